Context: an optimization exercise on an open-source flow, tuned for small area. The choices shown serve that exercise and are no tape-out recipe. Only simulation tests tie the RTL to the original design; equivalence was not proved. Runs are listed by start time; runs that overlapped did not see each other's results, and the first one shown may already differ from the original design. Not every run is shown, and edits may drop behaviour that the tests do not exercise. Power is estimated from default activity; no workload was simulated. The clock port is modelled as an ideal driver; clocking choices that lean on that would not hold on a real chip.

[run.sh]
#!/bin/bash
# synth_recipe.tcl (not shown) runs the flow's synth.tcl, then flattens the netlist and writes it again
# the make line also repeats each setting of config.mk as NAME=value (left out here)
make -C /OpenROAD-flow-scripts/flow DESIGN_CONFIG=/design/flow/config.mk WORK_HOME=/design/flow/orfs CLKGATE_MAP_FILE= SYNTH_SCRIPT=/design/flow/synth_recipe.tcl finish
[config.mk]
export PLATFORM = sky130hd
export DESIGN_NAME = thread_mmu
export DESIGN_NICKNAME = thread_mmu
export VERILOG_FILES = /design/flow/design.v
export SDC_FILE = /design/flow/constraint.sdc
export NUM_CORES = 4
export LEC_CHECK = 0
export CAP_MARGIN = 20
export CORE_MARGIN = 2
export CORE_UTILIZATION = 40
export PLACE_DENSITY = 0.6
export SLEW_MARGIN = 20
[constraint.sdc]
create_clock -name core_clock -period 7.0 [get_ports {clk}]
set_input_delay 1.4000 -clock core_clock [delete_from_list [all_inputs] [get_ports {clk}]]
set_output_delay 1.4000 -clock core_clock [all_outputs]
set_load 0.01 [all_outputs]
[design.v]
module thread_mmu #(
   parameter int NUM_TRD = 8,
   parameter int TRD_W   = 3,
   parameter int AW      = 32
) (
   input  logic             clk,
   input  logic             rst_n,
   input  logic [AW-1:0]    i_addr,
   input  logic [TRD_W-1:0] i_trd,
   input  logic             i_rd,
   input  logic [AW-1:0]    d_addr,
   input  logic [TRD_W-1:0] d_trd,
   input  logic             d_rd,
   input  logic             d_wr,
   output logic             i_segfault,
   output logic             d_segfault,
   input  logic             i_fill_req,
   input  logic             d_fill_req,
   input  logic             d_fill_wr,
   output logic             i_fill_done,
   output logic             d_fill_done,
   output logic             fill_err,
   input  logic             cfg_we,
   input  logic             cfg_side,
   input  logic [TRD_W-1:0] cfg_trd,
   input  logic [AW-1:0]    cfg_base,
   input  logic [AW-1:0]    cfg_limit,
   input  logic             ready,
   input  logic             tx_done,
   output logic [1:0]       mem_op,
   output logic [63:0]      cpu_addr
);
   typedef enum logic [1:0] {ST_IDLE, ST_ISSUE, ST_WAIT, ST_DONE} state_t;
   state_t        r_state, w_nxt;
   logic [AW-1:0] r_i_base [NUM_TRD];
   logic [AW-1:0] r_i_lim  [NUM_TRD];
   logic [AW-1:0] r_d_base [NUM_TRD];
   logic [AW-1:0] r_d_lim  [NUM_TRD];
   logic          r_side, r_last_d, r_err;
   logic          r_i_done, r_d_done, r_fill_err;
   logic [1:0]    r_op;
   logic [AW-1:0] r_addr;
   logic [AW:0]   w_i_chk, w_d_chk;
   logic          w_i_pend, w_d_pend, w_grant, w_gnt_d, w_sel_valid;
   logic [AW-1:0] w_sel_phys;
   logic [1:0]    w_mem_op;
   function automatic logic [AW:0] f_xlate(input logic [AW-1:0] base,
                                           input logic [AW-1:0] limit,
                                           input logic [AW-1:0] addr);
      f_xlate = {(base <= addr) && (addr <= limit), addr};
   endfunction
   assign w_i_chk    = f_xlate(r_i_base[i_trd], r_i_lim[i_trd], i_addr);
   assign w_d_chk    = f_xlate(r_d_base[d_trd], r_d_lim[d_trd], d_addr);
   assign i_segfault = i_rd & ~w_i_chk[AW];
   assign d_segfault = (d_rd | d_wr) & ~w_d_chk[AW];
   always_ff @(posedge clk or negedge rst_n) begin
      if (!rst_n) begin
         for (int t = 0; t < NUM_TRD; t++) begin
            r_i_base[t] <= '1;
            r_i_lim[t]  <= '0;
            r_d_base[t] <= '1;
            r_d_lim[t]  <= '0;
         end
         r_i_base[0] <= AW'(32'h0001_0000);
         r_i_lim[0]  <= AW'(32'h0001_01FF);
         r_d_base[0] <= AW'(32'h0001_0200);
         r_d_lim[0]  <= AW'(32'h0001_02FF);
      end else if (cfg_we) begin
         if (cfg_side) begin
            r_d_base[cfg_trd] <= cfg_base;
            r_d_lim[cfg_trd]  <= cfg_limit;
         end else begin
            r_i_base[cfg_trd] <= cfg_base;
            r_i_lim[cfg_trd]  <= cfg_limit;
         end
      end
   end
   always_ff @(posedge clk or negedge rst_n) begin
      if (!rst_n) r_state <= ST_IDLE;
      else        r_state <= w_nxt;
   end
   always_comb begin
      w_nxt       = r_state;
      w_grant     = 1'b0;
      w_gnt_d     = 1'b0;
      w_mem_op    = 2'b00;
      w_i_pend    = i_fill_req & ~r_i_done;
      w_d_pend    = d_fill_req & ~r_d_done;
      w_sel_valid = 1'b0;
      w_sel_phys  = '0;
      case (r_state)
         ST_IDLE: begin
            if (w_i_pend || w_d_pend) begin
               w_grant     = 1'b1;
               w_gnt_d     = w_d_pend && (!w_i_pend || !r_last_d);
               w_sel_valid = w_gnt_d ? w_d_chk[AW] : w_i_chk[AW];
               w_sel_phys  = w_gnt_d ? w_d_chk[AW-1:0] : w_i_chk[AW-1:0];
               w_nxt       = w_sel_valid ? ST_ISSUE : ST_DONE;
            end
         end
         ST_ISSUE: begin
            w_mem_op = r_op;
            if (ready) w_nxt = ST_WAIT;
         end
         ST_WAIT: if (tx_done) w_nxt = ST_DONE;
         ST_DONE: w_nxt = ST_IDLE;
         default: w_nxt = ST_IDLE;
      endcase
   end
   always_ff @(posedge clk or negedge rst_n) begin
      if (!rst_n) begin
         r_side     <= 1'b0;
         r_last_d   <= 1'b0;
         r_err      <= 1'b0;
         r_op       <= 2'b00;
         r_addr     <= '0;
         r_i_done   <= 1'b0;
         r_d_done   <= 1'b0;
         r_fill_err <= 1'b0;
      end else begin
         r_i_done   <= (r_state == ST_DONE) && !r_side;
         r_d_done   <= (r_state == ST_DONE) && r_side;
         r_fill_err <= (r_state == ST_DONE) && r_err;
         if (w_grant) begin
            r_side   <= w_gnt_d;
            r_last_d <= w_gnt_d;
            r_op     <= (w_gnt_d && d_fill_wr) ? 2'b11 : 2'b01;
            r_err    <= !w_sel_valid;
            if (w_sel_valid) r_addr <= w_sel_phys;
         end
      end
   end
   assign mem_op      = w_mem_op;
   assign cpu_addr    = {{(64-AW){1'b0}}, r_addr};
   assign i_fill_done = r_i_done;
   assign d_fill_done = r_d_done;
   assign fill_err    = r_fill_err;
endmodule
==> summary.md, run 1 <==
| Metric | Value |
|---|---|
| Status | complete, no violations |
| Unique masters post-synth | 56 |
| Mapped Area | 51,680 µm² |
| Number of flops mapped to enable cells by yosys | 0 |
| Crit end category | output port |
| # placed instances | 5,694 |
| Asr flop ratio synth | 100.0% |
| Slew @ Worst Pin | 1.070 ns |
| Share of the synthesized area in the top cell type | 28.76% |
| CTS tree | built |
| Crit share post-route | 98.34% |
| Worst setup path end | d_segfault |
| Most common library cells after synthesis | mux2_2, dfrtp_1, dfstp_2 |
| Vias in the first global route | 34,290 |
| Share of post-route cells with drive strength above 1 | 47.66% |
| Finished Layout Cells | 5,911 |
| First-pass detailed-route iteration total | 5 |
| Clock share of power | 33.1% |
| DP Area | 56,410 µm² |
| Clock slew at reported path FFs | 0.06 ns |
| Reg power frac | 46.0% |
| Reg2reg path depth | 14 |
| Synth Instances | 3,953 |
| Antenna violations before repair | 9 |
| Final net count | 4,430 |
| Drc violations | 0 |
| Crit path from | d_trd[0] |
| Relative slew slack | 28.68% |
| Mean area per synthesized cell | 13.07 µm² |
| Final setup fails | 0 |
| Root Buffer | clkbuf_16 |
| Area Overhead vs Synth | 16.96% |
| PortBufs | 187 |
| Fin. Hold Viols | 0 |
| RSZ-0062 raised after global routing | false |
| Worst-Skew Late Latency | 0.74 ns |
| Reg-to-Reg End | r_addr[31]$_DFFE_PN0P_ |
| Setup Buffers After CTS | 0 |
| CP max FO | 10 |
| GP Congestion | 0.8869 |
| Largest cells by area after synthesis | dfrtp_1, dfstp_2, mux2_2 |
| Post-DR vias/cell | 5.702 |
| Most common cell in the netlist | mux2_2 |
| DRT iter0 DRCs | 2,648 |
| #FFs+latches synth | 1,065 |
| Fin crit period | 6.883 ns |
| Clock skew | 0.04490 ns |
| PD cells | 318.7 nW/µm² |
| Max Clock Freq | 145.3 MHz |
| First-pass GRT wire length | 234,400 µm |
| Part of the Yosys area used for sequential elements | 52.71% |
| Cell-internal power | 0.01408 W |
| Wire length per cell | 26.70 µm |
| Overflow after GRT | 0 |
| Peak supply drop | 0.2106 mV |
| Ports | 220 |
| Final-report max-slew violation count | 0 |
| H-tree depth | 3 |
| Post-DP HPWL | 103,600 µm |
| Via count | 33,710 |
| CP arrival | 5.48 ns |
| Net Sw Frac | 26.90% |
| Hold_ws | 0.4639 ns |
| DIE WIDTH | 363.5 µm |
| ANT cells | 0 |
| Reg2reg setup slack | 2.62 ns |
| Yosys warnings | 5 |
| Die footprint | 132,100 µm² |
| Critical R2R Launch | r_i_lim[7][15]$_DFFE_PN0P_ |
| Clk sinks | 1,065 |
| Static Leak | 25.47 nW |
| Num rows | 131 |
| Hold crit path type | reg -> reg |
| GRT Total Usage | 23.90% |
| CTS max path bufs | 3 |
| Num CTS Buffers | 115 |
| DRT Wirelength | 157,800 µm |
| Sw power | 0.005182 W |
| Final Instance Area | 60,450 µm² |
| Starting density of the core | 40.43% |
| Crit start category | input port |
| Core ar. | 127,800 µm² |
| CP Class | in -> out |
| Logic pwr share | 20.9% |
| Largest net degree at the start of global routing | 161 |
| Critical Path RT | 5.60 ns |
| Final Util | 47.28% |
| Predominant post-synthesis flop cell | dfrtp_1 |
| ANT nets after route | 0 |
| Max_cap viols | 0 |
| Leading area contributor after synthesis | dfrtp_1 |
| Die height | 363.5 µm |
[power by group through the flow]
stage	Sequential, W	Clock [W]	Combinational (W)
floorplan	0.00872	0	0.00267
global placement	0.00888	0	0.00393
detailed placement	0.00892	0	0.00403
CTS	0.00883	0.00650	0.00405
global route	0.00903	0.00675	0.00440
finish	0.00885	0.00638	0.00404
[routing by layer]
layer / share of wire [%] / GRT usage [%]
met2: 44 / 35.87
met5: 0.032 / 0
met1: 47 / 35.14
met3: 6.0 / 4.566
met4: 2.7 / 6.737
[flip-flops by register name, summed over array words and instances (netlist names)]
name and flops:
r_i_lim 256, r_d_base 256, r_i_base 256, r_fill_err 1
r_d_done 1, r_addr 32, r_i_done 1, r_op 2
r_last_d 1, r_state 2, r_err 1, r_d_lim 256
[cells by family after synthesis]
family	after synthesis	synth area share, %
AOI/OAI and AO/OA	560	6.653
adders and majority gates	132	3.196
buffers and inverters	430	3.423
DFF	1065	52.71
muxes	1283	29.87
other	1	0.007256
and+or+nand+nor	482	4.147
[final cells by class]
| cell class | count | area (µm²) |
|---|---|---|
| clock buffer | 182 | 3513 |
| fill | 11300 | 67400 |
| clock inverter | 35 | 498.0 |
| inverter | 100 | 375.4 |
| multi-input combinational | 2489 | 22930 |
| sequential | 1065 | 27240 |
| timing repair buffer | 378 | 3806 |
| tap | 1662 | 2079 |
[critical path: stages]
cell and delay (ns):
buf_6 0.12, buf_12 0.15, nor2b_1 0.26, buf_4 0.24
a22oi_1 0.11, nand2_1 0.08, o21ai_0 0.07, a21oi_1 0.50
ha_1 0.36, nand4_1 0.08, buf_4 0.18, nor4_2 0.06
buf_4 0.15, o21ai_1 0.25, a31oi_2 0.21, buf_4 0.18
o21ai_1 0.21, nand3_1 0.21, o21a_1 0.16, clkdlybuf4s50_1 0.47
[stage by stage]
stage,total power (W),setup WS [ns],setup TNS [ns]
after global placement,0.01281,-0.1519,-0.1519
after global routing,0.02018,0.005907,0
after floorplan,0.01139,0.7711,0
after detailed placement,0.01295,-0.1421,-0.1421
after CTS,0.01938,0.04482,0
final,0.01926,0.1166,0
[cells in the final DEF, fill, tap and decap left out, types with 10 or more instances in the layout]
cell type	count
mux2_2	1042
dfrtp_1	594
dfstp_2	471
nand2_1	182
clkdlybuf4s50_1	180
o21ai_0	175
a21oi_1	166
buf_4	152
nor2_1	150
ha_1	132
clkbuf_16	118
mux2i_1	109
mux4_2	100
inv_1	99
buf_12	39
o22ai_1	38
nor2b_1	35
a211oi_1	33
mux2_1	32
conb_1	32
clkbuf_1	32
clkbuf_8	32
a22oi_1	31
nand4_1	30
a22o_1	29
a221oi_1	28
nand3_1	21
clkinv_2	18
nand2b_1	11
a221o_1	10
[what timing repair did]
item | 4_1_cts | 5_1_grt
hold buffers | 0 | 0
pin swaps | 1 | 0
endpoints found under the hold margin | 0 | 0
setup endpoints to repair | 1 | 1
gates resized for setup | 2 | 4
[worst min-delay path by stage]
| stage | startpoint | endpoint | slack, ns | cells past startpoint |
|---|---|---|---|---|
| final | r_op[0]$_DFFE_PN0P_ | r_op[0]$_DFFE_PN0P_ | 0.46 | 1 |
| after global routing | r_last_d$_DFFE_PN0P_ | r_i_done$_DFF_PN0_ | 0.50 | 1 |
| after CTS | r_op[0]$_DFFE_PN0P_ | r_op[0]$_DFFE_PN0P_ | 0.46 | 1 |
| after detailed placement | r_op[0]$_DFFE_PN0P_ | r_op[0]$_DFFE_PN0P_ | 0.45 | 1 |
| after global placement | r_op[0]$_DFFE_PN0P_ | r_op[0]$_DFFE_PN0P_ | 0.45 | 1 |
| after floorplan | r_op[0]$_DFFE_PN0P_ | r_op[0]$_DFFE_PN0P_ | 0.43 | 1 |
==> run 2: changes to the inputs <==
==> design.v (replaced) <==
module thread_mmu #(
   parameter int NUM_TRD = 8,
   parameter int TRD_W   = 3,
   parameter int AW      = 32
) (
   input  logic             clk,
   input  logic             rst_n,
   input  logic [AW-1:0]    i_addr,
   input  logic [TRD_W-1:0] i_trd,
   input  logic             i_rd,
   input  logic [AW-1:0]    d_addr,
   input  logic [TRD_W-1:0] d_trd,
   input  logic             d_rd,
   input  logic             d_wr,
   output logic             i_segfault,
   output logic             d_segfault,
   input  logic             i_fill_req,
   input  logic             d_fill_req,
   input  logic             d_fill_wr,
   output logic             i_fill_done,
   output logic             d_fill_done,
   output logic             fill_err,
   input  logic             cfg_we,
   input  logic             cfg_side,
   input  logic [TRD_W-1:0] cfg_trd,
   input  logic [AW-1:0]    cfg_base,
   input  logic [AW-1:0]    cfg_limit,
   input  logic             ready,
   input  logic             tx_done,
   output logic [1:0]       mem_op,
   output logic [63:0]      cpu_addr
);
   logic [AW-1:0] w_ib [NUM_TRD];
   logic [AW-1:0] w_il [NUM_TRD];
   logic [AW-1:0] w_db [NUM_TRD];
   logic [AW-1:0] w_dl [NUM_TRD];
   logic          r_v0_i, r_v0_d;
   for (genvar t = 0; t < NUM_TRD; t++) begin : g_trd
      logic          w_we_i, w_we_d;
      logic [AW-2:0] r_ib, r_il, r_db, r_dl;
      logic          r_ib_h, r_il_h, r_db_h, r_dl_h;
      assign w_we_i = cfg_we & ~cfg_side & (cfg_trd == TRD_W'(t));
      assign w_we_d = cfg_we &  cfg_side & (cfg_trd == TRD_W'(t));
      always_ff @(posedge clk) begin
         if (w_we_i) begin
            r_ib <= cfg_base[AW-2:0];
            r_il <= cfg_limit[AW-2:0];
         end
         if (w_we_d) begin
            r_db <= cfg_base[AW-2:0];
            r_dl <= cfg_limit[AW-2:0];
         end
      end
      if (t == 0) begin : g_t0
         always_ff @(posedge clk) begin
            if (w_we_i) begin
               r_ib_h <= cfg_base[AW-1];
               r_il_h <= cfg_limit[AW-1];
            end
            if (w_we_d) begin
               r_db_h <= cfg_base[AW-1];
               r_dl_h <= cfg_limit[AW-1];
            end
         end
         always_ff @(posedge clk or negedge rst_n) begin
            if (!rst_n) begin
               r_v0_i <= 1'b0;
               r_v0_d <= 1'b0;
            end else begin
               if (w_we_i) r_v0_i <= 1'b1;
               if (w_we_d) r_v0_d <= 1'b1;
            end
         end
      end else begin : g_tn
         always_ff @(posedge clk or negedge rst_n) begin
            if (!rst_n) begin
               r_ib_h <= 1'b1;
               r_il_h <= 1'b0;
               r_db_h <= 1'b1;
               r_dl_h <= 1'b0;
            end else begin
               if (w_we_i) begin
                  r_ib_h <= cfg_base[AW-1];
                  r_il_h <= cfg_limit[AW-1];
               end
               if (w_we_d) begin
                  r_db_h <= cfg_base[AW-1];
                  r_dl_h <= cfg_limit[AW-1];
               end
            end
         end
      end
      assign w_ib[t] = {r_ib_h, r_ib};
      assign w_il[t] = {r_il_h, r_il};
      assign w_db[t] = {r_db_h, r_db};
      assign w_dl[t] = {r_dl_h, r_dl};
   end
   function automatic logic f_le(input logic [AW-1:0] a, input logic [AW-1:0] b);
      logic le;
      le = 1'b1;
      for (int k = 0; k < AW; k++) le = (~a[k] & b[k]) | (~a[k] & le) | (b[k] & le);
      f_le = le;
   endfunction
   logic [AW-1:0] w_ib_s, w_il_s, w_db_s, w_dl_s;
   logic          w_i_in, w_d_in;
   assign w_ib_s = w_ib[i_trd];
   assign w_il_s = w_il[i_trd];
   assign w_db_s = w_db[d_trd];
   assign w_dl_s = w_dl[d_trd];
   assign w_i_in = (i_trd == '0 && !r_v0_i) ? (i_addr[AW-1:9] == 23'h80)
                                             : (f_le(w_ib_s, i_addr) & f_le(i_addr, w_il_s));
   assign w_d_in = (d_trd == '0 && !r_v0_d) ? (d_addr[AW-1:8] == 24'h102)
                                             : (f_le(w_db_s, d_addr) & f_le(d_addr, w_dl_s));
   assign i_segfault = i_rd & ~w_i_in;
   assign d_segfault = (d_rd | d_wr) & ~w_d_in;
   typedef enum logic [1:0] {ST_IDLE, ST_ISSUE, ST_WAIT, ST_DONE} state_t;
   state_t        r_state, w_nxt;
   logic          r_side, r_last_d, r_err;
   logic          r_i_done, r_d_done, r_fill_err;
   logic [1:0]    r_op;
   logic [AW-1:0] r_addr;
   logic          w_i_pend, w_d_pend, w_grant, w_gnt_d, w_sel_valid;
   assign w_i_pend    = i_fill_req & ~r_i_done;
   assign w_d_pend    = d_fill_req & ~r_d_done;
   assign w_grant     = (r_state == ST_IDLE) & (w_i_pend | w_d_pend);
   assign w_gnt_d     = w_d_pend & (~w_i_pend | ~r_last_d);
   assign w_sel_valid = w_gnt_d ? w_d_in : w_i_in;
   always_comb begin
      w_nxt = r_state;
      case (r_state)
         ST_IDLE:  if (w_i_pend || w_d_pend) begin
                      if (w_sel_valid) w_nxt = ST_ISSUE;
                      else             w_nxt = ST_DONE;
                   end
         ST_ISSUE: if (ready) w_nxt = ST_WAIT;
         ST_WAIT:  if (tx_done) w_nxt = ST_DONE;
         default:  w_nxt = ST_IDLE;
      endcase
   end
   always_ff @(posedge clk or negedge rst_n) begin
      if (!rst_n) begin
         r_state    <= ST_IDLE;
         r_side     <= 1'b0;
         r_last_d   <= 1'b0;
         r_err      <= 1'b0;
         r_op       <= 2'b00;
         r_addr     <= '0;
         r_i_done   <= 1'b0;
         r_d_done   <= 1'b0;
         r_fill_err <= 1'b0;
      end else begin
         r_state    <= w_nxt;
         r_i_done   <= (r_state == ST_DONE) && !r_side;
         r_d_done   <= (r_state == ST_DONE) && r_side;
         r_fill_err <= (r_state == ST_DONE) && r_err;
         if (w_grant) begin
            r_side   <= w_gnt_d;
            r_last_d <= w_gnt_d;
            r_op     <= (w_gnt_d && d_fill_wr) ? 2'b11 : 2'b01;
            r_err    <= !w_sel_valid;
            if (w_sel_valid) r_addr <= w_gnt_d ? d_addr : i_addr;
         end
      end
   end
   assign mem_op      = (r_state == ST_ISSUE) ? r_op : 2'b00;
   assign cpu_addr    = {{(64-AW){1'b0}}, r_addr};
   assign i_fill_done = r_i_done;
   assign d_fill_done = r_d_done;
   assign fill_err    = r_fill_err;
endmodule
--- a/config.mk
+++ b/config.mk
@@ -6,4 +6,5 @@
 export NUM_CORES = 4
 export LEC_CHECK = 0
+export ABC_AREA = 1
 export CAP_MARGIN = 20
 export CORE_MARGIN = 2
==> summary.md, run 2 <==
| Metric | Value |
|---|---|
| Status | complete, no violations |
| Final setup fails | 0 (unchanged) |
| Relative slew slack | 22.16% (-6.5 points) |
| Slew @ Worst Pin | 1.168 ns (+0.09787 ns) |
| Post-DR vias/cell | 5.616 (-1.5%) |
| ANT cells | 0 (unchanged) |
| Most common cell in the netlist | edfxtp_1 |
| Num CTS Buffers | 108 (-6.1%) |
| # placed instances | 4,521 (-21%) |
| Antenna violations before repair | 8 (-1) |
| Asr flop ratio synth | 6.654% (-93 points) |
| Crit path max-delay cell type | a31oi_1 |
| Die footprint | 106,100 µm² (-20%) |
| Overflow after GRT | 0 (unchanged) |
| Final-report max-slew violation count | 0 (unchanged) |
| Starting density of the core | 40.19% (-0.23 points) |
| Part of the Yosys area used for sequential elements | 76.54% (+24 points) |
| Share of post-route cells with drive strength above 1 | 14.66% (-33 points) |
| Synth Instances | 2,908 (-26%) |
| CP arrival | 5.30 ns (-0.18 ns) |
| Largest cells by area after synthesis | edfxtp_1, a22oi_1, nand2_1 |
| Hold crit path type | reg -> reg |
| Finished Layout Cells | 4,736 (-20%) |
| Die height | 325.8 µm (-10%) |
| GRT Total Usage | 23.11% (-0.80 points) |
| Commonest non-fill, non-tap cell in the layout | edfxtp_1 |
| Max Clock Freq | 149.3 MHz (+2.8%) |
| CP Class | in -> out |
| Peak supply drop | 0.1944 mV (-7.7%) |
| Hold_ws | 0.4739 ns (+0.009992 ns) |
| Area Overhead vs Synth | 20.66% |
| Most common library cells after synthesis | edfxtp_1, nand2_1, a22oi_1 |
| DRT Wirelength | 124,500 µm (-21%) |
| Num rows | 118 (-9.9%) |
| DRT iter0 DRCs | 3,230 (+22%) |
| Max_cap viols | 0 (unchanged) |
| Root Buffer | clkbuf_16 |
| CTS max path bufs | 3 (unchanged) |
| #FFs+latches synth | 1,067 (+0.19%) |
| DIE WIDTH | 325.8 µm (-10%) |
| Critical Path RT | 5.60 ns (about the same) |
| Worst-Skew Late Latency | 0.71 ns (-0.03 ns) |
| Clock skew | 0.03933 ns (-0.005576 ns) |
| Yosys warnings | 5 (unchanged) |
| Static Leak | 17.26 nW (-32%) |
| Clock slew at reported path FFs | 0.06 ns (about the same) |
| Ports | 220 (unchanged) |
| PD cells | 295.9 nW/µm² (-7.1%) |
| Crit end category | output port |
| Clk sinks | 1,067 (+0.19%) |
| CP max FO | 12 (+2) |
| Core ar. | 103,100 µm² (-19%) |
| Predominant post-synthesis flop cell | edfxtp_1 |
| Fin crit period | 6.696 ns (-0.1873 ns) |
| Share of the synthesized area in the top cell type | 72.21% (+43 points) |
| Most frequent cells in the layout | edfxtp_1, nand2_1, a22oi_1, o21ai_0, clkdlybuf4s50_1 |
| Number of flops mapped to enable cells by yosys | 996 (+996) |
| CP max stage delay | 0.31 ns (-0.19 ns) |
| Largest net degree at the start of global routing | 66 (-59%) |
| ANT nets after route | 0 (unchanged) |
| Vias in the first global route | 25,600 (-25%) |
| GP Congestion | 0.8799 (-0.79%) |
| CTS tree | built |
| Leading area contributor after synthesis | edfxtp_1 |
| Mean area per synthesized cell | 14.24 µm² (+8.9%) |
| Mapped Area | 41,420 µm² (-20%) |
| First-pass detailed-route iteration total | 6 (+1) |
| H-tree depth | 3 (unchanged) |
| CP dominant cell by count | nand2_1 |
| Drc violations | 0 (unchanged) |
| First-pass GRT wire length | 178,700 µm (-24%) |
| Fin. Hold Viols | 0 (unchanged) |
| RSZ-0062 raised after global routing | true |
| Final net count | 3,416 (-23%) |
| Wire length per cell | 26.30 µm (-1.5%) |
| PortBufs | 187 (unchanged) |
| Post-DP HPWL | 77,010 µm (-26%) |
| Crit share post-route | 95.66% (-2.7 points) |
| Via count | 26,600 (-21%) |
| Crit start category | input port |
| Reg2reg setup slack | 2.56 ns (-0.06 ns) |
| Unique masters post-synth | 45 (-20%) |
-- run 2: cell count changes after synthesis, moves of 138 or more --
cell	delta
mux2_2	-1042
edfxtp_1	+996
a21oi_1	-138
a22oi_1	+283
dfrtp_1	-537
nand2_1	+300
clkbuf_1	-201
dfstp_2	-457
-- run 2: kinds of logic after synthesis --
logic type,after synthesis,share of synthesized area (%)
other,1,0.009053
AND/OR/NAND/NOR,749,7.953
buffers and inverters,326,3.507
flip-flops,1067,76.54
AO/OA/AOI/OAI,761,11.87
adder cells (fa/ha/maj),4,0.1208
-- run 2: power breakdown --
| part | internal, W | total, W | switching (W) |
|---|---|---|---|
| logic | 0.000605 | 0.00167 | 0.00106 |
| registers | 0.00725 | 0.00737 | 0.000116 |
| clock network | 0.00329 | 0.00575 | 0.00246 |
| total | 0.0112 | 0.0148 | 0.00364 |
-- run 2: final timing paths --
path,from,to,cells past startpoint
worst max-delay path,d_trd[1],d_segfault,38
worst min-delay path,r_op[0]$_DFFE_PN0P_,r_op[0]$_DFFE_PN0P_,2
worst max register to register,g_trd[6].r_dl[1]$_DFFE_PP_,r_state[1]$_DFFE_PN0P_,51
worst min register to register,r_op[0]$_DFFE_PN0P_,r_op[0]$_DFFE_PN0P_,2
max in group asynchronous,rst_n,r_addr[26]$_DFFE_PN0P_,2
min in group asynchronous,rst_n,r_addr[30]$_DFFE_PN0P_,1
-- run 2: final cells by class --
cell class              instances  area [µm²]
flip-flops and latches       1067       31700
clock inverters                68       685.7
inverters                     164       638.1
repair buffers                375        3546
clock buffers                 135        2874
well taps                    1380        1727
repair inverters                1       7.507
fillers                      8941       53080
multi-input cells            1546        8796
-- run 2: metrics by stage --
| step | area, µm² | setup WS, ns | utilization (%) | setup TNS [ns] | power [W] |
|---|---|---|---|---|---|
| global placement | 45930 | -0.6827 | 44.57 | -1.234 | 0.009094 |
| floorplan | 41540 | 1.281 | - | 0 | 0.008229 |
| CTS | 49680 | -0.1331 | 48.21 | -0.1331 | 0.01483 |
| global route | 49980 | -0.04630 | 48.50 | -0.05068 | 0.01527 |
| finish | 49980 | 0.3039 | 48.50 | 0 | 0.01479 |
| detailed placement | 45950 | -0.6547 | 44.59 | -1.245 | 0.009108 |
-- run 2: what timing repair did --
item	4_1_cts	5_1_grt
resized for setup	46	96
hold buffers	0	0
setup buffers	3	8
cloned	1	0
hold endpoints to repair	0	0
pin swaps	4	42
endpoints found under the setup margin	2	2
-- run 2: per-layer routing --
metal / vias up / track usage, % / share of wire, %
li1: 11790 / - / -
met1: 13290 / 32.46 / 42
met2: 1294 / 35.43 / 45
met3: 215 / 5.785 / 9.7
met4: 10 / 7.293 / 2.8
met5: - / 0 / 0.057
-- run 2: worst max-delay path: cells and delay by family --
kind	cells	cell delay (ns)
and+or+nand+nor	25	1.90
buffers and inverters	5	0.65
AOI/OAI and AO/OA	8	1.32
==> run 3: changes to the inputs <==
--- a/config.mk
+++ b/config.mk
@@ -7,7 +7,9 @@
 export LEC_CHECK = 0
 export ABC_AREA = 1
-export CAP_MARGIN = 20
+export CAP_MARGIN = 0
 export CORE_MARGIN = 2
 export CORE_UTILIZATION = 40
+export CTS_BUF_LIST = sky130_fd_sc_hd__clkbuf_8
+export CTS_CLUSTER_SIZE = 20
 export PLACE_DENSITY = 0.6
-export SLEW_MARGIN = 20
+export SLEW_MARGIN = 0
==> summary.md, run 3 <==
| Metric | Value |
|---|---|
| Status | complete, no violations |
| Most common library cells after synthesis | edfxtp_1, nand2_1, a22oi_1 |
| Num rows | 118 (unchanged) |
| Crit end category | output port |
| Crit start category | input port |
| Number of flops mapped to enable cells by yosys | 996 (unchanged) |
| Worst-Skew Late Latency | 0.84 ns (+0.13 ns) |
| PortBufs | 187 (unchanged) |
| Critical Path RT | 5.60 ns (about the same) |
| Commonest non-fill, non-tap cell in the layout | edfxtp_1 |
| GP Congestion | 0.8799 (unchanged) |
| Predominant post-synthesis flop cell | edfxtp_1 |
| # placed instances | 4,520 (-0.022%) |
| Fin crit period | 6.628 ns (-0.06844 ns) |
| Asr flop ratio synth | 6.654% (unchanged) |
| DRT iter0 DRCs | 3,167 (-2.0%) |
| Final net count | 3,484 (+2.0%) |
| Vias in the first global route | 26,350 (+2.9%) |
| Hold_ws | 0.4522 ns (-0.02169 ns) |
| Area Overhead vs Synth | 19.63% |
| Finished Layout Cells | 4,852 (+2.4%) |
| Num CTS Buffers | 174 (+61%) |
| Slew @ Worst Pin | 1.233 ns (+0.06536 ns) |
| Yosys warnings | 5 (unchanged) |
| Final setup fails | 0 (unchanged) |
| Max Clock Freq | 150.9 MHz (+1.0%) |
| Overflow after GRT | 0 (unchanged) |
| Hold crit path type | in -> async |
| Unique masters post-synth | 45 (unchanged) |
| Fin. Hold Viols | 0 (unchanged) |
| Post-DP HPWL | 77,230 µm (+0.29%) |
| Share of the synthesized area in the top cell type | 72.21% (unchanged) |
| Share of post-route cells with drive strength above 1 | 15.59% (+0.93 points) |
| Die footprint | 106,100 µm² (unchanged) |
| Via count | 27,250 (+2.5%) |
| First-pass GRT wire length | 181,000 µm (+1.3%) |
| Synth Instances | 2,908 (unchanged) |
| Crit path max-delay cell type | a31oi_1 |
| Relative slew slack | 17.80% (-4.4 points) |
| Die height | 325.8 µm (unchanged) |
| CTS tree | built |
| Static Leak | 17.41 nW (+0.87%) |
| Post-DR vias/cell | 5.616 (about the same) |
| Part of the Yosys area used for sequential elements | 76.54% (unchanged) |
| Mapped Area | 41,420 µm² (unchanged) |
| GRT Total Usage | 23.45% (+0.34 points) |
| CP max stage delay | 0.28 ns (-0.03 ns) |
| Peak supply drop | 0.1528 mV (-21%) |
| CP Class | in -> out |
| Drc violations | 0 (unchanged) |
| PD cells | 282.7 nW/µm² (-4.5%) |
| Crit share post-route | 94.68% (-0.98 points) |
| ANT nets after route | 0 (unchanged) |
| Core ar. | 103,100 µm² (unchanged) |
| Clock slew at reported path FFs | 0.06 ns (about the same) |
| Starting density of the core | 40.19% (unchanged) |
| DRT Wirelength | 125,900 µm (+1.1%) |
| Ports | 220 (unchanged) |
| Root Buffer | clkbuf_8 |
| Largest net degree at the start of global routing | 66 (unchanged) |
| Clock skew | 0.03583 ns (-0.003491 ns) |
| CTS max path bufs | 3 (unchanged) |
| #FFs+latches synth | 1,067 (unchanged) |
| DIE WIDTH | 325.8 µm (unchanged) |
| Wire length per cell | 25.95 µm (-1.3%) |
| Mean area per synthesized cell | 14.24 µm² (unchanged) |
| H-tree depth | 4 (+1) |
| Leading area contributor after synthesis | edfxtp_1 |
| Antenna violations before repair | 5 (-3) |
| Reg2reg path depth | 57 (+12%) |
| Most frequent cells in the layout | edfxtp_1, nand2_1, a22oi_1, o21ai_0, inv_1 |
| Most common cell in the netlist | edfxtp_1 |
| CP dominant cell by count | nand2_1 |
| Largest cells by area after synthesis | edfxtp_1, a22oi_1, nand2_1 |
| CP max FO | 12 (unchanged) |
| Max_cap viols | 0 (unchanged) |
| CP arrival | 5.23 ns (-0.07 ns) |
| Clk sinks | 1,067 (unchanged) |
| Final-report max-slew violation count | 0 (unchanged) |
| RSZ-0062 raised after global routing | true |
| First-pass detailed-route iteration total | 5 (-1) |
run 3: final timing paths:
kind | slack, ns | endpoint | startpoint
worst max-delay path | 0.37 | d_segfault | d_trd[1]
worst min-delay path | 0.45 | r_addr[6]$_DFFE_PN0P_ | rst_n
worst max register to register | 2.59 | r_addr[25]$_DFFE_PN0P_ | g_trd[7].r_il[2]$_DFFE_PP_
worst min register to register | 0.47 | r_op[0]$_DFFE_PN0P_ | r_op[0]$_DFFE_PN0P_
max in group asynchronous | 5.42 | r_addr[17]$_DFFE_PN0P_ | rst_n
min in group core_clock | 0.47 | r_op[0]$_DFFE_PN0P_ | r_op[0]$_DFFE_PN0P_
run 3: kinds of logic after synthesis:
| family | Yosys count | share of synthesized area [%] |
|---|---|---|
| adders and majority gates | 4 | 0.1208 |
| buffers and inverters | 326 | 3.507 |
| other | 1 | 0.009053 |
| AOI/OAI and AO/OA | 761 | 11.87 |
| and+or+nand+nor | 749 | 7.953 |
| DFF | 1067 | 76.54 |
run 3: layer usage:
layer | vias up | routed length [µm] | GRT usage (%)
met5 | - | 39 | 0
met1 | 13660 | 52150 | 32.42
met4 | 6 | 3620 | 7.874
li1 | 11920 | - | -
met2 | 1445 | 57130 | 35.97
met3 | 219 | 12950 | 6.333
run 3: final cells by class:
class | count | area, µm²
clock inverter | 138 | 704.4
sequential | 1067 | 31700
inverter | 164 | 635.6
timing repair buffer | 377 | 3552
clock buffer | 178 | 2450
timing repair inverter | 1 | 7.507
tap | 1380 | 1727
antenna | 1 | 2.502
multi-input combinational | 1546 | 8771
fill | 9027 | 53500
run 3: timing repair:
action / in CTS / in global routing
gates cloned: 1 / 0
pin swaps: 10 / 21
setup buffers: 8 / 6
gates resized for setup: 65 / 68
setup endpoints to repair: 2 / 2
hold buffers: 0 / 0
run 3: worst max-delay path, delay by kind of cell:
| kind | cells | cell delay [ns] |
|---|---|---|
| AND/OR/NAND/NOR | 25 | 1.85 |
| AO/OA/AOI/OAI | 8 | 1.31 |
| buffers and inverters | 5 | 0.67 |
run 3: through the flow:
| step | setup WS [ns] | total power, W | cell area, µm² | TNS, ns | util [%] |
|---|---|---|---|---|---|
| 2_1_floorplan | 1.281 | 0.008229 | 41540 | 0 | - |
| 3_3_place_gp | -0.6827 | 0.009094 | 45930 | -1.234 | 44.57 |
| 3_5_place_dp | -0.6561 | 0.009110 | 45930 | -1.253 | 44.57 |
| 4_1_cts | 0.008314 | 0.01406 | 49340 | 0 | 47.88 |
| 5_1_grt | -0.09279 | 0.01452 | 49550 | -0.09279 | 48.08 |
| 6_report | 0.3723 | 0.01401 | 49550 | 0 | 48.08 |
run 3: where the power goes:
part           internal, W  leakage [nW]  switching, W
clock              0.00246          1.87       0.00251
sequential         0.00725          9.85      0.000115
combinational     0.000605          5.69       0.00107
==> run 4: changes to the inputs <==
--- a/config.mk
+++ b/config.mk
@@ -10,6 +10,6 @@
 export CORE_MARGIN = 2
 export CORE_UTILIZATION = 40
-export CTS_BUF_LIST = sky130_fd_sc_hd__clkbuf_8
-export CTS_CLUSTER_SIZE = 20
+export CTS_BUF_LIST = sky130_fd_sc_hd__clkbuf_4 sky130_fd_sc_hd__clkbuf_8
+export CTS_CLUSTER_SIZE = 30
 export PLACE_DENSITY = 0.6
 export SLEW_MARGIN = 0
==> summary.md, run 4 <==
| Metric | Value |
|---|---|
| Post-DR vias/cell | 5.586 (-0.54%) |
| Share of post-route cells with drive strength above 1 | 17.43% (+1.8 points) |
| Hold crit path type | in -> async |
| Hold buffers post-CTS | 0 (unchanged) |
| Overflow after GRT | 0 (unchanged) |
| Final setup margin | 0.3660 ns (-0.006298 ns) |
| Final Instance Area | 49,730 µm² (+0.36%) |
| Slew @ Worst Pin | 1.232 ns (-0.0007249 ns) |
| Part of the Yosys area used for sequential elements | 76.54% (unchanged) |
| Vias in the first global route | 26,340 (-0.0076%) |
| CP max FO | 7 (-5) |
| Mean area per synthesized cell | 14.24 µm² (unchanged) |
| Number of flops mapped to enable cells by yosys | 996 (unchanged) |
| DRT Wirelength | 126,000 µm (+0.11%) |
| Static Leak | 17.32 nW (-0.50%) |
| Asr flop ratio synth | 6.654% (unchanged) |
| Crit start category | input port |
| Most common cell in the netlist | edfxtp_1 |
| Max Clock Freq | 150.7 MHz (about the same) |
| Num CTS Buffers | 174 (unchanged) |
| CTS max path bufs | 3 (unchanged) |
| Die footprint | 106,100 µm² (unchanged) |
| Via count | 27,100 (-0.54%) |
| Final setup fails | 0 (unchanged) |
| Largest net degree at the start of global routing | 66 (unchanged) |
| Starting density of the core | 40.19% (unchanged) |
| Root Buffer | clkbuf_8 |
| Share of the synthesized area in the top cell type | 72.21% (unchanged) |
| Fin crit period | 6.634 ns (+0.006298 ns) |
| CP Class | in -> out |
| Core ar. | 103,100 µm² (unchanged) |
| Post-Place Worst Slack | -0.6561 ns (unchanged) |
| Clock slew at reported path FFs | 0.06 ns (about the same) |
| Post-DP HPWL | 77,230 µm (unchanged) |
| First-pass detailed-route iteration total | 6 (+1) |
| Ports | 220 (unchanged) |
| Critical Path RT | 5.60 ns (about the same) |
| Peak supply drop | 0.1525 mV (-0.19%) |
| GRT Total Usage | 23.47% (about the same) |
| Leading area contributor after synthesis | edfxtp_1 |
| FF/Latch Area | 31,700 µm² (unchanged) |
| First-pass GRT wire length | 181,100 µm (about the same) |
| Final-report max-slew violation count | 0 (unchanged) |
| Cell-internal power | 0.01069 W (+3.6%) |
| Mapped Area | 41,420 µm² (unchanged) |
| Setup TNS | 0 ns (unchanged) |
| Num rows | 118 (unchanged) |
| Area Overhead vs Synth | 20.06% |
| Worst-Skew Late Latency | 0.84 ns (about the same) |
| Crit end category | output port |
| DRT iter0 DRCs | 3,222 (+1.7%) |
| Antenna violations before repair | 5 (unchanged) |
| Unique masters post-synth | 45 (unchanged) |
| RSZ-0062 raised after global routing | true |
| PortBufs | 187 (unchanged) |
| WP buf/inv | 5 (unchanged) |
| Net Sw Frac | 25.64% (-0.71 points) |
| FILL cells | 8,996 (-0.34%) |
| #FFs+latches synth | 1,067 (unchanged) |
| Reg power frac | 51.3% (-1.3 points) |
| Drc violations | 0 (unchanged) |
| Clock skew | 0.03586 ns (+0.00002820 ns) |
| Crit path max-delay cell type | a221oi_1 |
| Status | complete, no violations |
| Clock share of power | 37.1% (+1.6 points) |
| Die height | 325.8 µm (unchanged) |
| Logic pwr share | 11.6% (-0.3 points) |
| Clk sinks | 1,067 (unchanged) |
| Crit path max-delay family | simple AND/OR/NAND/NOR gates |
| Multi-input gate area | 8747 µm² (-0.27%) |
| DIE WIDTH | 325.8 µm (unchanged) |
| PD cells | 289.0 nW/µm² (+2.2%) |
| Sw power | 0.003684 W (-0.16%) |
| ANT nets after route | 0 (unchanged) |
| Commonest non-fill, non-tap cell in the layout | edfxtp_1 |
| CP dominant cell by count | nand2_1 |
| Final net count | 3,484 (unchanged) |
| CP arrival | 5.23 ns (about the same) |
| Yosys warnings | 5 (unchanged) |
| CP max stage delay | 0.21 ns (-0.07 ns) |
| Wire length per cell | 25.97 µm (+0.11%) |
| Crit share post-route | 94.77% (about the same) |
| GP Congestion | 0.8799 (unchanged) |
| Max_cap viols | 0 (unchanged) |
| Largest cells by area after synthesis | edfxtp_1, a22oi_1, nand2_1 |
| CTS tree | built |
| Most common library cells after synthesis | edfxtp_1, nand2_1, a22oi_1 |
| Fin. Hold Viols | 0 (unchanged) |
| Relative slew slack | 17.85% (+0.048 points) |
| Synth Instances | 2,908 (unchanged) |
| DP Area | 45,930 µm² (unchanged) |
| H-tree depth | 4 (unchanged) |
| Most frequent cells in the layout | edfxtp_1, nand2_1, a22oi_1, o21ai_0 |
| Final Util | 48.26% (+0.17 points) |
| Hold_ws | 0.4524 ns (+0.0002120 ns) |
| Predominant post-synthesis flop cell | edfxtp_1 |
[run 4: cell types whose count changed in the layout (fill, tap and decap cells not counted), moves of 2 or more]
cell / before / now
o21ai_0: 275 / 277
nor2_1: 41 / 43
clkbuf_2: 2 / 4
buf_6: 17 / 13
inv_1: 215 / 145
nor2_2: 5 / 3
buf_8: 5 / 2
clkbuf_4: 0 / 70
buf_2: 1 / 3
nand2_1: 468 / 470
buf_4: 159 / 163
[run 4: repair_timing]
item	4_1_cts	5_1_grt
pin swaps	10	16
gates resized for setup	65	44
setup buffers	8	6
setup endpoints to repair	2	2
gates cloned	1	0
[run 4: area by class of cell]
cell class	count	share of cell area [%]
Timing Repair Buffer	377	7.017
Sequential cell	1067	63.75
Multi-Input combinational cell	1546	17.59
Timing Repair inverter	1	0.01510
Tap cell	1380	3.472
Antenna cell	1	0.005032
Clock inverter	68	0.8881
Inverter	164	1.283
Clock buffer	248	5.983
[run 4: worst paths after layout]
kind | startpoint | endpoint | slack (ns) | cells past startpoint
min | rst_n | r_addr[30]$_DFFE_PN0P_ | 0.45 | 1
max in group asynchronous | rst_n | r_addr[17]$_DFFE_PN0P_ | 5.42 | 2
max | i_trd[1] | i_segfault | 0.37 | 43
max reg2reg | g_trd[5].r_il[2]$_DFFE_PP_ | r_addr[13]$_DFFE_PN0P_ | 2.63 | 57
min reg2reg | r_v0_d$_DFFE_PN0P_ | r_v0_d$_DFFE_PN0P_ | 0.47 | 1
min in group core_clock | r_v0_d$_DFFE_PN0P_ | r_v0_d$_DFFE_PN0P_ | 0.47 | 1
[run 4: metal layers]
layer / share of wire, % / up-vias / GRT usage, %
met5: 0.031 / - / 0
met4: 2.8 / 6 / 7.904
met3: 10 / 208 / 6.266
met2: 45 / 1415 / 35.89
met1: 41 / 13560 / 32.59
li1: - / 11920 / -
[run 4: cell families after synthesis]
| logic type | after synthesis | synth area share (%) |
|---|---|---|
| AO/OA/AOI/OAI | 761 | 11.87 |
| adder cells (fa/ha/maj) | 4 | 0.1208 |
| buffers and inverters | 326 | 3.507 |
| flip-flops | 1067 | 76.54 |
| other | 1 | 0.009053 |
| AND/OR/NAND/NOR | 749 | 7.953 |
[run 4: power groups by stage]
| stage | clock network (W) | logic [W] | registers [W] |
|---|---|---|---|
| 2_1_floorplan | 0 | 0.000722 | 0.00751 |
| 3_3_place_gp | 0 | 0.00160 | 0.00749 |
| 3_5_place_dp | 0 | 0.00162 | 0.00749 |
| 4_1_cts | 0.00542 | 0.00164 | 0.00737 |
| 5_1_grt | 0.00569 | 0.00180 | 0.00739 |
| 6_report | 0.00534 | 0.00167 | 0.00737 |
[run 4: per-stage QoR]
stage | instances | total power (W)
final | 4852 | 0.01437
after global routing | 4852 | 0.01489
after CTS | 4845 | 0.01443
after detailed placement | 4520 | 0.009110
after global placement | 4520 | 0.009094
after floorplan | 2939 | 0.008229
==> run 5: changes to the inputs <==
==> design.v (replaced) <==
module tm_ao22 (input logic a, b, c, d, output logic y);
   assign y = (a & b) | (c & d);
endmodule
module tm_ao222 (input logic a, b, c, d, e, f, output logic y);
   assign y = (a & b) | (c & d) | (e & f);
endmodule
module tm_aoi222 (input logic a, b, c, d, e, f, output logic y);
   assign y = ~((a & b) | (c & d) | (e & f));
endmodule
module tm_nand3b (input logic an, b, c, output logic y);
   assign y = ~(~an & b & c);
endmodule
module tm_nand2 (input logic a, b, output logic y);
   assign y = ~(a & b);
endmodule
module tm_nor2 (input logic a, b, output logic y);
   assign y = ~(a | b);
endmodule
module tm_and2 (input logic a, b, output logic y);
   assign y = a & b;
endmodule
module tm_inv (input logic a, output logic y);
   assign y = ~a;
endmodule
module tm_oai21 (input logic a1, a2, b1, output logic y);
   assign y = ~((a1 | a2) & b1);
endmodule
module tm_rd8 (input logic [7:0] s, input logic [7:0] x, output logic y);
   logic n0, n1, t67;
   tm_aoi222 u_0 (.a(s[0]), .b(x[0]), .c(s[1]), .d(x[1]), .e(s[2]), .f(x[2]), .y(n0));
   tm_aoi222 u_1 (.a(s[3]), .b(x[3]), .c(s[4]), .d(x[4]), .e(s[5]), .f(x[5]), .y(n1));
   tm_ao22   u_2 (.a(s[6]), .b(x[6]), .c(s[7]), .d(x[7]), .y(t67));
   tm_nand3b u_3 (.an(t67), .b(n0), .c(n1), .y(y));
endmodule
module tm_lookup #(
   parameter int NT = 8,
   parameter int AW = 32
) (
   input  logic [NT*AW-1:0] base,     
   input  logic [NT*AW-1:0] limit,    
   input  logic [NT-1:0]    sel,
   input  logic [AW-1:0]    addr,
   output logic             hit
);
   logic [AW-1:0] w_sb, w_sl, w_an;
   logic [AW:0]   w_cb, w_cl;    
   for (genvar k = 0; k < AW; k++) begin : g_bit
      logic [NT-1:0] xb, xl;
      for (genvar t = 0; t < NT; t++) begin : g_t
         assign xb[t] = base[t*AW+k];
         assign xl[t] = limit[t*AW+k];
      end
      tm_rd8 u_rb (.s(sel), .x(xb), .y(w_sb[k]));
      tm_rd8 u_rl (.s(sel), .x(xl), .y(w_sl[k]));
      if (k == 0) begin : g_first
         tm_nor2 u_cb (.a(w_sb[k]), .b(addr[k]), .y(w_cb[k+1]));
         tm_and2 u_cl (.a(addr[k]),  .b(w_sl[k]), .y(w_cl[k+1]));
      end else begin : g_rest
         logic gb, pb, gl, pl;
         tm_inv u_an (.a(addr[k]), .y(w_an[k]));
         if (k % 2 == 0) begin : g_even
            tm_nor2  u_gb (.a(w_sb[k]), .b(w_an[k]), .y(gb));
            tm_nand2 u_pb (.a(w_sb[k]), .b(w_an[k]), .y(pb));
            tm_oai21 u_cb (.a1(gb), .a2(w_cb[k]), .b1(pb), .y(w_cb[k+1]));
            tm_nor2  u_gl (.a(addr[k]), .b(w_sl[k]), .y(gl));
            tm_nand2 u_pl (.a(addr[k]), .b(w_sl[k]), .y(pl));
            tm_oai21 u_cl (.a1(gl), .a2(w_cl[k]), .b1(pl), .y(w_cl[k+1]));
         end else begin : g_odd
            tm_nand2 u_gb (.a(w_sb[k]), .b(addr[k]),  .y(gb));
            tm_nor2  u_pb (.a(w_sb[k]), .b(addr[k]),  .y(pb));
            tm_oai21 u_cb (.a1(pb), .a2(w_cb[k]), .b1(gb), .y(w_cb[k+1]));
            tm_nand2 u_gl (.a(w_an[k]), .b(w_sl[k]), .y(gl));
            tm_nor2  u_pl (.a(w_an[k]), .b(w_sl[k]), .y(pl));
            tm_oai21 u_cl (.a1(pl), .a2(w_cl[k]), .b1(gl), .y(w_cl[k+1]));
         end
      end
   end
   assign w_cb[0] = 1'b1;
   assign w_cl[0] = 1'b1;
   assign hit = w_cb[AW] & w_cl[AW];
endmodule
module thread_mmu #(
   parameter int NUM_TRD = 8,
   parameter int TRD_W   = 3,
   parameter int AW      = 32
) (
   input  logic             clk,
   input  logic             rst_n,
   input  logic [AW-1:0]    i_addr,
   input  logic [TRD_W-1:0] i_trd,
   input  logic             i_rd,
   input  logic [AW-1:0]    d_addr,
   input  logic [TRD_W-1:0] d_trd,
   input  logic             d_rd,
   input  logic             d_wr,
   output logic             i_segfault,
   output logic             d_segfault,
   input  logic             i_fill_req,
   input  logic             d_fill_req,
   input  logic             d_fill_wr,
   output logic             i_fill_done,
   output logic             d_fill_done,
   output logic             fill_err,
   input  logic             cfg_we,
   input  logic             cfg_side,
   input  logic [TRD_W-1:0] cfg_trd,
   input  logic [AW-1:0]    cfg_base,
   input  logic [AW-1:0]    cfg_limit,
   input  logic             ready,
   input  logic             tx_done,
   output logic [1:0]       mem_op,
   output logic [63:0]      cpu_addr
);
   logic [NUM_TRD*AW-1:0] w_ib, w_il, w_db, w_dl;
   logic                  r_v0_i, r_v0_d;
   logic [AW-1:0]         w_wb, w_wl;    
   assign w_wb = cfg_base  ^ 32'hAAAA_AAAB;
   assign w_wl = cfg_limit ^ 32'h5555_5555;
   for (genvar t = 0; t < NUM_TRD; t++) begin : g_trd
      logic          w_we_i, w_we_d, w_hold_i, w_hold_d;
      logic [AW-1:0] r_ib, r_il, r_db, r_dl;
      logic [AW-1:0] w_ib_d, w_il_d, w_db_d, w_dl_d;
      assign w_we_i   = cfg_we & ~cfg_side & (cfg_trd == TRD_W'(t));
      assign w_we_d   = cfg_we &  cfg_side & (cfg_trd == TRD_W'(t));
      assign w_hold_i = ~w_we_i;
      assign w_hold_d = ~w_we_d;
      for (genvar k = 0; k < AW; k++) begin : g_bit
         tm_ao22 u_ib (.a(r_ib[k]), .b(w_hold_i), .c(w_wb[k]),      .d(w_we_i), .y(w_ib_d[k]));
         tm_ao22 u_il (.a(r_il[k]), .b(w_hold_i), .c(w_wl[k]),     .d(w_we_i), .y(w_il_d[k]));
         tm_ao22 u_db (.a(r_db[k]), .b(w_hold_d), .c(w_wb[k]),      .d(w_we_d), .y(w_db_d[k]));
         tm_ao22 u_dl (.a(r_dl[k]), .b(w_hold_d), .c(w_wl[k]),     .d(w_we_d), .y(w_dl_d[k]));
      end
      always_ff @(posedge clk) begin
         r_ib[AW-2:0] <= w_ib_d[AW-2:0];
         r_il[AW-2:0] <= w_il_d[AW-2:0];
         r_db[AW-2:0] <= w_db_d[AW-2:0];
         r_dl[AW-2:0] <= w_dl_d[AW-2:0];
      end
      if (t == 0) begin : g_t0
         always_ff @(posedge clk) begin
            r_ib[AW-1] <= w_ib_d[AW-1];
            r_il[AW-1] <= w_il_d[AW-1];
            r_db[AW-1] <= w_db_d[AW-1];
            r_dl[AW-1] <= w_dl_d[AW-1];
         end
         always_ff @(posedge clk or negedge rst_n) begin
            if (!rst_n) begin
               r_v0_i <= 1'b0;
               r_v0_d <= 1'b0;
            end else begin
               r_v0_i <= r_v0_i | w_we_i;
               r_v0_d <= r_v0_d | w_we_d;
            end
         end
      end else begin : g_tn
         always_ff @(posedge clk or negedge rst_n) begin
            if (!rst_n) begin
               r_ib[AW-1] <= 1'b0;
               r_il[AW-1] <= 1'b0;
               r_db[AW-1] <= 1'b0;
               r_dl[AW-1] <= 1'b0;
            end else begin
               r_ib[AW-1] <= w_ib_d[AW-1];
               r_il[AW-1] <= w_il_d[AW-1];
               r_db[AW-1] <= w_db_d[AW-1];
               r_dl[AW-1] <= w_dl_d[AW-1];
            end
         end
      end
      assign w_ib[t*AW +: AW] = r_ib;
      assign w_il[t*AW +: AW] = r_il;
      assign w_db[t*AW +: AW] = r_db;
      assign w_dl[t*AW +: AW] = r_dl;
   end
   logic [NUM_TRD-1:0] w_i_sel, w_d_sel;
   logic               w_i_cmp, w_d_cmp, w_i_in, w_d_in;
   for (genvar t = 0; t < NUM_TRD; t++) begin : g_sel
      assign w_i_sel[t] = (i_trd == TRD_W'(t));
      assign w_d_sel[t] = (d_trd == TRD_W'(t));
   end
   tm_lookup #(.NT(NUM_TRD), .AW(AW)) u_i_look (
      .base(w_ib), .limit(w_il), .sel(w_i_sel), .addr(i_addr), .hit(w_i_cmp));
   tm_lookup #(.NT(NUM_TRD), .AW(AW)) u_d_look (
      .base(w_db), .limit(w_dl), .sel(w_d_sel), .addr(d_addr), .hit(w_d_cmp));
   assign w_i_in = (w_i_sel[0] & ~r_v0_i) ? (i_addr[AW-1:9] == 23'h80)  : w_i_cmp;
   assign w_d_in = (w_d_sel[0] & ~r_v0_d) ? (d_addr[AW-1:8] == 24'h102) : w_d_cmp;
   assign i_segfault = i_rd & ~w_i_in;
   assign d_segfault = (d_rd | d_wr) & ~w_d_in;
   typedef enum logic [1:0] {ST_IDLE, ST_ISSUE, ST_WAIT, ST_DONE} state_t;
   state_t        r_state, w_nxt;
   logic          r_side, r_last_d, r_err;
   logic          r_i_done, r_d_done, r_fill_err;
   logic [1:0]    r_op;
   logic [AW-1:0] r_addr, w_addr_d;
   logic          w_i_pend, w_d_pend, w_grant, w_gnt_d, w_sel_valid;
   logic          w_ld_i, w_ld_d, w_ld_n;
   assign w_i_pend    = i_fill_req & ~r_i_done;
   assign w_d_pend    = d_fill_req & ~r_d_done;
   assign w_grant     = (r_state == ST_IDLE) & (w_i_pend | w_d_pend);
   assign w_gnt_d     = w_d_pend & (~w_i_pend | ~r_last_d);
   assign w_sel_valid = w_gnt_d ? w_d_in : w_i_in;
   always_comb begin
      w_nxt = r_state;
      case (r_state)
         ST_IDLE:  if (w_i_pend || w_d_pend) begin
                      if (w_sel_valid) w_nxt = ST_ISSUE;
                      else             w_nxt = ST_DONE;
                   end
         ST_ISSUE: if (ready) w_nxt = ST_WAIT;
         ST_WAIT:  if (tx_done) w_nxt = ST_DONE;
         default:  w_nxt = ST_IDLE;
      endcase
   end
   assign w_ld_d = w_grant & w_sel_valid & w_gnt_d;
   assign w_ld_i = w_grant & w_sel_valid & ~w_gnt_d;
   assign w_ld_n = ~(w_grant & w_sel_valid);
   for (genvar k = 0; k < AW; k++) begin : g_addr
      tm_ao222 u_a (.a(r_addr[k]), .b(w_ld_n), .c(d_addr[k]), .d(w_ld_d), .e(i_addr[k]),
                    .f(w_ld_i), .y(w_addr_d[k]));
   end
   always_ff @(posedge clk or negedge rst_n) begin
      if (!rst_n) begin
         r_state    <= ST_IDLE;
         r_side     <= 1'b0;
         r_last_d   <= 1'b0;
         r_err      <= 1'b0;
         r_op       <= 2'b00;
         r_addr     <= '0;
         r_i_done   <= 1'b0;
         r_d_done   <= 1'b0;
         r_fill_err <= 1'b0;
      end else begin
         r_state    <= w_nxt;
         r_addr     <= w_addr_d;
         r_i_done   <= (r_state == ST_DONE) && !r_side;
         r_d_done   <= (r_state == ST_DONE) && r_side;
         r_fill_err <= (r_state == ST_DONE) && r_err;
         if (w_grant) begin
            r_side   <= w_gnt_d;
            r_last_d <= w_gnt_d;
            r_op     <= (w_gnt_d && d_fill_wr) ? 2'b11 : 2'b01;
            r_err    <= !w_sel_valid;
         end
      end
   end
   assign mem_op      = (r_state == ST_ISSUE) ? r_op : 2'b00;
   assign cpu_addr    = {{(64-AW){1'b0}}, r_addr};
   assign i_fill_done = r_i_done;
   assign d_fill_done = r_d_done;
   assign fill_err    = r_fill_err;
endmodule
--- a/config.mk
+++ b/config.mk
@@ -6,5 +6,4 @@
 export NUM_CORES = 4
 export LEC_CHECK = 0
-export ABC_AREA = 1
 export CAP_MARGIN = 0
 export CORE_MARGIN = 2
@@ -14,2 +13,3 @@
 export PLACE_DENSITY = 0.6
 export SLEW_MARGIN = 0
+export SYNTH_HIERARCHICAL = 1
==> summary.md, run 5 <==
| Metric | Value |
|---|---|
| CP Class | in -> out |
| CP max FO | 5 (-2) |
| Crit end category | output port |
| Final setup fails | 32 (+32) |
| Layout check faults | negative setup slack |
| Status | failed layout checks |
| Predominant post-synthesis flop cell | dfxtp_1 |
| Final net count | 4,043 (+16%) |
| ANT nets after route | 0 (unchanged) |
| Part of the Yosys area used for sequential elements | 55.87% (-21 points) |
| Commonest non-fill, non-tap cell in the layout | a22o_1 |
| Starting density of the core | 40.25% (+0.060 points) |
| Clock skew | 0.04328 ns (+0.007421 ns) |
| Reg2reg path depth | 44 (-23%) |
| Crit path max-delay cell type | a222oi_1 |
| Antenna violations before repair | 4 (-1) |
| Largest net degree at the start of global routing | 66 (unchanged) |
| Vias in the first global route | 33,150 (+26%) |
| DRT iter0 DRCs | 5,177 (+61%) |
| Reg2reg setup slack | 0.60 ns (-2.03 ns) |
| Critical R2R Launch | g_trd[0].r_il[0]$_DFF_P_ |
| Post-Place Worst Slack | -2.326 ns (-1.670 ns) |
| Final-report max-slew violation count | 0 (unchanged) |
| PD cells | 360.7 nW/µm² (+25%) |
| Final Util | 50.32% (+2.1 points) |
| Overflow after GRT | 0 (unchanged) |
| Crit start category | input port |
| Drc violations | 0 (unchanged) |
| PortBufs | 187 (unchanged) |
| Share of post-route cells with drive strength above 1 | 15.83% (-1.6 points) |
| Mapped Area | 38,870 µm² (-6.2%) |
| DIE WIDTH | 315.7 µm (-3.1%) |
| First-pass GRT wire length | 225,800 µm (+25%) |
| Mean area per synthesized cell | 11.72 µm² (-18%) |
| Largest cells by area after synthesis | dfxtp_1, a22o_1, a222oi_1 |
| Yosys warnings | 7 (+2) |
| Hold crit path type | in -> async |
| Area Overhead vs Synth | 25.01% |
| Ports | 220 (unchanged) |
| Core ar. | 96,570 µm² (-6.3%) |
| Hold buffers post-CTS | 0 (unchanged) |
| Via count | 34,450 (+27%) |
| FILL cells | 8,609 (-4.3%) |
| Most common cell in the netlist | a22o_1 |
| CP dominant cell by count | o21ai_1 |
| GP Congestion | 0.8398 (-4.6%) |
| CP max stage delay | 0.35 ns (+0.14 ns) |
| Share of the synthesized area in the top cell type | 51.30% (-21 points) |
| GRT Total Usage | 30.26% (+6.8 points) |
| CTS max path bufs | 3 (unchanged) |
| Leading area contributor after synthesis | dfxtp_1 |
| Post-DR vias/cell | 6.489 (+16%) |
| Multi-input gate area | 16,860 µm² (+93%) |
| RSZ-0062 raised after global routing | true |
| Post-DP HPWL | 88,080 µm (+14%) |
| Num rows | 114 (-3.4%) |
| Root Buffer | clkbuf_8 |
| Tot Pwr | 0.01752 W (+22%) |
| CP arrival | 6.94 ns (+1.71 ns) |
| Relative slew slack | 15.38% (-2.5 points) |
| Slew @ Worst Pin | 1.269 ns (+0.03702 ns) |
| Worst-Skew Late Latency | 0.86 ns (+0.02 ns) |
| Wire length per cell | 29.30 µm (+13%) |
| Clk sinks | 1,067 (unchanged) |
| Fin crit period | 8.339 ns (+1.705 ns) |
| Max Clock Freq | 119.9 MHz (-20%) |
| Number of flops mapped to enable cells by yosys | 0 (-100%) |
| Asr flop ratio synth | 6.654% (unchanged) |
| Crit share post-route | 119.1% (+24 points) |
| First-pass detailed-route iteration total | 9 (+3) |
| #FFs+latches synth | 1,067 (unchanged) |
| Static Leak | 20.08 nW (+16%) |
| Unique masters post-synth | 44 (-2.2%) |
| Clock slew at reported path FFs | 0.07 ns (about the same) |
| Max_cap viols | 0 (unchanged) |
| Most frequent cells in the layout | a22o_1, dfxtp_1, a222oi_1, clkbuf_8, buf_4 |
| Synth Instances | 3,318 (+14%) |
| Fin. Hold Viols | 0 (unchanged) |
| Final setup margin | -1.339 ns (-1.705 ns) |
| Most common library cells after synthesis | a22o_1, dfxtp_1, a222oi_1 |
| Critical Path RT | 5.60 ns (about the same) |
| FF/Latch Area | 21,720 µm² (-32%) |
| DRT Wirelength | 155,600 µm (+23%) |
| Num CTS Buffers | 174 (unchanged) |
| H-tree depth | 4 (unchanged) |
| Die footprint | 99,690 µm² (-6.1%) |
| Peak supply drop | 0.1633 mV (+7.1%) |
| Die height | 315.7 µm (-3.1%) |
| Reg-to-Reg End | r_addr[24]$_DFF_PN0_ |
| CTS tree | built |
run 5: cell count changes in the layout (fill, tap and decap cells not counted), moves of 276 or more:
cell      delta
o21ai_0    -276
a22o_1    +1122
a222oi_1   +288
dfxtp_1    +996
nand2_1    -342
a22oi_1    -312
edfxtp_1   -996
run 5: routing by layer:
metal	share of wire [%]	wire length [µm]	global-route usage, %
met4	3.0	4597	10.70
met3	12	17990	8.304
met5	0	0	0
met2	43	66500	44.98
met1	43	66490	42.11
run 5: stage by stage:
stage / area [µm²] / hold slack [ns] / TNS, ns / std cells
3_3_place_gp: 44050 / 0.4543 / -56.58 / 4963
5_1_grt: 48590 / 0.4780 / -20.01 / 5309
4_1_cts: 48430 / 0.4357 / -11.42 / 5300
3_5_place_dp: 44050 / 0.4690 / -58.31 / 4963
6_report: 48590 / 0.4724 / -5.623 / 5309
2_1_floorplan: 39150 / 0.4301 / -18.10 / 3349
run 5: timing repair:
action / 4_1_cts / 5_1_grt
gates resized for setup: 93 / 28
cloned: 6 / 1
pin swaps: 79 / 58
setup endpoints to repair: 36 / 36
endpoints found under the hold margin: 0 / 0
setup buffers: 14 / 8
run 5: worst max path at each step:
stage | start | endpoint | slack, ns | cells past startpoint
after CTS | i_trd[2] | i_segfault | -1.64 | 44
after global routing | i_trd[2] | i_segfault | -1.73 | 42
after global placement | i_trd[1] | i_segfault | -2.31 | 43
final | i_trd[2] | i_segfault | -1.34 | 44
after detailed placement | d_trd[1] | d_segfault | -2.33 | 43
after floorplan | d_trd[2] | d_segfault | -0.72 | 40
run 5: area by class of cell:
type / instances / area share (%)
inverter: 145 / 1.161
clock inverter: 37 / 0.9295
timing repair buffer: 406 / 8.080
tap: 1276 / 3.286
antenna: 3 / 0.01545
multi-input combinational: 2095 / 34.69
sequential: 1067 / 44.69
clock buffer: 280 / 7.145
run 5: worst max-delay path: cells and delay by family:
kind | cells | cell delay (ns)
compound gates | 33 | 4.06
buf+inv | 6 | 0.76
simple gates | 5 | 0.70
run 5: per-module statistics from Yosys (local to each module, per instance), a selection:
| module | cells inside | copies in the design | area [µm²] |
|---|---|---|---|
| tm_nand2 | 1 | 124 | 3.754 |
| tm_nor2 | 1 | 126 | 3.754 |
| tm_ao22 | 1 | 1152 | 8.758 |
| tm_inv | 1 | 62 | 3.754 |
| tm_ao222 | 2 | 32 | 13.76 |
| thread_mmu | 1278 | 1 | 23000 |
run 5: power by group:
| part | total (W) | internal [W] | leakage, nW | switching [W] |
|---|---|---|---|---|
| clock network | 0.00604 | 0.00342 | 2.08 | 0.00262 |
| logic | 0.00324 | 0.00188 | 8.77 | 0.00135 |
| registers | 0.00825 | 0.00747 | 9.23 | 0.000779 |
| total | 0.0175 | 0.0128 | 20.1 | 0.00475 |
run 5: logic make-up after synthesis:
family | Yosys count | share of synthesized area [%]
mux | 1 | 0.02575
other cells | 1 | 0.009647
flops | 1067 | 55.87
buf+inv | 187 | 2.173
compound gates | 1578 | 35.32
simple gates | 479 | 6.444
fa+ha+maj | 5 | 0.1609
==> run 6: changes to the inputs <==
==> config.mk (replaced) <==
export PLATFORM = sky130hd
export DESIGN_NAME = thread_mmu
export DESIGN_NICKNAME = thread_mmu
export VERILOG_FILES = /design/flow/design.v
export SDC_FILE = /design/flow/constraint.sdc
export NUM_CORES = 4
export LEC_CHECK = 0
export CAP_MARGIN = 20
export CORE_MARGIN = 2
export CORE_UTILIZATION = 40
export PLACE_DENSITY = 0.6
export SLEW_MARGIN = 20
export SYNTH_HIERARCHICAL = 1
==> summary.md, run 6 <==
| Metric | Value |
|---|---|
| Hold crit path type | reg -> reg |
| Root Buffer | clkbuf_16 |
| DIE WIDTH | 315.7 µm (unchanged) |
| Critical Path RT | 5.60 ns (about the same) |
| First-pass detailed-route iteration total | 9 (unchanged) |
| Die footprint | 99,690 µm² (unchanged) |
| CP max FO | 5 (unchanged) |
| Crit path max-delay family | compound AO/OA/AOI/OAI gates |
| Max_cap viols | 0 (unchanged) |
| CTS max path bufs | 3 (unchanged) |
| Number of flops mapped to enable cells by yosys | 0 (unchanged) |
| CP max stage delay | 0.25 ns (-0.10 ns) |
| Layout check faults | negative setup slack |
| Clock slew at reported path FFs | 0.06 ns (about the same) |
| Most common cell in the netlist | a22o_1 |
| Hold buffers post-CTS | 0 (unchanged) |
| Predominant post-synthesis flop cell | dfxtp_1 |
| Most common library cells after synthesis | a22o_1, dfxtp_1, a222oi_1 |
| Fin crit period | 8.438 ns (+0.09925 ns) |
| Part of the Yosys area used for sequential elements | 55.87% (unchanged) |
| RSZ-0062 raised after global routing | true |
| Asr flop ratio synth | 6.654% (unchanged) |
| #FFs+latches synth | 1,067 (unchanged) |
| Most frequent cells in the layout | a22o_1, dfxtp_1, a222oi_1, buf_4, clkdlybuf4s50_1 |
| Fin. Hold Viols | 0 (unchanged) |
| DRT iter0 DRCs | 5,412 (+4.5%) |
| Clk sinks | 1,067 (unchanged) |
| GRT Total Usage | 29.89% (-0.37 points) |
| Crit end category | output port |
| CP dominant cell by count | o21ai_1 |
| Die height | 315.7 µm (unchanged) |
| Hold depth | 1 |
| PortBufs | 187 (unchanged) |
| Final setup margin | -1.438 ns (-0.09925 ns) |
| Peak supply drop | 0.2496 mV (+53%) |
| Area Overhead vs Synth | 24.39% |
| PD cells | 356.9 nW/µm² (-1.0%) |
| Via count | 34,110 (-0.98%) |
| Share of post-route cells with drive strength above 1 | 12.95% (-2.9 points) |
| Crit start category | input port |
| Ports | 220 (unchanged) |
| Core ar. | 96,570 µm² (unchanged) |
| Unique masters post-synth | 44 (unchanged) |
| First-pass GRT wire length | 224,300 µm (-0.67%) |
| Antenna violations before repair | 1 (-3) |
| Starting density of the core | 40.25% (unchanged) |
| Post-DR vias/cell | 6.549 (+0.92%) |
| Final setup fails | 34 (+6.3%) |
| Finished Layout Cells | 5,209 (-1.9%) |
| CP Class | in -> out |
| Relative slew slack | 17.74% (+2.4 points) |
| # placed instances | 4,964 (+0.020%) |
| Slew @ Worst Pin | 1.234 ns (-0.03529 ns) |
| Commonest non-fill, non-tap cell in the layout | a22o_1 |
| ANT nets after route | 0 (unchanged) |
| Mapped Area | 38,870 µm² (unchanged) |
| Final net count | 3,994 (-1.2%) |
| Crit path max-delay cell type | and3_4 |
| Largest net degree at the start of global routing | 66 (unchanged) |
| Crit share post-route | 120.5% (+1.4 points) |
| Static Leak | 19.81 nW (-1.3%) |
| Drc violations | 0 (unchanged) |
| Largest cells by area after synthesis | dfxtp_1, a22o_1, a222oi_1 |
| DRT Wirelength | 153,900 µm (-1.1%) |
| Post-DP HPWL | 88,160 µm (about the same) |
| Num rows | 114 (unchanged) |
| Clock skew | 0.02473 ns (-0.01855 ns) |
| Synth Instances | 3,318 (unchanged) |
| Leading area contributor after synthesis | dfxtp_1 |
| Status | failed layout checks |
| Reg2reg path depth | 44 (unchanged) |
| Vias in the first global route | 32,540 (-1.9%) |
| Overflow after GRT | 0 (unchanged) |
| GP Congestion | 0.8398 (unchanged) |
| Num CTS Buffers | 109 (-37%) |
| H-tree depth | 3 (-1) |
| Final-report max-slew violation count | 0 (unchanged) |
| CTS tree | built |
| Yosys warnings | 7 (unchanged) |
| WP buf/inv | 6 (unchanged) |
| Mean area per synthesized cell | 11.72 µm² (unchanged) |
| Levels on crit path | 44 (unchanged) |
| Max Clock Freq | 118.5 MHz (-1.2%) |
| Hold_ws | 0.4826 ns (+0.01023 ns) |
| Worst-Skew Late Latency | 0.70 ns (-0.16 ns) |
| CP arrival | 7.04 ns (+0.10 ns) |
| Share of the synthesized area in the top cell type | 51.30% (unchanged) |
| Wire length per cell | 29.55 µm (+0.85%) |
[run 6: cell count changes in the layout (fill, tap and decap cells not counted), moves of 3 or more]
cell	delta
clkbuf_8	-195
clkbuf_1	+35
clkbuf_16	+109
buf_6	+16
bufinv_16	-4
o21ai_1	-4
clkbuf_4	-61
inv_8	-4
o21ai_2	+4
buf_4	+3
[run 6: final timing paths]
path | from | endpoint | slack [ns]
min reg2reg | g_trd[6].r_dl[9]$_DFF_P_ | g_trd[6].r_dl[9]$_DFF_P_ | 0.48
max reg2reg | g_trd[0].r_dl[0]$_DFF_P_ | r_addr[25]$_DFF_PN0_ | 0.70
max in group asynchronous | rst_n | r_addr[10]$_DFF_PN0_ | 5.11
min in group asynchronous | rst_n | g_trd[2].r_il[31]$_DFF_PN0_ | 0.63
max | i_trd[2] | i_segfault | -1.44
min | g_trd[6].r_dl[9]$_DFF_P_ | g_trd[6].r_dl[9]$_DFF_P_ | 0.48
[run 6: Yosys stat by module (local to each module, per instance), excerpt]
module / cells / area [µm²] / flip-flops and latches / copies in the design
tm_aoi222: 1 / 10.01 / 0 / 256
tm_nand3b: 1 / 7.507 / 0 / 128
thread_mmu: 1278 / 23000 / 1067 / 1
tm_oai21: 1 / 5.005 / 0 / 124
tm_and2: 1 / 6.256 / 0 / 2
tm_ao222: 2 / 13.76 / 0 / 32
tm_ao22: 1 / 8.758 / 0 / 1152
tm_nor2: 1 / 3.754 / 0 / 126
tm_nand2: 1 / 3.754 / 0 / 124
tm_inv: 1 / 3.754 / 0 / 62
[run 6: layout make-up]
class	instances	area, µm²
Clock inverter	35	337.8
Sequential cell	1067	21720
Tap cell	1276	1597
Fill cell	8561	48210
Antenna cell	1	2.502
Inverter	145	565.5
Clock buffer	168	3189
Timing Repair Buffer	422	4056
Multi-Input combinational cell	2095	16890
[run 6: cells by family after synthesis]
logic type	Yosys count	share of synthesized area, %
other	1	0.009647
multiplexers	1	0.02575
buffers and inverters	187	2.173
AND/OR/NAND/NOR	479	6.444
adder cells (fa/ha/maj)	5	0.1609
flip-flops	1067	55.87
AO/OA/AOI/OAI	1578	35.32
[run 6: where the power goes]
part | switching (W) | internal [W]
Combinational | 0.00136 | 0.00189
Clock | 0.00252 | 0.00326
Sequential | 0.000774 | 0.00747
Total | 0.00465 | 0.0126
[run 6: metal layers]
layer	up-vias	part of all wire [%]	GRT usage (%)
met5	-	0	0
met4	0	3.1	9.533
met3	292	11	6.323
met2	1979	43	44.75
met1	17050	43	42.89
li1	14790	-	-
[run 6: timing repair]
item                       in CTS  in global routing
resized for setup              95                 48
pin swaps                      79                101
cloned                          4                  1
setup buffers                  19                 26
setup endpoints to repair      36                 36
[run 6: metrics by stage]
stage / total power (W) / worst slack (ns) / util (%) / instance area [µm²] / TNS, ns
6_report: 0.01726 / -1.438 / 50.07 / 48350 / -11.23
2_1_floorplan: 0.01021 / -0.7232 / - / 39150 / -18.10
4_1_cts: 0.01720 / -1.585 / 49.74 / 48030 / -14.63
3_3_place_gp: 0.01134 / -2.314 / 45.62 / 44050 / -56.58
5_1_grt: 0.01797 / -1.797 / 50.07 / 48350 / -25.48
3_5_place_dp: 0.01140 / -2.313 / 45.64 / 44070 / -57.54
==> run 7: changes to the inputs <==
--- a/design.v
+++ b/design.v
@@ -32,4 +32,32 @@
    tm_ao22   u_2 (.a(s[6]), .b(x[6]), .c(s[7]), .d(x[7]), .y(t67));
    tm_nand3b u_3 (.an(t67), .b(n0), .c(n1), .y(y));
+endmodule
+module tm_ao21 (input logic a1, a2, b1, output logic y);
+   assign y = (a1 & a2) | b1;
+endmodule
+module tm_cmp (
+   input  logic [31:0] a1,
+   input  logic [31:0] b1,
+   input  logic        cn1,
+   output logic        c32
+);
+   logic [32:0] w_c;     
+   logic [32:0] w_c0;    
+   logic [32:0] w_c1;    
+   assign w_c[1] = cn1;
+   for (genvar k = 1; k < 10; k++) begin : g_b0
+      tm_oai21 u_c (.a1(a1[k]), .a2(w_c[k]), .b1(b1[k]), .y(w_c[k+1]));
+   end
+   for (genvar k = 10; k < 32; k++) begin : g_b12
+      if (k == 10 || k == 20) begin : g_start
+         tm_inv u_0 (.a(a1[k]), .y(w_c0[k+1]));
+         tm_inv u_1 (.a(b1[k]), .y(w_c1[k+1]));
+      end else begin : g_next
+         tm_oai21 u_0 (.a1(a1[k]), .a2(w_c0[k]), .b1(b1[k]), .y(w_c0[k+1]));
+         tm_oai21 u_1 (.a1(a1[k]), .a2(w_c1[k]), .b1(b1[k]), .y(w_c1[k+1]));
+      end
+   end
+   tm_ao21 u_s1 (.a1(w_c1[20]), .a2(w_c[10]), .b1(w_c0[20]), .y(w_c[20]));
+   tm_ao21 u_s2 (.a1(w_c1[32]), .a2(w_c[20]), .b1(w_c0[32]), .y(c32));
 endmodule
 module tm_lookup #(
@@ -44,5 +72,6 @@
 );
    logic [AW-1:0] w_sb, w_sl, w_an;
-   logic [AW:0]   w_cb, w_cl;    
+   logic [AW-1:0] w_ab, w_bb, w_al, w_bl;    
+   logic          w_cb1, w_cl1, w_hb, w_hl;
    for (genvar k = 0; k < AW; k++) begin : g_bit
       logic [NT-1:0] xb, xl;
@@ -54,29 +83,28 @@
       tm_rd8 u_rl (.s(sel), .x(xl), .y(w_sl[k]));
       if (k == 0) begin : g_first
-         tm_nor2 u_cb (.a(w_sb[k]), .b(addr[k]), .y(w_cb[k+1]));
-         tm_and2 u_cl (.a(addr[k]),  .b(w_sl[k]), .y(w_cl[k+1]));
+         tm_nor2 u_cb (.a(w_sb[k]), .b(addr[k]), .y(w_cb1));
+         tm_and2 u_cl (.a(addr[k]),  .b(w_sl[k]), .y(w_cl1));
+         assign w_ab[k] = 1'b0;
+         assign w_bb[k] = 1'b0;
+         assign w_al[k] = 1'b0;
+         assign w_bl[k] = 1'b0;
       end else begin : g_rest
-         logic gb, pb, gl, pl;
          tm_inv u_an (.a(addr[k]), .y(w_an[k]));
          if (k % 2 == 0) begin : g_even
-            tm_nor2  u_gb (.a(w_sb[k]), .b(w_an[k]), .y(gb));
-            tm_nand2 u_pb (.a(w_sb[k]), .b(w_an[k]), .y(pb));
-            tm_oai21 u_cb (.a1(gb), .a2(w_cb[k]), .b1(pb), .y(w_cb[k+1]));
-            tm_nor2  u_gl (.a(addr[k]), .b(w_sl[k]), .y(gl));
-            tm_nand2 u_pl (.a(addr[k]), .b(w_sl[k]), .y(pl));
-            tm_oai21 u_cl (.a1(gl), .a2(w_cl[k]), .b1(pl), .y(w_cl[k+1]));
+            tm_nor2  u_gb (.a(w_sb[k]), .b(w_an[k]), .y(w_ab[k]));
+            tm_nand2 u_pb (.a(w_sb[k]), .b(w_an[k]), .y(w_bb[k]));
+            tm_nor2  u_gl (.a(addr[k]), .b(w_sl[k]), .y(w_al[k]));
+            tm_nand2 u_pl (.a(addr[k]), .b(w_sl[k]), .y(w_bl[k]));
          end else begin : g_odd
-            tm_nand2 u_gb (.a(w_sb[k]), .b(addr[k]),  .y(gb));
-            tm_nor2  u_pb (.a(w_sb[k]), .b(addr[k]),  .y(pb));
-            tm_oai21 u_cb (.a1(pb), .a2(w_cb[k]), .b1(gb), .y(w_cb[k+1]));
-            tm_nand2 u_gl (.a(w_an[k]), .b(w_sl[k]), .y(gl));
-            tm_nor2  u_pl (.a(w_an[k]), .b(w_sl[k]), .y(pl));
-            tm_oai21 u_cl (.a1(pl), .a2(w_cl[k]), .b1(gl), .y(w_cl[k+1]));
-         end
-      end
-   end
-   assign w_cb[0] = 1'b1;
-   assign w_cl[0] = 1'b1;
-   assign hit = w_cb[AW] & w_cl[AW];
+            tm_nor2  u_pb (.a(w_sb[k]), .b(addr[k]),  .y(w_ab[k]));
+            tm_nand2 u_gb (.a(w_sb[k]), .b(addr[k]),  .y(w_bb[k]));
+            tm_nor2  u_pl (.a(w_an[k]), .b(w_sl[k]), .y(w_al[k]));
+            tm_nand2 u_gl (.a(w_an[k]), .b(w_sl[k]), .y(w_bl[k]));
+         end
+      end
+   end
+   tm_cmp u_cb (.a1(w_ab), .b1(w_bb), .cn1(w_cb1), .c32(w_hb));
+   tm_cmp u_cl (.a1(w_al), .b1(w_bl), .cn1(w_cl1), .c32(w_hl));
+   assign hit = w_hb & w_hl;
 endmodule
 module thread_mmu #(
--- a/config.mk
+++ b/config.mk
@@ -6,8 +6,11 @@
 export NUM_CORES = 4
 export LEC_CHECK = 0
-export CAP_MARGIN = 20
+export CAP_MARGIN = 0
 export CORE_MARGIN = 2
 export CORE_UTILIZATION = 40
+export CTS_BUF_LIST = sky130_fd_sc_hd__clkbuf_8 sky130_fd_sc_hd__clkbuf_16
+export CTS_CLUSTER_DIAMETER = 120
+export CTS_CLUSTER_SIZE = 30
 export PLACE_DENSITY = 0.6
-export SLEW_MARGIN = 20
+export SLEW_MARGIN = 0
 export SYNTH_HIERARCHICAL = 1
==> summary.md, run 7 <==
| Metric | Value |
|---|---|
| Status | complete, no violations |
| Vias in the first global route | 31,920 (-1.9%) |
| PD cells | 315.6 nW/µm² (-12%) |
| DRT Wirelength | 148,800 µm (-3.4%) |
| Max_cap viols | 0 (unchanged) |
| Hold Crit Start | r_last_d$_DFFE_PN0P_ |
| Critical Path RT | 5.60 ns (about the same) |
| Hold crit path type | reg -> reg |
| Reg-to-Reg End | r_addr[3]$_DFF_PN0_ |
| Num CTS Buffers | 41 (-62%) |
| Largest net degree at the start of global routing | 67 (+1.5%) |
| Clock skew | 0.02794 ns (+0.003209 ns) |
| Peak supply drop | 0.1720 mV (-31%) |
| CTS tree | built |
| Wire length per cell | 29.03 µm (-1.8%) |
| Yosys warnings | 7 (unchanged) |
| Hold depth | 1 (unchanged) |
| Logic pwr share | 22.5% (+3.7 points) |
| Critical R2R Launch | g_trd[0].r_il[0]$_DFF_P_ |
| Final setup fails | 0 (-100%) |
| Worst-Skew Late Latency | 0.64 ns (-0.06 ns) |
| CTS max path bufs | 3 (unchanged) |
| Die footprint | 100,900 µm² (+1.2%) |
| CP max FO | 9 (+4) |
| Cell-internal power | 0.01040 W (-18%) |
| First-pass GRT wire length | 218,900 µm (-2.4%) |
| GP Congestion | 0.8787 (+4.6%) |
| DIE WIDTH | 317.7 µm (+0.61%) |
| Area Overhead vs Synth | 16.70% |
| Clock slew at reported path FFs | 0.12 ns (+0.06 ns) |
| Fin crit period | 6.821 ns (-1.617 ns) |
| FILL cells | 8,939 (+4.4%) |
| Starting density of the core | 40.16% (-0.094 points) |
| Hold_ws | 0.4830 ns (+0.0003140 ns) |
| CP Class | in -> out |
| Mapped Area | 39,350 µm² (+1.2%) |
| Antenna violations before repair | 5 (+4) |
| First-pass detailed-route iteration total | 13 (+4) |
| Core ar. | 97,990 µm² (+1.5%) |
| Multi-input gate area | 17,190 µm² (+1.8%) |
| Crit path from | d_trd[0] |
| # placed instances | 5,053 (+1.8%) |
| Finished Layout Cells | 5,124 (-1.6%) |
| Reg power frac | 56.7% (+8.9 points) |
| CP arrival | 5.42 ns (-1.62 ns) |
| H-tree depth | 2 (-1) |
| Sw power | 0.004094 W (-12%) |
| Share of post-route cells with drive strength above 1 | 7.955% (-5.0 points) |
| Drc violations | 0 (unchanged) |
| Crit end category | output port |
| Final net count | 3,970 (-0.60%) |
| Ports | 220 (unchanged) |
| Clock share of power | 20.9% (-12 points) |
| Slew @ Worst Pin | 1.156 ns (-0.07750 ns) |
| Synth Instances | 3,414 (+2.9%) |
| Crit share post-route | 97.45% (-23 points) |
| Most frequent cells in the layout | a22o_1, dfxtp_1, a222oi_1, o21ai_1, clkdlybuf4s50_1 |
| FF/Latch Area | 21,720 µm² (unchanged) |
| Reg2reg path depth | 23 (-48%) |
| Setup TNS | 0 ns (+11.23 ns) |
| Num rows | 115 (+0.88%) |
| Relative slew slack | 21.82% (+4.1 points) |
| Mean area per synthesized cell | 11.53 µm² (-1.6%) |
| Overflow after GRT | 0 (unchanged) |
| Max Clock Freq | 146.6 MHz (+24%) |
| Final-report max-slew violation count | 0 (unchanged) |
| PortBufs | 187 (unchanged) |
| Commonest non-fill, non-tap cell in the layout | a22o_1 |
| Net Sw Frac | 28.24% (+1.3 points) |
| Root Buffer | clkbuf_16 |
| Post-DP HPWL | 93,080 µm (+5.6%) |
| Crit start category | input port |
| Clk sinks | 1,067 (unchanged) |
| Post-DR vias/cell | 6.590 (+0.63%) |
| GRT Total Usage | 28.10% (-1.8 points) |
| ANT nets after route | 0 (unchanged) |
| DRT iter0 DRCs | 4,935 (-8.8%) |
| Static Leak | 18.66 nW (-5.8%) |
| Via count | 33,770 (-1.0%) |
| Fin. Hold Viols | 0 (unchanged) |
| WHS Endpoint | r_i_done$_DFF_PN0_ |
| Die height | 317.7 µm (+0.61%) |
| Reg2reg setup slack | 2.59 ns (+1.89 ns) |
run 7: critical path: stages:
cell,delay [ns]
clkdlybuf4s50_1,0.45
buf_12,0.17
nand2_1,0.11
nor2_4,0.05
buf_12,0.14
a222oi_1,0.35
nand3b_1,0.20
nor2_1,0.14
o21ai_1,0.06
o21ai_1,0.17
o21ai_1,0.09
o21ai_1,0.17
o21ai_1,0.12
o21ai_1,0.17
o21ai_1,0.10
o21ai_2,0.17
o21ai_1,0.14
a21o_1,0.26
a21o_1,0.17
and2_1,0.14
o41ai_2,0.12
o21ai_1,0.22
nor2_1,0.14
clkbuf_2,0.14
run 7: per-layer routing:
layer / up-vias / routed length (µm) / track usage (%)
li1: 14820 / - / -
met1: 16990 / 65270 / 40.12
met2: 1766 / 66550 / 44.62
met3: 193 / 13310 / 3.999
met4: 2 / 3614 / 7.132
met5: - / 9 / 0
run 7: layout make-up:
class	count	share of cell area, %
flip-flops and latches	1067	47.29
multi-input cells	2175	37.44
repair buffers	370	7.934
well taps	1287	3.507
clock buffers	42	2.289
inverters	161	1.360
clock inverters	19	0.1716
diodes	3	0.01635
run 7: worst max-delay path by stage:
| stage | slack, ns | end | cells after the start |
|---|---|---|---|
| detailed placement | -0.58 | i_segfault | 24 |
| floorplan | 0.44 | d_segfault | 23 |
| CTS | -0.02 | i_segfault | 24 |
| finish | 0.18 | d_segfault | 24 |
| global route | -0.01 | d_segfault | 25 |
| global placement | -0.56 | i_segfault | 24 |
run 7: power by group through the flow:
stage               clock, W  sequential (W)  combinational [W]
finish               0.00303         0.00821            0.00325
CTS                  0.00307         0.00818            0.00320
global route         0.00328         0.00836            0.00351
floorplan                  0         0.00814            0.00216
global placement           0         0.00831            0.00312
detailed placement         0         0.00830            0.00319
run 7: through the flow:
step / util, % / instance area (µm²) / power (W) / setup WS, ns
after CTS: 46.72 / 45780 / 0.01445 / -0.02174
after floorplan: - / 39550 / 0.01030 / 0.4439
final: 46.87 / 45920 / 0.01449 / 0.1786
after global placement: 45.53 / 44610 / 0.01144 / -0.5612
after global routing: 46.86 / 45920 / 0.01514 / -0.01053
after detailed placement: 45.53 / 44610 / 0.01149 / -0.5769
run 7: what timing repair did:
action | CTS | global route
setup buffers | 0 | 5
hold buffers | 0 | 0
resized for setup | 14 | 25
cloned | 0 | 2
pin swaps | 16 | 32
setup endpoints to repair | 2 | 2
==> run 8: changes to the inputs <==
==> flow/run.sh (new file) <==
#!/bin/bash
# The standard layout (standard.sh, with the standard synthesis unchanged), with:
#  - port buffers as buf_1 cells (buffer_ports -buffer_cell),
#  - CTS with larger sink clusters and no dummy loads,
#  - non-critical gates downsized after global routing (RECOVER_POWER).
# The make output goes to standard_flow.log; each ORFS step keeps its own log under orfs/logs.
set -euo pipefail
bash standard.sh \
  BUFFER_PORTS_ARGS="-buffer_cell sky130_fd_sc_hd__buf_1" \
  CTS_ARGS="-sink_clustering_enable -repair_clock_nets -sink_clustering_size 25 -sink_clustering_max_diameter 80 -buf_list sky130_fd_sc_hd__clkbuf_16 -dont_use_dummy_load" \
  RECOVER_POWER=100 \
  finish > standard_flow.log 2>&1
==> standard.sh (new file) <==
#!/bin/bash
# synth_recipe.tcl (not shown) runs the flow's synth.tcl, then flattens the netlist and writes it again
# the make line also repeats each setting of config.mk as NAME=value (left out here)
make -C /OpenROAD-flow-scripts/flow DESIGN_CONFIG=/design/flow/config.mk WORK_HOME=/design/flow/orfs CLKGATE_MAP_FILE= SYNTH_SCRIPT=/design/flow/synth_recipe.tcl "${@:-finish}"
--- a/config.mk
+++ b/config.mk
@@ -9,7 +9,4 @@
 export CORE_MARGIN = 2
 export CORE_UTILIZATION = 40
-export CTS_BUF_LIST = sky130_fd_sc_hd__clkbuf_8 sky130_fd_sc_hd__clkbuf_16
-export CTS_CLUSTER_DIAMETER = 120
-export CTS_CLUSTER_SIZE = 30
 export PLACE_DENSITY = 0.6
 export SLEW_MARGIN = 0
removed: run.sh
==> summary.md, run 8 <==
| Metric | Value |
|---|---|
| CP dominant cell by count | o21ai_1 |
| Net Sw Frac | 28.65% (+0.40 points) |
| Largest net degree at the start of global routing | 66 (-1.5%) |
| Starting density of the core | 40.16% (unchanged) |
| Num CTS Buffers | 52 (+27%) |
| Ports | 220 (unchanged) |
| DIE WIDTH | 317.7 µm (unchanged) |
| First-pass GRT wire length | 225,400 µm (+3.0%) |
| Commonest non-fill, non-tap cell in the layout | a22o_1 |
| CTS max path bufs | 3 (unchanged) |
| FILL cells | 9,100 (+1.8%) |
| Reg2reg setup slack | 2.14 ns (-0.45 ns) |
| Reg power frac | 56.4% (-0.3 points) |
| DRT iter0 DRCs | 5,526 (+12%) |
| Hold Crit Start | r_op[0]$_DFFE_PN0P_ |
| WP buf/inv | 5 (+1) |
| Hold depth | 1 (unchanged) |
| Sw power | 0.004184 W (+2.2%) |
| CP Class | in -> out |
| Crit share post-route | 97.05% (-0.40 points) |
| CP max FO | 16 (+7) |
| Crit path max-delay family | compound AO/OA/AOI/OAI gates |
| Final setup fails | 0 (unchanged) |
| DRT Wirelength | 155,700 µm (+4.6%) |
| Reg-to-Reg End | r_addr[14]$_DFF_PN0_ |
| CTS tree | built |
| Slew @ Worst Pin | 4.403 ns (+3.246 ns) |
| Fin crit period | 6.793 ns (-0.02824 ns) |
| Post-DR vias/cell | 6.751 (+2.4%) |
| Share of post-route cells with drive strength above 1 | 5.931% (-2.0 points) |
| GP Congestion | 0.8641 (-1.7%) |
| Drc violations | 0 (unchanged) |
| Post-DP HPWL | 96,700 µm (+3.9%) |
| Hold buffers post-CTS | 0 (unchanged) |
| Crit path from | d_trd[0] |
| Critical R2R Launch | g_trd[3].r_dl[0]$_DFF_P_ |
| Crit end category | output port |
| Mapped Area | 39,350 µm² (unchanged) |
| Die height | 317.7 µm (unchanged) |
| H-tree depth | 2 (unchanged) |
| Reg2reg path depth | 22 (-4.3%) |
| CP arrival | 5.39 ns (-0.03 ns) |
| Clock slew at reported path FFs | 0.08 ns (-0.04 ns) |
| Core ar. | 97,990 µm² (unchanged) |
| Root Buffer | clkbuf_16 |
| PortBufs | 187 (unchanged) |
| RSZ-0062 raised after global routing | false |
| Tot Pwr | 0.01461 W (+0.77%) |
| Num rows | 115 (unchanged) |
| Setup TNS | 0 ns (unchanged) |
| Status | failed layout checks |
| Hold crit path type | reg -> reg |
| CP max stage delay | 0.35 ns (-0.10 ns) |
| Static Leak | 17.66 nW (-5.3%) |
| Vias in the first global route | 31,900 (-0.072%) |
| Synth Instances | 3,414 (unchanged) |
| ANT nets after route | 0 (unchanged) |
| Fin. Hold Viols | 0 (unchanged) |
| First-pass detailed-route iteration total | 10 (-3) |
| Worst-Skew Late Latency | 0.67 ns (+0.03 ns) |
| Logic pwr share | 21.0% (-1.5 points) |
| Antenna violations before repair | 5 (unchanged) |
| Via count | 34,200 (+1.3%) |
| Area Overhead vs Synth | 12.66% |
| PD cells | 329.5 nW/µm² (+4.4%) |
| Peak supply drop | 0.2149 mV (+25%) |
| CP cell instances | clkbuf_2 > buf_4 > and3b_4 > buf_12 > a222oi_1 > nand3b_1 > nor2_1 > inv_1 > o21ai_1 > o21ai_1 > o21ai_1 > o21ai_1 > o21ai_1 > o21ai_1 > o21ai_1 > o21ai_1 > o21ai_1 > a21o_1 > a21o_1 > and2_1 > o41ai_2 > o21ai_0 > nor2_1 > buf_1 |
| Die footprint | 100,900 µm² (unchanged) |
| GRT Total Usage | 29.35% (+1.2 points) |
| Relative slew slack | -193.5% (-220 points) |
| Cell-internal power | 0.01042 W (+0.21%) |
| Clk sinks | 1,067 (unchanged) |
| Overflow after GRT | 0 (unchanged) |
| Final net count | 3,933 (-0.93%) |
| Max_cap viols | 27 (+27) |
| Mean area per synthesized cell | 11.53 µm² (unchanged) |
| Final-report max-slew violation count | 1,060 (+1,060) |
| Clock skew | 0.04407 ns (+0.01614 ns) |
| Crit path max-delay cell type | a222oi_1 |
| Critical Path RT | 5.60 ns (about the same) |
| Most frequent cells in the layout | a22o_1, dfxtp_1, a222oi_1, o21ai_1, buf_1 |
| Layout check faults | max-capacitance violations, max-slew violations |
| Crit start category | input port |
| Max Clock Freq | 147.2 MHz (+0.42%) |
| Yosys warnings | 7 (unchanged) |
| Clock share of power | 22.6% (+1.7 points) |
| Wire length per cell | 30.73 µm (+5.9%) |
| WHS Endpoint | r_op[0]$_DFFE_PN0P_ |
==> run 8: metrics by stage <==
| step | hold slack, ns | area, µm² | worst slack [ns] | std cells | util [%] |
|---|---|---|---|---|---|
| after global placement | 0.4518 | 43150 | 0.04612 | 5012 | 44.04 |
| after CTS | 0.4706 | 44450 | 0.04699 | 5064 | 45.37 |
| after global routing | 0.4935 | 44330 | 0.01469 | 5064 | 45.24 |
| final | 0.4706 | 44330 | 0.2068 | 5065 | 45.24 |
| after detailed placement | 0.4535 | 43150 | 0.06858 | 5012 | 44.04 |
| after floorplan | 0.4301 | 39550 | 0.4439 | 3445 | - |
==> run 8: power by group through the flow <==
stage | clock network, W | logic (W) | registers [W]
global route | 0.00354 | 0.00329 | 0.00837
detailed placement | 0 | 0.00303 | 0.00832
finish | 0.00330 | 0.00307 | 0.00824
CTS | 0.00334 | 0.00302 | 0.00820
global placement | 0 | 0.00296 | 0.00834
floorplan | 0 | 0.00216 | 0.00814
==> run 8: timing repair <==
action,CTS,global route
setup buffers,0,0
endpoints found under the hold margin,0,0
endpoints found under the setup margin,0,2
gates resized for setup,0,4
==> run 8: worst max-delay path by stage <==
| stage | end | slack [ns] | cells after the start |
|---|---|---|---|
| 6_report | d_segfault | 0.21 | 24 |
| 4_1_cts | d_segfault | 0.05 | 24 |
| 5_1_grt | d_segfault | 0.01 | 24 |
| 2_1_floorplan | d_segfault | 0.44 | 23 |
| 3_3_place_gp | d_segfault | 0.05 | 24 |
| 3_5_place_dp | d_segfault | 0.07 | 24 |
==> run 8: worst register-to-register path, stage by stage (launching register included) <==
cell and delay [ns]:
dfxtp_1 0.33, a222oi_1 0.51, nand3b_1 0.12, and2_0 0.16, o21ai_1 0.12, o21ai_1 0.08
o21ai_1 0.14, o21ai_1 0.08, o21ai_1 0.14, o21ai_1 0.09, o21ai_1 0.17, o21ai_2 0.13
o21ai_1 0.24, a21o_1 0.30, a21o_1 0.15, and2_1 0.25, o41ai_2 0.13, nor3b_1 0.16
o21ai_0 0.15, nand3_2 0.13, clkbuf_2 0.56, a222oi_1 0.53, inv_1 0.08
==> run 8: final cells by class <==
| type | count | area, µm² | share of cell area [%] |
|---|---|---|---|
| flip-flops and latches | 1067 | 21720 | 48.98 |
| multi-input cells | 2175 | 17070 | 38.50 |
| repair buffers | 322 | 2009 | 4.533 |
| well taps | 1287 | 1610 | 3.632 |
| clock buffers | 52 | 1301 | 2.935 |
| inverters | 161 | 624.3 | 1.408 |
| diodes | 1 | 2.502 | 0.005645 |
==> run 8: routing by layer <==
layer | track usage (%) | routed length (µm) | vias up
met2 | 45.38 | 68000 | 2026
li1 | - | - | 14720
met3 | 5.961 | 16390 | 267
met5 | 0 | 21 | -
met4 | 9.153 | 5090 | 4
met1 | 41.14 | 66150 | 17180
==> run 9: changes to the inputs <==
==> run.sh (new file) <==
#!/bin/bash
# synth_recipe.tcl (not shown) runs the flow's synth.tcl, then flattens the netlist and writes it again
# the make line also repeats each setting of config.mk as NAME=value (left out here)
make -C /OpenROAD-flow-scripts/flow DESIGN_CONFIG=/design/flow/config.mk WORK_HOME=/design/flow/orfs CLKGATE_MAP_FILE= SYNTH_SCRIPT=/design/flow/synth_recipe.tcl finish
--- a/config.mk
+++ b/config.mk
@@ -9,4 +9,7 @@
 export CORE_MARGIN = 2
 export CORE_UTILIZATION = 40
+export CTS_BUF_LIST = sky130_fd_sc_hd__clkbuf_16
+export CTS_CLUSTER_DIAMETER = 80
+export CTS_CLUSTER_SIZE = 25
 export PLACE_DENSITY = 0.6
 export SLEW_MARGIN = 0
removed: flow/run.sh
removed: standard.sh
==> summary.md, run 9 <==
| Metric | Value |
|---|---|
| Status | complete, no violations |
| Die footprint | 100,900 µm² (unchanged) |
| First-pass GRT wire length | 219,600 µm (-2.6%) |
| Largest net degree at the start of global routing | 67 (+1.5%) |
| Overflow after GRT | 0 (unchanged) |
| H-tree depth | 2 (unchanged) |
| # placed instances | 5,053 (+0.82%) |
| Post-DR vias/cell | 6.589 (-2.4%) |
| Synth Instances | 3,414 (unchanged) |
| Num CTS Buffers | 53 (+1.9%) |
| Commonest non-fill, non-tap cell in the layout | a22o_1 |
| Crit end category | output port |
| First-pass detailed-route iteration total | 8 (-2) |
| Met2 Use GR | 44.49% (-0.89 points) |
| Yosys warnings | 7 (unchanged) |
| Ports | 220 (unchanged) |
| Reg2reg setup slack | 2.60 ns (+0.46 ns) |
| Crit start category | input port |
| Setup TNS | 0 ns (unchanged) |
| CTS max path bufs | 3 (unchanged) |
| Hold buffers post-CTS | 0 (unchanged) |
| Core ar. | 97,990 µm² (unchanged) |
| DRT Wirelength | 149,600 µm (-3.9%) |
| Root Buffer | clkbuf_16 |
| Post-DP HPWL | 93,080 µm (-3.7%) |
| GRT busiest layer | met2 |
| DRT iter0 DRCs | 4,816 (-13%) |
| Multi-input gate area | 17,200 µm² (+0.75%) |
| PD cells | 325.4 nW/µm² (-1.2%) |
| Num rows | 115 (unchanged) |
| Worst-Skew Late Latency | 0.66 ns (about the same) |
| Die height | 317.7 µm (unchanged) |
| Max Clock Freq | 146.9 MHz (-0.23%) |
| Vias in the first global route | 32,110 (+0.64%) |
| GP Congestion | 0.8787 (+1.7%) |
| Peak supply drop | 0.2167 mV (+0.86%) |
| Post-Place Worst Slack | -0.5769 ns (-0.6455 ns) |
| Clock slew at reported path FFs | 0.08 ns (about the same) |
| Static Leak | 18.92 nW (+7.1%) |
| CP Class | in -> out |
| CTS tree | built |
| GRT met3 Usage | 4.343% (-1.6 points) |
| Fin crit period | 6.809 ns (+0.01579 ns) |
| Mean area per synthesized cell | 11.53 µm² (unchanged) |
| Area Overhead vs Synth | 18.17% |
| Clock skew | 0.03351 ns (-0.01056 ns) |
| Final setup margin | 0.1910 ns (-0.01579 ns) |
| DIE WIDTH | 317.7 µm (unchanged) |
| Wire length per cell | 29.04 µm (-5.5%) |
| Hold_ws | 0.4771 ns (+0.006508 ns) |
| Fin. Hold Viols | 0 (unchanged) |
| Slew @ Worst Pin | 1.169 ns (-3.234 ns) |
| GRT Total Usage | 28.16% (-1.2 points) |
| Relative slew slack | 20.99% (+210 points) |
| Critical Path RT | 5.60 ns (about the same) |
| CP arrival | 5.41 ns (+0.02 ns) |
| Final-report max-slew violation count | 0 (-100%) |
| CP max FO | 11 (-5) |
| FILL cells | 8,915 (-2.0%) |
| Crit share post-route | 97.27% (+0.23 points) |
| Drc violations | 0 (unchanged) |
| Finished Layout Cells | 5,150 (+1.7%) |
| Starting density of the core | 40.16% (unchanged) |
| Hold crit path type | reg -> reg |
| Mapped Area | 39,350 µm² (unchanged) |
| Met1 Use GR | 40.07% (-1.1 points) |
| Final setup fails | 0 (unchanged) |
| FF/Latch Area | 21,720 µm² (unchanged) |
| Most frequent cells in the layout | a22o_1, dfxtp_1, a222oi_1, o21ai_1, clkdlybuf4s50_1 |
| Antenna violations before repair | 6 (+1) |
| Final net count | 3,983 (+1.3%) |
| Clk sinks | 1,067 (unchanged) |
| Max_cap viols | 0 (-100%) |
| Share of post-route cells with drive strength above 1 | 8.629% (+2.7 points) |
| Via count | 33,930 (-0.77%) |
| Tot Pwr | 0.01513 W (+3.6%) |
| ANT nets after route | 0 (unchanged) |
| PortBufs | 187 (unchanged) |
==> run 9: changes by cell type in the layout (fill, tap and decap cells not counted), moves of 5 or more <==
cell | before | now
clkdlybuf4s50_1 | 0 | 180
o21ai_1 | 194 | 183
buf_4 | 85 | 147
clkbuf_16 | 52 | 59
and2_0 | 5 | 0
clkbuf_1 | 20 | 0
inv_1 | 145 | 158
buf_6 | 0 | 5
buf_1 | 180 | 0
clkinvlp_2 | 16 | 0
clkinv_2 | 0 | 17
o21ai_2 | 2 | 14
clkbuf_2 | 8 | 2
==> run 9: where the power goes <==
group	switching (W)	total, W	internal (W)
clock	0.00211	0.00366	0.00155
combinational	0.00141	0.00326	0.00185
sequential	0.000766	0.00821	0.00745
==> run 9: worst paths after layout <==
kind | from | endpoint | depth (start not counted)
max | d_trd[0] | d_segfault | 24
min | r_op[0]$_DFFE_PN0P_ | r_op[0]$_DFFE_PN0P_ | 1
max reg2reg | g_trd[0].r_il[0]$_DFF_P_ | r_addr[3]$_DFF_PN0_ | 23
min reg2reg | r_op[0]$_DFFE_PN0P_ | r_op[0]$_DFFE_PN0P_ | 1
max in group asynchronous | rst_n | r_addr[2]$_DFF_PN0_ | 2
min in group asynchronous | rst_n | r_addr[11]$_DFF_PN0_ | 1
==> run 9: worst max-delay path, cell delays in order <==
cell and delay [ns]:
clkdlybuf4s50_1 0.51, buf_12 0.16, nor3_4 0.06, buf_12 0.15, buf_4 0.17, a222oi_1 0.36, nand3b_1 0.13, and2_1 0.16
o21ai_1 0.12, o21ai_1 0.10, o21ai_1 0.14, o21ai_1 0.10, o21ai_1 0.19, o21ai_1 0.11, o21ai_1 0.17, o21ai_2 0.09
o21ai_1 0.25, a21o_1 0.24, a21o_1 0.13, and2_1 0.12, o41ai_2 0.14, o21ai_1 0.17, nor2_1 0.06, clkbuf_2 0.13
==> run 9: what timing repair did <==
action / CTS / global route
resized for setup: 14 / 28
cloned: 0 / 2
endpoints found under the setup margin: 2 / 2
setup buffers: 0 / 6
pin swaps: 16 / 36
==> run 9: area by class of cell <==
class	instances	share of cell area, %
well taps	1287	3.463
flip-flops and latches	1067	46.70
clock inverters	28	0.4978
clock buffers	57	3.067
inverters	161	1.343
repair buffers	371	7.929
diodes	4	0.02152
multi-input cells	2175	36.98
==> run 9: through the flow <==
stage	utilization, %	instance area [µm²]
floorplan	-	39550
global placement	45.53	44610
detailed placement	45.53	44610
CTS	47.26	46310
global route	47.46	46500
finish	47.46	46500
==> run 9: metal layers <==
metal  share of wire [%]  wire length (µm)
met2                  44             66510
met5              0.0060                 9
met3                 9.3             13880
met1                  44             65220
met4                 2.6              3948
==> run 10: changes to the inputs <==
==> flow/run.sh (new file) <==
#!/bin/bash
# The standard layout (standard.sh, with the standard synthesis unchanged), with:
#  - port buffers as buf_1 cells (buffer_ports -buffer_cell),
#  - CTS with larger sink clusters and no dummy loads.
# The make output goes to standard_flow.log; each ORFS step keeps its own log under orfs/logs.
set -euo pipefail
bash standard.sh \
  BUFFER_PORTS_ARGS="-buffer_cell sky130_fd_sc_hd__buf_1" \
  CTS_ARGS="-sink_clustering_enable -repair_clock_nets -sink_clustering_size 25 -sink_clustering_max_diameter 80 -buf_list sky130_fd_sc_hd__clkbuf_16 -dont_use_dummy_load" \
  finish > standard_flow.log 2>&1
==> standard.sh (new file) <==
#!/bin/bash
# synth_recipe.tcl (not shown) runs the flow's synth.tcl, then flattens the netlist and writes it again
# the make line also repeats each setting of config.mk as NAME=value (left out here)
make -C /OpenROAD-flow-scripts/flow DESIGN_CONFIG=/design/flow/config.mk WORK_HOME=/design/flow/orfs CLKGATE_MAP_FILE= SYNTH_SCRIPT=/design/flow/synth_recipe.tcl "${@:-finish}"
--- a/config.mk
+++ b/config.mk
@@ -9,7 +9,4 @@
 export CORE_MARGIN = 2
 export CORE_UTILIZATION = 40
-export CTS_BUF_LIST = sky130_fd_sc_hd__clkbuf_16
-export CTS_CLUSTER_DIAMETER = 80
-export CTS_CLUSTER_SIZE = 25
 export PLACE_DENSITY = 0.6
 export SLEW_MARGIN = 0
removed: run.sh
==> summary.md, run 10 <==
| Metric | Value |
|---|---|
| RSZ-0062 raised after global routing | false |
| Relative slew slack | 17.87% (-3.1 points) |
| Reg power frac | 56.4% (+2.1 points) |
| Clock skew | 0.04389 ns (+0.01037 ns) |
| ANT nets after route | 0 (unchanged) |
| Clk sinks | 1,067 (unchanged) |
| Critical R2R Launch | g_trd[3].r_dl[0]$_DFF_P_ |
| Crit end category | output port |
| PortBufs | 187 (unchanged) |
| Reg2reg path depth | 22 (-4.3%) |
| GP Congestion | 0.8641 (-1.7%) |
| Via count | 34,310 (+1.1%) |
| Commonest non-fill, non-tap cell in the layout | a22o_1 |
| Max Clock Freq | 146.8 MHz (about the same) |
| Ports | 220 (unchanged) |
| Post-DR vias/cell | 6.774 (+2.8%) |
| GRT Total Usage | 29.35% (+1.2 points) |
| Starting density of the core | 40.16% (unchanged) |
| Fin. Hold Viols | 0 (unchanged) |
| Hold depth | 1 (unchanged) |
| Final-report max-slew violation count | 0 (unchanged) |
| Area Overhead vs Synth | 12.99% |
| # placed instances | 5,012 (-0.81%) |
| Hold crit path type | reg -> reg |
| Clock share of power | 22.6% (-1.6 points) |
| Status | complete, no violations |
| Final Util | 45.38% (-2.1 points) |
| Sw power | 0.004194 W (-2.1%) |
| Share of post-route cells with drive strength above 1 | 6.566% (-2.1 points) |
| DIE WIDTH | 317.7 µm (unchanged) |
| WHS Endpoint | r_op[0]$_DFFE_PN0P_ |
| Clock slew at reported path FFs | 0.08 ns (about the same) |
| Crit share post-route | 97.33% (about the same) |
| Net Sw Frac | 28.69% (+0.37 points) |
| Crit path max-delay cell type | and3b_4 |
| Core ar. | 97,990 µm² (unchanged) |
| Die height | 317.7 µm (unchanged) |
| CP arrival | 5.41 ns (about the same) |
| Num rows | 115 (unchanged) |
| Logic pwr share | 21.0% (-0.5 points) |
| Mapped Area | 39,350 µm² (unchanged) |
| DRT iter0 DRCs | 5,562 (+15%) |
| DRT Wirelength | 155,700 µm (+4.1%) |
| WP buf/inv | 4 (-1) |
| CP dominant cell by count | o21ai_1 |
| CP cell instances | buf_1 > buf_12 > and3b_4 > buf_4 > a22o_1 > nand3b_1 > and2_1 > o21ai_1 > o21ai_1 > o21ai_1 > o21ai_1 > o21ai_1 > o21ai_1 > o21ai_1 > o21ai_2 > o21ai_1 > a21o_1 > a21o_1 > and2_1 > o41ai_2 > o21ai_0 > nor2_1 > buf_1 |
| CTS max path bufs | 3 (unchanged) |
| Fin crit period | 6.813 ns (+0.004422 ns) |
| Slew @ Worst Pin | 1.232 ns (+0.06323 ns) |
| CP Class | in -> out |
| Max_cap viols | 0 (unchanged) |
| Reg-to-Reg End | r_addr[3]$_DFF_PN0_ |
| Most frequent cells in the layout | a22o_1, dfxtp_1, a222oi_1, o21ai_1, buf_1 |
| Yosys warnings | 7 (unchanged) |
| Crit path max-delay family | compound AO/OA/AOI/OAI gates |
| Wire length per cell | 30.75 µm (+5.9%) |
| Root Buffer | clkbuf_16 |
| Peak supply drop | 0.2151 mV (-0.73%) |
| Critical Path RT | 5.60 ns (about the same) |
| First-pass GRT wire length | 225,400 µm (+2.7%) |
| Overflow after GRT | 0 (unchanged) |
| Reg2reg setup slack | 2.54 ns (-0.06 ns) |
| Setup TNS | 0 ns (unchanged) |
| Final net count | 3,933 (-1.3%) |
| Post-DP HPWL | 96,700 µm (+3.9%) |
| Hold buffers post-CTS | 0 (unchanged) |
| Worst-Skew Late Latency | 0.67 ns (about the same) |
| First-pass detailed-route iteration total | 9 (+1) |
| Cell-internal power | 0.01042 W (-3.9%) |
| Final setup fails | 0 (unchanged) |
| PD cells | 328.7 nW/µm² (+1.0%) |
| Hold Crit Start | r_op[0]$_DFFE_PN0P_ |
| Mean area per synthesized cell | 11.53 µm² (unchanged) |
| Num CTS Buffers | 52 (-1.9%) |
| CP max stage delay | 0.48 ns (-0.03 ns) |
| Synth Instances | 3,414 (unchanged) |
| Die footprint | 100,900 µm² (unchanged) |
| Crit start category | input port |
| Vias in the first global route | 31,900 (-0.64%) |
| Drc violations | 0 (unchanged) |
| Largest net degree at the start of global routing | 66 (-1.5%) |
| CP max FO | 14 (+3) |
| Static Leak | 17.88 nW (-5.5%) |
| CTS tree | built |
| H-tree depth | 2 (unchanged) |
| Antenna violations before repair | 5 (-1) |
| Finished Layout Cells | 5,065 (-1.7%) |
==> run 10: how the worst max path moves through the flow <==
stage                     startpoint    endpoint  slack, ns  depth (start not counted)
after floorplan             d_trd[1]  d_segfault       0.44                         23
after global placement      d_trd[0]  d_segfault       0.05                         24
after detailed placement    d_trd[0]  d_segfault       0.07                         24
after CTS                   d_trd[0]  d_segfault       0.05                         24
after global routing        d_trd[0]  d_segfault       0.02                         24
final                       d_trd[2]  d_segfault       0.19                         23
==> run 10: worst register-to-register path: cells and delay by family, from the launching register on <==
family	cells	cell delay, ns
flops	1	0.33
buf+inv	2	0.39
simple gates	5	0.82
compound gates	15	2.79
==> run 10: cell type report <==
| class | instances | area (µm²) |
|---|---|---|
| diodes | 1 | 2.502 |
| clock buffers | 52 | 1301 |
| fillers | 9078 | 53520 |
| inverters | 161 | 624.3 |
| multi-input cells | 2175 | 17130 |
| flip-flops and latches | 1067 | 21720 |
| well taps | 1287 | 1610 |
| repair buffers | 322 | 2085 |
==> run 10: power by group through the flow <==
stage	registers (W)	clock network, W	logic, W
floorplan	0.00814	0	0.00216
global placement	0.00834	0	0.00296
detailed placement	0.00832	0	0.00303
CTS	0.00820	0.00334	0.00302
global route	0.00837	0.00354	0.00330
finish	0.00824	0.00331	0.00307
==> run 10: per-layer routing <==
layer	global-route usage (%)	vias to the layer above	wire, µm
met5	0	-	21
met1	41.14	17230	66220
met2	45.38	2096	67960
met3	5.961	266	16520
met4	9.153	4	5006
li1	-	14720	-
==> run 10: what timing repair did <==
item / 4_1_cts / 5_1_grt
setup buffers: 0 / 0
resized for setup: 0 / 4
endpoints found under the setup margin: 0 / 2
==> run 10: through the flow <==
step                instance area (µm²)  power (W)  worst slack, ns  hold WS [ns]
global placement                  43150    0.01130          0.04612        0.4518
finish                            44470    0.01462           0.1866        0.4726
floorplan                         39550    0.01030           0.4439        0.4301
global route                      44460    0.01521          0.01871        0.4924
detailed placement                43150    0.01134          0.06858        0.4535
CTS                               44450    0.01457          0.04699        0.4706
==> run 11: changes to the inputs <==
==> run.sh (new file) <==
#!/bin/bash
# synth_recipe.tcl (not shown) runs the flow's synth.tcl, then flattens the netlist and writes it again
# the make line also repeats each setting of config.mk as NAME=value (left out here)
make -C /OpenROAD-flow-scripts/flow DESIGN_CONFIG=/design/flow/config.mk WORK_HOME=/design/flow/orfs CLKGATE_MAP_FILE= SYNTH_SCRIPT=/design/flow/synth_recipe.tcl finish
--- a/config.mk
+++ b/config.mk
@@ -8,6 +8,9 @@
 export CAP_MARGIN = 0
 export CORE_MARGIN = 2
-export CORE_UTILIZATION = 40
-export PLACE_DENSITY = 0.6
+export CORE_UTILIZATION = 65
+export CTS_BUF_LIST = sky130_fd_sc_hd__clkbuf_16
+export CTS_CLUSTER_DIAMETER = 80
+export CTS_CLUSTER_SIZE = 25
+export PLACE_DENSITY = 0.75
 export SLEW_MARGIN = 0
 export SYNTH_HIERARCHICAL = 1
removed: flow/run.sh
removed: standard.sh
==> summary.md, run 11 <==
| Metric | Value |
|---|---|
| Status | complete, no violations |
| Crit start category | input port |
| Slew @ Worst Pin | 1.371 ns (+0.1392 ns) |
| Peak supply drop | 0.3177 mV (+48%) |
| CTS tree | built |
| Reg power frac | 55.9% (-0.5 points) |
| Levels on crit path | 24 (+4.3%) |
| Relative slew slack | 8.454% (-9.4 points) |
| CP arrival | 5.50 ns (+0.09 ns) |
| Reg-to-Reg End | r_addr[1]$_DFF_PN0_ |
| Clock share of power | 21.7% (-0.9 points) |
| Crit share post-route | 98.59% (+1.3 points) |
| Clk sinks | 1,067 (unchanged) |
| Num CTS Buffers | 48 (-7.7%) |
| Overflow after GRT | 0 (unchanged) |
| CP max stage delay | 0.40 ns (-0.08 ns) |
| PortBufs | 187 (unchanged) |
| Max Clock Freq | 144.9 MHz (-1.3%) |
| Starting density of the core | 65.44% (+25 points) |
| Antenna violations before repair | 2 (-3) |
| Largest net degree at the start of global routing | 67 (+1.5%) |
| Num rows | 90 (-22%) |
| Mean area per synthesized cell | 11.53 µm² (unchanged) |
| Worst setup path end | i_segfault |
| GP Congestion | 0.9486 (+9.8%) |
| Sw power | 0.004167 W (-0.66%) |
| Ports | 220 (unchanged) |
| H-tree depth | 2 (unchanged) |
| CP max FO | 27 (+13) |
| Setup TNS | 0 ns (unchanged) |
| DRT iter0 DRCs | 5,922 (+6.5%) |
| Final Instance Area | 45,490 µm² (+2.3%) |
| GRT Total Usage | 44.29% (+15 points) |
| Area Overhead vs Synth | 15.60% |
| Root Buffer | clkbuf_16 |
| Share of post-route cells with drive strength above 1 | 8.124% (+1.6 points) |
| Crit path max-delay cell type | a222oi_1 |
| Fin crit period | 6.901 ns (+0.08757 ns) |
| First-pass detailed-route iteration total | 13 (+4) |
| Fin. Hold Viols | 0 (unchanged) |
| Hold depth | 1 (unchanged) |
| CP Class | in -> out |
| PD cells | 324.4 nW/µm² (-1.3%) |
| Crit end category | output port |
| Reg2reg setup slack | 2.06 ns (-0.48 ns) |
| Critical R2R Launch | g_trd[3].r_il[0]$_DFF_P_ |
| Worst-Skew Late Latency | 0.64 ns (-0.03 ns) |
| Net Sw Frac | 28.24% (-0.45 points) |
| Synth Instances | 3,414 (unchanged) |
| Vias in the first global route | 35,350 (+11%) |
| Mapped Area | 39,350 µm² (unchanged) |
| DIE WIDTH | 250.1 µm (-21%) |
| Core ar. | 60,130 µm² (-39%) |
| Post-DP HPWL | 89,980 µm (-7.0%) |
| Commonest non-fill, non-tap cell in the layout | a22o_1 |
| Cell-internal power | 0.01059 W (+1.6%) |
| CP cell instances | dlygate4sd2_1 > buf_12 > nor3b_4 > buf_12 > buf_6 > a222oi_1 > nand3b_1 > nand2_1 > inv_1 > o21ai_1 > o21ai_1 > o21ai_1 > o21ai_1 > o21ai_1 > o21ai_1 > o21ai_1 > o21ai_1 > o21ai_1 > a21o_1 > a21o_1 > and2_1 > o41ai_4 > and3_1 > dlymetal6s2s_1 |
| Final setup fails | 0 (unchanged) |
| Die footprint | 62,530 µm² (-38%) |
| Clock slew at reported path FFs | 0.09 ns (about the same) |
| Critical Path RT | 5.60 ns (about the same) |
| DP Area | 44,020 µm² (+2.0%) |
| Logic pwr share | 22.4% (+1.4 points) |
| Post-DR vias/cell | 7.755 (+14%) |
| Drc violations | 0 (unchanged) |
| CTS max path bufs | 3 (unchanged) |
| Most frequent cells in the layout | a22o_1, dfxtp_1, a222oi_1, o21ai_1, clkdlybuf4s50_1 |
| Crit path max-delay family | compound AO/OA/AOI/OAI gates |
| Die height | 250.1 µm (-21%) |
| Tot Pwr | 0.01475 W (+0.94%) |
| Crit path from | i_trd[1] |
| DRT Wirelength | 144,600 µm (-7.2%) |
| Hold buffers post-CTS | 0 (unchanged) |
| Wire length per cell | 31.18 µm (+1.4%) |
| Static Leak | 18.80 nW (+5.2%) |
| CP dominant cell by count | o21ai_1 |
| Reg2reg path depth | 23 (+4.5%) |
| Via count | 35,950 (+4.8%) |
| Final net count | 3,989 (+1.4%) |
| ANT nets after route | 0 (unchanged) |
| Max_cap viols | 0 (unchanged) |
| Final-report max-slew violation count | 0 (unchanged) |
| First-pass GRT wire length | 214,600 µm (-4.8%) |
| WP buf/inv | 6 (+2) |
| Hold crit path type | reg -> reg |
| Clock skew | 0.01997 ns (-0.02392 ns) |
| Yosys warnings | 7 (unchanged) |
[run 11: cell count changes in the layout (fill, tap and decap cells not counted), moves of 16 or more]
cell / previous run / this run
buf_4: 106 / 161
buf_1: 184 / 0
inv_1: 145 / 161
clkinv_2: 16 / 0
inv_2: 0 / 16
clkdlybuf4s50_1: 0 / 179
[run 11: worst min-delay path by stage]
stage                               startpoint                   to
after global placement     r_op[0]$_DFFE_PN0P_  r_op[0]$_DFFE_PN0P_
after global routing       r_op[0]$_DFFE_PN0P_  r_op[0]$_DFFE_PN0P_
after CTS                 r_last_d$_DFFE_PN0P_   r_i_done$_DFF_PN0_
final                     r_last_d$_DFFE_PN0P_   r_i_done$_DFF_PN0_
after detailed placement   r_op[0]$_DFFE_PN0P_  r_op[0]$_DFFE_PN0P_
after floorplan            r_op[0]$_DFFE_PN0P_  r_op[0]$_DFFE_PN0P_
[run 11: through the flow]
stage                     setup slack (ns)  util (%)  hold slack, ns  cells
after floorplan                     0.4439         -          0.4301   3445
after global placement             -0.4008     73.21          0.4451   4558
after detailed placement           -0.3947     73.21          0.4565   4558
after CTS                         0.001247     75.52          0.4722   4630
after global routing             -0.002220     75.65          0.4915   4636
final                              0.09903     75.65          0.4706   4636
[run 11: power groups by stage]
stage | logic (W) | clock network [W] | registers [W]
after CTS | 0.00322 | 0.00318 | 0.00821
final | 0.00331 | 0.00320 | 0.00825
after floorplan | 0.00216 | 0 | 0.00814
after detailed placement | 0.00320 | 0 | 0.00833
after global routing | 0.00350 | 0.00338 | 0.00838
after global placement | 0.00308 | 0 | 0.00825
[run 11: worst register-to-register path: cells and delay by family, from the launching register on]
family / cells / cell delay [ns]
buffers and inverters: 5 / 1.07
AND/OR/NAND/NOR: 3 / 0.43
AO/OA/AOI/OAI: 15 / 3.05
flip-flops: 1 / 0.32
[run 11: layer usage]
metal | part of all wire (%) | track usage (%) | vias to the layer above
met5 | 0.0090 | 0 | -
met4 | 5.7 | 24.38 | 2
met3 | 14 | 12.62 | 609
met2 | 44 | 68.16 | 2952
met1 | 36 | 56.47 | 17520
li1 | - | - | 14870
[run 11: cell type report]
| class | count | area, µm² |
|---|---|---|
| Antenna cell | 1 | 2.502 |
| Clock buffer | 50 | 1251 |
| Clock inverter | 18 | 67.56 |
| Fill cell | 4097 | 14640 |
| Inverter | 161 | 604.3 |
| Multi-Input combinational cell | 2177 | 17170 |
| Sequential cell | 1067 | 21720 |
| Tap cell | 782 | 978.4 |
| Timing Repair Buffer | 380 | 3699 |
[run 11: timing repair]
action,in CTS,in global routing
cloned,1,2
gates resized for setup,18,9
pin swaps,6,19
setup buffers,3,3
endpoints found under the setup margin,2,2
==> run 12: changes to the inputs <==
==> flow/run.sh (new file) <==
#!/bin/bash
# The standard layout (standard.sh, with the standard synthesis unchanged), with:
#  - port buffers as buf_1 cells (buffer_ports -buffer_cell),
#  - CTS with larger sink clusters and no dummy loads.
# The make output goes to standard_flow.log; each ORFS step keeps its own log under orfs/logs.
set -euo pipefail
bash standard.sh \
  BUFFER_PORTS_ARGS="-buffer_cell sky130_fd_sc_hd__buf_1" \
  CTS_ARGS="-sink_clustering_enable -repair_clock_nets -sink_clustering_size 30 -sink_clustering_max_diameter 100 -buf_list sky130_fd_sc_hd__clkbuf_16 -dont_use_dummy_load" \
  finish > standard_flow.log 2>&1
==> standard.sh (new file) <==
#!/bin/bash
# synth_recipe.tcl (not shown) runs the flow's synth.tcl, then flattens the netlist and writes it again
# the make line also repeats each setting of config.mk as NAME=value (left out here)
make -C /OpenROAD-flow-scripts/flow DESIGN_CONFIG=/design/flow/config.mk WORK_HOME=/design/flow/orfs CLKGATE_MAP_FILE= SYNTH_SCRIPT=/design/flow/synth_recipe.tcl "${@:-finish}"
--- a/config.mk
+++ b/config.mk
@@ -8,9 +8,6 @@
 export CAP_MARGIN = 0
 export CORE_MARGIN = 2
-export CORE_UTILIZATION = 65
-export CTS_BUF_LIST = sky130_fd_sc_hd__clkbuf_16
-export CTS_CLUSTER_DIAMETER = 80
-export CTS_CLUSTER_SIZE = 25
-export PLACE_DENSITY = 0.75
+export CORE_UTILIZATION = 40
+export PLACE_DENSITY = 0.6
 export SLEW_MARGIN = 0
 export SYNTH_HIERARCHICAL = 1
removed: run.sh
==> summary.md, run 12 <==
| Metric | Value |
|---|---|
| Fin. Hold Viols | 0 (unchanged) |
| DRT iter0 DRCs | 5,344 (-9.8%) |
| Worst-Skew Late Latency | 0.67 ns (+0.03 ns) |
| Most frequent cells in the layout | a22o_1, dfxtp_1, a222oi_1, o21ai_1, buf_1 |
| Critical Path RT | 5.60 ns (about the same) |
| CP max FO | 14 (-48%) |
| Vias in the first global route | 31,780 (-10%) |
| Slew @ Worst Pin | 1.235 ns (-0.1359 ns) |
| Reg2reg path depth | 22 (-4.3%) |
| Drc violations | 0 (unchanged) |
| Clock slew at reported path FFs | 0.09 ns (about the same) |
| Tot Pwr | 0.01434 W (-2.8%) |
| Hold_ws | 0.4723 ns (+0.001710 ns) |
| Multi-input gate area | 17,130 µm² (-0.26%) |
| Final setup margin | 0.2116 ns (+0.1126 ns) |
| Final-report max-slew violation count | 0 (unchanged) |
| Post-Place Worst Slack | 0.06858 ns (+0.4633 ns) |
| Crit end category | output port |
| Synth Instances | 3,414 (unchanged) |
| Via count | 34,080 (-5.2%) |
| Peak supply drop | 0.1617 mV (-49%) |
| Final net count | 3,924 (-1.6%) |
| FF/Latch Area | 21,720 µm² (unchanged) |
| Clk sinks | 1,067 (unchanged) |
| CP arrival | 5.39 ns (-0.11 ns) |
| First-pass GRT wire length | 224,900 µm (+4.8%) |
| Post-DP HPWL | 96,700 µm (+7.5%) |
| Crit path max-delay cell type | and3b_4 |
| Status | complete, no violations |
| Relative slew slack | 17.65% (+9.2 points) |
| Num CTS Buffers | 43 (-10%) |
| Ports | 220 (unchanged) |
| Mapped Area | 39,350 µm² (unchanged) |
| Max Clock Freq | 147.3 MHz (+1.7%) |
| CTS max path bufs | 3 (unchanged) |
| FILL cells | 9,113 (+120%) |
| Max_cap viols | 0 (unchanged) |
| Final Util | 45.15% (-31 points) |
| DRT Wirelength | 155,200 µm (+7.3%) |
| Die height | 317.7 µm (+27%) |
| First-pass detailed-route iteration total | 7 (-6) |
| Root Buffer | clkbuf_16 |
| Largest net degree at the start of global routing | 66 (-1.5%) |
| Static Leak | 17.76 nW (-5.5%) |
| Die footprint | 100,900 µm² (+61%) |
| Overflow after GRT | 0 (unchanged) |
| Num rows | 115 (+28%) |
| RSZ-0062 raised after global routing | false |
| Hold depth | 1 (unchanged) |
| CP dominant cell by count | o21ai_1 |
| PD cells | 324.1 nW/µm² (about the same) |
| CTS tree | built |
| CP Class | in -> out |
| Hold crit path type | reg -> reg |
| ANT nets after route | 0 (unchanged) |
| Setup Buffers After CTS | 0 (-3) |
| Setup TNS | 0 ns (unchanged) |
| Commonest non-fill, non-tap cell in the layout | a22o_1 |
| DIE WIDTH | 317.7 µm (+27%) |
| Starting density of the core | 40.16% (-25 points) |
| PortBufs | 187 (unchanged) |
| H-tree depth | 2 (unchanged) |
| Hold buffers post-CTS | 0 (unchanged) |
| Crit share post-route | 96.98% (-1.6 points) |
| ANT cells | 0 (-1) |
| Antenna violations before repair | 5 (+3) |
| Yosys warnings | 7 (unchanged) |
| Wire length per cell | 30.70 µm (-1.6%) |
| GRT Total Usage | 29.31% (-15 points) |
| CP max stage delay | 0.47 ns (+0.07 ns) |
| Crit start category | input port |
| GP Congestion | 0.8641 (-8.9%) |
| Area Overhead vs Synth | 12.42% |
| CP cell instances | buf_1 > buf_12 > and3b_4 > buf_4 > a22o_1 > nand3b_1 > and2_1 > o21ai_1 > o21ai_1 > o21ai_1 > o21ai_1 > o21ai_1 > o21ai_1 > o21ai_1 > o21ai_2 > o21ai_1 > a21o_1 > a21o_1 > and2_1 > o41ai_2 > o21ai_0 > nor2_1 > buf_1 |
| Final setup fails | 0 (unchanged) |
| Clock skew | 0.09513 ns (+0.07516 ns) |
| Mean area per synthesized cell | 11.53 µm² (unchanged) |
| Share of post-route cells with drive strength above 1 | 6.343% (-1.8 points) |
| Core ar. | 97,990 µm² (+63%) |
| Fin crit period | 6.788 ns (-0.1126 ns) |
| Post-DR vias/cell | 6.742 (-13%) |
[run 12: final cells by class]
class / instances / area share [%]
flip-flops and latches: 1067 / 49.09
clock buffers: 43 / 2.432
multi-input cells: 2175 / 38.71
inverters: 161 / 1.411
well taps: 1287 / 3.640
repair buffers: 322 / 4.712
[run 12: stage by stage]
stage          area, µm²  std cells
6_report           44240       5055
5_1_grt            44240       5055
4_1_cts            44230       5055
3_5_place_dp       43150       5012
3_3_place_gp       43150       5012
2_1_floorplan      39550       3445
[run 12: power breakdown]
part,switching (W),total (W),internal (W)
Clock,0.00192,0.00303,0.00111
Combinational,0.00142,0.00307,0.00165
Sequential,0.000789,0.00824,0.00745
[run 12: final timing paths]
path	slack, ns	endpoint	startpoint
max	0.21	d_segfault	d_trd[2]
min in group asynchronous	0.64	r_err$_DFFE_PN0P_	rst_n
min	0.47	r_i_done$_DFF_PN0_	r_last_d$_DFFE_PN0P_
min reg2reg	0.47	r_i_done$_DFF_PN0_	r_last_d$_DFFE_PN0P_
max in group asynchronous	5.00	r_addr[4]$_DFF_PN0_	rst_n
max reg2reg	2.58	r_addr[14]$_DFF_PN0_	g_trd[3].r_dl[0]$_DFF_P_
[run 12: what timing repair did]
| action | 4_1_cts | 5_1_grt |
|---|---|---|
| endpoints found under the setup margin | 0 | 2 |
| resized for setup | 0 | 4 |
| hold endpoints to repair | 0 | 0 |
[run 12: metal layers]
| metal | global-route usage [%] | share of wire (%) | vias to the layer above | wire length (µm) |
|---|---|---|---|---|
| met1 | 41.13 | 43 | 17140 | 66890 |
| met2 | 45.29 | 44 | 1962 | 67740 |
| li1 | - | - | 14700 | - |
| met3 | 5.834 | 9.9 | 275 | 15380 |
| met5 | 0 | 0.014 | - | 21 |
| met4 | 9.291 | 3.3 | 4 | 5147 |
[run 12: worst max-delay path, delay by kind of cell]
family                 cells  cell delay [ns]
AO/OA/AOI/OAI             14             2.13
buffers and inverters      4             0.79
AND/OR/NAND/NOR            5             1.03
==> run 13: changes to the inputs <==
--- a/flow/run.sh
+++ b/flow/run.sh
@@ -7,4 +7,4 @@
 bash standard.sh \
   BUFFER_PORTS_ARGS="-buffer_cell sky130_fd_sc_hd__buf_1" \
-  CTS_ARGS="-sink_clustering_enable -repair_clock_nets -sink_clustering_size 30 -sink_clustering_max_diameter 100 -buf_list sky130_fd_sc_hd__clkbuf_16 -dont_use_dummy_load" \
+  CTS_ARGS="-sink_clustering_enable -repair_clock_nets -sink_clustering_size 25 -sink_clustering_max_diameter 80 -buf_list sky130_fd_sc_hd__clkbuf_16 -dont_use_dummy_load" \
   finish > standard_flow.log 2>&1
--- a/config.mk
+++ b/config.mk
@@ -8,6 +8,6 @@
 export CAP_MARGIN = 0
 export CORE_MARGIN = 2
-export CORE_UTILIZATION = 40
-export PLACE_DENSITY = 0.6
+export CORE_UTILIZATION = 60
+export PLACE_DENSITY = 0.7
 export SLEW_MARGIN = 0
 export SYNTH_HIERARCHICAL = 1
==> summary.md, run 13 <==
| Metric | Value |
|---|---|
| CP arrival | 5.42 ns (+0.03 ns) |
| Net Sw Frac | 28.25% (-0.55 points) |
| DIE WIDTH | 260.1 µm (-18%) |
| WHS Endpoint | r_op[0]$_DFFE_PN0P_ |
| Max_cap viols | 0 (unchanged) |
| Most frequent cells in the layout | a22o_1, dfxtp_1, a222oi_1, o21ai_1, buf_1 |
| GRT Total Usage | 40.92% (+12 points) |
| Reg-to-Reg End | r_addr[7]$_DFF_PN0_ |
| Hold buffers post-CTS | 0 (unchanged) |
| Fin. Hold Viols | 0 (unchanged) |
| Yosys warnings | 7 (unchanged) |
| FILL cells | 4,989 (-45%) |
| Wire length per cell | 31.15 µm (+1.5%) |
| Clock slew at reported path FFs | 0.09 ns (about the same) |
| Via count | 35,150 (+3.1%) |
| Drc violations | 0 (unchanged) |
| Static Leak | 17.81 nW (+0.28%) |
| Reg2reg setup slack | 2.49 ns (-0.09 ns) |
| Crit end category | output port |
| Relative slew slack | 17.75% (+0.10 points) |
| Mean area per synthesized cell | 11.53 µm² (unchanged) |
| Synth Instances | 3,414 (unchanged) |
| FF/Latch Area | 21,720 µm² (unchanged) |
| GP Congestion | 0.9288 (+7.5%) |
| CP Class | in -> out |
| Die height | 260.1 µm (-18%) |
| Num CTS Buffers | 50 (+16%) |
| Starting density of the core | 60.82% (+21 points) |
| Final setup fails | 0 (unchanged) |
| Final-report max-slew violation count | 0 (unchanged) |
| Cell-internal power | 0.01037 W (+1.6%) |
| Antenna violations before repair | 2 (-3) |
| Ports | 220 (unchanged) |
| DRT Wirelength | 144,000 µm (-7.2%) |
| Share of post-route cells with drive strength above 1 | 6.394% (+0.051 points) |
| CP max FO | 29 (+15) |
| Critical Path RT | 5.60 ns (about the same) |
| PD cells | 330.6 nW/µm² (+2.0%) |
| Peak supply drop | 0.2437 mV (+51%) |
| Hold_ws | 0.4836 ns (+0.01134 ns) |
| First-pass detailed-route iteration total | 10 (+3) |
| Logic pwr share | 21.2% (-0.2 points) |
| Slew @ Worst Pin | 1.234 ns (-0.001504 ns) |
| ANT nets after route | 0 (unchanged) |
| ANT cells | 0 (unchanged) |
| Status | complete, no violations |
| Max Clock Freq | 146.6 MHz (-0.46%) |
| Reg2reg path depth | 23 (+4.5%) |
| Commonest non-fill, non-tap cell in the layout | a22o_1 |
| Overflow after GRT | 0 (unchanged) |
| Largest net degree at the start of global routing | 67 (+1.5%) |
| H-tree depth | 2 (unchanged) |
| Hold depth | 1 (unchanged) |
| CTS max path bufs | 3 (unchanged) |
| Vias in the first global route | 33,640 (+5.9%) |
| CTS tree | built |
| Final net count | 3,925 (+0.025%) |
| Root Buffer | clkbuf_16 |
| Post-DP HPWL | 85,820 µm (-11%) |
| Sw power | 0.004082 W (-1.1%) |
| First-pass GRT wire length | 212,200 µm (-5.6%) |
| Clk sinks | 1,067 (unchanged) |
| Area Overhead vs Synth | 11.10% |
| Mapped Area | 39,350 µm² (unchanged) |
| PortBufs | 187 (unchanged) |
| Clock skew | 0.03018 ns (-0.06495 ns) |
| Crit share post-route | 97.42% (+0.44 points) |
| Die footprint | 67,650 µm² (-33%) |
| Hold crit path type | reg -> reg |
| Multi-input gate area | 17,130 µm² (about the same) |
| Post-DR vias/cell | 7.601 (+13%) |
| Core ar. | 64,700 µm² (-34%) |
| Num rows | 93 (-19%) |
| Critical R2R Launch | g_trd[0].r_il[0]$_DFF_P_ |
| Reg power frac | 56.9% (-0.5 points) |
| Finished Layout Cells | 4,624 (-8.5%) |
| # placed instances | 4,573 (-8.8%) |
| Crit start category | input port |
| Clock share of power | 21.9% (+0.8 points) |
| DRT iter0 DRCs | 5,716 (+7.0%) |
| Fin crit period | 6.820 ns (+0.03113 ns) |
| Hold Crit Start | r_op[0]$_DFFE_PN0P_ |
| Worst-Skew Late Latency | 0.64 ns (-0.03 ns) |
==> run 13: worst max-delay path by stage <==
stage,slack (ns),to,from,cells after the start
2_1_floorplan,0.44,d_segfault,d_trd[1],23
3_3_place_gp,0.17,d_segfault,d_trd[1],23
3_5_place_dp,0.12,d_segfault,d_trd[0],26
4_1_cts,0.10,d_segfault,d_trd[1],26
5_1_grt,-0.01,d_segfault,d_trd[0],26
6_report,0.18,d_segfault,d_trd[0],26
==> run 13: layer usage <==
| layer | up-vias | wire, µm | GRT usage (%) |
|---|---|---|---|
| met5 | - | 13 | 0 |
| met4 | 2 | 7563 | 19.41 |
| met3 | 458 | 18080 | 8.713 |
| met2 | 2661 | 64150 | 64.44 |
| met1 | 17310 | 54210 | 53.82 |
| li1 | 14720 | - | - |
==> run 13: timing repair <==
action	CTS	global route
endpoints found under the hold margin	0	0
gates resized for setup	0	10
endpoints found under the setup margin	0	2
setup buffers	0	0
==> run 13: critical path: stages <==
cell and delay (ns):
buf_2 0.37, buf_4 0.21, nor3_4 0.05, buf_12 0.19
buf_4 0.20, a222oi_1 0.40, nand3b_1 0.20, nand2_1 0.10
inv_1 0.04, o21ai_1 0.12, o21ai_1 0.09, o21ai_1 0.17
o21ai_1 0.10, o21ai_1 0.15, o21ai_1 0.09, o21ai_1 0.22
o21ai_1 0.11, o21ai_1 0.15, o21ai_1 0.09, o21ai_1 0.15
a21o_1 0.14, and2_1 0.19, o41ai_2 0.11, o21ai_0 0.14
nor2_1 0.08, buf_1 0.14
==> run 13: final cells by class <==
| class | instances | area share, % |
|---|---|---|
| clock buffer | 50 | 2.862 |
| inverter | 161 | 1.405 |
| multi-input combinational | 2176 | 39.18 |
| sequential | 1067 | 49.67 |
| tap | 855 | 2.447 |
| timing repair buffer | 315 | 4.436 |
==> run 13: power groups by stage <==
stage               combinational [W]  sequential (W)  clock, W
floorplan                     0.00216         0.00814         0
global placement              0.00287         0.00823         0
detailed placement            0.00298         0.00831         0
CTS                           0.00299         0.00819   0.00318
global route                  0.00327         0.00836   0.00338
finish                        0.00306         0.00822   0.00317
==> run 13: per-stage QoR <==
| step | setup slack, ns | instance area (µm²) | utilization (%) | TNS [ns] | power [W] |
|---|---|---|---|---|---|
| floorplan | 0.4439 | 39550 | - | 0 | 0.01030 |
| global placement | 0.1698 | 42450 | 65.61 | 0 | 0.01110 |
| detailed placement | 0.1234 | 42450 | 65.61 | 0 | 0.01130 |
| CTS | 0.1003 | 43700 | 67.54 | 0 | 0.01436 |
| global route | -0.01171 | 43720 | 67.57 | -0.01171 | 0.01501 |
| finish | 0.1805 | 43720 | 67.57 | 0 | 0.01445 |
==> run 14: changes to the inputs <==
--- a/design.v
+++ b/design.v
@@ -36,8 +36,10 @@
    assign y = (a1 & a2) | b1;
 endmodule
-module tm_cmp (
+module tm_cmp #(
+   parameter bit INV1 = 1'b0
+) (
    input  logic [31:0] a1,
    input  logic [31:0] b1,
-   input  logic        cn1,
+   input  logic        c1,
    output logic        c32
 );
@@ -45,5 +47,5 @@
    logic [32:0] w_c0;    
    logic [32:0] w_c1;    
-   assign w_c[1] = cn1;
+   assign w_c[1] = c1;
    for (genvar k = 1; k < 10; k++) begin : g_b0
       tm_oai21 u_c (.a1(a1[k]), .a2(w_c[k]), .b1(b1[k]), .y(w_c[k+1]));
@@ -51,6 +53,6 @@
    for (genvar k = 10; k < 32; k++) begin : g_b12
       if (k == 10 || k == 20) begin : g_start
-         tm_inv u_0 (.a(a1[k]), .y(w_c0[k+1]));
-         tm_inv u_1 (.a(b1[k]), .y(w_c1[k+1]));
+         tm_inv u_0 (.a(INV1 ? b1[k] : a1[k]), .y(w_c0[k+1]));
+         tm_inv u_1 (.a(INV1 ? a1[k] : b1[k]), .y(w_c1[k+1]));
       end else begin : g_next
          tm_oai21 u_0 (.a1(a1[k]), .a2(w_c0[k]), .b1(b1[k]), .y(w_c0[k+1]));
@@ -58,6 +60,11 @@
       end
    end
-   tm_ao21 u_s1 (.a1(w_c1[20]), .a2(w_c[10]), .b1(w_c0[20]), .y(w_c[20]));
-   tm_ao21 u_s2 (.a1(w_c1[32]), .a2(w_c[20]), .b1(w_c0[32]), .y(c32));
+   if (INV1) begin : g_sel_n
+      tm_ao21 u_s1 (.a1(w_c0[20]), .a2(w_c[10]), .b1(w_c1[20]), .y(w_c[20]));
+      tm_ao21 u_s2 (.a1(w_c0[32]), .a2(w_c[20]), .b1(w_c1[32]), .y(c32));
+   end else begin : g_sel_p
+      tm_ao21 u_s1 (.a1(w_c1[20]), .a2(w_c[10]), .b1(w_c0[20]), .y(w_c[20]));
+      tm_ao21 u_s2 (.a1(w_c1[32]), .a2(w_c[20]), .b1(w_c0[32]), .y(c32));
+   end
 endmodule
 module tm_lookup #(
@@ -73,5 +80,5 @@
    logic [AW-1:0] w_sb, w_sl, w_an;
    logic [AW-1:0] w_ab, w_bb, w_al, w_bl;    
-   logic          w_cb1, w_cl1, w_hb, w_hl;
+   logic          w_cb1, w_cl1, w_hb, w_hln;
    for (genvar k = 0; k < AW; k++) begin : g_bit
       logic [NT-1:0] xb, xl;
@@ -83,28 +90,26 @@
       tm_rd8 u_rl (.s(sel), .x(xl), .y(w_sl[k]));
       if (k == 0) begin : g_first
-         tm_nor2 u_cb (.a(w_sb[k]), .b(addr[k]), .y(w_cb1));
-         tm_and2 u_cl (.a(addr[k]),  .b(w_sl[k]), .y(w_cl1));
+         tm_nor2  u_cb (.a(w_sb[k]), .b(addr[k]), .y(w_cb1));
+         tm_nand2 u_cl (.a(addr[k]), .b(w_sl[k]), .y(w_cl1));
          assign w_ab[k] = 1'b0;
          assign w_bb[k] = 1'b0;
          assign w_al[k] = 1'b0;
          assign w_bl[k] = 1'b0;
-      end else begin : g_rest
-         tm_inv u_an (.a(addr[k]), .y(w_an[k]));
-         if (k % 2 == 0) begin : g_even
-            tm_nor2  u_gb (.a(w_sb[k]), .b(w_an[k]), .y(w_ab[k]));
-            tm_nand2 u_pb (.a(w_sb[k]), .b(w_an[k]), .y(w_bb[k]));
-            tm_nor2  u_gl (.a(addr[k]), .b(w_sl[k]), .y(w_al[k]));
-            tm_nand2 u_pl (.a(addr[k]), .b(w_sl[k]), .y(w_bl[k]));
-         end else begin : g_odd
-            tm_nor2  u_pb (.a(w_sb[k]), .b(addr[k]),  .y(w_ab[k]));
-            tm_nand2 u_gb (.a(w_sb[k]), .b(addr[k]),  .y(w_bb[k]));
-            tm_nor2  u_pl (.a(w_an[k]), .b(w_sl[k]), .y(w_al[k]));
-            tm_nand2 u_gl (.a(w_an[k]), .b(w_sl[k]), .y(w_bl[k]));
-         end
-      end
-   end
-   tm_cmp u_cb (.a1(w_ab), .b1(w_bb), .cn1(w_cb1), .c32(w_hb));
-   tm_cmp u_cl (.a1(w_al), .b1(w_bl), .cn1(w_cl1), .c32(w_hl));
-   assign hit = w_hb & w_hl;
+      end else if (k % 2 == 0) begin : g_even
+         tm_inv   u_an (.a(addr[k]), .y(w_an[k]));
+         tm_nor2  u_gb (.a(w_sb[k]), .b(w_an[k]), .y(w_ab[k]));
+         tm_nand2 u_pb (.a(w_sb[k]), .b(w_an[k]), .y(w_bb[k]));
+         tm_nor2  u_pl (.a(w_an[k]), .b(w_sl[k]), .y(w_al[k]));
+         tm_nand2 u_gl (.a(w_an[k]), .b(w_sl[k]), .y(w_bl[k]));
+      end else begin : g_odd
+         tm_nor2  u_pb (.a(w_sb[k]), .b(addr[k]), .y(w_ab[k]));
+         tm_nand2 u_gb (.a(w_sb[k]), .b(addr[k]), .y(w_bb[k]));
+         tm_nor2  u_gl (.a(addr[k]), .b(w_sl[k]), .y(w_al[k]));
+         tm_nand2 u_pl (.a(addr[k]), .b(w_sl[k]), .y(w_bl[k]));
+      end
+   end
+   tm_cmp #(.INV1(1'b0)) u_cb (.a1(w_ab), .b1(w_bb), .c1(w_cb1), .c32(w_hb));
+   tm_cmp #(.INV1(1'b1)) u_cl (.a1(w_al), .b1(w_bl), .c1(w_cl1), .c32(w_hln));
+   assign hit = w_hb & ~w_hln;
 endmodule
 module thread_mmu #(
@@ -144,5 +149,5 @@
    logic [AW-1:0]         w_wb, w_wl;    
    assign w_wb = cfg_base  ^ 32'hAAAA_AAAB;
-   assign w_wl = cfg_limit ^ 32'h5555_5555;
+   assign w_wl = cfg_limit ^ 32'hAAAA_AAAB;
    for (genvar t = 0; t < NUM_TRD; t++) begin : g_trd
       logic          w_we_i, w_we_d, w_hold_i, w_hold_d;
@@ -185,7 +190,7 @@
             if (!rst_n) begin
                r_ib[AW-1] <= 1'b0;
-               r_il[AW-1] <= 1'b0;
+               r_il[AW-1] <= 1'b1;
                r_db[AW-1] <= 1'b0;
-               r_dl[AW-1] <= 1'b0;
+               r_dl[AW-1] <= 1'b1;
             end else begin
                r_ib[AW-1] <= w_ib_d[AW-1];
--- a/config.mk
+++ b/config.mk
@@ -8,6 +8,6 @@
 export CAP_MARGIN = 0
 export CORE_MARGIN = 2
-export CORE_UTILIZATION = 60
-export PLACE_DENSITY = 0.7
+export CORE_UTILIZATION = 40
+export PLACE_DENSITY = 0.6
 export SLEW_MARGIN = 0
 export SYNTH_HIERARCHICAL = 1
==> summary.md, run 14 <==
| Metric | Value |
|---|---|
| Final net count | 3,905 (-0.51%) |
| Fin. Hold Viols | 0 (unchanged) |
| Static Leak | 17.68 nW (-0.73%) |
| Most frequent cells in the layout | a22o_1, dfxtp_1, a222oi_1, o21ai_1, buf_1 |
| Die footprint | 100,700 µm² (+49%) |
| GRT Total Usage | 28.32% (-13 points) |
| Mean area per synthesized cell | 11.61 µm² (+0.69%) |
| Vias in the first global route | 31,500 (-6.4%) |
| RSZ-0062 raised after global routing | false |
| Hold buffers post-CTS | 0 (unchanged) |
| Reg-to-Reg End | r_addr[2]$_DFF_PN0_ |
| Peak supply drop | 0.1663 mV (-32%) |
| Die height | 317.3 µm (+22%) |
| Yosys warnings | 7 (unchanged) |
| Clock share of power | 22.9% (+1.0 points) |
| Status | complete, no violations |
| Clk sinks | 1,067 (unchanged) |
| Max_cap viols | 0 (unchanged) |
| Slew @ Worst Pin | 1.206 ns (-0.02813 ns) |
| Starting density of the core | 40.48% (-20 points) |
| Critical R2R Launch | g_trd[3].r_il[1]$_DFF_P_ |
| Final setup fails | 0 (unchanged) |
| Crit start category | input port |
| Relative slew slack | 19.62% (+1.9 points) |
| CTS tree | built |
| Worst-Skew Late Latency | 0.71 ns (+0.07 ns) |
| Sw power | 0.004090 W (+0.19%) |
| GP Congestion | 0.8402 (-9.5%) |
| H-tree depth | 2 (unchanged) |
| Hold Crit Start | r_last_d$_DFFE_PN0P_ |
| Reg2reg setup slack | 2.37 ns (-0.12 ns) |
| Clock slew at reported path FFs | 0.07 ns (-0.02 ns) |
| Hold crit path type | reg -> reg |
| Largest net degree at the start of global routing | 66 (-1.5%) |
| Logic pwr share | 20.7% (-0.5 points) |
| Wire length per cell | 29.38 µm (-5.7%) |
| WHS Endpoint | r_i_done$_DFF_PN0_ |
| Overflow after GRT | 0 (unchanged) |
| CTS max path bufs | 3 (unchanged) |
| Root Buffer | clkbuf_16 |
| Multi-input gate area | 17,140 µm² (about the same) |
| Clock skew | 0.1251 ns (+0.09495 ns) |
| Num CTS Buffers | 53 (+6.0%) |
| Final-report max-slew violation count | 0 (unchanged) |
| Num rows | 114 (+23%) |
| Reg power frac | 56.4% (-0.5 points) |
| CP max stage delay | 0.37 ns (-0.03 ns) |
| FILL cells | 8,996 (+80%) |
| Fin crit period | 6.877 ns (+0.05784 ns) |
| Core ar. | 96,990 µm² (+50%) |
| Cell-internal power | 0.01045 W (+0.75%) |
| Post-DR vias/cell | 6.677 (-12%) |
| First-pass detailed-route iteration total | 7 (-3) |
| Share of post-route cells with drive strength above 1 | 7.042% (+0.65 points) |
| Hold depth | 1 (unchanged) |
| DIE WIDTH | 317.3 µm (+22%) |
| Crit share post-route | 98.25% (+0.83 points) |
| DP Area | 42,980 µm² (+1.3%) |
| DRT iter0 DRCs | 4,796 (-16%) |
| Drc violations | 0 (unchanged) |
| Crit path max-delay cell type | o21ai_1 |
| FF/Latch Area | 21,730 µm² (about the same) |
| CP arrival | 5.48 ns (+0.06 ns) |
| Final Instance Area | 44,310 µm² (+1.4%) |
| Antenna violations before repair | 2 (unchanged) |
| CP max FO | 17 (-41%) |
| ANT nets after route | 0 (unchanged) |
| Ports | 220 (unchanged) |
| PD cells | 328.1 nW/µm² (-0.76%) |
| Setup Buffers After CTS | 0 (unchanged) |
| Max Clock Freq | 145.4 MHz (-0.84%) |
| Finished Layout Cells | 5,027 (+8.7%) |
| PortBufs | 187 (unchanged) |
| Area Overhead vs Synth | 12.87% |
| Crit end category | output port |
| Critical Path RT | 5.60 ns (about the same) |
| First-pass GRT wire length | 215,600 µm (+1.6%) |
| CP dominant cell by count | o21ai_1 |
| # placed instances | 4,972 (+8.7%) |
| Via count | 33,560 (-4.5%) |
| Post-DP HPWL | 92,550 µm (+7.8%) |
| Synth Instances | 3,383 (-0.91%) |
| CP cell instances | buf_1 > buf_12 > nor3_4 > buf_4 > buf_4 > a222oi_1 > nand3b_1 > nor2_1 > o21ai_1 > o21ai_1 > o21ai_1 > o21ai_1 > o21ai_1 > o21ai_1 > o21ai_1 > o21ai_1 > o21ai_1 > a21o_1 > a21o_1 > nor2b_4 > o41ai_4 > and3_1 > buf_1 |
| Reg2reg path depth | 22 (-4.3%) |
| Cells resized by post-CTS repair | 0 (unchanged) |
| Commonest non-fill, non-tap cell in the layout | a22o_1 |
| Mapped Area | 39,260 µm² (-0.23%) |
| DRT Wirelength | 147,700 µm (+2.5%) |
| Net Sw Frac | 28.13% (-0.11 points) |
| CP Class | in -> out |
[run 14: area by class of cell]
class	instances	share of cell area, %
inverters	130	1.146
repair buffers	324	4.535
clock buffers	53	2.993
diodes	2	0.01129
well taps	1276	3.603
multi-input cells	2175	38.67
flip-flops and latches	1067	49.04
[run 14: how the worst max path moves through the flow]
stage	startpoint	cells past startpoint	to
finish	i_trd[1]	23	i_segfault
global route	i_trd[1]	23	i_segfault
CTS	i_trd[1]	23	i_segfault
detailed placement	i_trd[1]	23	i_segfault
global placement	i_trd[1]	23	i_segfault
floorplan	d_trd[1]	22	d_segfault
[run 14: metrics by stage]
| step | TNS, ns | util [%] | power, W | hold slack [ns] | worst slack, ns |
|---|---|---|---|---|---|
| final | 0 | 45.69 | 0.01454 | 0.4710 | 0.1226 |
| after global routing | 0 | 45.69 | 0.01518 | 0.4930 | 0.01312 |
| after CTS | 0 | 45.68 | 0.01453 | 0.4726 | 0.1838 |
| after detailed placement | 0 | 44.32 | 0.01128 | 0.4617 | 0.1965 |
| after global placement | 0 | 44.32 | 0.01121 | 0.4550 | 0.2418 |
| after floorplan | -0.02267 | - | 0.01030 | 0.4301 | -0.02267 |
[run 14: power groups by stage]
stage	Sequential (W)	Combinational [W]	Clock (W)
2_1_floorplan	0.00814	0.00216	0
3_3_place_gp	0.00830	0.00292	0
3_5_place_dp	0.00830	0.00298	0
4_1_cts	0.00818	0.00298	0.00337
5_1_grt	0.00836	0.00326	0.00357
6_report	0.00821	0.00301	0.00332
[run 14: worst max-delay path: cells and delay by family]
family / cells / cell delay [ns]
compound gates: 13 / 2.53
simple gates: 5 / 0.65
buf+inv: 5 / 0.87
[run 14: per-layer routing]
| layer | GRT usage (%) | wire, µm |
|---|---|---|
| met1 | 39.89 | 64180 |
| met2 | 45.16 | 66950 |
| met3 | 4.004 | 12620 |
| met4 | 8.163 | 3933 |
| met5 | 0 | 0 |
==> run 15: changes to the inputs <==
--- a/config.mk
+++ b/config.mk
@@ -8,6 +8,6 @@
 export CAP_MARGIN = 0
 export CORE_MARGIN = 2
-export CORE_UTILIZATION = 40
-export PLACE_DENSITY = 0.6
+export CORE_UTILIZATION = 60
+export PLACE_DENSITY = 0.7
 export SLEW_MARGIN = 0
 export SYNTH_HIERARCHICAL = 1
==> summary.md, run 15 <==
| Metric | Value |
|---|---|
| Status | complete, no violations |
| Antenna violations before repair | 1 (-1) |
| First-pass GRT wire length | 213,700 µm (-0.89%) |
| Crit share post-route | 98.11% (-0.14 points) |
| Fin crit period | 6.868 ns (-0.009782 ns) |
| Worst-Skew Late Latency | 0.64 ns (-0.07 ns) |
| Crit path max-delay cell type | a222oi_1 |
| H-tree depth | 2 (unchanged) |
| Net Sw Frac | 28.26% (+0.12 points) |
| CTS max path bufs | 3 (unchanged) |
| ANT nets after route | 0 (unchanged) |
| Largest net degree at the start of global routing | 67 (+1.5%) |
| Share of post-route cells with drive strength above 1 | 6.604% (-0.44 points) |
| Wire length per cell | 31.85 µm (+8.4%) |
| Clock slew at reported path FFs | 0.07 ns (about the same) |
| CP max FO | 17 (unchanged) |
| RSZ-0062 raised after global routing | false |
| Num CTS Buffers | 50 (-5.7%) |
| # placed instances | 4,529 (-8.9%) |
| Hold depth | 1 (unchanged) |
| Max Clock Freq | 145.6 MHz (+0.14%) |
| CTS tree | built |
| Finished Layout Cells | 4,581 (-8.9%) |
| Clock skew | 0.03098 ns (-0.09415 ns) |
| CP Class | in -> out |
| Drc violations | 0 (unchanged) |
| Critical Path RT | 5.60 ns (about the same) |
| Fin. Hold Viols | 0 (unchanged) |
| CP max stage delay | 0.39 ns (+0.02 ns) |
| Ports | 220 (unchanged) |
| Hold crit path type | reg -> reg |
| CP dominant cell by count | o21ai_1 |
| Mapped Area | 39,260 µm² (unchanged) |
| Overflow after GRT | 0 (unchanged) |
| GP Congestion | 0.9270 (+10%) |
| Commonest non-fill, non-tap cell in the layout | a22o_1 |
| GRT Total Usage | 41.42% (+13 points) |
| Tot Pwr | 0.01446 W (-0.55%) |
| Final net count | 3,881 (-0.61%) |
| DRT Wirelength | 145,900 µm (-1.2%) |
| Crit end category | output port |
| Clock share of power | 21.9% (-1.0 points) |
| DIE WIDTH | 259.8 µm (-18%) |
| Logic pwr share | 21.1% (+0.4 points) |
| Synth Instances | 3,383 (unchanged) |
| Final setup fails | 0 (unchanged) |
| PD cells | 332.1 nW/µm² (+1.2%) |
| Final-report max-slew violation count | 0 (unchanged) |
| CP arrival | 5.47 ns (about the same) |
| Die footprint | 67,500 µm² (-33%) |
| Multi-input gate area | 17,150 µm² (about the same) |
| Post-DP HPWL | 87,000 µm (-6.0%) |
| Mean area per synthesized cell | 11.61 µm² (unchanged) |
| Root Buffer | clkbuf_16 |
| DRT iter0 DRCs | 6,204 (+29%) |
| CP cell instances | clkbuf_2 > buf_4 > nor3b_4 > buf_12 > a222oi_1 > nand3b_1 > nor2_1 > o21ai_1 > o21ai_1 > o21ai_1 > o21ai_1 > o21ai_1 > o21ai_1 > o21ai_1 > o21ai_1 > o21ai_1 > buf_4 > a21o_1 > a21o_1 > nor2b_4 > o41ai_4 > and3_1 > buf_1 |
| Num rows | 93 (-18%) |
| Core ar. | 64,580 µm² (-33%) |
| Sw power | 0.004085 W (-0.11%) |
| Reg2reg path depth | 23 (+4.5%) |
| Max_cap viols | 0 (unchanged) |
| Starting density of the core | 60.80% (+20 points) |
| PortBufs | 187 (unchanged) |
| Vias in the first global route | 33,780 (+7.2%) |
| FILL cells | 4,959 (-45%) |
| Slew @ Worst Pin | 1.213 ns (+0.007603 ns) |
| Area Overhead vs Synth | 10.87% |
| Die height | 259.8 µm (-18%) |
| FF/Latch Area | 21,730 µm² (unchanged) |
| Relative slew slack | 19.12% (-0.51 points) |
| Hold_ws | 0.4875 ns (+0.01655 ns) |
| Cell-internal power | 0.01037 W (-0.72%) |
| First-pass detailed-route iteration total | 13 (+6) |
| Peak supply drop | 0.2315 mV (+39%) |
| Clk sinks | 1,067 (unchanged) |
| Most frequent cells in the layout | a22o_1, dfxtp_1, a222oi_1, o21ai_1, buf_1 |
| Reg power frac | 57.0% (+0.6 points) |
| Post-DR vias/cell | 7.673 (+15%) |
| Static Leak | 17.56 nW (-0.68%) |
| Crit start category | input port |
| Yosys warnings | 7 (unchanged) |
| Via count | 35,150 (+4.7%) |
## run 15: final cells by class
cell class                 count  area share [%]
tap                          855           2.457
timing repair buffer         302           4.225
antenna                        1        0.005748
sequential                  1067           49.93
clock buffer                  50           2.874
multi-input combinational   2176           39.39
inverter                     130           1.127
## run 15: metal layers
layer,part of all wire (%),GRT usage (%)
met3,13,10.19
met4,5.0,19.57
met5,0.0089,0
met2,44,62.97
met1,39,55.54
## run 15: power groups by stage
stage | logic (W) | registers [W] | clock network (W)
detailed placement | 0.00297 | 0.00833 | 0
CTS | 0.00298 | 0.00820 | 0.00317
global placement | 0.00287 | 0.00825 | 0
global route | 0.00326 | 0.00837 | 0.00338
finish | 0.00304 | 0.00824 | 0.00317
floorplan | 0.00216 | 0.00814 | 0
## run 15: final timing paths
check	start	end	slack, ns
max in group asynchronous	rst_n	r_addr[27]$_DFF_PN0_	5.11
hold / removal	g_trd[3].r_dl[17]$_DFF_P_	g_trd[3].r_dl[17]$_DFF_P_	0.49
hold reg to reg	g_trd[3].r_dl[17]$_DFF_P_	g_trd[3].r_dl[17]$_DFF_P_	0.49
min in group asynchronous	rst_n	r_addr[9]$_DFF_PN0_	0.66
setup / recovery	i_trd[1]	i_segfault	0.13
setup reg to reg	g_trd[0].r_il[1]$_DFF_P_	r_addr[1]$_DFF_PN0_	2.36
## run 15: through the flow
step	util [%]	setup slack [ns]	instance area, µm²	TNS [ns]
2_1_floorplan	-	-0.02267	39450	-0.02267
3_5_place_dp	65.44	0.06164	42260	0
5_1_grt	67.40	0.01089	43530	0
6_report	67.41	0.1324	43530	0
3_3_place_gp	65.44	0.1197	42260	0
4_1_cts	67.38	0.05694	43510	0
## run 15: worst max-delay path, delay by kind of cell
family / cells / cell delay [ns]
buffers and inverters: 5 / 0.87
and+or+nand+nor: 5 / 0.76
AOI/OAI and AO/OA: 13 / 2.41
## run 15: what timing repair did
| action | in CTS | in global routing |
|---|---|---|
| gates resized for setup | 0 | 7 |
| setup buffers | 0 | 0 |
| hold buffers | 0 | 0 |
| endpoints found under the setup margin | 0 | 2 |
==> run 16: changes to the inputs <==
--- a/design.v
+++ b/design.v
@@ -19,4 +19,7 @@
 module tm_and2 (input logic a, b, output logic y);
    assign y = a & b;
+endmodule
+module tm_and3 (input logic a, b, c, output logic y);
+   assign y = a & b & c;
 endmodule
 module tm_inv (input logic a, output logic y);
@@ -74,5 +77,5 @@
    input  logic [NT*AW-1:0] base,     
    input  logic [NT*AW-1:0] limit,    
-   input  logic [NT-1:0]    sel,
+   input  logic [4*NT-1:0]  sel,      
    input  logic [AW-1:0]    addr,
    output logic             hit
@@ -87,6 +90,6 @@
          assign xl[t] = limit[t*AW+k];
       end
-      tm_rd8 u_rb (.s(sel), .x(xb), .y(w_sb[k]));
-      tm_rd8 u_rl (.s(sel), .x(xl), .y(w_sl[k]));
+      tm_rd8 u_rb (.s(sel[(k/8)*NT +: NT]), .x(xb), .y(w_sb[k]));
+      tm_rd8 u_rl (.s(sel[(k/8)*NT +: NT]), .x(xl), .y(w_sl[k]));
       if (k == 0) begin : g_first
          tm_nor2  u_cb (.a(w_sb[k]), .b(addr[k]), .y(w_cb1));
@@ -150,17 +153,29 @@
    assign w_wb = cfg_base  ^ 32'hAAAA_AAAB;
    assign w_wl = cfg_limit ^ 32'hAAAA_AAAB;
+   logic [1:0]         w_we_s;
+   logic [NUM_TRD-1:0] w_ts;
+   assign w_we_s[0] = cfg_we & ~cfg_side;
+   assign w_we_s[1] = cfg_we &  cfg_side;
+   for (genvar t = 0; t < NUM_TRD; t++) begin : g_ts
+      assign w_ts[t] = (cfg_trd == TRD_W'(t));
+   end
    for (genvar t = 0; t < NUM_TRD; t++) begin : g_trd
-      logic          w_we_i, w_we_d, w_hold_i, w_hold_d;
+      logic          w_we_i, w_we_d;
+      logic [1:0]    w_wi, w_hi, w_wd, w_hd;
       logic [AW-1:0] r_ib, r_il, r_db, r_dl;
       logic [AW-1:0] w_ib_d, w_il_d, w_db_d, w_dl_d;
-      assign w_we_i   = cfg_we & ~cfg_side & (cfg_trd == TRD_W'(t));
-      assign w_we_d   = cfg_we &  cfg_side & (cfg_trd == TRD_W'(t));
-      assign w_hold_i = ~w_we_i;
-      assign w_hold_d = ~w_we_d;
+      assign w_we_i = w_we_s[0] & w_ts[t];
+      assign w_we_d = w_we_s[1] & w_ts[t];
+      for (genvar c = 0; c < 2; c++) begin : g_cp
+         tm_and2  u_wi (.a(w_we_s[0]), .b(w_ts[t]), .y(w_wi[c]));
+         tm_nand2 u_hi (.a(w_we_s[0]), .b(w_ts[t]), .y(w_hi[c]));
+         tm_and2  u_wd (.a(w_we_s[1]), .b(w_ts[t]), .y(w_wd[c]));
+         tm_nand2 u_hd (.a(w_we_s[1]), .b(w_ts[t]), .y(w_hd[c]));
+      end
       for (genvar k = 0; k < AW; k++) begin : g_bit
-         tm_ao22 u_ib (.a(r_ib[k]), .b(w_hold_i), .c(w_wb[k]),      .d(w_we_i), .y(w_ib_d[k]));
-         tm_ao22 u_il (.a(r_il[k]), .b(w_hold_i), .c(w_wl[k]),     .d(w_we_i), .y(w_il_d[k]));
-         tm_ao22 u_db (.a(r_db[k]), .b(w_hold_d), .c(w_wb[k]),      .d(w_we_d), .y(w_db_d[k]));
-         tm_ao22 u_dl (.a(r_dl[k]), .b(w_hold_d), .c(w_wl[k]),     .d(w_we_d), .y(w_dl_d[k]));
+         tm_ao22 u_ib (.a(r_ib[k]), .b(w_hi[k/16]), .c(w_wb[k]), .d(w_wi[k/16]), .y(w_ib_d[k]));
+         tm_ao22 u_il (.a(r_il[k]), .b(w_hi[k/16]), .c(w_wl[k]), .d(w_wi[k/16]), .y(w_il_d[k]));
+         tm_ao22 u_db (.a(r_db[k]), .b(w_hd[k/16]), .c(w_wb[k]), .d(w_wd[k/16]), .y(w_db_d[k]));
+         tm_ao22 u_dl (.a(r_dl[k]), .b(w_hd[k/16]), .c(w_wl[k]), .d(w_wd[k/16]), .y(w_dl_d[k]));
       end
       always_ff @(posedge clk) begin
@@ -206,9 +221,20 @@
       assign w_dl[t*AW +: AW] = r_dl;
    end
-   logic [NUM_TRD-1:0] w_i_sel, w_d_sel;
-   logic               w_i_cmp, w_d_cmp, w_i_in, w_d_in;
-   for (genvar t = 0; t < NUM_TRD; t++) begin : g_sel
-      assign w_i_sel[t] = (i_trd == TRD_W'(t));
-      assign w_d_sel[t] = (d_trd == TRD_W'(t));
+   logic [4*NUM_TRD-1:0] w_i_sel, w_d_sel;
+   logic [TRD_W-1:0]     w_i_trdn, w_d_trdn;
+   logic                 w_i_cmp, w_d_cmp, w_i_in, w_d_in;
+   for (genvar b = 0; b < TRD_W; b++) begin : g_trdn
+      tm_inv u_i (.a(i_trd[b]), .y(w_i_trdn[b]));
+      tm_inv u_d (.a(d_trd[b]), .y(w_d_trdn[b]));
+   end
+   for (genvar q = 0; q < 4; q++) begin : g_selq
+      for (genvar t = 0; t < NUM_TRD; t++) begin : g_sel
+         localparam logic [TRD_W-1:0] TV = TRD_W'(t);
+         logic [TRD_W-1:0] w_pi, w_pd;    
+         assign w_pi = (i_trd & TV) | (w_i_trdn & ~TV);
+         assign w_pd = (d_trd & TV) | (w_d_trdn & ~TV);
+         tm_and3 u_i (.a(w_pi[0]), .b(w_pi[1]), .c(w_pi[2]), .y(w_i_sel[q*NUM_TRD+t]));
+         tm_and3 u_d (.a(w_pd[0]), .b(w_pd[1]), .c(w_pd[2]), .y(w_d_sel[q*NUM_TRD+t]));
+      end
    end
    tm_lookup #(.NT(NUM_TRD), .AW(AW)) u_i_look (
@@ -216,6 +242,6 @@
    tm_lookup #(.NT(NUM_TRD), .AW(AW)) u_d_look (
       .base(w_db), .limit(w_dl), .sel(w_d_sel), .addr(d_addr), .hit(w_d_cmp));
-   assign w_i_in = (w_i_sel[0] & ~r_v0_i) ? (i_addr[AW-1:9] == 23'h80)  : w_i_cmp;
-   assign w_d_in = (w_d_sel[0] & ~r_v0_d) ? (d_addr[AW-1:8] == 24'h102) : w_d_cmp;
+   assign w_i_in = (i_trd == '0 && !r_v0_i) ? (i_addr[AW-1:9] == 23'h80)  : w_i_cmp;
+   assign w_d_in = (d_trd == '0 && !r_v0_d) ? (d_addr[AW-1:8] == 24'h102) : w_d_cmp;
    assign i_segfault = i_rd & ~w_i_in;
    assign d_segfault = (d_rd | d_wr) & ~w_d_in;
==> summary.md, run 16 <==
| Metric | Value |
|---|---|
| Status | complete, no violations |
| Tot Pwr | 0.01438 W (-0.55%) |
| Static Leak | 17.66 nW (+0.52%) |
| Fin crit period | 6.764 ns (-0.1033 ns) |
| Synth Instances | 3,454 (+2.1%) |
| Final net count | 3,961 (+2.1%) |
| Vias in the first global route | 33,130 (-1.9%) |
| Relative slew slack | 12.04% (-7.1 points) |
| Die footprint | 68,220 µm² (+1.1%) |
| ANT nets after route | 0 (unchanged) |
| GRT Total Usage | 39.11% (-2.3 points) |
| Clock share of power | 21.9% (about the same) |
| First-pass detailed-route iteration total | 9 (-4) |
| Clock skew | 0.01697 ns (-0.01401 ns) |
| Root Buffer | clkbuf_16 |
| Peak supply drop | 0.2689 mV (+16%) |
| Worst-Skew Late Latency | 0.64 ns (about the same) |
| Crit share post-route | 96.63% (-1.5 points) |
| Mapped Area | 39,690 µm² (+1.1%) |
| Ports | 220 (unchanged) |
| Post-DP HPWL | 86,530 µm (-0.54%) |
| Num CTS Buffers | 49 (-2.0%) |
| PD cells | 330.7 nW/µm² (-0.41%) |
| CP dominant cell by count | o21ai_1 |
| Reg power frac | 57.4% (+0.4 points) |
| Clock slew at reported path FFs | 0.10 ns (+0.03 ns) |
| Via count | 34,960 (-0.54%) |
| CTS max path bufs | 3 (unchanged) |
| Cell-internal power | 0.01032 W (-0.53%) |
| Crit end category | output port |
| GP Congestion | 0.9004 (-2.9%) |
| CTS tree | built |
| Mean area per synthesized cell | 11.49 µm² (-0.99%) |
| CP cell instances | buf_1 > inv_1 > and3_2 > a222oi_1 > nand3b_1 > nand2_1 > inv_1 > o21ai_1 > o21ai_1 > o21ai_1 > o21ai_1 > o21ai_1 > o21ai_1 > o21ai_1 > o21ai_1 > o21ai_1 > o21ai_1 > o21ai_1 > a21o_1 > nor2b_4 > o41ai_2 > o21ai_0 > nor2_1 > buf_1 |
| Starting density of the core | 60.48% (-0.32 points) |
| Num rows | 94 (+1.1%) |
| Clk sinks | 1,067 (unchanged) |
| WP buf/inv | 4 (-1) |
| CP arrival | 5.36 ns (-0.11 ns) |
| RSZ-0062 raised after global routing | false |
| Drc violations | 0 (unchanged) |
| Core ar. | 65,630 µm² (+1.6%) |
| Post-DR vias/cell | 7.486 (-2.4%) |
| PortBufs | 187 (unchanged) |
| Overflow after GRT | 0 (unchanged) |
| Max Clock Freq | 147.8 MHz (+1.5%) |
| Commonest non-fill, non-tap cell in the layout | a22o_1 |
| Sw power | 0.004061 W (-0.61%) |
| Slew @ Worst Pin | 1.316 ns (+0.1030 ns) |
| First-pass GRT wire length | 205,300 µm (-4.0%) |
| Fin. Hold Viols | 0 (unchanged) |
| Final setup fails | 0 (unchanged) |
| Critical Path RT | 5.60 ns (about the same) |
| H-tree depth | 2 (unchanged) |
| CP Class | in -> out |
| Largest net degree at the start of global routing | 52 (-22%) |
| DIE WIDTH | 261.2 µm (+0.53%) |
| Yosys warnings | 7 (unchanged) |
| Wire length per cell | 29.90 µm (-6.1%) |
| DRT Wirelength | 139,600 µm (-4.3%) |
| Share of post-route cells with drive strength above 1 | 5.309% (-1.3 points) |
| Crit start category | input port |
| Crit path max-delay cell type | a222oi_1 |
| Net Sw Frac | 28.24% (about the same) |
| Die height | 261.2 µm (+0.53%) |
| Hold crit path type | reg -> reg |
| CP max FO | 16 (-1) |
| Max_cap viols | 0 (unchanged) |
| Logic pwr share | 20.7% (-0.4 points) |
| Most frequent cells in the layout | a22o_1, dfxtp_1, a222oi_1, o21ai_1, buf_1 |
| Area Overhead vs Synth | 9.530% |
| Antenna violations before repair | 6 (+5) |
| Final-report max-slew violation count | 0 (unchanged) |
| Crit path max-delay family | compound AO/OA/AOI/OAI gates |
| Setup TNS | 0 ns (unchanged) |
| DRT iter0 DRCs | 5,223 (-16%) |
| CP max stage delay | 0.48 ns (+0.09 ns) |
## run 16: final timing paths
| check | slack (ns) | endpoint | start | cells past startpoint |
|---|---|---|---|---|
| setup / recovery | 0.24 | d_segfault | d_trd[2] | 24 |
| hold / removal | 0.47 | r_op[0]$_DFFE_PN0P_ | r_op[0]$_DFFE_PN0P_ | 1 |
| setup reg to reg | 2.36 | r_addr[4]$_DFF_PN0_ | g_trd[3].r_dl[21]$_DFF_P_ | 23 |
| hold reg to reg | 0.47 | r_op[0]$_DFFE_PN0P_ | r_op[0]$_DFFE_PN0P_ | 1 |
| max in group asynchronous | 5.13 | r_addr[22]$_DFF_PN0_ | rst_n | 2 |
| min in group asynchronous | 0.73 | r_addr[0]$_DFF_PN0_ | rst_n | 1 |
## run 16: through the flow
stage	hold slack (ns)	instance area (µm²)	std cells	util (%)	worst slack [ns]
floorplan	0.4309	39810	3485	-	1.500
global placement	0.4473	42230	4620	64.35	0.3895
detailed placement	0.4513	42230	4620	64.35	0.2986
CTS	0.4743	43460	4669	66.22	0.2772
global route	0.5015	43470	4670	66.24	0.001058
finish	0.4736	43470	4670	66.24	0.2357
## run 16: power groups by stage
stage	Clock (W)	Combinational (W)	Sequential, W
floorplan	0	0.00215	0.00815
global placement	0	0.00282	0.00828
detailed placement	0	0.00292	0.00834
CTS	0.00316	0.00293	0.00822
global route	0.00335	0.00321	0.00838
finish	0.00314	0.00298	0.00826
## run 16: timing repair
action,4_1_cts,5_1_grt
setup buffers,0,0
hold buffers,0,0
resized for setup,0,8
endpoints found under the setup margin,0,2
## run 16: final cells by class
cell class / count / area (µm²)
antenna: 1 / 2.502
sequential: 1067 / 21730
clock buffer: 49 / 1226
tap: 864 / 1081
multi-input combinational: 2266 / 17400
fill: 5102 / 22160
timing repair buffer: 303 / 1577
inverter: 120 / 450.4
## run 16: per-layer routing
| layer | up-vias | wire [µm] | share of wire (%) | GRT usage, % |
|---|---|---|---|---|
| met5 | - | 36 | 0.026 | 0 |
| met4 | 6 | 7768 | 5.6 | 21.10 |
| met3 | 392 | 15440 | 11 | 7.385 |
| met2 | 2373 | 63210 | 45 | 62.60 |
| met1 | 17290 | 53200 | 38 | 50.28 |
| li1 | 14900 | - | - | - |
## run 16: worst register-to-register path, cell delays in order (launching register included)
cell and delay (ns):
dfxtp_1 0.33, a222oi_1 0.33, nand3b_1 0.21, nor2_1 0.18
o21ai_1 0.08, o21ai_1 0.14, o21ai_1 0.09, o21ai_1 0.14
o21ai_1 0.09, o21ai_1 0.13, o21ai_1 0.09, o21ai_1 0.19
o21ai_1 0.12, o21ai_1 0.20, o21ai_1 0.12, a21o_1 0.22
nor2b_4 0.11, o41ai_2 0.10, nor3b_2 0.19, o21ai_1 0.14
nand3_1 0.40, buf_4 0.40, a222oi_1 0.42, inv_1 0.09
==> run 17: changes to the inputs <==
==> design.v: back to that of run 14 <==
--- a/flow/run.sh
+++ b/flow/run.sh
@@ -7,4 +7,4 @@
 bash standard.sh \
   BUFFER_PORTS_ARGS="-buffer_cell sky130_fd_sc_hd__buf_1" \
-  CTS_ARGS="-sink_clustering_enable -repair_clock_nets -sink_clustering_size 25 -sink_clustering_max_diameter 80 -buf_list sky130_fd_sc_hd__clkbuf_16 -dont_use_dummy_load" \
+  CTS_ARGS="-sink_clustering_enable -repair_clock_nets -sink_clustering_size 30 -sink_clustering_max_diameter 100 -buf_list sky130_fd_sc_hd__clkbuf_16 -dont_use_dummy_load" \
   finish > standard_flow.log 2>&1
==> summary.md, run 17 <==
| Metric | Value |
|---|---|
| Status | complete, no violations |
| Fin. Hold Viols | 0 (unchanged) |
| Num rows | 93 (-1.1%) |
| CP max FO | 17 (+1) |
| WP buf/inv | 5 (+1) |
| Setup Buffers After CTS | 0 (unchanged) |
| Slew @ Worst Pin | 1.215 ns (-0.1010 ns) |
| CP cell instances | clkbuf_2 > buf_4 > nor3b_4 > buf_12 > a222oi_1 > nand3b_1 > nor2_1 > o21ai_1 > o21ai_1 > o21ai_1 > o21ai_1 > o21ai_1 > o21ai_1 > o21ai_1 > o21ai_1 > o21ai_1 > buf_4 > a21o_1 > a21o_1 > nor2b_4 > o41ai_4 > and3_1 > buf_1 |
| Yosys warnings | 7 (unchanged) |
| Final Instance Area | 43,310 µm² (-0.37%) |
| Reg2reg path depth | 23 (unchanged) |
| Worst setup path end | i_segfault |
| CP max stage delay | 0.40 ns (-0.08 ns) |
| Largest net degree at the start of global routing | 67 (+29%) |
| CTS tree | built |
| Max_cap viols | 0 (unchanged) |
| Wire length per cell | 31.85 µm (+6.5%) |
| Root Buffer | clkbuf_16 |
| Post-DP HPWL | 87,000 µm (+0.54%) |
| Clk sinks | 1,067 (unchanged) |
| Crit path max-delay cell type | a222oi_1 |
| Vias in the first global route | 33,730 (+1.8%) |
| Levels on crit path | 23 (-4.2%) |
| CP arrival | 5.49 ns (+0.13 ns) |
| Drc violations | 0 (unchanged) |
| Clock skew | 0.03784 ns (+0.02087 ns) |
| Reg2reg setup slack | 2.29 ns (-0.07 ns) |
| Relative slew slack | 18.98% (+6.9 points) |
| Critical R2R Launch | g_trd[0].r_il[1]$_DFF_P_ |
| PortBufs | 187 (unchanged) |
| DRT Wirelength | 145,700 µm (+4.3%) |
| CTS max path bufs | 3 (unchanged) |
| Share of post-route cells with drive strength above 1 | 6.378% (+1.1 points) |
| Reg-to-Reg End | r_addr[1]$_DFF_PN0_ |
| Final-report max-slew violation count | 0 (unchanged) |
| FILL cells | 4,984 (-2.3%) |
| Crit start category | input port |
| Static Leak | 17.45 nW (-1.2%) |
| Crit path from | i_trd[1] |
| Synth Instances | 3,383 (-2.1%) |
| Area Overhead vs Synth | 10.31% |
| Mean area per synthesized cell | 11.61 µm² (+1.0%) |
| CP dominant cell by count | o21ai_1 |
| Core ar. | 64,580 µm² (-1.6%) |
| Hold Crit Start | r_op[0]$_DFFE_PN0P_ |
| Fin crit period | 6.892 ns (+0.1276 ns) |
| Overflow after GRT | 0 (unchanged) |
| DRT iter0 DRCs | 6,178 (+18%) |
| Die footprint | 67,500 µm² (-1.1%) |
| Commonest non-fill, non-tap cell in the layout | a22o_1 |
| GRT Total Usage | 41.44% (+2.3 points) |
| Post-DR vias/cell | 7.667 (+2.4%) |
| Worst-Skew Late Latency | 0.64 ns (about the same) |
| GP Congestion | 0.9270 (+3.0%) |
| DIE WIDTH | 259.8 µm (-0.53%) |
| First-pass detailed-route iteration total | 10 (+1) |
| RSZ-0062 raised after global routing | false |
| Die height | 259.8 µm (-0.53%) |
| Crit share post-route | 98.46% (+1.8 points) |
| H-tree depth | 2 (unchanged) |
| PD cells | 327.6 nW/µm² (-0.94%) |
| Hold crit path type | reg -> reg |
| Crit end category | output port |
| Setup TNS | 0 ns (unchanged) |
| Via count | 35,060 (+0.29%) |
| Final net count | 3,872 (-2.2%) |
| Peak supply drop | 0.2940 mV (+9.4%) |
| Crit path max-delay family | compound AO/OA/AOI/OAI gates |
| First-pass GRT wire length | 213,600 µm (+4.1%) |
| Ports | 220 (unchanged) |
| Most frequent cells in the layout | a22o_1, dfxtp_1, a222oi_1, o21ai_1, buf_1 |
| CP Class | in -> out |
| Final setup fails | 0 (unchanged) |
| Starting density of the core | 60.80% (+0.32 points) |
| Antenna violations before repair | 4 (-2) |
| Num CTS Buffers | 41 (-16%) |
| ANT nets after route | 0 (unchanged) |
| Clock slew at reported path FFs | 0.12 ns (+0.02 ns) |
| Max Clock Freq | 145.1 MHz (-1.9%) |
| DP Area | 42,260 µm² (about the same) |
| Critical Path RT | 5.60 ns (about the same) |
| Mapped Area | 39,260 µm² (-1.1%) |
==> run 17: how the worst min path moves through the flow <==
stage / end / depth (start not counted)
finish: r_op[0]$_DFFE_PN0P_ / 1
global route: r_op[0]$_DFFE_PN0P_ / 1
CTS: r_op[0]$_DFFE_PN0P_ / 1
detailed placement: r_op[0]$_DFFE_PN0P_ / 1
global placement: r_op[0]$_DFFE_PN0P_ / 1
floorplan: r_op[0]$_DFFE_PN0P_ / 1
==> run 17: stage by stage <==
step | hold slack (ns) | utilization [%] | setup WS, ns | cells | power [W]
final | 0.4948 | 67.06 | 0.1081 | 4573 | 0.01419
after floorplan | 0.4301 | - | -0.02267 | 3414 | 0.01030
after global routing | 0.5026 | 67.05 | 0.04687 | 4571 | 0.01473
after CTS | 0.4923 | 67.03 | 0.06025 | 4570 | 0.01408
after global placement | 0.4512 | 65.44 | 0.1197 | 4529 | 0.01112
after detailed placement | 0.4588 | 65.44 | 0.06164 | 4529 | 0.01130
==> run 17: worst register-to-register path, cell delays in order, from the launching register on <==
cell and delay (ns):
dfxtp_1 0.34, a222oi_1 0.40, nand3b_1 0.18, nor2_1 0.13, o21ai_1 0.07, o21ai_1 0.15
o21ai_1 0.13, o21ai_1 0.25, o21ai_1 0.11, o21ai_1 0.28, o21ai_1 0.15, o21ai_1 0.23
o21ai_1 0.13, buf_4 0.17, a21o_1 0.23, a21o_1 0.21, nor2b_4 0.12, o41ai_4 0.09
buf_4 0.16, o211ai_1 0.12, nand3_2 0.12, buf_4 0.27, a222oi_1 0.49, inv_1 0.07
==> run 17: layout make-up <==
cell class,instances,area [µm²],share of cell area (%)
Multi-Input combinational cell,2176,17150,39.59
Tap cell,855,1070,2.470
Inverter,130,490.5,1.132
Timing Repair Buffer,302,1839,4.247
Antenna cell,2,5.005,0.01156
Clock buffer,41,1026,2.369
Sequential cell,1067,21730,50.18
==> run 17: layer usage <==
metal  track usage (%)  part of all wire [%]  wire length [µm]  vias to the layer above
met3             10.57                    13             19150                      446
met4             20.26                   5.1              7385                        4
li1                  -                     -                 -                    14610
met1             55.11                    38             55730                    17330
met5                 0                 0.031                45                        -
met2             62.94                    43             63360                     2676
==> run 17: timing repair <==
item,CTS,global route
gates resized for setup,0,7
hold buffers,0,0
endpoints found under the hold margin,0,0
endpoints found under the setup margin,0,2
==> run 17: where the power goes <==
| group | switching, W | total, W | leakage [nW] | internal (W) |
|---|---|---|---|---|
| Sequential | 0.000782 | 0.00824 | 9.19 | 0.00746 |
| Clock | 0.00184 | 0.00290 | 0.505 | 0.00106 |
| Combinational | 0.00141 | 0.00305 | 7.75 | 0.00164 |
==> run 18: changes to the inputs <==
==> design.v: back to that of run 16 <==
--- a/flow/run.sh
+++ b/flow/run.sh
@@ -7,4 +7,4 @@
 bash standard.sh \
   BUFFER_PORTS_ARGS="-buffer_cell sky130_fd_sc_hd__buf_1" \
-  CTS_ARGS="-sink_clustering_enable -repair_clock_nets -sink_clustering_size 30 -sink_clustering_max_diameter 100 -buf_list sky130_fd_sc_hd__clkbuf_16 -dont_use_dummy_load" \
+  CTS_ARGS="-sink_clustering_enable -repair_clock_nets -sink_clustering_size 25 -sink_clustering_max_diameter 80 -buf_list sky130_fd_sc_hd__clkbuf_16 -dont_use_dummy_load" \
   finish > standard_flow.log 2>&1
--- a/config.mk
+++ b/config.mk
@@ -8,6 +8,6 @@
 export CAP_MARGIN = 0
 export CORE_MARGIN = 2
-export CORE_UTILIZATION = 60
-export PLACE_DENSITY = 0.7
+export CORE_UTILIZATION = 70
+export PLACE_DENSITY = 0.8
 export SLEW_MARGIN = 0
 export SYNTH_HIERARCHICAL = 1
==> summary.md, run 18 <==
| Metric | Value |
|---|---|
| Clk sinks | 1,067 (unchanged) |
| Crit path from | i_trd[2] |
| Met1 WL | 47,810 µm (-14%) |
| Post-DR vias/cell | 7.784 (+1.5%) |
| Critical Path RT | 5.60 ns (about the same) |
| Crit end category | output port |
| GP Congestion | 0.9559 (+3.1%) |
| Clock share of power | 21.4% (+0.9 points) |
| Mapped Area | 39,690 µm² (+1.1%) |
| Final setup margin | 0.1403 ns (+0.03219 ns) |
| Root Buffer | clkbuf_16 |
| CP dominant cell by count | o21ai_1 |
| Reg power frac | 57.6% (-0.5 points) |
| Cell-internal power | 0.01030 W (+1.4%) |
| Yosys warnings | 7 (unchanged) |
| Post-DP HPWL | 84,640 µm (-2.7%) |
| Net Sw Frac | 28.27% (-0.15 points) |
| CTS tree | built |
| Final-report max-slew violation count | 0 (unchanged) |
| Drc violations | 0 (unchanged) |
| Highest metal used | met5 |
| CP max stage delay | 0.46 ns (+0.06 ns) |
| CP max FO | 16 (-1) |
| Overflow after GRT | 0 (unchanged) |
| PD cells | 331.6 nW/µm² (+1.2%) |
| WP buf/inv | 4 (-1) |
| Fin. Hold Viols | 0 (unchanged) |
| Via count | 35,470 (+1.2%) |
| Wire length per cell | 29.60 µm (-7.1%) |
| Post-Place Worst Slack | 0.1393 ns (+0.07770 ns) |
| H-tree depth | 2 (unchanged) |
| First-pass GRT wire length | 204,200 µm (-4.4%) |
| Max Clock Freq | 145.8 MHz (+0.47%) |
| DR WL met2 | 61,080 µm (-3.6%) |
| GRT Total Usage | 44.24% (+2.8 points) |
| Die footprint | 58,620 µm² (-13%) |
| Most frequent cells in the layout | a22o_1, dfxtp_1, a222oi_1, o21ai_1, buf_1 |
| Largest net degree at the start of global routing | 64 (-4.5%) |
| CP arrival | 5.46 ns (-0.03 ns) |
| CP Class | in -> out |
| Sw power | 0.004058 W (+0.64%) |
| FILL cells | 3,821 (-23%) |
| Hold Crit Start | r_op[0]$_DFFE_PN0P_ |
| Status | complete, no violations |
| First-pass detailed-route iteration total | 14 (+4) |
| Max_cap viols | 0 (unchanged) |
| Starting density of the core | 70.66% (+9.9 points) |
| Commonest non-fill, non-tap cell in the layout | a22o_1 |
| Critical R2R Launch | g_trd[0].r_il[21]$_DFF_P_ |
| Crit path max-delay family | compound AO/OA/AOI/OAI gates |
| Crit path max-delay cell type | a222oi_1 |
| Worst-Skew Late Latency | 0.63 ns (about the same) |
| Fin crit period | 6.860 ns (-0.03219 ns) |
| Slew @ Worst Pin | 1.355 ns (+0.1396 ns) |
| Clock skew | 0.03331 ns (-0.004538 ns) |
| Final net count | 3,953 (+2.1%) |
| CTS max path bufs | 3 (unchanged) |
| Relative slew slack | 8.404% (-11 points) |
| DR WL met3 | 17,110 µm (-11%) |
| CP cell instances | buf_1 > inv_1 > and3_4 > a222oi_1 > nand3b_1 > nand2_1 > inv_1 > o21ai_1 > o21ai_1 > o21ai_1 > o21ai_1 > o21ai_1 > o21ai_1 > o21ai_1 > o21ai_1 > o21ai_1 > o21ai_1 > o21ai_1 > a21o_1 > nor2b_4 > nand2b_1 > and3_2 > buf_1 |
| Peak supply drop | 0.2709 mV (-7.9%) |
| Ports | 220 (unchanged) |
| Static Leak | 17.61 nW (+0.88%) |
| Crit start category | input port |
| Finished Layout Cells | 4,557 (-0.35%) |
| Area Overhead vs Synth | 9.098% |
| Num CTS Buffers | 48 (+17%) |
| Final setup fails | 0 (unchanged) |
| Die height | 242.1 µm (-6.8%) |
| Logic pwr share | 20.9% (-0.6 points) |
| PortBufs | 187 (unchanged) |
| ANT nets after route | 0 (unchanged) |
| Antenna violations before repair | 8 (+4) |
| Crit share post-route | 98.00% (-0.46 points) |
| DIE WIDTH | 242.1 µm (-6.8%) |
| Hold crit path type | reg -> reg |
| Vias in the first global route | 35,040 (+3.9%) |
| DRT iter0 DRCs | 6,010 (-2.7%) |
| # placed instances | 4,505 (-0.53%) |
| Setup Buffers After CTS | 0 (unchanged) |
| Mean area per synthesized cell | 11.49 µm² (-0.99%) |
| Synth Instances | 3,454 (+2.1%) |
| Share of post-route cells with drive strength above 1 | 5.241% (-1.1 points) |
| Num rows | 87 (-6.5%) |
| Core ar. | 56,170 µm² (-13%) |
| DRT Wirelength | 134,900 µm (-7.4%) |
| Clock slew at reported path FFs | 0.10 ns (-0.02 ns) |
[run 18: worst paths after layout]
path | slack, ns | to | depth (start not counted)
worst max-delay path | 0.14 | i_segfault | 23
worst min-delay path | 0.48 | r_op[0]$_DFFE_PN0P_ | 1
worst max register to register | 2.13 | r_addr[5]$_DFF_PN0_ | 22
worst min register to register | 0.48 | r_op[0]$_DFFE_PN0P_ | 1
max in group asynchronous | 5.24 | r_addr[20]$_DFF_PN0_ | 2
min in group asynchronous | 0.59 | r_addr[6]$_DFF_PN0_ | 1
[run 18: layout make-up]
| cell class | count | area, µm² | share of cell area (%) |
|---|---|---|---|
| inverter | 120 | 450.4 | 1.040 |
| antenna | 4 | 10.01 | 0.02312 |
| sequential | 1067 | 21730 | 50.19 |
| clock buffer | 48 | 1201 | 2.774 |
| tap | 756 | 945.9 | 2.185 |
| multi-input combinational | 2266 | 17420 | 40.24 |
| timing repair buffer | 296 | 1536 | 3.548 |
[run 18: routing by layer]
| metal | track usage (%) | up-vias |
|---|---|---|
| met5 | 0 | - |
| met4 | 27.16 | 10 |
| met3 | 11.71 | 570 |
| met2 | 71.10 | 2742 |
| met1 | 53.28 | 17240 |
| li1 | - | 14910 |
[run 18: power groups by stage]
stage                     combinational (W)  clock (W)  sequential (W)
after floorplan                     0.00215          0         0.00815
after global placement              0.00279          0         0.00827
after detailed placement            0.00291          0         0.00836
after CTS                           0.00293    0.00307         0.00823
after global routing                0.00321    0.00328         0.00840
final                               0.00301    0.00307         0.00828
[run 18: stage by stage]
stage	TNS (ns)	hold WS, ns	total power, W	instance area (µm²)	util [%]
4_1_cts	0	0.4773	0.01423	43260	77.02
3_5_place_dp	0	0.4535	0.01127	42060	74.88
2_1_floorplan	0	0.4309	0.01030	39810	-
5_1_grt	-0.008870	0.5013	0.01489	43290	77.08
3_3_place_gp	0	0.4511	0.01105	42060	74.88
6_report	0	0.4783	0.01436	43300	77.09
[run 18: repair_timing]
item / CTS / global route
gates resized for setup: 0 / 15
hold buffers: 0 / 0
setup endpoints to repair: 0 / 2
==> run 19: changes to the inputs <==
--- a/design.v
+++ b/design.v
@@ -8,7 +8,4 @@
    assign y = ~((a & b) | (c & d) | (e & f));
 endmodule
-module tm_nand3b (input logic an, b, c, output logic y);
-   assign y = ~(~an & b & c);
-endmodule
 module tm_nand2 (input logic a, b, output logic y);
    assign y = ~(a & b);
@@ -29,10 +26,16 @@
    assign y = ~((a1 | a2) & b1);
 endmodule
+module tm_aoi22 (input logic a, b, c, d, output logic y);
+   assign y = ~((a & b) | (c & d));
+endmodule
+module tm_nand3 (input logic a, b, c, output logic y);
+   assign y = ~(a & b & c);
+endmodule
 module tm_rd8 (input logic [7:0] s, input logic [7:0] x, output logic y);
-   logic n0, n1, t67;
+   logic n0, n1, n2;
    tm_aoi222 u_0 (.a(s[0]), .b(x[0]), .c(s[1]), .d(x[1]), .e(s[2]), .f(x[2]), .y(n0));
    tm_aoi222 u_1 (.a(s[3]), .b(x[3]), .c(s[4]), .d(x[4]), .e(s[5]), .f(x[5]), .y(n1));
-   tm_ao22   u_2 (.a(s[6]), .b(x[6]), .c(s[7]), .d(x[7]), .y(t67));
-   tm_nand3b u_3 (.an(t67), .b(n0), .c(n1), .y(y));
+   tm_aoi22  u_2 (.a(s[6]), .b(x[6]), .c(s[7]), .d(x[7]), .y(n2));
+   tm_nand3  u_3 (.a(n0), .b(n1), .c(n2), .y(y));
 endmodule
 module tm_ao21 (input logic a1, a2, b1, output logic y);
==> flow/run.sh (replaced) <==
#!/bin/bash
# The standard layout (standard.sh, with the standard synthesis unchanged), with:
#  - combinational cells set to their smallest drive strength before floorplan
#    (flow/downsize.tcl as PRE_FLOORPLAN_TCL); the flow's repair steps upsize where needed,
#  - port buffers as buf_1 cells (buffer_ports -buffer_cell),
#  - CTS with larger sink clusters and no dummy loads.
# The make output goes to standard_flow.log; each ORFS step keeps its own log under orfs/logs.
set -euo pipefail
here="$(cd "$(dirname "${BASH_SOURCE[0]}")" && pwd)"
export PRE_FLOORPLAN_TCL="$here/downsize.tcl"
bash standard.sh \
  PRE_FLOORPLAN_TCL="$here/downsize.tcl" \
  BUFFER_PORTS_ARGS="-buffer_cell sky130_fd_sc_hd__buf_1" \
  CTS_ARGS="-sink_clustering_enable -repair_clock_nets -sink_clustering_size 25 -sink_clustering_max_diameter 80 -buf_list sky130_fd_sc_hd__clkbuf_16 -dont_use_dummy_load" \
  finish > standard_flow.log 2>&1
==> flow/downsize.tcl (new file) <==
# Run before floorplan (PRE_FLOORPLAN_TCL): give every combinational cell from synthesis the
# smallest drive strength of its own cell type (same function and pins). The flow's timing and
# design repair then upsize or buffer where the layout needs it. Flip-flops, buffers, clock,
# delay and tie cells are left as they are.
set db [ord::get_db]
set block [ord::get_db_block]
array set small {}
array set small_area {}
foreach lib [$db getLibs] {
  foreach m [$lib getMasters] {
    set n [$m getName]
    if {![regexp {^(sky130_fd_sc_hd__[a-z0-9]+)_([0-9]+)$} $n -> base sz]} { continue }
    set a [expr {[$m getWidth] * [$m getHeight]}]
    if {![info exists small_area($base)] || $a < $small_area($base)} {
      set small_area($base) $a
      set small($base) $m
    }
  }
}
set skip {^sky130_fd_sc_hd__(df|edf|sdf|dl|sdl|clk|buf|conb|tap|fill|decap|diode|probe|lpflow|bufinv|bufbuf|einv|ebuf|macro|ha|fa)}
set n_swapped 0
foreach inst [$block getInsts] {
  set m [$inst getMaster]
  set n [$m getName]
  if {[regexp $skip $n]} { continue }
  if {![regexp {^(sky130_fd_sc_hd__[a-z0-9]+)_([0-9]+)$} $n -> base sz]} { continue }
  if {![info exists small($base)]} { continue }
  set sm $small($base)
  if {$sm eq $m} { continue }
  if {[expr {[$m getWidth] * [$m getHeight]}] <= $small_area($base)} { continue }
  if {[$inst swapMaster $sm]} { incr n_swapped }
}
puts "downsize: $n_swapped instances set to their smallest drive strength"
--- a/config.mk
+++ b/config.mk
@@ -8,6 +8,6 @@
 export CAP_MARGIN = 0
 export CORE_MARGIN = 2
-export CORE_UTILIZATION = 70
-export PLACE_DENSITY = 0.8
+export CORE_UTILIZATION = 60
+export PLACE_DENSITY = 0.7
 export SLEW_MARGIN = 0
 export SYNTH_HIERARCHICAL = 1
==> summary.md, run 19 <==
| Metric | Value |
|---|---|
| Mean area per synthesized cell | 11.33 µm² (-1.4%) |
| Starting density of the core | 60.72% (-9.9 points) |
| CP dominant cell by count | o21ai_1 |
| CTS max path bufs | 3 (unchanged) |
| Clock slew at reported path FFs | 0.10 ns (about the same) |
| Tot Pwr | 0.01436 W (about the same) |
| Peak supply drop | 0.2486 mV (-8.2%) |
| DR WL met2 | 62,450 µm (+2.3%) |
| PortBufs | 187 (unchanged) |
| Crit path from | d_trd[0] |
| Final setup fails | 0 (unchanged) |
| CP cell instances | buf_1 > clkinvlp_4 > buf_12 > and3_1 > buf_4 > a222oi_1 > nand3_1 > nor2_1 > o21ai_1 > o21ai_1 > o21ai_1 > o21ai_1 > o21ai_1 > o21ai_1 > o21ai_1 > o21ai_2 > a21o_1 > a21o_1 > nor2b_1 > o41ai_1 > buf_4 > o21ai_0 > nor2_1 > buf_1 |
| Met1 WL | 52,550 µm (+9.9%) |
| Critical R2R Launch | g_trd[0].r_ib[20]$_DFF_P_ |
| First-pass GRT wire length | 204,900 µm (+0.33%) |
| Ports | 220 (unchanged) |
| Crit start category | input port |
| Clk sinks | 1,067 (unchanged) |
| DRT Wirelength | 137,600 µm (+2.0%) |
| Reg2reg setup slack | 2.63 ns (+0.50 ns) |
| Vias in the first global route | 33,810 (-3.5%) |
| Post-DP HPWL | 87,900 µm (+3.9%) |
| Hold buffers post-CTS | 0 (unchanged) |
| Hold crit path type | reg -> reg |
| DRT iter0 DRCs | 5,306 (-12%) |
| Wire length per cell | 29.31 µm (-0.98%) |
| Drc violations | 0 (unchanged) |
| Post-DR vias/cell | 7.467 (-4.1%) |
| Via count | 35,060 (-1.2%) |
| Final net count | 3,995 (+1.1%) |
| Largest net degree at the start of global routing | 72 (+13%) |
| GP Congestion | 0.9177 (-4.0%) |
| Crit end category | output port |
| Max_cap viols | 0 (unchanged) |
| DIE WIDTH | 259.4 µm (+7.1%) |
| Critical Path RT | 5.60 ns (about the same) |
| Hold Crit Start | r_side$_DFFE_PN0P_ |
| CP Class | in -> out |
| Antenna violations before repair | 5 (-3) |
| # placed instances | 4,637 (+2.9%) |
| Worst-Skew Late Latency | 0.66 ns (+0.03 ns) |
| Fin. Hold Viols | 0 (unchanged) |
| Area Overhead vs Synth | 10.43% |
| Num rows | 93 (+6.9%) |
| Finished Layout Cells | 4,696 (+3.1%) |
| WP buf/inv | 6 (+2) |
| Crit share post-route | 97.20% (-0.79 points) |
| Static Leak | 17.60 nW (about the same) |
| Status | complete, no violations |
| First-pass detailed-route iteration total | 10 (-4) |
| FILL cells | 5,050 (+32%) |
| Clock skew | 0.04332 ns (+0.01002 ns) |
| Root Buffer | clkbuf_16 |
| Max Clock Freq | 147.0 MHz (+0.81%) |
| Crit path max-delay family | compound AO/OA/AOI/OAI gates |
| Die footprint | 67,300 µm² (+15%) |
| Final setup margin | 0.1957 ns (+0.05532 ns) |
| Overflow after GRT | 0 (unchanged) |
| Highest metal used | met5 |
| CTS tree | built |
| Commonest non-fill, non-tap cell in the layout | a22o_1 |
| ANT nets after route | 0 (unchanged) |
| Mapped Area | 39,140 µm² (-1.4%) |
| Yosys warnings | 7 (unchanged) |
| Crit path max-delay cell type | a222oi_1 |
| CP max FO | 12 (-4) |
| Relative slew slack | 13.48% (+5.1 points) |
| Num CTS Buffers | 49 (+2.1%) |
| Fin crit period | 6.804 ns (-0.05532 ns) |
| CP arrival | 5.40 ns (-0.06 ns) |
| CP max stage delay | 0.34 ns (-0.12 ns) |
| Share of post-route cells with drive strength above 1 | 5.913% (+0.67 points) |
| DR WL met3 | 14,810 µm (-13%) |
| Most frequent cells in the layout | a22o_1, dfxtp_1, a222oi_1, o21ai_1, buf_1 |
| H-tree depth | 2 (unchanged) |
| Synth Instances | 3,454 (unchanged) |
| Post-Place Worst Slack | 0.3327 ns (+0.1934 ns) |
| Die height | 259.4 µm (+7.1%) |
| GRT Total Usage | 39.23% (-5.0 points) |
| Slew @ Worst Pin | 1.298 ns (-0.05710 ns) |
| Core ar. | 64,460 µm² (+15%) |
| PD cells | 332.2 nW/µm² (+0.21%) |
| Final-report max-slew violation count | 0 (unchanged) |
## run 19: final timing paths
check,end,cells after the start
worst min-delay path,r_i_done$_DFF_PN0_,1
max in group asynchronous,g_trd[5].r_db[31]$_DFF_PN0_,2
min in group asynchronous,r_i_done$_DFF_PN0_,2
worst max-delay path,d_segfault,24
worst min register to register,r_i_done$_DFF_PN0_,1
worst max register to register,r_addr[23]$_DFF_PN0_,24
## run 19: area by class of cell
class | instances | area, µm² | share of cell area (%)
sequential | 1067 | 21730 | 50.28
multi-input combinational | 2266 | 16860 | 39.00
timing repair buffer | 337 | 1872 | 4.330
clock buffer | 49 | 1226 | 2.837
tap | 855 | 1070 | 2.475
inverter | 120 | 461.7 | 1.068
antenna | 2 | 5.005 | 0.01158
## run 19: through the flow
step / utilization, % / hold WS, ns / setup TNS, ns / area, µm²
floorplan: - / 0.4291 / 0 / 39260
global placement: 64.96 / 0.4489 / 0 / 41880
detailed placement: 64.96 / 0.4694 / 0 / 41880
CTS: 66.86 / 0.4745 / 0 / 43100
global route: 67.05 / 0.4952 / -0.03966 / 43220
finish: 67.05 / 0.4853 / 0 / 43230
## run 19: repair_timing
| action | in CTS | in global routing |
|---|---|---|
| hold endpoints to repair | 0 | 0 |
| gates resized for setup | 0 | 9 |
| setup endpoints to repair | 0 | 1 |
| setup buffers | 0 | 8 |
## run 19: layer usage
metal / vias to the layer above / global-route usage, %
met5: - / 0
met3: 428 / 8.075
met4: 8 / 20.77
li1: 14980 / -
met2: 2318 / 62.99
met1: 17330 / 49.94
## run 19: power breakdown
| part | leakage (nW) | switching (W) | internal, W | total, W |
|---|---|---|---|---|
| combinational | 7.80 | 0.00138 | 0.00158 | 0.00296 |
| sequential | 9.19 | 0.000809 | 0.00746 | 0.00827 |
| clock | 0.604 | 0.00188 | 0.00125 | 0.00313 |
## run 19: worst register-to-register path: stages (launching register included)
cell and delay, ns:
dfxtp_1 0.33, a222oi_1 0.34, nand3_1 0.20, nor2_1 0.12, inv_1 0.04, o21ai_1 0.13, o21ai_1 0.08, o21ai_1 0.14
o21ai_1 0.09, o21ai_1 0.12, o21ai_1 0.08, o21ai_1 0.15, o21ai_1 0.11, o21ai_1 0.17, o21ai_1 0.09, o21ai_1 0.30
a21o_1 0.14, nor2b_1 0.26, nand2b_1 0.11, buf_4 0.16, o211ai_1 0.13, nand3_1 0.12, buf_4 0.29, a222oi_1 0.45
inv_1 0.09
==> run 20: changes to the inputs <==
--- a/flow/run.sh
+++ b/flow/run.sh
@@ -12,4 +12,4 @@
   PRE_FLOORPLAN_TCL="$here/downsize.tcl" \
   BUFFER_PORTS_ARGS="-buffer_cell sky130_fd_sc_hd__buf_1" \
-  CTS_ARGS="-sink_clustering_enable -repair_clock_nets -sink_clustering_size 25 -sink_clustering_max_diameter 80 -buf_list sky130_fd_sc_hd__clkbuf_16 -dont_use_dummy_load" \
+  CTS_ARGS="-sink_clustering_enable -repair_clock_nets -sink_clustering_size 30 -sink_clustering_max_diameter 100 -buf_list sky130_fd_sc_hd__clkbuf_16 -dont_use_dummy_load" \
   finish > standard_flow.log 2>&1
==> summary.md, run 20 <==
| Metric | Value |
|---|---|
| Status | complete, no violations |
| Mean area per synthesized cell | 11.33 µm² (unchanged) |
| Final setup margin | 0.1237 ns (-0.07193 ns) |
| CP dominant cell by count | o21ai_1 |
| First-pass detailed-route iteration total | 11 (+1) |
| DIE WIDTH | 259.4 µm (unchanged) |
| Finished Layout Cells | 4,689 (-0.15%) |
| Yosys warnings | 7 (unchanged) |
| Largest net degree at the start of global routing | 72 (unchanged) |
| CP Class | in -> out |
| # placed instances | 4,637 (unchanged) |
| GP Congestion | 0.9177 (unchanged) |
| Clock skew | 0.04031 ns (-0.003011 ns) |
| Critical Path RT | 5.60 ns (about the same) |
| Max Clock Freq | 145.4 MHz (-1.0%) |
| Max_cap viols | 0 (unchanged) |
| Mapped Area | 39,140 µm² (unchanged) |
| Starting density of the core | 60.72% (unchanged) |
| DRT Wirelength | 137,600 µm (about the same) |
| Die height | 259.4 µm (unchanged) |
| Most frequent cells in the layout | a22o_1, dfxtp_1, a222oi_1, o21ai_1, buf_1 |
| Hold buffers post-CTS | 0 (unchanged) |
| Commonest non-fill, non-tap cell in the layout | a22o_1 |
| Crit path max-delay cell type | a222oi_1 |
| Core ar. | 64,460 µm² (unchanged) |
| Worst-Skew Late Latency | 0.62 ns (-0.04 ns) |
| Final-report max-slew violation count | 0 (unchanged) |
| Vias in the first global route | 33,780 (-0.10%) |
| Final setup fails | 0 (unchanged) |
| Ports | 220 (unchanged) |
| Share of post-route cells with drive strength above 1 | 5.689% (-0.22 points) |
| First-pass GRT wire length | 204,400 µm (-0.21%) |
| FILL cells | 5,055 (+0.099%) |
| Post-Place Worst Slack | 0.3327 ns (unchanged) |
| Drc violations | 0 (unchanged) |
| WP buf/inv | 6 (unchanged) |
| Synth Instances | 3,454 (unchanged) |
| PD cells | 328.2 nW/µm² (-1.2%) |
| Overflow after GRT | 0 (unchanged) |
| PortBufs | 187 (unchanged) |
| Wire length per cell | 29.35 µm (+0.13%) |
| Crit end category | output port |
| Relative slew slack | 11.19% (-2.3 points) |
| Die footprint | 67,300 µm² (unchanged) |
| CP max FO | 9 (-3) |
| DRT iter0 DRCs | 5,813 (+9.6%) |
| Clk sinks | 1,067 (unchanged) |
| ANT nets after route | 0 (unchanged) |
| GRT Total Usage | 39.14% (-0.089 points) |
| Antenna violations before repair | 5 (unchanged) |
| Crit share post-route | 98.23% (+1.0 points) |
| Post-DR vias/cell | 7.474 (+0.10%) |
| Final net count | 3,988 (-0.18%) |
| CTS max path bufs | 3 (unchanged) |
| H-tree depth | 2 (unchanged) |
| Clock slew at reported path FFs | 0.11 ns (about the same) |
| CP max stage delay | 0.44 ns (+0.10 ns) |
| Root Buffer | clkbuf_16 |
| Crit path max-delay family | compound AO/OA/AOI/OAI gates |
| Peak supply drop | 0.2333 mV (-6.1%) |
| Post-DP HPWL | 87,900 µm (unchanged) |
| CTS tree | built |
| Via count | 35,050 (-0.048%) |
| Crit start category | input port |
| Slew @ Worst Pin | 1.332 ns (+0.03446 ns) |
| CP arrival | 5.48 ns (+0.08 ns) |
| Static Leak | 17.50 nW (-0.55%) |
| Fin. Hold Viols | 0 (unchanged) |
| Hold_ws | 0.4923 ns (+0.006974 ns) |
| Fin crit period | 6.876 ns (+0.07193 ns) |
| Num CTS Buffers | 41 (-16%) |
| Area Overhead vs Synth | 9.899% |
| Hold crit path type | reg -> reg |
| Num rows | 93 (unchanged) |
## run 20: timing repair
action	4_1_cts	5_1_grt
gates resized for setup	0	7
setup buffers	0	9
setup endpoints to repair	0	1
## run 20: cell type report
| class | count | area (µm²) | share of cell area (%) |
|---|---|---|---|
| multi-input combinational | 2266 | 16860 | 39.18 |
| clock buffer | 41 | 1026 | 2.385 |
| timing repair buffer | 338 | 1867 | 4.339 |
| sequential | 1067 | 21730 | 50.52 |
| tap | 855 | 1070 | 2.487 |
| inverter | 120 | 461.7 | 1.073 |
| antenna | 2 | 5.005 | 0.01163 |
## run 20: worst paths after layout
kind	endpoint	start	slack [ns]	depth (start not counted)
max reg2reg	r_addr[23]$_DFF_PN0_	g_trd[3].r_db[2]$_DFF_P_	2.63	22
min	r_i_done$_DFF_PN0_	r_side$_DFFE_PN0P_	0.49	1
min reg2reg	r_i_done$_DFF_PN0_	r_side$_DFFE_PN0P_	0.49	1
min in group asynchronous	r_side$_DFFE_PN0P_	rst_n	1.06	2
max	d_segfault	d_trd[0]	0.12	26
max in group asynchronous	r_addr[30]$_DFF_PN0_	rst_n	5.23	2
## run 20: stage by stage
stage	utilization [%]	setup TNS (ns)	total power, W	area (µm²)
final	66.73	0	0.01412	43020
after global routing	66.73	-0.09268	0.01468	43020
after CTS	66.55	0	0.01403	42900
after detailed placement	64.96	0	0.01124	41880
after global placement	64.96	0	0.01105	41880
after floorplan	-	0	0.01026	39260
## run 20: layer usage
layer	track usage (%)	up-vias	part of all wire (%)
met4	21.38	6	5.7
met3	8.270	416	12
met2	62.67	2394	45
met5	0	-	0.031
li1	-	14970	-
met1	49.57	17260	37
## run 20: power breakdown
group | total [W] | internal, W | switching, W
Combinational | 0.00297 | 0.00158 | 0.00138
Clock | 0.00289 | 0.00106 | 0.00182
Sequential | 0.00826 | 0.00746 | 0.000807
==> run 21: changes to the inputs <==
--- a/config.mk
+++ b/config.mk
@@ -10,4 +10,5 @@
 export CORE_UTILIZATION = 60
 export PLACE_DENSITY = 0.7
+export SETUP_SLACK_MARGIN = 0.05
 export SLEW_MARGIN = 0
 export SYNTH_HIERARCHICAL = 1
==> summary.md, run 21 <==
| Metric | Value |
|---|---|
| Relative slew slack | 12.61% (+1.4 points) |
| CP max FO | 10 (+1) |
| Hold depth | 1 (unchanged) |
| Final net count | 3,988 (unchanged) |
| Reg2reg path depth | 23 (+4.5%) |
| Hold Crit Start | r_side$_DFFE_PN0P_ |
| Max_cap viols | 0 (unchanged) |
| WHS Endpoint | r_i_done$_DFF_PN0_ |
| Largest net degree at the start of global routing | 72 (unchanged) |
| Clock slew at reported path FFs | 0.11 ns (about the same) |
| Tot Pwr | 0.01412 W (about the same) |
| PD cells | 328.1 nW/µm² (about the same) |
| Via count | 34,850 (-0.56%) |
| Static Leak | 17.50 nW (about the same) |
| Mean area per synthesized cell | 11.33 µm² (unchanged) |
| CP max stage delay | 0.42 ns (-0.02 ns) |
| Wire length per cell | 29.35 µm (about the same) |
| Drc violations | 0 (unchanged) |
| Root Buffer | clkbuf_16 |
| Crit end category | output port |
| Clk sinks | 1,067 (unchanged) |
| Num rows | 93 (unchanged) |
| Share of post-route cells with drive strength above 1 | 5.741% (+0.052 points) |
| Reg2reg setup slack | 2.66 ns (+0.03 ns) |
| First-pass GRT wire length | 204,400 µm (unchanged) |
| Most frequent cells in the layout | a22o_1, dfxtp_1, a222oi_1, o21ai_1, buf_1 |
| Mapped Area | 39,140 µm² (unchanged) |
| Critical Path RT | 5.60 ns (about the same) |
| PortBufs | 187 (unchanged) |
| Fin. Hold Viols | 0 (unchanged) |
| Crit path from | d_trd[0] |
| Overflow after GRT | 0 (unchanged) |
| CP Class | in -> out |
| CP arrival | 5.38 ns (-0.10 ns) |
| DRT iter0 DRCs | 5,816 (+0.052%) |
| Final-report max-slew violation count | 0 (unchanged) |
| Status | complete, no violations |
| First-pass detailed-route iteration total | 11 (unchanged) |
| Fin crit period | 6.775 ns (-0.1009 ns) |
| Vias in the first global route | 33,780 (unchanged) |
| GRT Total Usage | 39.14% (unchanged) |
| Ports | 220 (unchanged) |
| Reg-to-Reg End | r_addr[23]$_DFF_PN0_ |
| Post-DP HPWL | 87,900 µm (unchanged) |
| Num CTS Buffers | 41 (unchanged) |
| Synth Instances | 3,454 (unchanged) |
| Hold buffers post-CTS | 0 (unchanged) |
| GP Congestion | 0.9177 (unchanged) |
| CTS max path bufs | 3 (unchanged) |
| Crit share post-route | 96.79% (-1.4 points) |
| Slew @ Worst Pin | 1.311 ns (-0.02132 ns) |
| Area Overhead vs Synth | 9.919% (about the same) |
| DIE WIDTH | 259.4 µm (unchanged) |
| Starting density of the core | 60.72% (unchanged) |
| Core ar. | 64,460 µm² (unchanged) |
| Crit start category | input port |
| DRT Wirelength | 137,700 µm (about the same) |
| Crit path max-delay cell type | a222oi_1 |
| Final setup fails | 0 (unchanged) |
| Commonest non-fill, non-tap cell in the layout | a22o_1 |
| Critical R2R Launch | g_trd[3].r_db[11]$_DFF_P_ |
| WP buf/inv | 6 (unchanged) |
| Die footprint | 67,300 µm² (unchanged) |
| CTS tree | built |
| Crit path max-delay family | compound AO/OA/AOI/OAI gates |
| CP dominant cell by count | o21ai_1 |
| Final setup margin | 0.2246 ns (+0.1009 ns) |
| Hold crit path type | reg -> reg |
| Post-DR vias/cell | 7.431 (-0.58%) |
| Clock skew | 0.03868 ns (-0.001634 ns) |
| ANT nets after route | 0 (unchanged) |
| H-tree depth | 2 (unchanged) |
| Yosys warnings | 7 (unchanged) |
| Antenna violations before repair | 5 (unchanged) |
| Post-Place Worst Slack | 0.3327 ns (unchanged) |
| Peak supply drop | 0.2328 mV (-0.21%) |
| Max Clock Freq | 147.6 MHz (+1.5%) |
| Die height | 259.4 µm (unchanged) |
| Worst-Skew Late Latency | 0.62 ns (about the same) |
-- run 21: how the worst max path moves through the flow --
stage / depth (start not counted) / slack, ns / end
after floorplan: 22 / 1.06 / r_addr[0]$_DFF_PN0_
after global placement: 25 / 0.40 / d_segfault
after detailed placement: 25 / 0.33 / d_segfault
after CTS: 25 / 0.27 / d_segfault
after global routing: 26 / -0.03 / d_segfault
final: 26 / 0.22 / d_segfault
-- run 21: area by class of cell --
class	instances	area, µm²
Antenna cell	3	7.507
Clock buffer	41	1026
Fill cell	5054	21440
Inverter	120	461.7
Multi-Input combinational cell	2266	16860
Sequential cell	1067	21730
Tap cell	855	1070
Timing Repair Buffer	338	1867
-- run 21: per-layer routing --
layer	GRT usage (%)	vias to the layer above	share of wire (%)
met3	8.270	422	11
met4	21.38	6	5.8
met2	62.67	2318	45
met5	0	-	0.028
li1	-	14970	-
met1	49.57	17140	38
-- run 21: what timing repair did --
item,in CTS,in global routing
resized for setup,0,9
setup buffers,0,9
endpoints found under the setup margin,0,1
-- run 21: worst register-to-register path, delay by kind of cell, from the launching register on --
family,cells,cell delay [ns]
compound gates,15,2.30
buf+inv,3,0.72
flops,1,0.34
simple gates,5,0.91
-- run 21: per-stage QoR --
stage                     area [µm²]  setup TNS, ns  hold WS [ns]  instances  utilization, %
final                          43030              0        0.4939       4690           66.74
after global routing           43020       -0.02559        0.5073       4688           66.74
after CTS                      42900              0        0.4883       4678           66.55
after detailed placement       41880              0        0.4694       4637           64.96
after global placement         41880              0        0.4489       4637           64.96
after floorplan                39260              0        0.4291       3485               -
-- run 21: power by group --
part | total [W] | internal (W) | switching (W) | leakage (nW)
Clock | 0.00289 | 0.00106 | 0.00182 | 0.505
Combinational | 0.00296 | 0.00158 | 0.00138 | 7.80
Sequential | 0.00827 | 0.00746 | 0.000808 | 9.19
==> run 22: changes to the inputs <==
--- a/flow/run.sh
+++ b/flow/run.sh
@@ -12,4 +12,4 @@
   PRE_FLOORPLAN_TCL="$here/downsize.tcl" \
   BUFFER_PORTS_ARGS="-buffer_cell sky130_fd_sc_hd__buf_1" \
-  CTS_ARGS="-sink_clustering_enable -repair_clock_nets -sink_clustering_size 30 -sink_clustering_max_diameter 100 -buf_list sky130_fd_sc_hd__clkbuf_16 -dont_use_dummy_load" \
+  CTS_ARGS="-sink_clustering_enable -repair_clock_nets -sink_clustering_size 28 -sink_clustering_max_diameter 90 -buf_list sky130_fd_sc_hd__clkbuf_16 -dont_use_dummy_load" \
   finish > standard_flow.log 2>&1
--- a/config.mk
+++ b/config.mk
@@ -10,5 +10,4 @@
 export CORE_UTILIZATION = 60
 export PLACE_DENSITY = 0.7
-export SETUP_SLACK_MARGIN = 0.05
 export SLEW_MARGIN = 0
 export SYNTH_HIERARCHICAL = 1
==> summary.md, run 22 <==
| Metric | Value |
|---|---|
| Reg-to-Reg End | r_addr[23]$_DFF_PN0_ |
| Clock skew | 0.04570 ns (+0.007026 ns) |
| Commonest non-fill, non-tap cell in the layout | a22o_1 |
| Final setup margin | 0.1935 ns (-0.03112 ns) |
| Synth Instances | 3,454 (unchanged) |
| Vias in the first global route | 33,690 (-0.27%) |
| Status | complete, no violations |
| Area Overhead vs Synth | 10.08% |
| Num rows | 93 (unchanged) |
| CTS tree | built |
| Clock slew at reported path FFs | 0.06 ns (-0.05 ns) |
| FILL cells | 5,032 (-0.44%) |
| Crit end category | output port |
| Post-Place Worst Slack | 0.3327 ns (unchanged) |
| Wire length per cell | 29.33 µm (about the same) |
| Root Buffer | clkbuf_16 |
| CP max stage delay | 0.46 ns (+0.04 ns) |
| Clk sinks | 1,067 (unchanged) |
| ANT nets after route | 0 (unchanged) |
| Peak supply drop | 0.3190 mV (+37%) |
| PD cells | 330.0 nW/µm² (+0.59%) |
| Yosys warnings | 7 (unchanged) |
| Fin crit period | 6.806 ns (+0.03112 ns) |
| CTS max path bufs | 3 (unchanged) |
| Tot Pwr | 0.01422 W (+0.73%) |
| Mean area per synthesized cell | 11.33 µm² (unchanged) |
| GRT Total Usage | 39.07% (-0.068 points) |
| Post-DR vias/cell | 7.458 (+0.37%) |
| Hold crit path type | reg -> reg |
| # placed instances | 4,637 (unchanged) |
| Crit path max-delay cell type | a222oi_1 |
| WP buf/inv | 5 (-1) |
| Ports | 220 (unchanged) |
| H-tree depth | 2 (unchanged) |
| Final net count | 3,991 (+0.075%) |
| Largest net degree at the start of global routing | 72 (unchanged) |
| Most frequent cells in the layout | a22o_1, dfxtp_1, a222oi_1, o21ai_1, buf_1 |
| First-pass GRT wire length | 204,100 µm (-0.17%) |
| Max Clock Freq | 146.9 MHz (-0.46%) |
| Die height | 259.4 µm (unchanged) |
| Share of post-route cells with drive strength above 1 | 5.763% (+0.022 points) |
| Max_cap viols | 0 (unchanged) |
| Critical Path RT | 5.60 ns (about the same) |
| Final-report max-slew violation count | 0 (unchanged) |
| CP max FO | 7 (-3) |
| Crit path max-delay family | compound AO/OA/AOI/OAI gates |
| Critical R2R Launch | g_trd[3].r_db[2]$_DFF_P_ |
| Levels on crit path | 24 (-7.7%) |
| DRT Wirelength | 137,600 µm (about the same) |
| Core ar. | 64,460 µm² (unchanged) |
| GP Congestion | 0.9177 (unchanged) |
| Final setup fails | 0 (unchanged) |
| Static Leak | 17.53 nW (+0.19%) |
| Drc violations | 0 (unchanged) |
| Mapped Area | 39,140 µm² (unchanged) |
| Num CTS Buffers | 44 (+7.3%) |
| Fin. Hold Viols | 0 (unchanged) |
| CP Class | in -> out |
| Finished Layout Cells | 4,691 (+0.021%) |
| DRT iter0 DRCs | 5,835 (+0.33%) |
| Hold buffers post-CTS | 0 (unchanged) |
| Crit share post-route | 97.24% (+0.44 points) |
| Worst setup path end | d_segfault |
| Reg2reg path depth | 22 (-4.3%) |
| CP dominant cell by count | o21ai_1 |
| Reg2reg setup slack | 2.56 ns (-0.10 ns) |
| PortBufs | 187 (unchanged) |
| Overflow after GRT | 0 (unchanged) |
| Antenna violations before repair | 4 (-1) |
| Crit path from | d_trd[0] |
| Via count | 34,990 (+0.39%) |
| First-pass detailed-route iteration total | 9 (-2) |
| DIE WIDTH | 259.4 µm (unchanged) |
| Crit start category | input port |
| Slew @ Worst Pin | 1.300 ns (-0.01073 ns) |
| Hold depth | 1 (unchanged) |
| CP cell instances | buf_1 > clkinvlp_4 > buf_12 > and3_1 > a222oi_1 > nand3_1 > nor2_1 > o21ai_1 > o21ai_1 > o21ai_1 > o21ai_1 > o21ai_1 > o21ai_1 > o21ai_1 > o21ai_1 > o21ai_1 > a21o_1 > a21o_1 > nor2b_1 > o41ai_1 > buf_4 > o21ai_0 > nor2_1 > buf_1 |
| Worst-Skew Late Latency | 0.63 ns (about the same) |
| Post-DP HPWL | 87,900 µm (unchanged) |
| Starting density of the core | 60.72% (unchanged) |
| CP arrival | 5.41 ns (+0.03 ns) |
| Die footprint | 67,300 µm² (unchanged) |
| Relative slew slack | 13.32% (+0.72 points) |
run 22: per-stage QoR:
step                area (µm²)  util, %  setup TNS [ns]  hold WS [ns]
floorplan                39260        -               0        0.4291
global placement         41880    64.96               0        0.4489
detailed placement       41880    64.96               0        0.4694
CTS                      42980    66.67               0        0.4883
global route             43090    66.84       -0.007737        0.5055
finish                   43090    66.84               0        0.4898
run 22: layer usage:
layer,part of all wire (%),up-vias,global-route usage [%]
met5,0.023,-,0
met4,5.8,6,21.46
met3,11,436,8.016
met2,45,2292,62.59
met1,38,17280,49.57
li1,-,14970,-
run 22: what timing repair did:
action                     in CTS  in global routing
setup buffers                   0                  9
resized for setup               0                  7
setup endpoints to repair       0                  1
run 22: layout make-up:
| type | instances | area [µm²] | share of cell area [%] |
|---|---|---|---|
| Inverter | 120 | 461.7 | 1.071 |
| Sequential cell | 1067 | 21730 | 50.44 |
| Multi-Input combinational cell | 2266 | 16850 | 39.11 |
| Tap cell | 855 | 1070 | 2.483 |
| Antenna cell | 1 | 2.502 | 0.005808 |
| Clock buffer | 44 | 1101 | 2.555 |
| Timing Repair Buffer | 338 | 1867 | 4.332 |
run 22: power by group:
part           leakage, nW  total [W]  internal (W)  switching, W
clock                0.542    0.00299       0.00114       0.00185
combinational         7.80    0.00297       0.00158       0.00138
sequential            9.19    0.00826       0.00746      0.000807
total                 17.5     0.0142        0.0102       0.00405
run 22: worst min-delay path by stage:
stage / from / slack [ns] / end
3_5_place_dp: g_trd[3].r_db[29]$_DFF_P_ / 0.47 / g_trd[3].r_db[29]$_DFF_P_
4_1_cts: g_trd[7].r_ib[2]$_DFF_P_ / 0.49 / g_trd[7].r_ib[2]$_DFF_P_
3_3_place_gp: r_op[0]$_DFFE_PN0P_ / 0.45 / r_op[0]$_DFFE_PN0P_
2_1_floorplan: r_v0_i$_DFF_PN0_ / 0.43 / r_v0_i$_DFF_PN0_
5_1_grt: g_trd[0].r_ib[31]$_DFF_P_ / 0.51 / g_trd[0].r_ib[31]$_DFF_P_
6_report: g_trd[7].r_ib[2]$_DFF_P_ / 0.49 / g_trd[7].r_ib[2]$_DFF_P_
run 22: worst reg2reg max path, stage by stage (launching register included):
cell and delay, ns:
dfxtp_1 0.34, a222oi_1 0.43, nand3_1 0.16, nor2_1 0.12, o21ai_1 0.06, o21ai_1 0.16
o21ai_1 0.08, o21ai_1 0.12, o21ai_1 0.10, o21ai_1 0.23, o21ai_1 0.10, o21ai_1 0.32
a21o_1 0.26, a21o_1 0.14, nor2b_1 0.18, o41ai_1 0.10, buf_4 0.18, nor3b_1 0.16
o21ai_1 0.13, nand3_1 0.11, buf_4 0.30, a222oi_1 0.45, inv_1 0.09
==> run 23: changes to the inputs <==
--- a/flow/run.sh
+++ b/flow/run.sh
@@ -12,4 +12,4 @@
   PRE_FLOORPLAN_TCL="$here/downsize.tcl" \
   BUFFER_PORTS_ARGS="-buffer_cell sky130_fd_sc_hd__buf_1" \
-  CTS_ARGS="-sink_clustering_enable -repair_clock_nets -sink_clustering_size 28 -sink_clustering_max_diameter 90 -buf_list sky130_fd_sc_hd__clkbuf_16 -dont_use_dummy_load" \
+  CTS_ARGS="-sink_clustering_enable -repair_clock_nets -sink_clustering_size 30 -sink_clustering_max_diameter 100 -buf_list {sky130_fd_sc_hd__clkbuf_8 sky130_fd_sc_hd__clkbuf_16} -dont_use_dummy_load" \
   finish > standard_flow.log 2>&1
--- a/config.mk
+++ b/config.mk
@@ -10,4 +10,5 @@
 export CORE_UTILIZATION = 60
 export PLACE_DENSITY = 0.7
+export SETUP_SLACK_MARGIN = 0.05
 export SLEW_MARGIN = 0
 export SYNTH_HIERARCHICAL = 1
==> summary.md, run 23 <==
| Metric | Value |
|---|---|
| Status | complete, no violations |
| Slew @ Worst Pin | 1.311 ns (+0.01073 ns) |
| Mapped Area | 39,140 µm² (unchanged) |
| Max_cap viols | 0 (unchanged) |
| ANT nets after route | 0 (unchanged) |
| Hold Crit Start | r_side$_DFFE_PN0P_ |
| Crit end category | output port |
| CP max stage delay | 0.42 ns (-0.04 ns) |
| Wire length per cell | 29.35 µm (about the same) |
| Post-Place Worst Slack | 0.3327 ns (unchanged) |
| Antenna violations before repair | 5 (+1) |
| Peak supply drop | 0.2328 mV (-27%) |
| Root Buffer | clkbuf_16 |
| Max Clock Freq | 147.6 MHz (+0.46%) |
| PortBufs | 187 (unchanged) |
| Via count | 34,850 (-0.39%) |
| GRT Total Usage | 39.14% (+0.068 points) |
| Largest net degree at the start of global routing | 72 (unchanged) |
| DIE WIDTH | 259.4 µm (unchanged) |
| Die height | 259.4 µm (unchanged) |
| CP Class | in -> out |
| Mean area per synthesized cell | 11.33 µm² (unchanged) |
| Core ar. | 64,460 µm² (unchanged) |
| FILL cells | 5,054 (+0.44%) |
| Post-DR vias/cell | 7.431 (-0.36%) |
| CP dominant cell by count | o21ai_1 |
| First-pass detailed-route iteration total | 11 (+2) |
| Crit share post-route | 96.79% (-0.44 points) |
| Final net count | 3,988 (-0.075%) |
| Yosys warnings | 7 (unchanged) |
| Worst-Skew Late Latency | 0.62 ns (about the same) |
| Post-DP HPWL | 87,900 µm (unchanged) |
| Starting density of the core | 60.72% (unchanged) |
| Final setup margin | 0.2246 ns (+0.03112 ns) |
| H-tree depth | 2 (unchanged) |
| Overflow after GRT | 0 (unchanged) |
| Synth Instances | 3,454 (unchanged) |
| CP arrival | 5.38 ns (-0.03 ns) |
| Drc violations | 0 (unchanged) |
| Num CTS Buffers | 41 (-6.8%) |
| Area Overhead vs Synth | 9.919% |
| Share of post-route cells with drive strength above 1 | 5.741% (-0.022 points) |
| Fin. Hold Viols | 0 (unchanged) |
| CP max FO | 10 (+3) |
| First-pass GRT wire length | 204,400 µm (+0.17%) |
| # placed instances | 4,637 (unchanged) |
| Final setup fails | 0 (unchanged) |
| CTS tree | built |
| Setup TNS | 0 ns (unchanged) |
| Crit start category | input port |
| Most frequent cells in the layout | a22o_1, dfxtp_1, a222oi_1, o21ai_1, buf_1 |
| Num rows | 93 (unchanged) |
| Crit path max-delay cell type | a222oi_1 |
| Vias in the first global route | 33,780 (+0.27%) |
| DRT Wirelength | 137,700 µm (about the same) |
| Relative slew slack | 12.61% (-0.72 points) |
| Hold crit path type | reg -> reg |
| Commonest non-fill, non-tap cell in the layout | a22o_1 |
| Fin crit period | 6.775 ns (-0.03112 ns) |
| Hold buffers post-CTS | 0 (unchanged) |
| CTS max path bufs | 3 (unchanged) |
| Clock slew at reported path FFs | 0.11 ns (+0.05 ns) |
| PD cells | 328.1 nW/µm² (-0.58%) |
| Clk sinks | 1,067 (unchanged) |
| Static Leak | 17.50 nW (-0.19%) |
| Finished Layout Cells | 4,690 (-0.021%) |
| Final-report max-slew violation count | 0 (unchanged) |
| Crit path from | d_trd[0] |
| Critical Path RT | 5.60 ns (about the same) |
| GP Congestion | 0.9177 (unchanged) |
| DRT iter0 DRCs | 5,816 (-0.33%) |
| Die footprint | 67,300 µm² (unchanged) |
| Ports | 220 (unchanged) |
| Critical R2R Launch | g_trd[3].r_db[11]$_DFF_P_ |
| Clock skew | 0.03868 ns (-0.007026 ns) |
-- run 23: critical path: cells and delay by family --
kind / cells / cell delay (ns)
buf+inv: 6 / 1.09
compound gates: 15 / 2.02
simple gates: 5 / 0.86
-- run 23: area by class of cell --
class / instances / area, µm² / share of cell area (%)
sequential: 1067 / 21730 / 50.51
antenna: 3 / 7.507 / 0.01745
timing repair buffer: 338 / 1867 / 4.339
clock buffer: 41 / 1026 / 2.385
inverter: 120 / 461.7 / 1.073
tap: 855 / 1070 / 2.486
multi-input combinational: 2266 / 16860 / 39.19
-- run 23: path summary, 6_finish.rpt --
check / end / slack [ns] / cells past startpoint
min in group asynchronous: r_i_done$_DFF_PN0_ / 1.07 / 2
max: d_segfault / 0.22 / 26
max reg2reg: r_addr[23]$_DFF_PN0_ / 2.66 / 23
max in group asynchronous: g_trd[3].r_db[31]$_DFF_PN0_ / 5.23 / 2
min reg2reg: r_i_done$_DFF_PN0_ / 0.49 / 1
min: r_i_done$_DFF_PN0_ / 0.49 / 1
-- run 23: through the flow --
| stage | power, W | hold slack [ns] | util, % | instance area (µm²) |
|---|---|---|---|---|
| 2_1_floorplan | 0.01026 | 0.4291 | - | 39260 |
| 3_3_place_gp | 0.01105 | 0.4489 | 64.96 | 41880 |
| 3_5_place_dp | 0.01124 | 0.4694 | 64.96 | 41880 |
| 4_1_cts | 0.01403 | 0.4883 | 66.55 | 42900 |
| 5_1_grt | 0.01468 | 0.5073 | 66.74 | 43020 |
| 6_report | 0.01412 | 0.4939 | 66.74 | 43030 |
-- run 23: per-layer routing --
metal  global-route usage (%)  share of wire (%)  wire length [µm]
met4                    21.38                5.8              7952
met2                    62.67                 45             62220
met1                    49.57                 38             51910
met5                        0              0.028                39
met3                    8.270                 11             15550
-- run 23: report_power, final --
group	leakage, nW	total (W)	internal, W	switching (W)
logic	7.80	0.00296	0.00158	0.00138
clock network	0.505	0.00289	0.00106	0.00182
registers	9.19	0.00827	0.00746	0.000808
total	17.5	0.0141	0.0101	0.00401
-- run 23: timing repair --
| action | 4_1_cts | 5_1_grt |
|---|---|---|
| endpoints found under the setup margin | 0 | 1 |
| setup buffers | 0 | 9 |
| resized for setup | 0 | 9 |
==> run 24: changes to the inputs <==
--- a/flow/run.sh
+++ b/flow/run.sh
@@ -12,4 +12,4 @@
   PRE_FLOORPLAN_TCL="$here/downsize.tcl" \
   BUFFER_PORTS_ARGS="-buffer_cell sky130_fd_sc_hd__buf_1" \
-  CTS_ARGS="-sink_clustering_enable -repair_clock_nets -sink_clustering_size 30 -sink_clustering_max_diameter 100 -buf_list {sky130_fd_sc_hd__clkbuf_8 sky130_fd_sc_hd__clkbuf_16} -dont_use_dummy_load" \
+  CTS_ARGS="-sink_clustering_enable -repair_clock_nets -sink_clustering_size 30 -sink_clustering_max_diameter 100 -buf_list sky130_fd_sc_hd__clkbuf_16 -dont_use_dummy_load" \
   finish > standard_flow.log 2>&1
--- a/config.mk
+++ b/config.mk
@@ -8,6 +8,6 @@
 export CAP_MARGIN = 0
 export CORE_MARGIN = 2
-export CORE_UTILIZATION = 60
-export PLACE_DENSITY = 0.7
+export CORE_UTILIZATION = 65
+export PLACE_DENSITY = 0.75
 export SETUP_SLACK_MARGIN = 0.05
 export SLEW_MARGIN = 0
==> summary.md, run 24 <==
| Metric | Value |
|---|---|
| Reg2reg setup slack | 2.62 ns (-0.04 ns) |
| Max Clock Freq | 145.7 MHz (-1.3%) |
| Final-report max-slew violation count | 0 (unchanged) |
| Setup TNS | 0 ns (unchanged) |
| Crit share post-route | 98.05% (+1.3 points) |
| Tot Pwr | 0.01412 W (about the same) |
| Clk sinks | 1,067 (unchanged) |
| Die footprint | 62,200 µm² (-7.6%) |
| Largest net degree at the start of global routing | 72 (unchanged) |
| H-tree depth | 2 (unchanged) |
| Via count | 35,480 (+1.8%) |
| Fin. Hold Viols | 0 (unchanged) |
| Ports | 220 (unchanged) |
| Critical R2R Launch | g_trd[0].r_db[20]$_DFF_P_ |
| RSZ-0062 raised after global routing | false |
| Synth Instances | 3,454 (unchanged) |
| Logic pwr share | 21.0% (about the same) |
| Clock slew at reported path FFs | 0.08 ns (-0.03 ns) |
| CP max stage delay | 0.48 ns (+0.06 ns) |
| Overflow after GRT | 0 (unchanged) |
| Hold Crit Start | g_trd[6].r_il[2]$_DFF_P_ |
| Crit path max-delay cell type | a222oi_1 |
| Sw power | 0.004009 W (about the same) |
| CP max FO | 9 (-1) |
| CP Class | in -> out |
| Slew @ Worst Pin | 1.229 ns (-0.08199 ns) |
| Die height | 249.4 µm (-3.9%) |
| CP dominant cell by count | o21ai_1 |
| First-pass detailed-route iteration total | 14 (+3) |
| Worst-Skew Late Latency | 0.63 ns (about the same) |
| CP cell instances | buf_1 > clkinvlp_4 > buf_12 > and3_2 > a222oi_1 > nand3_1 > nor2_1 > o21ai_1 > o21ai_1 > o21ai_1 > o21ai_1 > o21ai_1 > o21ai_1 > o21ai_1 > o21ai_1 > a21o_1 > a21o_1 > nor2b_1 > o41ai_1 > buf_4 > o21ai_0 > nor2_1 > buf_1 |
| Fin crit period | 6.863 ns (+0.08797 ns) |
| Core ar. | 59,240 µm² (-8.1%) |
| GP Congestion | 0.9091 (-0.94%) |
| WHS Endpoint | g_trd[6].r_il[2]$_DFF_P_ |
| Relative slew slack | 16.92% (+4.3 points) |
| CTS tree | built |
| Reg-to-Reg End | r_addr[0]$_DFF_PN0_ |
| DRT iter0 DRCs | 5,715 (-1.7%) |
| Wire length per cell | 29.34 µm (about the same) |
| Hold crit path type | reg -> reg |
| Yosys warnings | 7 (unchanged) |
| Antenna violations before repair | 8 (+3) |
| Drc violations | 0 (unchanged) |
| CTS max path bufs | 3 (unchanged) |
| Num rows | 89 (-4.3%) |
| DRT Wirelength | 135,400 µm (-1.7%) |
| Clock share of power | 20.4% (about the same) |
| Share of post-route cells with drive strength above 1 | 6.022% (+0.28 points) |
| GRT Total Usage | 41.40% (+2.3 points) |
| Starting density of the core | 66.07% (+5.4 points) |
| Max_cap viols | 0 (unchanged) |
| PortBufs | 187 (unchanged) |
| CP arrival | 5.46 ns (+0.08 ns) |
| Hold buffers post-CTS | 0 (unchanged) |
| Mean area per synthesized cell | 11.33 µm² (unchanged) |
| Mapped Area | 39,140 µm² (unchanged) |
| DIE WIDTH | 249.4 µm (-3.9%) |
| Static Leak | 17.52 nW (+0.12%) |
| Hold depth | 1 (unchanged) |
| Post-DP HPWL | 86,000 µm (-2.2%) |
| Cell-internal power | 0.01011 W (about the same) |
| Final setup fails | 0 (unchanged) |
| Clock skew | 0.02676 ns (-0.01192 ns) |
| Reg2reg path depth | 25 (+8.7%) |
| Post-DR vias/cell | 7.689 (+3.5%) |
| Peak supply drop | 0.2918 mV (+25%) |
| Crit start category | input port |
| Vias in the first global route | 34,400 (+1.9%) |
| Reg power frac | 58.5% (about the same) |
| Most frequent cells in the layout | a22o_1, dfxtp_1, a222oi_1, o21ai_1, buf_1 |
| First-pass GRT wire length | 202,200 µm (-1.1%) |
| Root Buffer | clkbuf_16 |
| Crit end category | output port |
| Net Sw Frac | 28.40% (about the same) |
| WP buf/inv | 5 (-1) |
| Final net count | 3,992 (+0.10%) |
| Status | complete, no violations |
| Crit path max-delay family | compound AO/OA/AOI/OAI gates |
| Area Overhead vs Synth | 9.803% |
| Commonest non-fill, non-tap cell in the layout | a22o_1 |
| PD cells | 328.5 nW/µm² (+0.11%) |
| ANT nets after route | 0 (unchanged) |
| Critical Path RT | 5.60 ns (about the same) |
| Num CTS Buffers | 41 (unchanged) |
run 24: power groups by stage:
stage          registers, W  clock network, W  logic [W]
4_1_cts             0.00822           0.00288    0.00290
3_3_place_gp        0.00826                 0    0.00276
5_1_grt             0.00838           0.00307    0.00318
2_1_floorplan       0.00814                 0    0.00211
6_report            0.00826           0.00289    0.00297
3_5_place_dp        0.00834                 0    0.00289
run 24: final cells by class:
cell class / instances / area, µm²
Antenna cell: 5 / 12.51
Tap cell: 773 / 967.2
Multi-Input combinational cell: 2266 / 16890
Sequential cell: 1067 / 21730
Clock buffer: 41 / 1026
Timing Repair Buffer: 342 / 1896
Fill cell: 4300 / 16260
Inverter: 120 / 457.9
run 24: metal layers:
metal	up-vias	part of all wire, %	track usage, %
li1	14960	-	-
met1	17280	37	51.08
met2	2679	44	64.96
met3	543	12	9.877
met4	12	6.9	27.44
met5	-	0.050	0
run 24: per-stage QoR:
stage	std cells	hold slack [ns]	utilization [%]	setup WS [ns]	cell area, µm²
2_1_floorplan	3485	0.4291	-	1.063	39260
3_3_place_gp	4564	0.4521	70.63	0.3229	41840
3_5_place_dp	4564	0.4631	70.63	0.2645	41840
4_1_cts	4605	0.4866	72.36	0.2234	42870
5_1_grt	4610	0.5026	72.54	0.02635	42970
6_report	4614	0.4900	72.55	0.1367	42980
run 24: how the worst max path moves through the flow:
stage                        start                   to  slack, ns  cells past startpoint
final                     d_trd[0]           d_segfault       0.14                     23
after floorplan           i_trd[2]  r_addr[0]$_DFF_PN0_       1.06                     22
after detailed placement  d_trd[0]           d_segfault       0.26                     25
after global routing      d_trd[1]           d_segfault       0.03                     24
after global placement    d_trd[2]           d_segfault       0.32                     25
after CTS                 d_trd[0]           d_segfault       0.22                     25
run 24: repair_timing:
item / CTS / global route
resized for setup: 0 / 19
endpoints found under the setup margin: 0 / 1
setup buffers: 0 / 4

-- what the ideal ports hide --
No port has a modelled driver above. Below, the same layouts with a new extraction and two added sets of constraints.
Step 1 (the two cells are an assumption about what drives the block):
set clk [get_ports {clk}]
set_driving_cell -lib_cell sky130_fd_sc_hd__clkbuf_16 $clk
set_driving_cell -lib_cell sky130_fd_sc_hd__buf_2 [delete_from_list [all_inputs] $clk]
Step 2 times the ports against the registers' clock, not the clock port: input delays grow and output delays shrink by t, the midpoint of the rising clock arrivals with the driver on.
Slacks: ideal ports / drivers / drivers and shift; pairs: ideal ports / drivers.
run	t (ns)	slack for setup (ns)	clock arrival spread, ns
run 1	0.785	0.117 / 0.068 / 0.068	0.048 / 0.048
run 2	0.755	0.304 / 0.253 / 0.253	0.040 / 0.040
run 3	0.893	0.372 / 0.327 / 0.327	0.042 / 0.042
run 4	0.893	0.366 / 0.345 / 0.345	0.043 / 0.042
run 5	0.903	-1.339 / -1.407 / -1.407	0.043 / 0.043
run 6	0.758	-1.438 / -1.471 / -1.471	0.027 / 0.027
run 7	0.696	0.179 / 0.103 / 0.103	0.028 / 0.028
run 8	0.718	0.207 / 0.184 / -0.463	0.053 / 0.053
run 9	0.716	0.191 / 0.081 / 0.081	0.034 / 0.034
run 10	0.716	0.187 / 0.162 / 0.162	0.048 / 0.048
run 11	0.702	0.099 / 0.077 / -0.028	0.024 / 0.023
run 12	0.695	0.212 / 0.187 / 0.187	0.096 / 0.096
run 13	0.699	0.180 / 0.148 / 0.148	0.031 / 0.031
run 14	0.721	0.123 / 0.034 / 0.034	0.126 / 0.125
run 15	0.697	0.132 / 0.112 / 0.112	0.035 / 0.034
run 16	0.697	0.236 / 0.206 / 0.206	0.020 / 0.020
run 17	0.696	0.108 / 0.087 / 0.087	0.039 / 0.039
run 18	0.681	0.140 / 0.112 / 0.112	0.036 / 0.036
run 19	0.706	0.196 / 0.169 / 0.169	0.043 / 0.043
run 20	0.673	0.124 / 0.098 / 0.098	0.044 / 0.044
run 21	0.671	0.225 / 0.198 / 0.198	0.042 / 0.041
run 22	0.682	0.194 / 0.167 / 0.167	0.051 / 0.051
run 23	0.671	0.225 / 0.198 / 0.198	0.042 / 0.041
run 24	0.679	0.137 / 0.112 / 0.112	0.030 / 0.030
The setup slack of run 8, which loses most, moves by -0.023 ns with the drivers and by -0.670 ns with both steps.
